This design comes from an exercise in tuning for small area and a short achievable clock period on the open sky130 flow, not from production work.
Function was checked by simulation only, so behaviour that the tests miss may differ from the original.
The runs stand in the order in which they began. Some may have run side by side, so a run need not build on the results above it, and the first need not be the original design.
Some runs may be left out. An edit can pass the tests and still lose a function that they never use.
Power and IR drop assume default switching activity.

<file path="design/flow/config.mk">
export PLATFORM = sky130hd
export DESIGN_NAME = core_complex_fabric
export DESIGN_NICKNAME = core_complex_fabric
export VERILOG_FILES = /design/flow/design.v
export SDC_FILE = /design/flow/constraint.sdc
export NUM_CORES = 4
export LEC_CHECK = 0
export CAP_MARGIN = 20
export CORE_MARGIN = 2
export CORE_UTILIZATION = 40
export SLEW_MARGIN = 20
</file>
<file path="design/flow/constraint.sdc">
create_clock -name core_clock -period 6.0 [get_ports {clk_i}]
set_input_delay 1.2000 -clock core_clock [delete_from_list [all_inputs] [get_ports {clk_i}]]
set_output_delay 1.2000 -clock core_clock [all_outputs]
set_load 0.01 [all_outputs]
</file>
<file path="design/flow/design.v">
`default_nettype none
package offload_pkg;
  typedef logic [31:0] data_t;
  typedef logic [31:0] addr_t;
  typedef logic [4:0]  acc_id_t;
  typedef logic [1:0]  acc_target_t;
  typedef logic [3:0]  strb_t;
  typedef logic [11:0] ssr_word_t;
  localparam acc_target_t TARGET_FPU  = 2'd0;
  localparam acc_target_t TARGET_HIVE = 2'd1;
  localparam acc_target_t TARGET_SSR  = 2'd2;
  localparam int unsigned NUM_TARGETS = 3;
  localparam int unsigned TGT_IDX_W   = $clog2(NUM_TARGETS);
  localparam int unsigned NUM_SSRS      = 3;
  localparam int unsigned NUM_SSR_REGS  = 8;
  localparam int unsigned SSR_DM_SEL_W  = $clog2(NUM_SSRS);
  localparam int unsigned SSR_REG_SEL_W = $clog2(NUM_SSR_REGS);
  localparam logic [31:0] SCFG_MASK    = 32'h0000_707f;
  localparam logic [31:0] SCFGRI_MATCH = 32'h0000_102b;
  localparam logic [31:0] SCFGWI_MATCH = 32'h0000_202b;
  localparam logic [31:0] SCFGR_MATCH  = 32'h0000_502b;
  localparam logic [31:0] SCFGW_MATCH  = 32'h0000_602b;
  localparam int unsigned TCDM_ADDR_WIDTH = 17;
  localparam addr_t       TCDM_MASK       = {32{1'b1}} << TCDM_ADDR_WIDTH;
  localparam int unsigned MEM_RSP_DEPTH   = 4;
  localparam int unsigned MEM_PTR_W       = $clog2(MEM_RSP_DEPTH);
  typedef struct packed {
    acc_target_t target;
    acc_id_t     id;
    data_t       data_op;
    data_t       data_arga;
    data_t       data_argb;
    data_t       data_argc;
  } acc_req_t;
  typedef struct packed {
    acc_id_t id;
    data_t   data;
    logic    error;
  } acc_rsp_t;
  localparam int unsigned ACC_RSP_W = 5 + 32 + 1;
  typedef struct packed {
    addr_t addr;
    data_t wdata;
    logic  write;
    strb_t strb;
  } mem_req_t;
  typedef struct packed {
    data_t rdata;
    logic  error;
  } mem_rsp_t;
  typedef enum logic {
    MEM_SOC  = 1'b0,
    MEM_TCDM = 1'b1
  } mem_port_t;
endpackage
`default_nettype wire
`timescale 1ns/1ps
`default_nettype none
module offload_req_stage
(
  input  logic                   clk_i,
  input  logic                   rst_ni,
  input  offload_pkg::acc_req_t               acc_req_i,
  input  logic                   acc_valid_i,
  output logic                   acc_ready_o,
  output offload_pkg::acc_req_t               tgt_req_o,
  output logic [offload_pkg::NUM_TARGETS-1:0] tgt_valid_o,
  input  logic [offload_pkg::NUM_TARGETS-1:0] tgt_ready_i
);
  offload_pkg::acc_req_t             a_data_q, b_data_q;
  logic                 a_full_q, b_full_q;
  logic                 a_fill, a_drain, b_fill, b_drain;
  logic                 out_valid, out_ready;
  logic [offload_pkg::TGT_IDX_W-1:0] tgt_idx;
  assign acc_ready_o = ~a_full_q | ~b_full_q;
  assign a_fill      = acc_valid_i & acc_ready_o;
  assign a_drain     = a_full_q & ~b_full_q;
  assign b_fill      = a_drain & ~out_ready;
  assign b_drain     = b_full_q & out_ready;
  always_ff @(posedge clk_i) begin
    if (rst_ni) begin
      a_full_q <= 1'b0;
      b_full_q <= 1'b0;
    end else begin
      if (a_fill || a_drain) begin
        a_full_q <= a_fill;
      end
      if (b_fill || b_drain) begin
        b_full_q <= b_fill;
      end
    end
  end
  always_ff @(posedge clk_i) begin
    if (a_fill) begin
      a_data_q <= acc_req_i;
    end
    if (b_fill) begin
      b_data_q <= a_data_q;
    end
  end
  assign out_valid = a_full_q | b_full_q;
  assign tgt_req_o = b_full_q ? b_data_q : a_data_q;
  always_comb begin
    case (tgt_req_o.target)
      offload_pkg::TARGET_HIVE: tgt_idx = offload_pkg::TGT_IDX_W'(1);
      offload_pkg::TARGET_SSR:  tgt_idx = offload_pkg::TGT_IDX_W'(2);
      default:     tgt_idx = offload_pkg::TGT_IDX_W'(0);
    endcase
  end
  always_comb begin
    for (int unsigned i = 0; i < offload_pkg::NUM_TARGETS; i++) begin
      tgt_valid_o[i] = out_valid && (tgt_idx == i);
    end
  end
  assign out_ready = tgt_ready_i[tgt_idx];
endmodule
`default_nettype wire
`timescale 1ns/1ps
`default_nettype none
module ssr_cfg_unit
(
  input  logic     clk_i,
  input  logic     rst_ni,
  input  offload_pkg::acc_req_t req_i,
  input  logic     valid_i,
  output logic     ready_o,
  output offload_pkg::acc_rsp_t rsp_o,
  output logic     rsp_valid_o,
  input  logic     rsp_ready_i
);
  logic [offload_pkg::NUM_SSRS*offload_pkg::NUM_SSR_REGS-1:0][31:0] cfg_q;
  logic [4:0]  cfg_idx;
  offload_pkg::acc_rsp_t    rsp_q;
  logic        rsp_valid_q;
  logic        is_rd_imm, is_wr_imm, is_rd_reg, is_wr_reg;
  logic        is_write;
  logic [11:0] cfg_addr;
  offload_pkg::ssr_word_t   cfg_word;
  logic [4:0]  word_dm;
  logic [6:0]  word_reg;
  logic        in_range;
  offload_pkg::data_t       rdata;
  logic        req_hs;
  assign is_rd_imm = (req_i.data_op & offload_pkg::SCFG_MASK) == offload_pkg::SCFGRI_MATCH;
  assign is_wr_imm = (req_i.data_op & offload_pkg::SCFG_MASK) == offload_pkg::SCFGWI_MATCH;
  assign is_rd_reg = (req_i.data_op & offload_pkg::SCFG_MASK) == offload_pkg::SCFGR_MATCH;
  assign is_wr_reg = (req_i.data_op & offload_pkg::SCFG_MASK) == offload_pkg::SCFGW_MATCH;
  assign is_write  = is_wr_imm | is_wr_reg;
  always_comb begin
    if (is_rd_imm || is_wr_imm) begin
      cfg_addr = req_i.data_op[31:20];
    end else if (is_rd_reg || is_wr_reg) begin
      cfg_addr = req_i.data_argb[11:0];
    end else begin
      cfg_addr = '0;
    end
  end
  assign cfg_word = {cfg_addr[4:0], cfg_addr[11:5]};
  assign word_dm  = cfg_word[11:7];
  assign word_reg = cfg_word[6:0];
  assign cfg_idx  = {word_dm[offload_pkg::SSR_DM_SEL_W-1:0], word_reg[offload_pkg::SSR_REG_SEL_W-1:0]};
  assign in_range = (word_dm < offload_pkg::NUM_SSRS) && (word_reg < offload_pkg::NUM_SSR_REGS);
  assign rdata = in_range ?
      cfg_q[cfg_idx] : '0;
  assign ready_o = ~rsp_valid_q | rsp_ready_i;
  assign req_hs  = valid_i & ready_o;
  always_ff @(posedge clk_i) begin
    if (rst_ni) begin
      cfg_q <= '0;
    end else begin
      for (int unsigned w = 0; w < offload_pkg::NUM_SSRS*offload_pkg::NUM_SSR_REGS; w++) begin
        if (req_hs && is_write && in_range && (cfg_idx == w)) begin
          cfg_q[w] <= req_i.data_arga[31:0];
        end
      end
    end
  end
  always_ff @(posedge clk_i) begin
    if (rst_ni) begin
      rsp_valid_q <= 1'b0;
    end else if (req_hs) begin
      rsp_valid_q <= 1'b1;
    end else if (rsp_ready_i) begin
      rsp_valid_q <= 1'b0;
    end
  end
  always_ff @(posedge clk_i) begin
    if (req_hs) begin
      rsp_q.id    <= is_write ? offload_pkg::acc_id_t'(0) : req_i.id;
      rsp_q.data  <= rdata;
      rsp_q.error <= 1'b0;
    end
  end
  assign rsp_o       = rsp_q;
  assign rsp_valid_o = rsp_valid_q;
endmodule
`default_nettype wire
`timescale 1ns/1ps
`default_nettype none
module offload_rsp_arbiter
(
  input  logic                              clk_i,
  input  logic                              rst_ni,
  input  logic [offload_pkg::NUM_TARGETS*offload_pkg::ACC_RSP_W-1:0] src_rsp_i,
  input  logic     [offload_pkg::NUM_TARGETS-1:0]        src_valid_i,
  output logic     [offload_pkg::NUM_TARGETS-1:0]        src_ready_o,
  output offload_pkg::acc_rsp_t                          rsp_o,
  output logic                              rsp_valid_o,
  input  logic                              rsp_ready_i
);
  offload_pkg::acc_rsp_t               rsp_q;
  logic                   rsp_valid_q;
  logic [offload_pkg::TGT_IDX_W-1:0]   last_q, gnt_idx;
  logic [offload_pkg::NUM_TARGETS-1:0] gnt;
  logic                   any_gnt;
  logic                   load_en;
  assign load_en = ~rsp_valid_q | rsp_ready_i;
  always_comb begin
    int unsigned idx;
    gnt     = '0;
    gnt_idx = last_q;
    any_gnt = 1'b0;
    for (int unsigned k = 1; k <= offload_pkg::NUM_TARGETS; k++) begin
      idx = (last_q + k) % offload_pkg::NUM_TARGETS;
      if (!any_gnt && src_valid_i[idx]) begin
        any_gnt  = 1'b1;
        gnt_idx  = idx[offload_pkg::TGT_IDX_W-1:0];
        gnt[idx] = 1'b1;
      end
    end
  end
  assign src_ready_o = gnt & {offload_pkg::NUM_TARGETS{load_en}};
  always_ff @(posedge clk_i) begin
    if (rst_ni) begin
      rsp_valid_q <= 1'b0;
      last_q      <= offload_pkg::TGT_IDX_W'(offload_pkg::NUM_TARGETS - 1);
    end else if (load_en) begin
      rsp_valid_q <= any_gnt;
      if (any_gnt) begin
        last_q <= gnt_idx;
      end
    end
  end
  always_ff @(posedge clk_i) begin
    if (load_en && any_gnt) begin
      rsp_q <= src_rsp_i[gnt_idx*offload_pkg::ACC_RSP_W +: offload_pkg::ACC_RSP_W];
    end
  end
  assign rsp_o       = rsp_q;
  assign rsp_valid_o = rsp_valid_q;
endmodule
`default_nettype wire
`timescale 1ns/1ps
`default_nettype none
module mem_route
(
  input  logic     clk_i,
  input  logic     rst_ni,
  input  offload_pkg::addr_t    tcdm_base_i,
  input  offload_pkg::mem_req_t core_req_i,
  input  logic     core_valid_i,
  output logic     core_ready_o,
  output offload_pkg::mem_rsp_t core_rsp_o,
  output logic     core_rsp_valid_o,
  output offload_pkg::mem_req_t tcdm_req_o,
  output logic     tcdm_valid_o,
  input  logic     tcdm_ready_i,
  input  offload_pkg::mem_rsp_t tcdm_rsp_i,
  input  logic     tcdm_rsp_valid_i,
  output logic     tcdm_rsp_ready_o,
  output offload_pkg::mem_req_t soc_req_o,
  output logic     soc_valid_o,
  input  logic     soc_ready_i,
  input  offload_pkg::mem_rsp_t soc_rsp_i,
  input  logic     soc_rsp_valid_i,
  output logic     soc_rsp_ready_o
);
  logic                              fifo_q [offload_pkg::MEM_RSP_DEPTH];
  logic [offload_pkg::MEM_PTR_W-1:0] wr_ptr_q, rd_ptr_q;
  logic [offload_pkg::MEM_PTR_W:0]   count_q;
  logic                 fifo_full, fifo_empty;
  logic                 is_tcdm;
  logic                 push, pop;
  logic                              head_port;
  assign is_tcdm = (core_req_i.addr & offload_pkg::TCDM_MASK) == (tcdm_base_i & offload_pkg::TCDM_MASK);
  assign tcdm_req_o   = core_req_i;
  assign soc_req_o    = core_req_i;
  assign tcdm_valid_o = core_valid_i & ~fifo_full & is_tcdm;
  assign soc_valid_o  = core_valid_i & ~fifo_full & ~is_tcdm;
  assign core_ready_o = ~fifo_full & (is_tcdm ? tcdm_ready_i : soc_ready_i);
  assign push         = core_valid_i & core_ready_o;
  assign fifo_full  = count_q == (offload_pkg::MEM_PTR_W + 1)'(offload_pkg::MEM_RSP_DEPTH);
  assign fifo_empty = count_q == '0;
  assign head_port  = fifo_q[rd_ptr_q];
  assign tcdm_rsp_ready_o = ~fifo_empty & (head_port == offload_pkg::MEM_TCDM);
  assign soc_rsp_ready_o  = ~fifo_empty & (head_port == offload_pkg::MEM_SOC);
  assign core_rsp_valid_o = (tcdm_rsp_valid_i & tcdm_rsp_ready_o) |
                            (soc_rsp_valid_i & soc_rsp_ready_o);
  assign core_rsp_o       = (head_port == offload_pkg::MEM_TCDM) ? tcdm_rsp_i : soc_rsp_i;
  assign pop              = core_rsp_valid_o;
  always_ff @(posedge clk_i) begin
    if (rst_ni) begin
      wr_ptr_q <= '0;
      rd_ptr_q <= '0;
      count_q  <= '0;
    end else begin
      if (push) begin
        wr_ptr_q <= wr_ptr_q + 1'b1;
      end
      if (pop) begin
        rd_ptr_q <= rd_ptr_q + 1'b1;
      end
      case ({push, pop})
        2'b10:   count_q <= count_q + 1'b1;
        2'b01:   count_q <= count_q - 1'b1;
        default: count_q <= count_q;
      endcase
    end
  end
  always_ff @(posedge clk_i) begin
    if (push) begin
      fifo_q[wr_ptr_q] <= is_tcdm ? offload_pkg::MEM_TCDM : offload_pkg::MEM_SOC;
    end
  end
endmodule
`default_nettype wire
`timescale 1ns/1ps
`default_nettype none
module core_complex_fabric
(
  input  logic     clk_i,
  input  logic     rst_ni,
  input  offload_pkg::acc_req_t acc_req_i,
  input  logic     acc_valid_i,
  output logic     acc_ready_o,
  output offload_pkg::acc_rsp_t acc_rsp_o,
  output logic     acc_rsp_valid_o,
  input  logic     acc_rsp_ready_i,
  output offload_pkg::acc_req_t fpu_req_o,
  output logic     fpu_valid_o,
  input  logic     fpu_ready_i,
  input  offload_pkg::acc_rsp_t fpu_rsp_i,
  input  logic     fpu_rsp_valid_i,
  output logic     fpu_rsp_ready_o,
  output offload_pkg::acc_req_t hive_req_o,
  output logic     hive_valid_o,
  input  logic     hive_ready_i,
  input  offload_pkg::acc_rsp_t hive_rsp_i,
  input  logic     hive_rsp_valid_i,
  output logic     hive_rsp_ready_o,
  input  offload_pkg::addr_t    tcdm_base_i,
  input  offload_pkg::mem_req_t core_req_i,
  input  logic     core_valid_i,
  output logic     core_ready_o,
  output offload_pkg::mem_rsp_t core_rsp_o,
  output logic     core_rsp_valid_o,
  output offload_pkg::mem_req_t tcdm_req_o,
  output logic     tcdm_valid_o,
  input  logic     tcdm_ready_i,
  input  offload_pkg::mem_rsp_t tcdm_rsp_i,
  input  logic     tcdm_rsp_valid_i,
  output logic     tcdm_rsp_ready_o,
  output offload_pkg::mem_req_t soc_req_o,
  output logic     soc_valid_o,
  input  logic     soc_ready_i,
  input  offload_pkg::mem_rsp_t soc_rsp_i,
  input  logic     soc_rsp_valid_i,
  output logic     soc_rsp_ready_o
);
  offload_pkg::acc_req_t                   tgt_req;
  logic     [offload_pkg::NUM_TARGETS-1:0] tgt_valid, tgt_ready;
  offload_pkg::acc_rsp_t                   ssr_rsp;
  logic                       ssr_rsp_valid;
  logic [offload_pkg::NUM_TARGETS*offload_pkg::ACC_RSP_W-1:0] src_rsp;
  logic     [offload_pkg::NUM_TARGETS-1:0] src_valid, src_ready;
  offload_req_stage i_offload_req_stage (
    .clk_i       (clk_i),
    .rst_ni      (rst_ni),
    .acc_req_i   (acc_req_i),
    .acc_valid_i (acc_valid_i),
    .acc_ready_o (acc_ready_o),
    .tgt_req_o   (tgt_req),
    .tgt_valid_o (tgt_valid),
    .tgt_ready_i (tgt_ready)
  );
  assign fpu_req_o    = tgt_req;
  assign hive_req_o   = tgt_req;
  assign fpu_valid_o  = tgt_valid[offload_pkg::TARGET_FPU];
  assign hive_valid_o = tgt_valid[offload_pkg::TARGET_HIVE];
  assign tgt_ready[offload_pkg::TARGET_FPU]  = fpu_ready_i;
  assign tgt_ready[offload_pkg::TARGET_HIVE] = hive_ready_i;
  ssr_cfg_unit i_ssr_cfg_unit (
    .clk_i       (clk_i),
    .rst_ni      (rst_ni),
    .req_i       (tgt_req),
    .valid_i     (tgt_valid[offload_pkg::TARGET_SSR]),
    .ready_o     (tgt_ready[offload_pkg::TARGET_SSR]),
    .rsp_o       (ssr_rsp),
    .rsp_valid_o (ssr_rsp_valid),
    .rsp_ready_i (src_ready[offload_pkg::TARGET_SSR])
  );
  assign src_rsp   = {ssr_rsp, hive_rsp_i, fpu_rsp_i};
  assign src_valid = {ssr_rsp_valid, hive_rsp_valid_i, fpu_rsp_valid_i};
  assign fpu_rsp_ready_o  = src_ready[offload_pkg::TARGET_FPU];
  assign hive_rsp_ready_o = src_ready[offload_pkg::TARGET_HIVE];
  offload_rsp_arbiter i_offload_rsp_arbiter (
    .clk_i       (clk_i),
    .rst_ni      (rst_ni),
    .src_rsp_i   (src_rsp),
    .src_valid_i (src_valid),
    .src_ready_o (src_ready),
    .rsp_o       (acc_rsp_o),
    .rsp_valid_o (acc_rsp_valid_o),
    .rsp_ready_i (acc_rsp_ready_i)
  );
  mem_route i_mem_route (
    .clk_i            (clk_i),
    .rst_ni           (rst_ni),
    .tcdm_base_i      (tcdm_base_i),
    .core_req_i       (core_req_i),
    .core_valid_i     (core_valid_i),
    .core_ready_o     (core_ready_o),
    .core_rsp_o       (core_rsp_o),
    .core_rsp_valid_o (core_rsp_valid_o),
    .tcdm_req_o       (tcdm_req_o),
    .tcdm_valid_o     (tcdm_valid_o),
    .tcdm_ready_i     (tcdm_ready_i),
    .tcdm_rsp_i       (tcdm_rsp_i),
    .tcdm_rsp_valid_i (tcdm_rsp_valid_i),
    .tcdm_rsp_ready_o (tcdm_rsp_ready_o),
    .soc_req_o        (soc_req_o),
    .soc_valid_o      (soc_valid_o),
    .soc_ready_i      (soc_ready_i),
    .soc_rsp_i        (soc_rsp_i),
    .soc_rsp_valid_i  (soc_rsp_valid_i),
    .soc_rsp_ready_o  (soc_rsp_ready_o)
  );
endmodule
`default_nettype wire
</file>
<file path="design/flow/run.sh">
#!/bin/bash
# synth_recipe.tcl (not shown) runs the flow's synth.tcl, then flattens the netlist and writes it again
# the make line also repeats each setting of config.mk as NAME=value (left out here)
make -C /OpenROAD-flow-scripts/flow DESIGN_CONFIG=/design/flow/config.mk WORK_HOME=/design/flow/orfs CLKGATE_MAP_FILE= SYNTH_SCRIPT=/design/flow/synth_recipe.tcl finish
</file>
==> results of run 1 <==
[cells by family after synthesis]
group	after synthesis	synth area share (%)
AO/OA/AOI/OAI	1028	13.8
XOR/XNOR	21	0.381
adder cells (fa/ha/maj)	17	0.439
buffers and inverters	779	8.40
flip-flops	1132	52.1
multiplexers	483	10.1
AND/OR/NAND/NOR	1803	14.8
[through the flow]
step | hold WS, ns | util (%) | TNS (ns)
after detailed placement | 0.431 | 46.1 | 0
after floorplan | 0.422 | - | -88.68
final | 0.435 | 49.5 | 0
after CTS | 0.437 | 49.4 | 0
after global placement | 0.424 | 46.1 | 0
after global routing | 0.448 | 49.5 | 0
[cell type report]
class / count / area share [%]
Sequential cell: 1132 / 42.6
Clock buffer: 176 / 5.77
Tap cell: 1637 / 3.33
Multi-Input combinational cell: 3352 / 32.5
Antenna cell: 53 / 0.216
Timing Repair Buffer: 896 / 14.3
Inverter: 51 / 0.311
Clock inverter: 47 / 0.949
[Yosys cell counts, drive strengths merged, types with 29 or more instances]
cell     count  area [sq um]
nor3        33           265
a31oi       64           400
a21oi      297          1500
mux2       140          1590
a211oi     460          3450
o21ai       47           235
nand3       92           460
nor2       769          2890
inv         51           191
clkbuf     280          1050
dfxtp      783         15700
nand2      808          3040
a221oi      29           260
buf        448          2970
mux2i      342          3450
edfxtp     349         10500
o2bb2ai     37           324
nor4        33           236
o22ai       29           181
[where the power goes]
| group | internal, uW | total, uW | switching, uW | leakage (uW) |
|---|---|---|---|---|
| Combinational | 1660 | 3910 | 2250 | 0.00942 |
| Sequential | 8380 | 8490 | 113 | 0.00961 |
| Clock | 4560 | 7760 | 3200 | 0.00205 |
| Total | 14600 | 20200 | 5570 | 0.0211 |
[routing by layer]
layer	part of all wire, %	global-route usage, %	vias up	routed length (microns)
met4	8.3	22.7	4	16200
met2	45	45.2	1848	88300
met1	38	35.8	19600	74800
li1	-	-	18800	-
met3	7.9	5.68	434	15300
met5	0.012	0	-	23
[state kept, by name, summed over array words and instances (netlist names), 3 cells and up, named ones only]
| signal | count |
|---|---|
| i_ssr_cfg_unit.cfg_q | 768 |
| i_offload_rsp_arbiter.rsp_q | 38 |
| i_mem_route.count_q | 3 |
| i_mem_route.fifo_q | 4 |
| i_offload_req_stage.b_data_q | 135 |
| i_ssr_cfg_unit.rsp_q | 37 |
| i_offload_req_stage.a_data_q | 135 |
[worst paths after layout]
check / startpoint / to / slack, ns / cells past startpoint
max: i_offload_req_stage.b_full_q$_SDFFE_PP0P_ / hive_req_o[79] / 0.40 / 4
min: i_offload_req_stage.a_data_q[58]$_DFFE_PP_ / i_offload_req_stage.b_data_q[58]$_DFFE_PP_ / 0.44 / 0
max reg2reg: i_offload_req_stage.b_full_q$_SDFFE_PP0P_ / i_ssr_cfg_unit.rsp_q[4]$_SDFFCE_PN0P_ / 1.14 / 10
min reg2reg: i_offload_req_stage.a_data_q[58]$_DFFE_PP_ / i_offload_req_stage.b_data_q[58]$_DFFE_PP_ / 0.44 / 0
==> results.toml, run 1 <==
[sta]
drv_slew = 0
max_freq_mhz = 179
setup_viol = 0
rsz0062_at_grt = "false"
setup_ws_ns = 0.399
max_slew_margin_pct = 11.4
tightest_slew_ns = 1.29
skew_ns = 0.0323
min_period_over_period_pct = 93.3
hold_viol = 0
fin_crit_ns = 5.60

[route]
num_vias = 40700
drc_errors = 0
drt_iter0_markers = 4165
first_pass_iters = 6
antenna_left = 0
via_per_inst = 5.54
wl_per_cell_microns = 26.5
wl_mm = 195

[synthesis]
synth_edf_count = 349
synth_cell_types = 77
synthCells = 5263
syn-num-nets = 5671
yosys_warnings = 4
ys_ff_latch = 1132
synth_ff_type = "dfxtp_1"
ys_async_sr_fraction_pct = 0
synth.avg_cell_area_sq_um = 9.54
synth_area_sq_um = 50200
seq_area_frac_synth_pct = 52.1

[clock_tree]
clk_latency_ns = 0.75
hold_buffers = 0
cts_sinks = 1132
numCtsBuffers = 117
path_clk_slew_ns = 0.06
clk_path_buf_depth = 3
cts_tree = "done"
root_buffer = "clkbuf_16"
post_cts_buffers = 0
htree_levels = 3
cts_resized = 0

[critical_path]
startpoint_type = "flip-flop"
max_stage_delay_ns = 0.96
critPathTopFamily = "buffers and inverters"
crit_chain = "buf_12 -> mux2i_1 -> inv_1 -> clkdlybuf4s50_1"
worst_path_max_delay_cell = "mux2i_1"
critPathCaptureType = "primary output"
critPathArrivalTime_ns = 4.40
critPathBufInv = 3
crit_fanout = 99
critPathRequiredTime_ns = 4.80
critical_path_class = "flip-flop to primary output"

[hold_path]
hold_path.class = "flip-flop to flip-flop"

[cells_and_area]
register_area_sq_um = 26200
finish.cell_count_without_fillers = 7344
layout_common_cells = "nand2_1, dfxtp_1, nor2_1"
fin_area_sq_um = 61500
layout-drive-gt1-share_pct = 10.5
layout_commonest_cell = "nand2_1"
multi_input_area_sq_um = 20000
fillers = 11600
fin_nets = 5958
syn_to_final_growth_pct = 22.4

[placed_design]
dp_cells = 7068
hpwl_mm = 134
port_buffers = 702
placed_cell_area_sq_um = 57200
post-place-ws_ns = 0.990
gp_congestion = 0.926

[grt]
grt_pass1_wl_mm = 272
grt_pass1_vias = 37700
grt.overflow.total = 0
grt.total_usage_pct = 29.2
antenna_found_initial = 28
grt_max_degree = 125

[die]
die_x_microns = 358
rows = 129
die-area_sq_um = 128000
core_area_sq_um = 124000
start_util_pct = 40.4
die_y_microns = 358
ioPinCount = 882

[run]
max_cap_violations = 0

[power_and_ir_drop]
leakage_uw = 0.0211
power_density_nw_per_um2 = 328
ir_worst_vdd_v = 0.000337
design_power_total_uw = 20200

[outcome]
status = "timing/DRC/antenna clean"
==> run 2, diff against run 1 <==
--- a/design/flow/design.v
+++ b/design/flow/design.v
@@ -60,59 +60,95 @@
 (
   input  logic                   clk_i,
   input  logic                   rst_ni,
-  input  offload_pkg::acc_req_t               acc_req_i,
+  input  offload_pkg::acc_req_t  acc_req_i,
   input  logic                   acc_valid_i,
   output logic                   acc_ready_o,
-  output offload_pkg::acc_req_t               tgt_req_o,
+  output offload_pkg::acc_req_t  tgt_req_o,
   output logic [offload_pkg::NUM_TARGETS-1:0] tgt_valid_o,
-  input  logic [offload_pkg::NUM_TARGETS-1:0] tgt_ready_i
+  input  logic [offload_pkg::NUM_TARGETS-1:0] tgt_ready_i,
+  output logic                   ssr_write_o,
+  output logic [4:0]             ssr_idx_o
 );
-  offload_pkg::acc_req_t             a_data_q, b_data_q;
-  logic                 a_full_q, b_full_q;
-  logic                 a_fill, a_drain, b_fill, b_drain;
-  logic                 out_valid, out_ready;
-  logic [offload_pkg::TGT_IDX_W-1:0] tgt_idx;
-  assign acc_ready_o = ~a_full_q | ~b_full_q;
-  assign a_fill      = acc_valid_i & acc_ready_o;
-  assign a_drain     = a_full_q & ~b_full_q;
-  assign b_fill      = a_drain & ~out_ready;
-  assign b_drain     = b_full_q & out_ready;
+  offload_pkg::acc_req_t h_data_q, t_data_q;
+  logic [offload_pkg::NUM_TARGETS-1:0] h_tgt_q, t_tgt_q, in_tgt;
+  logic       h_wr_q, t_wr_q, in_wr;
+  logic [4:0] h_idx_q, t_idx_q, in_idx;
+  logic       h_valid_q, full_q;
+  logic       push, pop;
+  logic       h_load_in, h_load_t, t_load;
+  logic        is_rd_imm, is_wr_imm, is_rd_reg, is_wr_reg;
+  logic [11:0] cfg_addr;
+  logic        in_range;
+  always_comb begin
+    case (acc_req_i.target)
+      offload_pkg::TARGET_HIVE: in_tgt = 3'b010;
+      offload_pkg::TARGET_SSR:  in_tgt = 3'b100;
+      default:                  in_tgt = 3'b001;
+    endcase
+  end
+  assign is_rd_imm = (acc_req_i.data_op & offload_pkg::SCFG_MASK) == offload_pkg::SCFGRI_MATCH;
+  assign is_wr_imm = (acc_req_i.data_op & offload_pkg::SCFG_MASK) == offload_pkg::SCFGWI_MATCH;
+  assign is_rd_reg = (acc_req_i.data_op & offload_pkg::SCFG_MASK) == offload_pkg::SCFGR_MATCH;
+  assign is_wr_reg = (acc_req_i.data_op & offload_pkg::SCFG_MASK) == offload_pkg::SCFGW_MATCH;
+  assign in_wr     = is_wr_imm | is_wr_reg;
+  always_comb begin
+    if (is_rd_imm || is_wr_imm) begin
+      cfg_addr = acc_req_i.data_op[31:20];
+    end else if (is_rd_reg || is_wr_reg) begin
+      cfg_addr = acc_req_i.data_argb[11:0];
+    end else begin
+      cfg_addr = '0;
+    end
+  end
+  assign in_range = (cfg_addr[4:0] < 5'(offload_pkg::NUM_SSRS)) &&
+                    (cfg_addr[11:5] < 7'(offload_pkg::NUM_SSR_REGS));
+  assign in_idx   = in_range ? {cfg_addr[1:0], cfg_addr[7:5]} : 5'd31;
+  assign acc_ready_o = ~full_q;
+  assign push        = acc_valid_i & ~full_q;
+  assign pop         = |(h_tgt_q & tgt_ready_i);
+  assign h_load_in = push & (~h_valid_q | pop);
+  assign h_load_t  = full_q & pop;
+  assign t_load    = push & h_valid_q & ~pop;
   always_ff @(posedge clk_i) begin
     if (rst_ni) begin
-      a_full_q <= 1'b0;
-      b_full_q <= 1'b0;
+      h_valid_q <= 1'b0;
+      full_q    <= 1'b0;
+      h_tgt_q   <= '0;
     end else begin
-      if (a_fill || a_drain) begin
-        a_full_q <= a_fill;
+      if (h_load_in) begin
+        h_valid_q <= 1'b1;
+        h_tgt_q   <= in_tgt;
+      end else if (h_load_t) begin
+        h_valid_q <= 1'b1;
+        h_tgt_q   <= t_tgt_q;
+      end else if (pop) begin
+        h_valid_q <= 1'b0;
+        h_tgt_q   <= '0;
       end
-      if (b_fill || b_drain) begin
-        b_full_q <= b_fill;
+      if (t_load) begin
+        full_q <= 1'b1;
+      end else if (pop) begin
+        full_q <= 1'b0;
       end
     end
   end
   always_ff @(posedge clk_i) begin
-    if (a_fill) begin
-      a_data_q <= acc_req_i;
-    end
-    if (b_fill) begin
-      b_data_q <= a_data_q;
-    end
-  end
-  assign out_valid = a_full_q | b_full_q;
-  assign tgt_req_o = b_full_q ? b_data_q : a_data_q;
-  always_comb begin
-    case (tgt_req_o.target)
-      offload_pkg::TARGET_HIVE: tgt_idx = offload_pkg::TGT_IDX_W'(1);
-      offload_pkg::TARGET_SSR:  tgt_idx = offload_pkg::TGT_IDX_W'(2);
-      default:     tgt_idx = offload_pkg::TGT_IDX_W'(0);
-    endcase
-  end
-  always_comb begin
-    for (int unsigned i = 0; i < offload_pkg::NUM_TARGETS; i++) begin
-      tgt_valid_o[i] = out_valid && (tgt_idx == i);
-    end
-  end
-  assign out_ready = tgt_ready_i[tgt_idx];
+    if (h_load_in || h_load_t) begin
+      h_data_q <= full_q ? t_data_q : acc_req_i;
+      h_wr_q   <= full_q ? t_wr_q   : in_wr;
+      h_idx_q  <= full_q ? t_idx_q  : in_idx;
+    end
+    if (t_load) begin
+      t_data_q <= acc_req_i;
+      t_wr_q   <= in_wr;
+      t_idx_q  <= in_idx;
+      t_tgt_q  <= in_tgt;
+    end
+  end
+  assign tgt_req_o   = h_data_q;
+  assign tgt_valid_o = h_tgt_q;
+  assign ssr_write_o = h_wr_q;
+  assign ssr_idx_o   = h_idx_q;
 endmodule
 `default_nettype wire
 `timescale 1ns/1ps
@@ -122,60 +158,54 @@
   input  logic     clk_i,
   input  logic     rst_ni,
   input  offload_pkg::acc_req_t req_i,
+  input  logic     write_i,
+  input  logic [4:0] idx_i,
   input  logic     valid_i,
   output logic     ready_o,
   output offload_pkg::acc_rsp_t rsp_o,
   output logic     rsp_valid_o,
   input  logic     rsp_ready_i
 );
-  logic [offload_pkg::NUM_SSRS*offload_pkg::NUM_SSR_REGS-1:0][31:0] cfg_q;
-  logic [4:0]  cfg_idx;
-  offload_pkg::acc_rsp_t    rsp_q;
-  logic        rsp_valid_q;
-  logic        is_rd_imm, is_wr_imm, is_rd_reg, is_wr_reg;
-  logic        is_write;
-  logic [11:0] cfg_addr;
-  offload_pkg::ssr_word_t   cfg_word;
-  logic [4:0]  word_dm;
-  logic [6:0]  word_reg;
-  logic        in_range;
-  offload_pkg::data_t       rdata;
-  logic        req_hs;
-  assign is_rd_imm = (req_i.data_op & offload_pkg::SCFG_MASK) == offload_pkg::SCFGRI_MATCH;
-  assign is_wr_imm = (req_i.data_op & offload_pkg::SCFG_MASK) == offload_pkg::SCFGWI_MATCH;
-  assign is_rd_reg = (req_i.data_op & offload_pkg::SCFG_MASK) == offload_pkg::SCFGR_MATCH;
-  assign is_wr_reg = (req_i.data_op & offload_pkg::SCFG_MASK) == offload_pkg::SCFGW_MATCH;
-  assign is_write  = is_wr_imm | is_wr_reg;
+  localparam int unsigned NW = offload_pkg::NUM_SSRS*offload_pkg::NUM_SSR_REGS;
+  logic [NW-1:0][31:0] cfg_q;
+  logic [NW-1:0]       wr_q;
+  logic [NW-1:0]       sel;
+  offload_pkg::acc_rsp_t rsp_q;
+  logic                rsp_valid_q;
+  offload_pkg::data_t  rdata;
+  logic                req_hs;
   always_comb begin
-    if (is_rd_imm || is_wr_imm) begin
-      cfg_addr = req_i.data_op[31:20];
-    end else if (is_rd_reg || is_wr_reg) begin
-      cfg_addr = req_i.data_argb[11:0];
-    end else begin
-      cfg_addr = '0;
+    for (int unsigned w = 0; w < NW; w++) begin
+      sel[w] = idx_i == 5'(w);
+    end
+  end
+  always_comb begin
+    rdata = '0;
+    for (int unsigned w = 0; w < NW; w++) begin
+      rdata = rdata | (cfg_q[w] & {32{sel[w] & wr_q[w]}});
     end
   end
-  assign cfg_word = {cfg_addr[4:0], cfg_addr[11:5]};
-  assign word_dm  = cfg_word[11:7];
-  assign word_reg = cfg_word[6:0];
-  assign cfg_idx  = {word_dm[offload_pkg::SSR_DM_SEL_W-1:0], word_reg[offload_pkg::SSR_REG_SEL_W-1:0]};
-  assign in_range = (word_dm < offload_pkg::NUM_SSRS) && (word_reg < offload_pkg::NUM_SSR_REGS);
-  assign rdata = in_range ?
-      cfg_q[cfg_idx] : '0;
   assign ready_o = ~rsp_valid_q | rsp_ready_i;
   assign req_hs  = valid_i & ready_o;
   always_ff @(posedge clk_i) begin
     if (rst_ni) begin
-      cfg_q <= '0;
+      wr_q <= '0;
     end else begin
-      for (int unsigned w = 0; w < offload_pkg::NUM_SSRS*offload_pkg::NUM_SSR_REGS; w++) begin
-        if (req_hs && is_write && in_range && (cfg_idx == w)) begin
-          cfg_q[w] <= req_i.data_arga[31:0];
+      for (int unsigned w = 0; w < NW; w++) begin
+        if (req_hs && write_i && sel[w]) begin
+          wr_q[w] <= 1'b1;
         end
       end
     end
   end
   always_ff @(posedge clk_i) begin
+    for (int unsigned w = 0; w < NW; w++) begin
+      if (req_hs && write_i && sel[w]) begin
+        cfg_q[w] <= req_i.data_arga;
+      end
+    end
+  end
+  always_ff @(posedge clk_i) begin
     if (rst_ni) begin
       rsp_valid_q <= 1'b0;
     end else if (req_hs) begin
@@ -186,7 +216,7 @@
   end
   always_ff @(posedge clk_i) begin
     if (req_hs) begin
-      rsp_q.id    <= is_write ? offload_pkg::acc_id_t'(0) : req_i.id;
+      rsp_q.id    <= write_i ? offload_pkg::acc_id_t'(0) : req_i.id;
       rsp_q.data  <= rdata;
       rsp_q.error <= 1'b0;
     end
@@ -208,42 +238,36 @@
   output logic                              rsp_valid_o,
   input  logic                              rsp_ready_i
 );
-  offload_pkg::acc_rsp_t               rsp_q;
-  logic                   rsp_valid_q;
-  logic [offload_pkg::TGT_IDX_W-1:0]   last_q, gnt_idx;
-  logic [offload_pkg::NUM_TARGETS-1:0] gnt;
-  logic                   any_gnt;
-  logic                   load_en;
+  localparam int unsigned W = offload_pkg::ACC_RSP_W;
+  offload_pkg::acc_rsp_t rsp_q;
+  logic       rsp_valid_q;
+  logic [2:0] last_q;
+  logic [2:0] v, gnt;
+  logic       any_gnt;
+  logic       load_en;
+  assign v = src_valid_i;
   assign load_en = ~rsp_valid_q | rsp_ready_i;
-  always_comb begin
-    int unsigned idx;
-    gnt     = '0;
-    gnt_idx = last_q;
-    any_gnt = 1'b0;
-    for (int unsigned k = 1; k <= offload_pkg::NUM_TARGETS; k++) begin
-      idx = (last_q + k) % offload_pkg::NUM_TARGETS;
-      if (!any_gnt && src_valid_i[idx]) begin
-        any_gnt  = 1'b1;
-        gnt_idx  = idx[offload_pkg::TGT_IDX_W-1:0];
-        gnt[idx] = 1'b1;
-      end
-    end
-  end
-  assign src_ready_o = gnt & {offload_pkg::NUM_TARGETS{load_en}};
+  assign gnt[0] = v[0] & (last_q[2] | (last_q[1] & ~v[2]) | (last_q[0] & ~v[1] & ~v[2]));
+  assign gnt[1] = v[1] & (last_q[0] | (last_q[2] & ~v[0]) | (last_q[1] & ~v[2] & ~v[0]));
+  assign gnt[2] = v[2] & (last_q[1] | (last_q[0] & ~v[1]) | (last_q[2] & ~v[0] & ~v[1]));
+  assign any_gnt = |v;
+  assign src_ready_o = gnt & {3{load_en}};
   always_ff @(posedge clk_i) begin
     if (rst_ni) begin
       rsp_valid_q <= 1'b0;
-      last_q      <= offload_pkg::TGT_IDX_W'(offload_pkg::NUM_TARGETS - 1);
+      last_q      <= 3'b100;
     end else if (load_en) begin
       rsp_valid_q <= any_gnt;
       if (any_gnt) begin
-        last_q <= gnt_idx;
+        last_q <= gnt;
       end
     end
   end
   always_ff @(posedge clk_i) begin
     if (load_en && any_gnt) begin
-      rsp_q <= src_rsp_i[gnt_idx*offload_pkg::ACC_RSP_W +: offload_pkg::ACC_RSP_W];
+      rsp_q <= ({W{gnt[0]}} & src_rsp_i[0*W +: W]) |
+               ({W{gnt[1]}} & src_rsp_i[1*W +: W]) |
+               ({W{gnt[2]}} & src_rsp_i[2*W +: W]);
     end
   end
   assign rsp_o       = rsp_q;
@@ -275,52 +299,55 @@
   input  logic     soc_rsp_valid_i,
   output logic     soc_rsp_ready_o
 );
-  logic                              fifo_q [offload_pkg::MEM_RSP_DEPTH];
-  logic [offload_pkg::MEM_PTR_W-1:0] wr_ptr_q, rd_ptr_q;
-  logic [offload_pkg::MEM_PTR_W:0]   count_q;
-  logic                 fifo_full, fifo_empty;
-  logic                 is_tcdm;
-  logic                 push, pop;
-  logic                              head_port;
-  assign is_tcdm = (core_req_i.addr & offload_pkg::TCDM_MASK) == (tcdm_base_i & offload_pkg::TCDM_MASK);
+  logic [3:0] port_q;
+  logic [3:0] occ_q;        
+  logic       head_tcdm_q, head_soc_q;
+  logic [3:0] port_d;
+  logic [3:0] occ_d;
+  logic       is_tcdm, full;
+  logic       push, pop;
+  assign is_tcdm = core_req_i.addr[31:17] == tcdm_base_i[31:17];
+  assign full    = occ_q[3];
   assign tcdm_req_o   = core_req_i;
   assign soc_req_o    = core_req_i;
-  assign tcdm_valid_o = core_valid_i & ~fifo_full & is_tcdm;
-  assign soc_valid_o  = core_valid_i & ~fifo_full & ~is_tcdm;
-  assign core_ready_o = ~fifo_full & (is_tcdm ? tcdm_ready_i : soc_ready_i);
+  assign tcdm_valid_o = core_valid_i & ~full & is_tcdm;
+  assign soc_valid_o  = core_valid_i & ~full & ~is_tcdm;
+  assign core_ready_o = ~full & (is_tcdm ? tcdm_ready_i : soc_ready_i);
   assign push         = core_valid_i & core_ready_o;
-  assign fifo_full  = count_q == (offload_pkg::MEM_PTR_W + 1)'(offload_pkg::MEM_RSP_DEPTH);
-  assign fifo_empty = count_q == '0;
-  assign head_port  = fifo_q[rd_ptr_q];
-  assign tcdm_rsp_ready_o = ~fifo_empty & (head_port == offload_pkg::MEM_TCDM);
-  assign soc_rsp_ready_o  = ~fifo_empty & (head_port == offload_pkg::MEM_SOC);
-  assign core_rsp_valid_o = (tcdm_rsp_valid_i & tcdm_rsp_ready_o) |
-                            (soc_rsp_valid_i & soc_rsp_ready_o);
-  assign core_rsp_o       = (head_port == offload_pkg::MEM_TCDM) ? tcdm_rsp_i : soc_rsp_i;
+  assign tcdm_rsp_ready_o = head_tcdm_q;
+  assign soc_rsp_ready_o  = head_soc_q;
+  assign core_rsp_valid_o = (tcdm_rsp_valid_i & head_tcdm_q) | (soc_rsp_valid_i & head_soc_q);
+  assign core_rsp_o       = head_tcdm_q ? tcdm_rsp_i : soc_rsp_i;
   assign pop              = core_rsp_valid_o;
+  always_comb begin
+    logic [3:0] p, o;
+    p = port_q;
+    o = occ_q;
+    if (pop) begin
+      p = {1'b0, p[3:1]};
+      o = {1'b0, o[3:1]};
+    end
+    if (push && !o[0])         p[0] = is_tcdm;
+    if (push && o[0] && !o[1]) p[1] = is_tcdm;
+    if (push && o[1] && !o[2]) p[2] = is_tcdm;
+    if (push && o[2] && !o[3]) p[3] = is_tcdm;
+    if (push) o = {o[2:0], 1'b1};
+    port_d = p;
+    occ_d  = o;
+  end
   always_ff @(posedge clk_i) begin
     if (rst_ni) begin
-      wr_ptr_q <= '0;
-      rd_ptr_q <= '0;
-      count_q  <= '0;
+      occ_q       <= '0;
+      head_tcdm_q <= 1'b0;
+      head_soc_q  <= 1'b0;
     end else begin
-      if (push) begin
-        wr_ptr_q <= wr_ptr_q + 1'b1;
-      end
-      if (pop) begin
-        rd_ptr_q <= rd_ptr_q + 1'b1;
-      end
-      case ({push, pop})
-        2'b10:   count_q <= count_q + 1'b1;
-        2'b01:   count_q <= count_q - 1'b1;
-        default: count_q <= count_q;
-      endcase
+      occ_q       <= occ_d;
+      head_tcdm_q <= occ_d[0] & port_d[0];
+      head_soc_q  <= occ_d[0] & ~port_d[0];
     end
   end
   always_ff @(posedge clk_i) begin
-    if (push) begin
-      fifo_q[wr_ptr_q] <= is_tcdm ? offload_pkg::MEM_TCDM : offload_pkg::MEM_SOC;
-    end
+    port_q <= port_d;
   end
 endmodule
 `default_nettype wire
@@ -372,6 +399,8 @@
   offload_pkg::acc_rsp_t                   ssr_rsp;
   logic                       ssr_rsp_valid;
   logic [offload_pkg::NUM_TARGETS*offload_pkg::ACC_RSP_W-1:0] src_rsp;
+  logic                       ssr_write;
+  logic [4:0]                 ssr_idx;
   logic     [offload_pkg::NUM_TARGETS-1:0] src_valid, src_ready;
   offload_req_stage i_offload_req_stage (
     .clk_i       (clk_i),
@@ -381,7 +410,9 @@
     .acc_ready_o (acc_ready_o),
     .tgt_req_o   (tgt_req),
     .tgt_valid_o (tgt_valid),
-    .tgt_ready_i (tgt_ready)
+    .tgt_ready_i (tgt_ready),
+    .ssr_write_o (ssr_write),
+    .ssr_idx_o   (ssr_idx)
   );
   assign fpu_req_o    = tgt_req;
   assign hive_req_o   = tgt_req;
@@ -393,6 +424,8 @@
     .clk_i       (clk_i),
     .rst_ni      (rst_ni),
     .req_i       (tgt_req),
+    .write_i     (ssr_write),
+    .idx_i       (ssr_idx),
     .valid_i     (tgt_valid[offload_pkg::TARGET_SSR]),
     .ready_o     (tgt_ready[offload_pkg::TARGET_SSR]),
     .rsp_o       (ssr_rsp),
==> results.toml, run 2 <==
[synthesis]
synth_commonest_cells = "edfxtp_1, a22oi_1, buf_4, mux2_2, nor2_1"
synth_cell_types = 57
syn-num-nets = 3064
ys_ff_latch = 1172
seq_area_frac_synth_pct = 76.4
yosysMostFrequentCell = "edfxtp_1"
synth_edf_count = 1131
yosys-top-cells-area = "edfxtp_1, a22oi_1, buf_4, mux2_2, dfxtp_1"
synthCells = 2671
synth.avg_cell_area_sq_um = 17.1
synth_area_leader_cell = "edfxtp_1"
ys_async_sr_fraction_pct = 0
synth_area_sq_um = 45500
synth_ff_type = "edfxtp_1"
synth_top_area_share_pct = 74.6
yosys_warnings = 4

[clock_tree]
path_clk_slew_ns = 0.06
htree_levels = 3
post_cts_buffers = 0
cts_sinks = 1172
clk_path_buf_depth = 3
cts_resized = 0
numCtsBuffers = 118
hold_buffers = 0
cts_tree = "done"
root_buffer = "clkbuf_16"
clk_latency_ns = 0.71

[run]
max_cap_violations = 0

[sta]
rsz0062_at_grt = "false"
min_period_over_period_pct = 92.0
drv_slew = 0
skew_ns = 0.0220
setup_viol = 0
hold_viol = 0
max_freq_mhz = 181
setup_ws_ns = 0.482
fin_crit_ns = 5.52
setup_tns_ns = 0
max_slew_margin_pct = 23.3
tightest_slew_ns = 1.15

[route]
first_pass_iters = 7
wl_mm = 164
antenna_left = 0
drc_errors = 0
drt_iter0_markers = 3315
via_per_inst = 5.72
wl_per_cell_microns = 34.4
num_vias = 27200

[power_and_ir_drop]
power_density_nw_per_um2 = 332
ir_worst_vdd_v = 0.000249
design_power_total_uw = 18800
leakage_uw = 0.0184

[die]
die_x_microns = 341
die-area_sq_um = 117000
rows = 123
start_util_pct = 40.4
die_y_microns = 341
core_area_sq_um = 113000
ioPinCount = 882

[placed_design]
gp_congestion = 1.02
placed_cell_area_sq_um = 52700
post-place-ws_ns = 0.651
port_buffers = 702
hpwl_mm = 107
dp_cells = 4539

[cells_and_area]
layout_commonest_cell = "edfxtp_1"
regMostFlops = "i_ssr_cfg_unit.cfg_q"
fin_nets = 3552
fillers = 9230
finish.cell_count_without_fillers = 4765
layout-drive-gt1-share_pct = 15.1
largest_reg_flops = 768
reg_top3 = "i_ssr_cfg_unit.cfg_q (768), i_offload_req_stage.h_data_q (135), i_offload_req_stage.t_data_q (135)"
layout_common_cells = "edfxtp_1, clkdlybuf4s50_1, a22oi_1"
fin_area_sq_um = 56500
syn_to_final_growth_pct = 24.1

[grt]
grt.overflow.total = 0
antenna_found_initial = 17
grt_pass1_vias = 26800
grt_max_degree = 61
grt_pass1_wl_mm = 219
grt.total_usage_pct = 27.3

[outcome]
status = "timing/DRC/antenna clean"

[hold_path]
whs_path_depth = 2
hold_path_end = "i_ssr_cfg_unit.wr_q[22]$_SDFFE_PP0P_"
min-delay-start = "i_ssr_cfg_unit.wr_q[22]$_SDFFE_PP0P_"
hold_path.class = "flip-flop to flip-flop"

[critical_path]
reg2reg_slack_ns = 2.44
critPathCaptureType = "primary output"
crit_fanout = 4
r2r-start = "i_offload_req_stage.h_idx_q[0]$_DFFE_PP_"
startpoint_type = "input port"
critical_path_class = "input port to primary output"
r2r_end = "i_ssr_cfg_unit.rsp_q[1]$_DFFE_PP_"
r2r_cells = 7
critPathArrivalTime_ns = 4.32
critPathRequiredTime_ns = 4.80
==> run 2: cell count changes after synthesis, sizes merged, moves of 96 or more <==
| cell | delta |
|---|---|
| mux2i | -342 |
| clkbuf | -210 |
| a21oi | -266 |
| dfxtp | -742 |
| a22oi | +319 |
| buf | -96 |
| a211oi | -457 |
| edfxtp | +782 |
| nand2 | -780 |
| nor2 | -675 |
==> run 2: final cells by class <==
| class | instances | area (sq um) | share of cell area (%) |
|---|---|---|---|
| Multi-Input combinational cell | 1029 | 8040 | 14.2 |
| Inverter | 48 | 180 | 0.319 |
| Clock inverter | 75 | 693 | 1.23 |
| Timing Repair Buffer | 790 | 7840 | 13.9 |
| Clock buffer | 144 | 3080 | 5.45 |
| Tap cell | 1500 | 1880 | 3.32 |
| Antenna cell | 7 | 17.5 | 0.0310 |
| Sequential cell | 1172 | 34800 | 61.6 |
==> run 2: how the worst max path moves through the flow <==
| stage | endpoint | slack, ns | cells past startpoint | from |
|---|---|---|---|---|
| after floorplan | i_offload_req_stage.t_data_q[0]$_DFFE_PP_ | 0.17 | 4 | acc_rsp_ready_i |
| after global placement | tcdm_valid_o | 0.60 | 6 | core_req_i[59] |
| after detailed placement | tcdm_valid_o | 0.65 | 6 | core_req_i[59] |
| after CTS | tcdm_valid_o | 0.63 | 6 | core_req_i[59] |
| after global routing | tcdm_valid_o | 0.49 | 6 | core_req_i[64] |
| final | tcdm_valid_o | 0.48 | 6 | core_req_i[56] |
==> run 2: logic make-up after synthesis <==
logic type	after synthesis	share of synthesized area [%]
compound gates	504	8.56
xor+xnor	16	0.308
fa+ha+maj	2	0.0549
buf+inv	470	6.47
flops	1172	76.4
mux	175	4.33
simple gates	332	3.91
==> run 2: power breakdown <==
part | internal (uW) | total [uW] | switching (uW) | leakage, uW
Sequential | 9470 | 9860 | 385 | 0.0107
Clock | 4090 | 7220 | 3140 | 0.00186
Combinational | 887 | 1680 | 789 | 0.00592
==> run 2: per-stage QoR <==
stage	utilization [%]	hold WS, ns
CTS	50.1	0.461
finish	50.2	0.462
global placement	46.8	0.442
floorplan	-	0.429
detailed placement	46.8	0.445
global route	50.2	0.491
==> run 2: worst max-delay path, stage by stage <==
cell             delay, ns
clkdlybuf4s50_1       0.74
xor2_1                0.28
nor4_1                0.41
and4_1                0.49
and3_1                0.53
clkdlybuf4s50_1       0.64
==> run 2: layer usage <==
layer / GRT usage (%) / part of all wire, %
met5: 0 / 0
met3: 7.79 / 11
met4: 11.9 / 4.7
met2: 44.5 / 48
met1: 34.0 / 37
==> run 3, diff against run 2 <==
--- a/design/flow/config.mk
+++ b/design/flow/config.mk
@@ -5,7 +5,9 @@
 export SDC_FILE = /design/flow/constraint.sdc
 export NUM_CORES = 4
 export LEC_CHECK = 0
+export ABC_AREA = 1
 export CAP_MARGIN = 20
 export CORE_MARGIN = 2
 export CORE_UTILIZATION = 40
+export SETUP_SLACK_MARGIN = 3.0
 export SLEW_MARGIN = 20
==> results.toml, run 3 <==
[synthesis]
yosysMostFrequentCell = "nand2_1"
synth_ff_type = "edfxtp_1"
ys_async_sr_fraction_pct = 0
syn-num-nets = 4027
synth_area_leader_cell = "edfxtp_1"
synth_top_area_share_pct = 72.4
synth_cell_types = 46
yosys_warnings = 4
synthCells = 3634
yosys-top-cells-area = "edfxtp_1, nand2_1, buf_4, dfxtp_1, inv_1"
synth_area_sq_um = 46900
synth_commonest_cells = "nand2_1, edfxtp_1, buf_4, inv_1, nand3_1"
synth.avg_cell_area_sq_um = 12.9
ys_ff_latch = 1172
seq_area_frac_synth_pct = 74.1
synth_edf_count = 1131

[power_and_ir_drop]
leakage_uw = 0.0222
ir_worst_vdd_v = 0.000301
power_density_nw_per_um2 = 318

[cells_and_area]
reg_top3 = "i_ssr_cfg_unit.cfg_q (768), i_offload_req_stage.h_data_q (135), i_offload_req_stage.t_data_q (135)"
layout_commonest_cell = "nand2_1"
syn_to_final_growth_pct = 27.4
fin_area_sq_um = 59800
layout-drive-gt1-share_pct = 13.7
largest_reg_flops = 768
finish.cell_count_without_fillers = 5889
fin_nets = 4655
layout_common_cells = "nand2_1, edfxtp_1, clkdlybuf4s50_1"
regMostFlops = "i_ssr_cfg_unit.cfg_q"

[critical_path]
critPathArrivalTime_ns = 2.27
critPathRequiredTime_ns = 4.80
worst_path_max_delay_cell = "clkdlybuf4s15_1"
crit_chain = "clkdlybuf4s15_1 -> xnor2_2 -> nand3_2 -> nor2_4 -> nand2_4 -> buf_6 -> inv_4 -> nor3_2 -> buf_2"
startpoint_type = "input port"
max_stage_delay_ns = 0.19
critical_path_class = "input port to primary output"
crit_fanout = 5
critPathCaptureType = "primary output"

[run]
max_cap_violations = 0

[grt]
grt_max_degree = 104
grt_pass1_wl_mm = 207
met2_usage_pct = 37.4
grt.overflow.total = 0
grtUsageMet1_pct = 32.9
grt_busiest_layer = "met2"
grtUsageMet3_pct = 5.55
grt_pass1_vias = 29600
grt.total_usage_pct = 23.8
antenna_found_initial = 14

[placed_design]
port_buffers = 702
post-place-ws_ns = 1.37
hpwl_mm = 86.5
gp_congestion = 0.815
placed_cell_area_sq_um = 54000
dp_cells = 5527

[sta]
hold_ws_ns = 0.465
setup_tns_ns = 0
tightest_slew_ns = 1.09
min_period_over_period_pct = 57.8
hold_viol = 0
max_slew_margin_pct = 27.4
skew_ns = 0.0291
drv_slew = 0
fin_crit_ns = 3.47
setup_viol = 0
rsz0062_at_grt = "true"
max_freq_mhz = 288
setup_ws_ns = 2.53

[route]
drc_errors = 0
wl_mm = 146
via_per_inst = 5.14
drt_iter0_markers = 2961
first_pass_iters = 8
wl_per_cell_microns = 24.8
num_vias = 30300
antenna_left = 0

[outcome]
status = "timing/DRC/antenna clean"

[die]
core_area_sq_um = 116000
rows = 125
die_x_microns = 346
start_util_pct = 40.4
ioPinCount = 882
die_y_microns = 346
die-area_sq_um = 120000

[clock_tree]
numCtsBuffers = 130
clk_path_buf_depth = 3
cts_tree = "done"
htree_levels = 4
cts_sinks = 1172
path_clk_slew_ns = 0.06
clk_latency_ns = 0.75
root_buffer = "clkbuf_16"

[hold_path]
hold_path.class = "flip-flop to flip-flop"
## run 3: kinds of logic after synthesis
kind of cell / count (synthesis) / share of synthesized area (%)
muxes: 33 / 0.792
buffers and inverters: 608 / 7.37
and+or+nand+nor: 1579 / 13.8
xor gates and xnor gates: 1 / 0.0187
AOI/OAI and AO/OA: 239 / 3.78
DFF: 1172 / 74.1
adders and majority gates: 2 / 0.0533
## run 3: worst max-delay path: cells and delay by family
| family | cells | cell delay [ns] |
|---|---|---|
| buffers and inverters | 4 | 0.53 |
| and+or+nand+nor | 4 | 0.39 |
| xor gates and xnor gates | 1 | 0.14 |
## run 3: what timing repair did
item | in CTS | in global routing
pin swaps | 38 | 31
gates resized for setup | 689 | 64
endpoints found under the setup margin | 1220 | 324
hold buffers | 0 | 0
cloned | 5 | 5
setup buffers | 91 | 25
## run 3: routing by layer
| metal | vias to the layer above | part of all wire (%) |
|---|---|---|
| li1 | 13700 | - |
| met1 | 14900 | 42 |
| met2 | 1406 | 46 |
| met3 | 260 | 9.3 |
| met4 | 2 | 2.7 |
| met5 | - | 0.0089 |
## run 3: layout make-up
type / count / area (sq um)
fillers: 10000 / 56400
flip-flops and latches: 1172 / 34800
multi-input cells: 1856 / 9090
diodes: 2 / 5.00
inverters: 211 / 938
clock inverters: 67 / 664
repair inverters: 3 / 23.8
clock buffers: 166 / 3450
well taps: 1524 / 1910
repair buffers: 888 / 8900
## run 3: final timing paths
kind,cells past startpoint,startpoint,to,slack [ns]
max,9,tcdm_base_i[22],soc_valid_o,2.53
min,1,i_ssr_cfg_unit.wr_q[17]$_SDFFE_PP0P_,i_ssr_cfg_unit.wr_q[17]$_SDFFE_PP0P_,0.47
max reg2reg,9,i_offload_req_stage.h_idx_q[2]$_DFFE_PP_,i_ssr_cfg_unit.rsp_q[2]$_DFFE_PP_,3.11
min reg2reg,1,i_ssr_cfg_unit.wr_q[17]$_SDFFE_PP0P_,i_ssr_cfg_unit.wr_q[17]$_SDFFE_PP0P_,0.47
## run 3: per-stage QoR
step / power [uW] / util (%)
floorplan: 10400 / -
global placement: 11200 / 46.3
detailed placement: 11300 / 46.5
CTS: 19100 / 51.0
global route: 19600 / 51.4
finish: 19000 / 51.4
## run 3: power by group
group | internal, uW | switching, uW
Clock | 4420 | 3320
Combinational | 853 | 950
Sequential | 9340 | 126
==> run 4, diff against run 3 <==
==> design/flow/flow/run.sh (new file) <==
#!/bin/bash
# Standard ORFS layout with two changes: port buffers start as the
# smallest buffer (repair_timing upsizes the ones on critical paths),
# and CTS does not add dummy loads to the clock tree.
set -euo pipefail
export BUFFER_PORTS_ARGS="-buffer_cell sky130_fd_sc_hd__buf_1"
export CTS_ARGS="-sink_clustering_enable -repair_clock_nets -dont_use_dummy_load"
bash standard.sh > flow_make.log 2>&1
==> design/flow/standard.sh (new file) <==
#!/bin/bash
# synth_recipe.tcl (not shown) runs the flow's synth.tcl, then flattens the netlist and writes it again
# the make line also repeats each setting of config.mk as NAME=value (left out here)
make -C /OpenROAD-flow-scripts/flow DESIGN_CONFIG=/design/flow/config.mk WORK_HOME=/design/flow/orfs CLKGATE_MAP_FILE= SYNTH_SCRIPT=/design/flow/synth_recipe.tcl "${@:-finish}"
removed: design/flow/run.sh
==> results.toml, run 4 <==
[critical_path]
critical_path_class = "input port to primary output"
critPathBufInv = 3
critPathRequiredTime_ns = 4.80
crit_fanout = 6
critPathTopFamily = "simple AND/OR/NAND/NOR gates"
worst_path_max_delay_cell = "nor2_4"
critPathCaptureType = "primary output"
max_stage_delay_ns = 0.17
crit_chain = "buf_8 -> nor2_4 -> nor2_1 -> nor2_1 -> nand2_1 -> nor2_4 -> nand2_4 -> nand2_2 -> inv_2 -> nor2_4 -> buf_6"
critPathArrivalTime_ns = 2.26
crit_path_frequent_cell = "nor2_4"
startpoint_type = "input port"

[synthesis]
seq_area_frac_synth_pct = 74.1
synth_commonest_cells = "nand2_1, edfxtp_1, buf_4, inv_1, nand3_1"
syn-num-nets = 4027
synth.avg_cell_area_sq_um = 12.9
yosysMostFrequentCell = "nand2_1"
synth_ff_type = "edfxtp_1"
yosys-top-cells-area = "edfxtp_1, nand2_1, buf_4, dfxtp_1, inv_1"
synth_cell_types = 46
synth_edf_count = 1131
yosys_warnings = 4
ys_async_sr_fraction_pct = 0
synth_area_sq_um = 46900
synthCells = 3634
synth_top_area_share_pct = 72.4
synth_area_leader_cell = "edfxtp_1"
ys_ff_latch = 1172

[sta]
fin_crit_ns = 3.46
max_slew_margin_pct = 34.3
setup_tns_ns = 0
setup_viol = 0
tightest_slew_ns = 0.985
hold_viol = 0
rsz0062_at_grt = "true"
skew_ns = 0.0891
max_freq_mhz = 289
min_period_over_period_pct = 57.7
drv_slew = 0

[grt]
grt.total_usage_pct = 23.5
antenna_found_initial = 10
grt_pass1_vias = 28500
grt_pass1_wl_mm = 203
grt_max_degree = 89
grt.overflow.total = 0

[clock_tree]
cts_tree = "done"
root_buffer = "clkbuf_16"
clk_latency_ns = 0.73
clk_path_buf_depth = 3
cts_sinks = 1172
hold_buffers = 0
numCtsBuffers = 120
htree_levels = 3
path_clk_slew_ns = 0.05

[route]
antenna_left = 0
drc_errors = 0
via_per_inst = 5.19
drt_iter0_markers = 3211
wl_per_cell_microns = 25.1
wl_mm = 145
first_pass_iters = 5
num_vias = 30000

[placed_design]
port_buffers = 702
hpwl_mm = 80.5
dp_cells = 5507
gp_congestion = 0.854

[hold_path]
hold_path.class = "flip-flop to flip-flop"

[power_and_ir_drop]
power_density_nw_per_um2 = 313
leakage_uw = 0.0196
ir_worst_vdd_v = 0.000305

[die]
core_area_sq_um = 116000
die_y_microns = 346
rows = 125
die_x_microns = 346
die-area_sq_um = 120000
start_util_pct = 40.4
ioPinCount = 882

[cells_and_area]
regMostFlops = "i_ssr_cfg_unit.cfg_q"
reg_top3 = "i_ssr_cfg_unit.cfg_q (768), i_offload_req_stage.h_data_q (135), i_offload_req_stage.t_data_q (135)"
largest_reg_flops = 768
layout_commonest_cell = "nand2_1"
syn_to_final_growth_pct = 16.7
layout_common_cells = "nand2_1, edfxtp_1, buf_1"
layout-drive-gt1-share_pct = 11.9
fin_nets = 4639
finish.cell_count_without_fillers = 5771

[outcome]
status = "timing/DRC/antenna clean"

[run]
max_cap_violations = 0
## run 4: cell counts after synthesis
Identical to the previous run, type by type.
## run 4: area by class of cell
class,count,area (sq um)
fillers,10300,61500
flip-flops and latches,1172,34800
multi-input cells,1859,9080
repair buffers,864,4880
clock buffers,120,3000
well taps,1524,1910
inverters,211,927
repair inverters,18,135
diodes,3,7.51
## run 4: logic make-up (layout without fill, tap and decap cells)
kind of cell | count (synthesis) | in the layout | synth area share (%)
AOI/OAI and AO/OA | 239 | 239 | 3.78
xor gates and xnor gates | 1 | 1 | 0.0187
adders and majority gates | 2 | 2 | 0.0533
buffers and inverters | 608 | 1213 | 7.37
DFF | 1172 | 1172 | 74.1
muxes | 33 | 33 | 0.792
other | 0 | 3 | 0
and+or+nand+nor | 1579 | 1584 | 13.8
## run 4: worst paths after layout
check / from / end / slack (ns) / depth (start not counted)
setup / recovery: core_req_i[54] / core_ready_o / 2.54 / 11
hold / removal: i_ssr_cfg_unit.wr_q[0]$_SDFFE_PP0P_ / i_ssr_cfg_unit.wr_q[0]$_SDFFE_PP0P_ / 0.46 / 1
setup reg to reg: i_offload_req_stage.h_idx_q[1]$_DFFE_PP_ / i_ssr_cfg_unit.rsp_q[6]$_DFFE_PP_ / 3.12 / 10
hold reg to reg: i_ssr_cfg_unit.wr_q[0]$_SDFFE_PP0P_ / i_ssr_cfg_unit.wr_q[0]$_SDFFE_PP0P_ / 0.46 / 1
## run 4: stage by stage
step	hold WS, ns	util, %	total power, uW	setup WS (ns)	instance area [sq um]
3_3_place_gp	0.446	42.5	10800	1.53	49400
3_5_place_dp	0.453	42.5	10800	1.51	49400
5_1_grt	0.480	47.1	17600	2.43	54700
6_report	0.465	47.1	17100	2.54	54700
2_1_floorplan	0.436	-	10400	1.65	47100
4_1_cts	0.465	46.3	17200	2.50	53800
## run 4: per-layer routing
metal  part of all wire [%]  GRT usage [%]
met5                  0.023              0
met4                    4.2           9.58
met3                    9.8           5.47
met2                     46           37.1
met1                     40           31.5
## run 4: report_power, final
| group | leakage, uW | switching [uW] | total, uW | internal, uW |
|---|---|---|---|---|
| logic | 0.00742 | 890 | 1330 | 442 |
| clock network | 0.00148 | 2820 | 6290 | 3470 |
| registers | 0.0107 | 161 | 9500 | 9340 |
## run 4: timing repair
| action | 4_1_cts | 5_1_grt |
|---|---|---|
| pin swaps | 14 | 23 |
| setup buffers | 76 | 36 |
| resized for setup | 95 | 168 |
| gates cloned | 27 | 2 |
| endpoints found under the setup margin | 985 | 237 |
## run 4: worst reg2reg max path, cell delays in order, from the launching register on
cell      delay (ns)
edfxtp_1        0.45
inv_1           0.08
nand2_1         0.09
nor2_2          0.39
nand3_1         0.33
inv_4           0.54
nand2_1         0.12
nand3_1         0.10
nand3b_1        0.16
nor3_1          0.06
nand2_1         0.28
==> run 5, diff against run 4 <==
==> design/flow/flow/run.sh (replaced) <==
#!/bin/bash
# Standard ORFS layout with two changes: port buffers start as the
# smallest buffer (repair_timing upsizes the ones on critical paths),
# and CTS builds larger sink clusters without dummy loads.
set -euo pipefail
export BUFFER_PORTS_ARGS="-buffer_cell sky130_fd_sc_hd__buf_1"
export CTS_ARGS="-sink_clustering_enable -repair_clock_nets -dont_use_dummy_load -sink_clustering_size 24 -sink_clustering_max_diameter 150"
bash standard.sh > flow_make.log 2>&1
==> results.toml, run 5 <==
[outcome]
status = "timing/DRC/antenna clean"

[sta]
min_period_over_period_pct = 57.6
setup_ws_ns = 2.54
hold_viol = 0
max_freq_mhz = 289
fin_crit_ns = 3.46
skew_ns = 0.107
setup_tns_ns = 0
drv_slew = 0
tightest_slew_ns = 1.01
setup_viol = 0
max_slew_margin_pct = 32.4
rsz0062_at_grt = "true"

[cells_and_area]
fin_nets = 4562
layout_commonest_cell = "nand2_1"
fillers = 10500
reg_top3 = "i_ssr_cfg_unit.cfg_q (768), i_offload_req_stage.h_data_q (135), i_offload_req_stage.t_data_q (135)"
layout-drive-gt1-share_pct = 9.43
layout_common_cells = "nand2_1, edfxtp_1, buf_1"
syn_to_final_growth_pct = 12.1
multi_input_area_sq_um = 8920
register_area_sq_um = 34800
fin_area_sq_um = 52600
largest_reg_flops = 768
regMostFlops = "i_ssr_cfg_unit.cfg_q"

[critical_path]
critical_path_class = "input port to primary output"
crit_fanout = 6
crit_path_start = "tcdm_base_i[31]"
r2r-start = "i_offload_req_stage.h_idx_q[4]$_DFFE_PP_"
critPathArrivalTime_ns = 2.26
reg2reg_slack_ns = 3.05
r2r_end = "i_ssr_cfg_unit.rsp_q[16]$_DFFE_PP_"
crit_end = "core_ready_o"
critPathCaptureType = "primary output"
r2r_cells = 7
critPathRequiredTime_ns = 4.80
startpoint_type = "input port"

[die]
start_util_pct = 40.4
die_y_microns = 346
die_x_microns = 346
rows = 125
ioPinCount = 882
die-area_sq_um = 120000
core_area_sq_um = 116000

[synthesis]
synth_area_sq_um = 46900
synth_area_leader_cell = "edfxtp_1"
synth.avg_cell_area_sq_um = 12.9
synth_ff_type = "edfxtp_1"
yosys_warnings = 4
ys_async_sr_fraction_pct = 0
synth_commonest_cells = "nand2_1, edfxtp_1, buf_4, inv_1, nand3_1"
synthCells = 3634
ys_ff_latch = 1172
seq_area_frac_synth_pct = 74.1
synth_cell_types = 46
yosys-top-cells-area = "edfxtp_1, nand2_1, buf_4, dfxtp_1, inv_1"
syn-num-nets = 4027
synth_edf_count = 1131
synth_top_area_share_pct = 72.4
yosysMostFrequentCell = "nand2_1"

[clock_tree]
root_buffer = "clkbuf_16"
path_clk_slew_ns = 0.10
cts_sinks = 1172
cts_tree = "done"
hold_buffers = 0
clk_latency_ns = 0.70
htree_levels = 2
clk_path_buf_depth = 3
numCtsBuffers = 55

[placed_design]
hpwl_mm = 80.5
post-place-ws_ns = 1.51
placed_cell_area_sq_um = 49400
gp_congestion = 0.854
port_buffers = 702

[grt]
grt_max_degree = 89
antenna_found_initial = 13
grt.overflow.total = 0
grt.total_usage_pct = 23.0
grt_pass1_vias = 28000
grt_pass1_wl_mm = 199

[power_and_ir_drop]
design_power_total_uw = 14800
leakage_uw = 0.0184
ir_worst_vdd_v = 0.000202
power_density_nw_per_um2 = 282

[run]
max_cap_violations = 0

[route]
antenna_left = 0
drt_iter0_markers = 3211
drc_errors = 0
wl_mm = 142
via_per_inst = 5.20
first_pass_iters = 5
num_vias = 29600
wl_per_cell_microns = 25.0

[hold_path]
hold_path.class = "flip-flop to flip-flop"
==> run 5: changes by cell type in the layout (fill, tap and decap cells not counted), moves of 3 or more <==
cell       previous run  this run
buf_16                4         1
clkbuf_16           122        55
buf_4               106       101
mux2_2                1        33
buf_12               40        43
buf_6                53        17
buf_1               641       673
mux2_4               32         0
==> run 5: layer usage <==
layer | GRT usage [%] | part of all wire [%] | routed length [microns] | up-vias
met4 | 8.63 | 4.1 | 5850 | 4
met3 | 4.91 | 9.4 | 13300 | 296
li1 | - | - | - | 13400
met5 | 0 | 0.018 | 26 | -
met2 | 36.5 | 45 | 64600 | 1503
met1 | 31.3 | 41 | 58300 | 14400
==> run 5: layout make-up <==
class / instances / share of cell area [%]
Sequential cell: 1172 / 66.2
Multi-Input combinational cell: 1858 / 17.0
Timing Repair Buffer: 853 / 8.57
Tap cell: 1524 / 3.63
Clock buffer: 55 / 2.62
Inverter: 211 / 1.76
Timing Repair inverter: 18 / 0.257
Antenna cell: 2 / 0.00952
==> run 5: worst min-delay path by stage <==
stage / start / end / slack (ns) / cells after the start
after floorplan: i_ssr_cfg_unit.wr_q[16]$_SDFFE_PP0P_ / i_ssr_cfg_unit.wr_q[16]$_SDFFE_PP0P_ / 0.44 / 2
after global placement: i_ssr_cfg_unit.wr_q[12]$_SDFFE_PP0P_ / i_ssr_cfg_unit.wr_q[12]$_SDFFE_PP0P_ / 0.45 / 1
after detailed placement: i_ssr_cfg_unit.wr_q[0]$_SDFFE_PP0P_ / i_ssr_cfg_unit.wr_q[0]$_SDFFE_PP0P_ / 0.45 / 1
after CTS: i_ssr_cfg_unit.wr_q[6]$_SDFFE_PP0P_ / i_ssr_cfg_unit.wr_q[6]$_SDFFE_PP0P_ / 0.48 / 1
after global routing: i_ssr_cfg_unit.wr_q[10]$_SDFFE_PP0P_ / i_ssr_cfg_unit.wr_q[10]$_SDFFE_PP0P_ / 0.49 / 1
final: i_ssr_cfg_unit.wr_q[17]$_SDFFE_PP0P_ / i_ssr_cfg_unit.wr_q[17]$_SDFFE_PP0P_ / 0.48 / 1
==> run 5: report_power, final <==
group          leakage (uW)  switching, uW  internal (uW)
registers            0.0107            136           9320
clock network      0.000678           2450           1630
logic               0.00706            887            370
total                0.0184           3480          11300
==> run 5: per-stage QoR <==
step | hold WS, ns | util, % | cells
6_report | 0.475 | 45.2 | 5693
3_3_place_gp | 0.446 | 42.5 | 5506
4_1_cts | 0.475 | 44.8 | 5661
5_1_grt | 0.493 | 45.2 | 5691
2_1_floorplan | 0.436 | - | 3634
3_5_place_dp | 0.453 | 42.5 | 5507
==> run 5: cells by family after synthesis <==
family	count (synthesis)	share of synthesized area (%)
compound gates	239	3.78
xor+xnor	1	0.0187
buf+inv	608	7.37
flops	1172	74.1
fa+ha+maj	2	0.0533
simple gates	1579	13.8
mux	33	0.792
==> run 5: worst max-delay path, cell delays in order <==
cell     delay, ns
buf_1         0.11
inv_1         0.05
nand2_1       0.05
nand2_1       0.04
nor2_1        0.09
nand2_1       0.09
nor2_4        0.16
nand2_4       0.10
nand2_2       0.09
inv_2         0.04
nor2_4        0.09
buf_6         0.12
==> run 5: timing repair <==
item	in CTS	in global routing
pin swaps	14	23
setup buffers	77	29
endpoints found under the setup margin	965	194
cloned	22	1
resized for setup	81	49
==> run 6, diff against run 5 <==
--- a/design/flow/design.v
+++ b/design/flow/design.v
@@ -310,10 +310,27 @@
   assign full    = occ_q[3];
   assign tcdm_req_o   = core_req_i;
   assign soc_req_o    = core_req_i;
-  assign tcdm_valid_o = core_valid_i & ~full & is_tcdm;
-  assign soc_valid_o  = core_valid_i & ~full & ~is_tcdm;
-  assign core_ready_o = ~full & (is_tcdm ? tcdm_ready_i : soc_ready_i);
-  assign push         = core_valid_i & core_ready_o;
+  assign push         = core_valid_i & ~full & (is_tcdm ? tcdm_ready_i : soc_ready_i);
+  logic [14:0] bit_eq;
+  logic [4:0]  grp_ne;
+  logic        ne01, ne234, win_ne;
+  logic        vld, nvld, tcdm_rdy, soc_rdy;
+  assign vld      = core_valid_i & ~full;
+  assign nvld     = ~vld;
+  assign tcdm_rdy = tcdm_ready_i & ~full;
+  assign soc_rdy  = soc_ready_i & ~full;
+  for (genvar i = 0; i < 15; i++) begin : g_bit
+    mr_xnor2 i_eq (.a_i(core_req_i.addr[17+i]), .b_i(tcdm_base_i[17+i]), .y_o(bit_eq[i]));
+  end
+  for (genvar g = 0; g < 5; g++) begin : g_grp
+    mr_nand3 i_ne (.a_i(bit_eq[3*g]), .b_i(bit_eq[3*g+1]), .c_i(bit_eq[3*g+2]), .y_o(grp_ne[g]));
+  end
+  mr_nor2  i_eq01  (.a_i(grp_ne[0]), .b_i(grp_ne[1]), .y_o(ne01));
+  mr_nor3  i_eq234 (.a_i(grp_ne[2]), .b_i(grp_ne[3]), .c_i(grp_ne[4]), .y_o(ne234));
+  mr_nand2 i_ne    (.a_i(ne01), .b_i(ne234), .y_o(win_ne));
+  mr_nor2  i_tcdm_valid (.a_i(win_ne), .b_i(nvld), .y_o(tcdm_valid_o));
+  mr_and2  i_soc_valid  (.a_i(win_ne), .b_i(vld), .y_o(soc_valid_o));
+  mr_mux2  i_core_ready (.s_i(win_ne), .a_i(tcdm_rdy), .b_i(soc_rdy), .y_o(core_ready_o));
   assign tcdm_rsp_ready_o = head_tcdm_q;
   assign soc_rsp_ready_o  = head_soc_q;
   assign core_rsp_valid_o = (tcdm_rsp_valid_i & head_tcdm_q) | (soc_rsp_valid_i & head_soc_q);
@@ -350,6 +367,27 @@
     port_q <= port_d;
   end
 endmodule
+module mr_xnor2 (input logic a_i, input logic b_i, output logic y_o);
+  assign y_o = ~(a_i ^ b_i);
+endmodule
+module mr_nand3 (input logic a_i, input logic b_i, input logic c_i, output logic y_o);
+  assign y_o = ~(a_i & b_i & c_i);
+endmodule
+module mr_nand2 (input logic a_i, input logic b_i, output logic y_o);
+  assign y_o = ~(a_i & b_i);
+endmodule
+module mr_nor2 (input logic a_i, input logic b_i, output logic y_o);
+  assign y_o = ~(a_i | b_i);
+endmodule
+module mr_nor3 (input logic a_i, input logic b_i, input logic c_i, output logic y_o);
+  assign y_o = ~(a_i | b_i | c_i);
+endmodule
+module mr_and2 (input logic a_i, input logic b_i, output logic y_o);
+  assign y_o = a_i & b_i;
+endmodule
+module mr_mux2 (input logic s_i, input logic a_i, input logic b_i, output logic y_o);
+  assign y_o = s_i ? b_i : a_i;
+endmodule
 `default_nettype wire
 `timescale 1ns/1ps
 `default_nettype none
==> design/flow/flow/run.sh (replaced) <==
#!/bin/bash
# Standard ORFS layout (standard.sh) with these changes:
#  - the small gate modules of the port-side TCDM window compare in
#    mem_route.sv are kept through technology mapping, so the compare
#    is mapped as the shallow tree the RTL spells out (the modules are
#    flattened again by the standard flow's synthesis script before the layout);
#  - the pins of each port-to-port path are kept next to each other;
#  - port buffers start as the smallest buffer (repair_timing upsizes
#    the ones on critical paths);
#  - CTS builds larger sink clusters without dummy loads.
set -euo pipefail
HERE=$(pwd)
export SYNTH_KEEP_MODULES="mr_xnor2 mr_nand3 mr_nand2 mr_nor2 mr_nor3 mr_and2 mr_mux2"
export PRE_IO_PLACEMENT_TCL="$HERE/flow/io.tcl"
export BUFFER_PORTS_ARGS="-buffer_cell sky130_fd_sc_hd__buf_1"
export CTS_ARGS="-sink_clustering_enable -repair_clock_nets -dont_use_dummy_load -sink_clustering_size 24 -sink_clustering_max_diameter 150"
bash standard.sh > flow_make.log 2>&1
==> design/flow/flow/io.tcl (new file) <==
# Keep the pins of each port-to-port path next to each other
set_io_pin_constraint -group -order -pin_names {core_req_i[54] tcdm_base_i[17] core_req_i[55] tcdm_base_i[18] core_req_i[56] tcdm_base_i[19] core_req_i[57] tcdm_base_i[20] core_req_i[58] tcdm_base_i[21] core_req_i[59] tcdm_base_i[22] core_req_i[60] tcdm_base_i[23] tcdm_valid_o soc_valid_o core_ready_o core_valid_i tcdm_ready_i soc_ready_i core_req_i[61] tcdm_base_i[24] core_req_i[62] tcdm_base_i[25] core_req_i[63] tcdm_base_i[26] core_req_i[64] tcdm_base_i[27] core_req_i[65] tcdm_base_i[28] core_req_i[66] tcdm_base_i[29] core_req_i[67] tcdm_base_i[30] core_req_i[68] tcdm_base_i[31]}
set_io_pin_constraint -group -order -pin_names {tcdm_rsp_i[0] core_rsp_o[0] soc_rsp_i[0] tcdm_rsp_i[1] core_rsp_o[1] soc_rsp_i[1] tcdm_rsp_i[2] core_rsp_o[2] soc_rsp_i[2] tcdm_rsp_i[3] core_rsp_o[3] soc_rsp_i[3] tcdm_rsp_i[4] core_rsp_o[4] soc_rsp_i[4] tcdm_rsp_i[5] core_rsp_o[5] soc_rsp_i[5] tcdm_rsp_i[6] core_rsp_o[6] soc_rsp_i[6] tcdm_rsp_i[7] core_rsp_o[7] soc_rsp_i[7] tcdm_rsp_i[8] core_rsp_o[8] soc_rsp_i[8] tcdm_rsp_i[9] core_rsp_o[9] soc_rsp_i[9] tcdm_rsp_i[10] core_rsp_o[10] soc_rsp_i[10] tcdm_rsp_i[11] core_rsp_o[11] soc_rsp_i[11] tcdm_rsp_i[12] core_rsp_o[12] soc_rsp_i[12] tcdm_rsp_i[13] core_rsp_o[13] soc_rsp_i[13] tcdm_rsp_i[14] core_rsp_o[14] soc_rsp_i[14] tcdm_rsp_i[15] core_rsp_o[15] soc_rsp_i[15] tcdm_rsp_i[16] core_rsp_o[16] soc_rsp_i[16] tcdm_rsp_valid_i core_rsp_valid_o soc_rsp_valid_i tcdm_rsp_ready_o soc_rsp_ready_o tcdm_rsp_i[17] core_rsp_o[17] soc_rsp_i[17] tcdm_rsp_i[18] core_rsp_o[18] soc_rsp_i[18] tcdm_rsp_i[19] core_rsp_o[19] soc_rsp_i[19] tcdm_rsp_i[20] core_rsp_o[20] soc_rsp_i[20] tcdm_rsp_i[21] core_rsp_o[21] soc_rsp_i[21] tcdm_rsp_i[22] core_rsp_o[22] soc_rsp_i[22] tcdm_rsp_i[23] core_rsp_o[23] soc_rsp_i[23] tcdm_rsp_i[24] core_rsp_o[24] soc_rsp_i[24] tcdm_rsp_i[25] core_rsp_o[25] soc_rsp_i[25] tcdm_rsp_i[26] core_rsp_o[26] soc_rsp_i[26] tcdm_rsp_i[27] core_rsp_o[27] soc_rsp_i[27] tcdm_rsp_i[28] core_rsp_o[28] soc_rsp_i[28] tcdm_rsp_i[29] core_rsp_o[29] soc_rsp_i[29] tcdm_rsp_i[30] core_rsp_o[30] soc_rsp_i[30] tcdm_rsp_i[31] core_rsp_o[31] soc_rsp_i[31] tcdm_rsp_i[32] core_rsp_o[32] soc_rsp_i[32]}
set_io_pin_constraint -group -order -pin_names {fpu_rsp_valid_i fpu_rsp_ready_o acc_rsp_ready_i hive_rsp_ready_o hive_rsp_valid_i}
==> results.toml, run 6 <==
[outcome]
status = "timing/DRC/antenna clean"

[sta]
fin_crit_ns = 3.29
skew_ns = 0.114
drv_slew = 0
setup_viol = 0
max_freq_mhz = 304
tightest_slew_ns = 0.978
rsz0062_at_grt = "true"
min_period_over_period_pct = 54.9
hold_viol = 0
setup_tns_ns = 0
max_slew_margin_pct = 34.7

[clock_tree]
cts_tree = "done"
clk_latency_ns = 0.74
cts_sinks = 1172
htree_levels = 2
numCtsBuffers = 54
clk_path_buf_depth = 3
path_clk_slew_ns = 0.10
root_buffer = "clkbuf_16"

[cells_and_area]
layout-drive-gt1-share_pct = 10.7
regMostFlops = "i_ssr_cfg_unit.cfg_q"
layout_commonest_cell = "nand2_1"
fin_util_pct = 45.2
layout_common_cells = "nand2_1, edfxtp_1, buf_1"
syn_to_final_growth_pct = 12.4
fin_nets = 4730
largest_reg_flops = 768
reg_top3 = "i_ssr_cfg_unit.cfg_q (768), i_offload_req_stage.h_data_q (135), i_offload_req_stage.t_data_q (135)"

[power_and_ir_drop]
power.share.sequential_pct = 64.0
pwr-share-comb_pct = 8.6
power_switching_uw = 3540
power.internal_uw = 11300
ir_worst_vdd_v = 0.000228
leakage_uw = 0.0195
power_density_nw_per_um2 = 279
power.share.switching_pct = 23.8
clock_power_share_pct = 27.5

[synthesis]
synth_area_leader_cell = "edfxtp_1"
synth_comb_area_leader = "simple AND/OR/NAND/NOR gates"
synth-simple-area-share_pct = 13.7
ys_ff_latch = 1172
synth_cell_types = 42
seq_area_frac_synth_pct = 73.5
synth_edf_count = 1131
synth_xor_area_share_pct = 0.0185
synthCells = 3765
ys_async_sr_fraction_pct = 0
yosys_warnings = 4
synth.avg_cell_area_sq_um = 12.6
synth_compound_area_share_pct = 4.32
syn-num-nets = 4158
yosys-top-cells-area = "edfxtp_1, nand2_1, buf_4, inv_1, a22o_1"
synthAdderAreaFrac_pct = 0.0529
synth_ff_type = "edfxtp_1"
synth_top_area_share_pct = 71.7
synth_commonest_cells = "nand2_1, edfxtp_1, buf_4, inv_1, nor2_1"
yosysMostFrequentCell = "nand2_1"
synth_area_sq_um = 47300
synthMuxAreaShare_pct = 0.785

[die]
die_x_microns = 348
core_area_sq_um = 118000
ioPinCount = 882
die_y_microns = 348
rows = 126
die-area_sq_um = 121000
start_util_pct = 40.2

[route]
first_pass_iters = 6
wl_per_cell_microns = 27.5
drt_iter0_markers = 3391
num_vias = 30600
antenna_left = 0
via_per_inst = 5.21
drc_errors = 0
wl_mm = 161

[critical_path]
r2r_end = "i_ssr_cfg_unit.cfg_q[371]$_DFFE_PP_"
crit_fanout = 6
critPathArrivalTime_ns = 2.09
reg2reg_slack_ns = 3.01
startpoint_type = "input port"
critPathRequiredTime_ns = 4.80
r2r-start = "i_offload_rsp_arbiter.rsp_valid_q$_SDFFE_PP0P_"
critPathCaptureType = "primary output"
r2r_cells = 10
critical_path_class = "input port to primary output"

[grt]
antenna_found_initial = 11
grt_pass1_wl_mm = 217
grt.total_usage_pct = 25.7
grt.overflow.total = 0
grt_max_degree = 77
grt_pass1_vias = 28000

[hold_path]
whs_path_depth = 2
min-delay-start = "i_offload_req_stage.t_data_q[94]$_DFFE_PP_"
hold_path_end = "i_offload_req_stage.h_data_q[94]$_DFFE_PP_"
hold_path.class = "flip-flop to flip-flop"

[placed_design]
gp_congestion = 0.898
port_buffers = 702
hpwl_mm = 101

[run]
max_cap_violations = 0
[run 6: cell count changes after synthesis, moves of 8 or more]
cell / change
a211oi_1: +43
nand4_1: -23
buf_1: +8
nand3_2: +9
o2111a_1: -9
inv_1: +67
nor2_1: +97
a22o_1: +29
nand3_1: -37
buf_4: -10
o21a_1: -8
[run 6: how the worst max path moves through the flow]
stage                     slack (ns)                                        end             start  cells after the start
after CTS                       2.68                               core_ready_o    core_req_i[64]                     13
after floorplan                 1.64  i_offload_req_stage.t_data_q[0]$_DFFE_PP_   acc_rsp_ready_i                      6
after global routing            2.63                               core_ready_o    core_req_i[66]                     11
final                           2.71                               core_ready_o    core_req_i[66]                     10
after global placement          1.88        i_ssr_cfg_unit.cfg_q[146]$_DFFE_PP_  hive_rsp_valid_i                     12
after detailed placement        1.87        i_ssr_cfg_unit.cfg_q[554]$_DFFE_PP_  hive_rsp_valid_i                     12
[run 6: stage by stage]
step / setup slack, ns / area (sq um) / hold WS, ns / power, uW / instances
after floorplan: 1.64 / 47500 / 0.436 / 10400 / 3765
after global routing: 2.63 / 53200 / 0.499 / 15300 / 5871
after global placement: 1.88 / 50000 / 0.447 / 10800 / 5678
after CTS: 2.68 / 52600 / 0.481 / 14900 / 5840
final: 2.71 / 53200 / 0.478 / 14800 / 5875
after detailed placement: 1.87 / 50100 / 0.459 / 10800 / 5680
[run 6: area by class of cell]
| class | instances | area [sq um] |
|---|---|---|
| clock buffers | 54 | 1350 |
| repair buffers | 884 | 4580 |
| fillers | 10800 | 64600 |
| multi-input cells | 1930 | 9260 |
| flip-flops and latches | 1172 | 34800 |
| diodes | 4 | 10.0 |
| well taps | 1536 | 1920 |
| inverters | 279 | 1190 |
| repair inverters | 16 | 120 |
[run 6: per-layer routing]
metal  track usage (%)  part of all wire [%]  up-vias
li1                  -                     -    13700
met1              32.2                    38    15100
met2              43.6                    48     1585
met3              4.71                   8.9      214
met4              11.6                   5.1        4
met5             0.120                 0.017        -
[run 6: modules after synthesis, one instance, submodules excluded]
module | flops+latches | cells inside | times used
mr_nand3 | 0 | 1 | 5
core_complex_fabric | 1172 | 3672 | 1
mr_nand2 | 0 | 1 | 1
mr_nor3 | 0 | 4 | 1
mr_mux2 | 0 | 4 | 1
mr_xnor2 | 0 | 5 | 15
mr_nor2 | 0 | 1 | 2
mr_and2 | 0 | 2 | 1
[run 6: repair_timing]
| action | 4_1_cts | 5_1_grt |
|---|---|---|
| setup buffers | 87 | 29 |
| gates cloned | 19 | 2 |
| hold buffers | 0 | 0 |
| pin swaps | 19 | 22 |
| endpoints found under the setup margin | 876 | 577 |
| resized for setup | 125 | 72 |
[run 6: worst max-delay path, cell delays in order]
cell and delay (ns):
clkbuf_4 0.15, inv_1 0.06, nand2_1 0.04, nand2_1 0.08, nand3_2 0.08, nor2_2 0.12, nand2_2 0.10, nand2_1 0.09
nand2_2 0.05, buf_6 0.12
[run 6: logic make-up (layout without fill, tap and decap cells)]
group | Yosys count | count (layout)
fa+ha+maj | 2 | 2
mux | 33 | 33
flops | 1172 | 1172
xor+xnor | 1 | 1
compound gates | 276 | 276
buf+inv | 667 | 1233
other cells | 0 | 4
simple gates | 1614 | 1618
[run 6: power by group through the flow]
stage / Combinational [uW] / Sequential, uW / Clock, uW
finish: 1270 / 9500 / 4080
global route: 1380 / 9520 / 4410
CTS: 1240 / 9510 / 4160
detailed placement: 1090 / 9740 / 0
global placement: 1080 / 9740 / 0
floorplan: 675 / 9740 / 0
==> run 7, diff against run 6 <==
--- a/design/flow/design.v
+++ b/design/flow/design.v
@@ -313,7 +313,7 @@
   assign push         = core_valid_i & ~full & (is_tcdm ? tcdm_ready_i : soc_ready_i);
   logic [14:0] bit_eq;
   logic [4:0]  grp_ne;
-  logic        ne01, ne234, win_ne;
+  logic        eq01, eq23, eq4, win_eq, win_ne, rdy_t, rdy_s;
   logic        vld, nvld, tcdm_rdy, soc_rdy;
   assign vld      = core_valid_i & ~full;
   assign nvld     = ~vld;
@@ -325,12 +325,16 @@
   for (genvar g = 0; g < 5; g++) begin : g_grp
     mr_nand3 i_ne (.a_i(bit_eq[3*g]), .b_i(bit_eq[3*g+1]), .c_i(bit_eq[3*g+2]), .y_o(grp_ne[g]));
   end
-  mr_nor2  i_eq01  (.a_i(grp_ne[0]), .b_i(grp_ne[1]), .y_o(ne01));
-  mr_nor3  i_eq234 (.a_i(grp_ne[2]), .b_i(grp_ne[3]), .c_i(grp_ne[4]), .y_o(ne234));
-  mr_nand2 i_ne    (.a_i(ne01), .b_i(ne234), .y_o(win_ne));
+  mr_nor2  i_eq01 (.a_i(grp_ne[0]), .b_i(grp_ne[1]), .y_o(eq01));
+  mr_nor2  i_eq23 (.a_i(grp_ne[2]), .b_i(grp_ne[3]), .y_o(eq23));
+  mr_inv   i_eq4  (.a_i(grp_ne[4]), .y_o(eq4));
+  mr_nand3 i_ne   (.a_i(eq01), .b_i(eq23), .c_i(eq4), .y_o(win_ne));
+  mr_and3  i_eq   (.a_i(eq01), .b_i(eq23), .c_i(eq4), .y_o(win_eq));
   mr_nor2  i_tcdm_valid (.a_i(win_ne), .b_i(nvld), .y_o(tcdm_valid_o));
-  mr_and2  i_soc_valid  (.a_i(win_ne), .b_i(vld), .y_o(soc_valid_o));
-  mr_mux2  i_core_ready (.s_i(win_ne), .a_i(tcdm_rdy), .b_i(soc_rdy), .y_o(core_ready_o));
+  mr_nor2  i_soc_valid  (.a_i(win_eq), .b_i(nvld), .y_o(soc_valid_o));
+  mr_nand2 i_rdy_t      (.a_i(win_eq), .b_i(tcdm_rdy), .y_o(rdy_t));
+  mr_nand2 i_rdy_s      (.a_i(win_ne), .b_i(soc_rdy), .y_o(rdy_s));
+  mr_nand2 i_core_ready (.a_i(rdy_t), .b_i(rdy_s), .y_o(core_ready_o));
   assign tcdm_rsp_ready_o = head_tcdm_q;
   assign soc_rsp_ready_o  = head_soc_q;
   assign core_rsp_valid_o = (tcdm_rsp_valid_i & head_tcdm_q) | (soc_rsp_valid_i & head_soc_q);
@@ -370,23 +374,20 @@
 module mr_xnor2 (input logic a_i, input logic b_i, output logic y_o);
   assign y_o = ~(a_i ^ b_i);
 endmodule
-module mr_nand3 (input logic a_i, input logic b_i, input logic c_i, output logic y_o);
-  assign y_o = ~(a_i & b_i & c_i);
+module mr_inv (input logic a_i, output logic y_o);
+  assign y_o = ~a_i;
 endmodule
 module mr_nand2 (input logic a_i, input logic b_i, output logic y_o);
   assign y_o = ~(a_i & b_i);
 endmodule
-module mr_nor2 (input logic a_i, input logic b_i, output logic y_o);
-  assign y_o = ~(a_i | b_i);
-endmodule
-module mr_nor3 (input logic a_i, input logic b_i, input logic c_i, output logic y_o);
-  assign y_o = ~(a_i | b_i | c_i);
+module mr_nand3 (input logic a_i, input logic b_i, input logic c_i, output logic y_o);
+  assign y_o = ~(a_i & b_i & c_i);
 endmodule
-module mr_and2 (input logic a_i, input logic b_i, output logic y_o);
-  assign y_o = a_i & b_i;
+module mr_and3 (input logic a_i, input logic b_i, input logic c_i, output logic y_o);
+  assign y_o = a_i & b_i & c_i;
 endmodule
-module mr_mux2 (input logic s_i, input logic a_i, input logic b_i, output logic y_o);
-  assign y_o = s_i ? b_i : a_i;
+module mr_nor2 (input logic a_i, input logic b_i, output logic y_o);
+  assign y_o = ~(a_i | b_i);
 endmodule
 `default_nettype wire
 `timescale 1ns/1ps
--- a/design/flow/flow/run.sh
+++ b/design/flow/flow/run.sh
@@ -10,7 +10,7 @@
 #  - CTS builds larger sink clusters without dummy loads.
 set -euo pipefail
 HERE=$(pwd)
-export SYNTH_KEEP_MODULES="mr_xnor2 mr_nand3 mr_nand2 mr_nor2 mr_nor3 mr_and2 mr_mux2"
+export SYNTH_KEEP_MODULES="mr_xnor2 mr_inv mr_nand2 mr_nand3 mr_and3 mr_nor2"
 export PRE_IO_PLACEMENT_TCL="$HERE/flow/io.tcl"
 export BUFFER_PORTS_ARGS="-buffer_cell sky130_fd_sc_hd__buf_1"
 export CTS_ARGS="-sink_clustering_enable -repair_clock_nets -dont_use_dummy_load -sink_clustering_size 24 -sink_clustering_max_diameter 150"
==> results.toml, run 7 <==
[route]
drc_errors = 0
wl_mm = 147
first_pass_iters = 6
wl_per_cell_microns = 25.2
drt_iter0_markers = 3222
antenna_left = 0
via_per_inst = 5.12
num_vias = 29900

[outcome]
status = "timing/DRC/antenna clean"

[sta]
rsz0062_at_grt = "true"
setup_tns_ns = 0
setup_viol = 0
fin_crit_ns = 3.29
tightest_slew_ns = 1.04
skew_ns = 0.0925
setup_ws_ns = 2.71
max_slew_margin_pct = 30.3
min_period_over_period_pct = 54.8
max_freq_mhz = 304
drv_slew = 0
hold_viol = 0

[critical_path]
crit_chain = "buf_8 -> inv_2 -> nand2_1 -> nand2_1 -> nand3_2 -> nor2_4 -> nand2_2 -> nor2_2 -> nand2_1 -> nand2_2 -> buf_6"
critPathArrivalTime_ns = 2.09
critPathRequiredTime_ns = 4.80
critical_path_class = "input port to primary output"
crit_fanout = 6
critPathTopFamily = "simple AND/OR/NAND/NOR gates"
worst_path_max_delay_cell = "nor2_4"
crit_path_frequent_cell = "nand2_1"
max_stage_delay_ns = 0.13
critPathBufInv = 3
startpoint_type = "input port"
critPathCaptureType = "primary output"

[cells_and_area]
layout-drive-gt1-share_pct = 9.24
reg_top3 = "i_ssr_cfg_unit.cfg_q (768), i_offload_req_stage.h_data_q (135), i_offload_req_stage.t_data_q (135)"
multi_input_area_sq_um = 9250
syn_to_final_growth_pct = 11.2
fillers = 10600
register_area_sq_um = 34800
fin_nets = 4691
largest_reg_flops = 768
fin_util_pct = 44.8
regMostFlops = "i_ssr_cfg_unit.cfg_q"
layout_common_cells = "nand2_1, edfxtp_1, buf_1"
layout_commonest_cell = "nand2_1"

[grt]
grt.total_usage_pct = 23.5
grt_pass1_vias = 27400
antenna_found_initial = 2
grt_max_degree = 101
grt_pass1_wl_mm = 202
grt.overflow.total = 0

[placed_design]
post-place-ws_ns = 1.67
port_buffers = 702
gp_congestion = 0.825
hpwl_mm = 87.7

[synthesis]
seq_area_frac_synth_pct = 73.4
syn-num-nets = 4181
yosys_warnings = 4
yosysMostFrequentCell = "nand2_1"
synth_ff_type = "edfxtp_1"
synth_edf_count = 1131
ys_async_sr_fraction_pct = 0
synth.avg_cell_area_sq_um = 12.5
synth_area_leader_cell = "edfxtp_1"
synthCells = 3788
synth_top_area_share_pct = 71.7
synth_area_sq_um = 47400
synth_commonest_cells = "nand2_1, edfxtp_1, buf_4, inv_1, nor2_1"
yosys-top-cells-area = "edfxtp_1, nand2_1, buf_4, inv_1, dfxtp_1"
synth_cell_types = 37
ys_ff_latch = 1172

[die]
start_util_pct = 40.2
die_y_microns = 348
core_area_sq_um = 118000
rows = 126
ioPinCount = 882
die_x_microns = 348
die-area_sq_um = 121000

[clock_tree]
clk_path_buf_depth = 3
root_buffer = "clkbuf_16"
htree_levels = 2
hold_buffers = 0
numCtsBuffers = 55
clk_latency_ns = 0.72
cts_sinks = 1172
cts_tree = "done"
path_clk_slew_ns = 0.11

[power_and_ir_drop]
power_density_nw_per_um2 = 281
design_power_total_uw = 14800
leakage_uw = 0.0191
ir_worst_vdd_v = 0.000293

[hold_path]
hold_path.class = "flip-flop to flip-flop"

[run]
max_cap_violations = 0
run 7: changes by cell type in the layout (fill, tap and decap cells not counted), sizes merged, moves of 5 or more:
cell      delta
buf         -47
nand2       +42
nor2        -21
a22o        -15
nand3       +14
a211oi      -13
clkinvlp    -13
o2111ai      +9
nor4         +7
o21ai        +6
a221oi       -5
a22oi        -5
nand3b       +5
run 7: power by group:
part	internal, uW	switching [uW]	total [uW]	leakage, uW
clock	1630	2460	4090	0.000678
combinational	378	899	1280	0.00774
sequential	9320	139	9460	0.0107
run 7: worst paths after layout:
kind,start,endpoint,slack [ns],cells past startpoint
setup / recovery,core_req_i[56],core_ready_o,2.71,11
hold / removal,i_ssr_cfg_unit.wr_q[15]$_SDFFE_PP0P_,i_ssr_cfg_unit.wr_q[15]$_SDFFE_PP0P_,0.48,1
setup reg to reg,i_offload_req_stage.h_idx_q[3]$_DFFE_PP_,i_ssr_cfg_unit.rsp_q[15]$_DFFE_PP_,3.02,7
hold reg to reg,i_ssr_cfg_unit.wr_q[15]$_SDFFE_PP0P_,i_ssr_cfg_unit.wr_q[15]$_SDFFE_PP0P_,0.48,1
run 7: modules after synthesis (local to each module, per instance):
module	flip-flops and latches	cells	area (sq um)
mr_and3	0	3	13.8
mr_xnor2	0	5	18.8
mr_nand3	0	1	5.00
mr_inv	0	1	3.75
core_complex_fabric	1172	3696	47000
mr_nor2	0	1	3.75
mr_nand2	0	1	3.75
run 7: cell families (layout without fill, tap and decap cells):
logic type,count (synthesis),count (layout),synth area share (%)
xor+xnor,1,1,0.0185
mux,33,33,0.784
flops,1172,1172,73.4
buf+inv,669,1172,7.67
fa+ha+maj,2,2,0.0528
compound gates,251,251,3.86
simple gates,1660,1665,14.2
other cells,0,1,0
run 7: final cells by class:
type	instances	share of cell area, %
multi-input cells	1952	17.6
diodes	1	0.00475
inverters	277	2.25
repair buffers	836	7.88
clock buffers	55	2.61
repair inverters	4	0.0570
flip-flops and latches	1172	66.0
well taps	1536	3.65
run 7: metal layers:
layer | global-route usage, % | part of all wire, % | up-vias
li1 | - | - | 13700
met1 | 30.7 | 39 | 14500
met2 | 40.3 | 49 | 1543
met3 | 4.58 | 9.7 | 148
met4 | 5.34 | 2.4 | 0
met5 | 0.200 | 0 | -
run 7: worst register-to-register path, delay by kind of cell (launching register included):
family	cells	cell delay [ns]
buffers and inverters	1	0.82
DFF	1	0.50
and+or+nand+nor	6	1.51
run 7: metrics by stage:
step | cell area [sq um] | std cells | hold WS, ns
floorplan | 47500 | 3788 | 0.436
global placement | 50000 | 5697 | 0.447
detailed placement | 50100 | 5699 | 0.454
CTS | 52300 | 5808 | 0.478
global route | 52700 | 5832 | 0.485
finish | 52700 | 5833 | 0.479
run 7: what timing repair did:
item,in CTS,in global routing
setup buffers,47,21
resized for setup,132,82
cloned,7,3
endpoints found under the setup margin,800,451
pin swaps,24,28
==> run 8, diff against run 7 <==
--- a/design/flow/design.v
+++ b/design/flow/design.v
@@ -133,12 +133,12 @@
     end
   end
   always_ff @(posedge clk_i) begin
-    if (h_load_in || h_load_t) begin
+    if (!h_valid_q || pop) begin
       h_data_q <= full_q ? t_data_q : acc_req_i;
       h_wr_q   <= full_q ? t_wr_q   : in_wr;
       h_idx_q  <= full_q ? t_idx_q  : in_idx;
     end
-    if (t_load) begin
+    if (!full_q) begin
       t_data_q <= acc_req_i;
       t_wr_q   <= in_wr;
       t_idx_q  <= in_idx;
@@ -215,7 +215,7 @@
     end
   end
   always_ff @(posedge clk_i) begin
-    if (req_hs) begin
+    if (ready_o) begin
       rsp_q.id    <= write_i ? offload_pkg::acc_id_t'(0) : req_i.id;
       rsp_q.data  <= rdata;
       rsp_q.error <= 1'b0;
@@ -264,7 +264,7 @@
     end
   end
   always_ff @(posedge clk_i) begin
-    if (load_en && any_gnt) begin
+    if (load_en) begin
       rsp_q <= ({W{gnt[0]}} & src_rsp_i[0*W +: W]) |
                ({W{gnt[1]}} & src_rsp_i[1*W +: W]) |
                ({W{gnt[2]}} & src_rsp_i[2*W +: W]);
@@ -313,7 +313,7 @@
   assign push         = core_valid_i & ~full & (is_tcdm ? tcdm_ready_i : soc_ready_i);
   logic [14:0] bit_eq;
   logic [4:0]  grp_ne;
-  logic        eq01, eq23, eq4, win_eq, win_ne, rdy_t, rdy_s;
+  logic        eq01, eq23, eq4, eq4v, win_ne, rdy_t, rdy_s;
   logic        vld, nvld, tcdm_rdy, soc_rdy;
   assign vld      = core_valid_i & ~full;
   assign nvld     = ~vld;
@@ -325,14 +325,14 @@
   for (genvar g = 0; g < 5; g++) begin : g_grp
     mr_nand3 i_ne (.a_i(bit_eq[3*g]), .b_i(bit_eq[3*g+1]), .c_i(bit_eq[3*g+2]), .y_o(grp_ne[g]));
   end
-  mr_nor2  i_eq01 (.a_i(grp_ne[0]), .b_i(grp_ne[1]), .y_o(eq01));
-  mr_nor2  i_eq23 (.a_i(grp_ne[2]), .b_i(grp_ne[3]), .y_o(eq23));
-  mr_inv   i_eq4  (.a_i(grp_ne[4]), .y_o(eq4));
-  mr_nand3 i_ne   (.a_i(eq01), .b_i(eq23), .c_i(eq4), .y_o(win_ne));
-  mr_and3  i_eq   (.a_i(eq01), .b_i(eq23), .c_i(eq4), .y_o(win_eq));
-  mr_nor2  i_tcdm_valid (.a_i(win_ne), .b_i(nvld), .y_o(tcdm_valid_o));
-  mr_nor2  i_soc_valid  (.a_i(win_eq), .b_i(nvld), .y_o(soc_valid_o));
-  mr_nand2 i_rdy_t      (.a_i(win_eq), .b_i(tcdm_rdy), .y_o(rdy_t));
+  mr_nor2  i_eq01  (.a_i(grp_ne[0]), .b_i(grp_ne[1]), .y_o(eq01));
+  mr_nor2  i_eq23  (.a_i(grp_ne[2]), .b_i(grp_ne[3]), .y_o(eq23));
+  mr_inv   i_eq4   (.a_i(grp_ne[4]), .y_o(eq4));
+  mr_nor2  i_eq4v  (.a_i(grp_ne[4]), .b_i(nvld), .y_o(eq4v));
+  mr_nand3 i_ne    (.a_i(eq01), .b_i(eq23), .c_i(eq4), .y_o(win_ne));
+  mr_and3  i_tcdm_valid (.a_i(eq01), .b_i(eq23), .c_i(eq4v), .y_o(tcdm_valid_o));
+  mr_and2  i_soc_valid  (.a_i(win_ne), .b_i(vld), .y_o(soc_valid_o));
+  mr_nand4 i_rdy_t      (.a_i(eq01), .b_i(eq23), .c_i(eq4), .d_i(tcdm_rdy), .y_o(rdy_t));
   mr_nand2 i_rdy_s      (.a_i(win_ne), .b_i(soc_rdy), .y_o(rdy_s));
   mr_nand2 i_core_ready (.a_i(rdy_t), .b_i(rdy_s), .y_o(core_ready_o));
   assign tcdm_rsp_ready_o = head_tcdm_q;
@@ -386,6 +386,12 @@
 module mr_and3 (input logic a_i, input logic b_i, input logic c_i, output logic y_o);
   assign y_o = a_i & b_i & c_i;
 endmodule
+module mr_and2 (input logic a_i, input logic b_i, output logic y_o);
+  assign y_o = a_i & b_i;
+endmodule
+module mr_nand4 (input logic a_i, input logic b_i, input logic c_i, input logic d_i, output logic y_o);
+  assign y_o = ~(a_i & b_i & c_i & d_i);
+endmodule
 module mr_nor2 (input logic a_i, input logic b_i, output logic y_o);
   assign y_o = ~(a_i | b_i);
 endmodule
--- a/design/flow/flow/run.sh
+++ b/design/flow/flow/run.sh
@@ -10,7 +10,7 @@
 #  - CTS builds larger sink clusters without dummy loads.
 set -euo pipefail
 HERE=$(pwd)
-export SYNTH_KEEP_MODULES="mr_xnor2 mr_inv mr_nand2 mr_nand3 mr_and3 mr_nor2"
+export SYNTH_KEEP_MODULES="mr_xnor2 mr_inv mr_nand2 mr_nand3 mr_nand4 mr_and2 mr_and3 mr_nor2"
 export PRE_IO_PLACEMENT_TCL="$HERE/flow/io.tcl"
 export BUFFER_PORTS_ARGS="-buffer_cell sky130_fd_sc_hd__buf_1"
 export CTS_ARGS="-sink_clustering_enable -repair_clock_nets -dont_use_dummy_load -sink_clustering_size 24 -sink_clustering_max_diameter 150"
==> results.toml, run 8 <==
[outcome]
status = "timing/DRC/antenna clean"

[grt]
grt_pass1_wl_mm = 194
grt.overflow.total = 0
grt_max_degree = 80
grt.total_usage_pct = 23.1
antenna_found_initial = 5
grt_pass1_vias = 27000

[cells_and_area]
fin_nets = 4701
reg_top3 = "i_ssr_cfg_unit.cfg_q (768), i_offload_req_stage.h_data_q (135), i_offload_req_stage.t_data_q (135)"
fillers = 10500
fin_util_pct = 44.7
syn_to_final_growth_pct = 10.9
finish.cell_count_without_fillers = 5819
layout-drive-gt1-share_pct = 8.71
layout_common_cells = "nand2_1, edfxtp_1, buf_1"
layout_commonest_cell = "nand2_1"
regMostFlops = "i_ssr_cfg_unit.cfg_q"
largest_reg_flops = 768

[synthesis]
synth_ff_type = "edfxtp_1"
synth_cell_types = 48
synth_commonest_cells = "nand2_1, edfxtp_1, buf_4, inv_1, dfxtp_1"
synthCells = 3826
yosys-top-cells-area = "edfxtp_1, nand2_1, dfxtp_1, buf_4, inv_1"
yosys_warnings = 4
seq_area_frac_synth_pct = 72.5
synth_top_area_share_pct = 64.6
ys_async_sr_fraction_pct = 0
synth.avg_cell_area_sq_um = 12.0
ys_ff_latch = 1172
synth_edf_count = 990
synth_area_sq_um = 46000
syn-num-nets = 4219
synth_area_leader_cell = "edfxtp_1"
yosysMostFrequentCell = "nand2_1"

[route]
wl_mm = 142
dr.max_layer_used = "met5"
wl_met1_mm = 57.3
drc_errors = 0
via_per_inst = 5.08
met3_length_mm = 13.3
wl_per_cell_microns = 24.5
num_vias = 29600
antenna_left = 0
first_pass_iters = 5
drt_iter0_markers = 3070
wl_met2_mm = 68.5

[sta]
max_slew_margin_pct = 31.8
hold_ws_ns = 0.456
max_freq_mhz = 304
skew_ns = 0.103
rsz0062_at_grt = "true"
setup_tns_ns = 0
setup_viol = 0
setup_ws_ns = 2.71
drv_slew = 0
min_period_over_period_pct = 54.9
fin_crit_ns = 3.29
tightest_slew_ns = 1.02
hold_viol = 0

[critical_path]
r2r-start = "i_offload_req_stage.h_idx_q[1]$_DFFE_PP_"
crit_fanout = 5
r2r_end = "i_ssr_cfg_unit.rsp_q[17]$_DFFE_PN_"
critical_path_class = "input port to primary output"
crit_end = "core_ready_o"
crit_path_start = "core_req_i[63]"
critPathRequiredTime_ns = 4.80
r2r_cells = 11
reg2reg_slack_ns = 3.14
critPathArrivalTime_ns = 2.09
startpoint_type = "input port"
critPathCaptureType = "primary output"

[power_and_ir_drop]
ir_worst_vdd_v = 0.000234
leakage_uw = 0.0188
power.share.switching_pct = 24.4
clock_power_share_pct = 26.9
power_density_nw_per_um2 = 294
power.internal_uw = 11400
power.share.sequential_pct = 63.6
power_switching_uw = 3670
pwr-share-comb_pct = 9.5

[clock_tree]
cts_sinks = 1172
htree_levels = 2
hold_buffers = 0
path_clk_slew_ns = 0.09
numCtsBuffers = 54
clk_path_buf_depth = 3
clk_latency_ns = 0.73
cts_tree = "done"
root_buffer = "clkbuf_16"

[die]
die-area_sq_um = 118000
rows = 124
die_y_microns = 343
ioPinCount = 882
core_area_sq_um = 114000
die_x_microns = 343
start_util_pct = 40.3

[placed_design]
port_buffers = 702
post-place-ws_ns = 1.76
hpwl_mm = 87.4
dp_cells = 5705
gp_congestion = 0.835

[hold_path]
hold_path.class = "flip-flop to flip-flop"
whs_path_depth = 2

[run]
max_cap_violations = 0
[run 8: cell count changes after synthesis, sizes merged, moves of 11 or more]
cell and change:
nand3 +18, edfxtp -141, inv -68, a22o -48
o2111ai -11, a211oi -46, dfxtp +141, nor2 -19
nand4 +54, nand2 +107
[run 8: cell type report]
| class | count | area (sq um) | share of cell area, % |
|---|---|---|---|
| Antenna cell | 1 | 2.50 | 0.00490 |
| Clock buffer | 54 | 1350 | 2.65 |
| Inverter | 211 | 856 | 1.68 |
| Multi-Input combinational cell | 2045 | 9530 | 18.7 |
| Sequential cell | 1172 | 33400 | 65.4 |
| Tap cell | 1512 | 1890 | 3.71 |
| Timing Repair Buffer | 824 | 4030 | 7.90 |
[run 8: what timing repair did]
action,in CTS,in global routing
setup endpoints to repair,402,375
hold endpoints to repair,0,0
resized for setup,139,50
pin swaps,34,24
gates cloned,4,3
setup buffers,42,10
[run 8: through the flow]
| step | total power (uW) | cell area [sq um] |
|---|---|---|
| after floorplan | 10600 | 46200 |
| after global placement | 11000 | 48600 |
| after detailed placement | 11000 | 48600 |
| after CTS | 15100 | 50800 |
| after global routing | 15500 | 51000 |
| final | 15000 | 51000 |
[run 8: power groups by stage]
| stage | registers [uW] | clock network, uW | logic (uW) |
|---|---|---|---|
| 6_report | 9550 | 4040 | 1430 |
| 5_1_grt | 9590 | 4370 | 1560 |
| 4_1_cts | 9570 | 4150 | 1410 |
| 3_5_place_dp | 9820 | 0 | 1230 |
| 3_3_place_gp | 9810 | 0 | 1220 |
| 2_1_floorplan | 9820 | 0 | 782 |
[run 8: per-module statistics from Yosys, one instance, submodules excluded]
module	cell area, sq um	copies in the design
core_complex_fabric	45700	1
mr_and2	7.51	1
mr_and3	13.8	1
mr_inv	3.75	1
mr_nand2	3.75	2
mr_nand3	5.00	6
mr_nand4	18.8	1
mr_nor2	3.75	3
mr_xnor2	18.8	15
[run 8: per-layer routing]
metal / track usage (%) / vias to the layer above
li1: - / 13600
met1: 31.3 / 14300
met2: 39.0 / 1535
met3: 4.14 / 161
met4: 5.19 / 2
met5: 0.601 / -
[run 8: worst min path at each step]
stage	slack, ns	end	startpoint
after floorplan	0.42	i_offload_req_stage.t_data_q[0]$_DFF_P_	i_offload_req_stage.t_data_q[0]$_DFF_P_
after global placement	0.43	i_offload_req_stage.t_data_q[19]$_DFF_P_	i_offload_req_stage.t_data_q[19]$_DFF_P_
after detailed placement	0.43	i_offload_req_stage.t_data_q[71]$_DFF_P_	i_offload_req_stage.t_data_q[71]$_DFF_P_
after CTS	0.46	i_offload_req_stage.t_data_q[131]$_DFF_P_	i_offload_req_stage.t_data_q[131]$_DFF_P_
after global routing	0.48	i_offload_req_stage.t_data_q[55]$_DFF_P_	i_offload_req_stage.t_data_q[55]$_DFF_P_
final	0.46	i_offload_req_stage.t_data_q[14]$_DFF_P_	i_offload_req_stage.t_data_q[14]$_DFF_P_
[run 8: worst max-delay path, stage by stage]
cell     delay, ns
buf_8         0.10
inv_2         0.04
nand2_1       0.05
nand2_1       0.07
nand3_2       0.10
nor2_4        0.17
nand3_2       0.10
nand2_1       0.07
nand2_1       0.06
buf_6         0.12
[run 8: cell families after synthesis]
logic type      after synthesis  share of synthesized area [%]
buf+inv                     613                           7.63
compound gates              176                           2.61
fa+ha+maj                     2                         0.0543
flops                      1172                           72.5
xor+xnor                      1                         0.0190
simple gates               1829                           16.4
mux                          33                          0.807
==> run 9, diff against run 8 <==
--- a/design/flow/design.v
+++ b/design/flow/design.v
@@ -234,6 +234,7 @@
   input  logic [offload_pkg::NUM_TARGETS*offload_pkg::ACC_RSP_W-1:0] src_rsp_i,
   input  logic     [offload_pkg::NUM_TARGETS-1:0]        src_valid_i,
   output logic     [offload_pkg::NUM_TARGETS-1:0]        src_ready_o,
+  output logic     [1:0]                                 port_ready_o,
   output offload_pkg::acc_rsp_t                          rsp_o,
   output logic                              rsp_valid_o,
   input  logic                              rsp_ready_i
@@ -252,6 +253,15 @@
   assign gnt[2] = v[2] & (last_q[1] | (last_q[0] & ~v[1]) | (last_q[2] & ~v[0] & ~v[1]));
   assign any_gnt = |v;
   assign src_ready_o = gnt & {3{load_en}};
+  logic [1:0] pr_a, pr_b;
+  assign pr_a[0] = last_q[2] | (last_q[1] & ~v[2]);
+  assign pr_b[0] = last_q[0] & ~v[2];
+  assign pr_a[1] = last_q[0];
+  assign pr_b[1] = last_q[2] | (last_q[1] & ~v[2]);
+  ar_ready i_fpu_ready  (.nvld_i(~rsp_valid_q), .rdy_i(rsp_ready_i), .a_i(pr_a[0]), .b_i(pr_b[0]),
+                         .v_i(v[1]), .y_o(port_ready_o[0]));
+  ar_ready i_hive_ready (.nvld_i(~rsp_valid_q), .rdy_i(rsp_ready_i), .a_i(pr_a[1]), .b_i(pr_b[1]),
+                         .v_i(v[0]), .y_o(port_ready_o[1]));
   always_ff @(posedge clk_i) begin
     if (rst_ni) begin
       rsp_valid_q <= 1'b0;
@@ -273,6 +283,17 @@
   assign rsp_o       = rsp_q;
   assign rsp_valid_o = rsp_valid_q;
 endmodule
+module ar_ready
+(
+  input  logic nvld_i,
+  input  logic rdy_i,
+  input  logic a_i,
+  input  logic b_i,
+  input  logic v_i,
+  output logic y_o
+);
+  assign y_o = (nvld_i | rdy_i) & (a_i | (b_i & ~v_i));
+endmodule
 `default_nettype wire
 `timescale 1ns/1ps
 `default_nettype none
@@ -337,9 +358,10 @@
   mr_nand2 i_core_ready (.a_i(rdy_t), .b_i(rdy_s), .y_o(core_ready_o));
   assign tcdm_rsp_ready_o = head_tcdm_q;
   assign soc_rsp_ready_o  = head_soc_q;
-  assign core_rsp_valid_o = (tcdm_rsp_valid_i & head_tcdm_q) | (soc_rsp_valid_i & head_soc_q);
   assign core_rsp_o       = head_tcdm_q ? tcdm_rsp_i : soc_rsp_i;
-  assign pop              = core_rsp_valid_o;
+  assign pop              = (tcdm_rsp_valid_i & head_tcdm_q) | (soc_rsp_valid_i & head_soc_q);
+  mr_a22o i_core_rsp_valid (.a1_i(tcdm_rsp_valid_i), .a2_i(head_tcdm_q), .b1_i(soc_rsp_valid_i),
+                            .b2_i(head_soc_q), .y_o(core_rsp_valid_o));
   always_comb begin
     logic [3:0] p, o;
     p = port_q;
@@ -392,6 +414,10 @@
 module mr_nand4 (input logic a_i, input logic b_i, input logic c_i, input logic d_i, output logic y_o);
   assign y_o = ~(a_i & b_i & c_i & d_i);
 endmodule
+module mr_a22o (input logic a1_i, input logic a2_i, input logic b1_i, input logic b2_i,
+                output logic y_o);
+  assign y_o = (a1_i & a2_i) | (b1_i & b2_i);
+endmodule
 module mr_nor2 (input logic a_i, input logic b_i, output logic y_o);
   assign y_o = ~(a_i | b_i);
 endmodule
@@ -445,6 +471,7 @@
   logic                       ssr_rsp_valid;
   logic [offload_pkg::NUM_TARGETS*offload_pkg::ACC_RSP_W-1:0] src_rsp;
   logic                       ssr_write;
+  logic [1:0]                 port_ready;
   logic [4:0]                 ssr_idx;
   logic     [offload_pkg::NUM_TARGETS-1:0] src_valid, src_ready;
   offload_req_stage i_offload_req_stage (
@@ -479,14 +506,15 @@
   );
   assign src_rsp   = {ssr_rsp, hive_rsp_i, fpu_rsp_i};
   assign src_valid = {ssr_rsp_valid, hive_rsp_valid_i, fpu_rsp_valid_i};
-  assign fpu_rsp_ready_o  = src_ready[offload_pkg::TARGET_FPU];
-  assign hive_rsp_ready_o = src_ready[offload_pkg::TARGET_HIVE];
+  assign fpu_rsp_ready_o  = port_ready[0];
+  assign hive_rsp_ready_o = port_ready[1];
   offload_rsp_arbiter i_offload_rsp_arbiter (
     .clk_i       (clk_i),
     .rst_ni      (rst_ni),
     .src_rsp_i   (src_rsp),
     .src_valid_i (src_valid),
     .src_ready_o (src_ready),
+    .port_ready_o(port_ready),
     .rsp_o       (acc_rsp_o),
     .rsp_valid_o (acc_rsp_valid_o),
     .rsp_ready_i (acc_rsp_ready_i)
--- a/design/flow/flow/run.sh
+++ b/design/flow/flow/run.sh
@@ -10,7 +10,7 @@
 #  - CTS builds larger sink clusters without dummy loads.
 set -euo pipefail
 HERE=$(pwd)
-export SYNTH_KEEP_MODULES="mr_xnor2 mr_inv mr_nand2 mr_nand3 mr_nand4 mr_and2 mr_and3 mr_nor2"
+export SYNTH_KEEP_MODULES="mr_xnor2 mr_inv mr_nand2 mr_nand3 mr_nand4 mr_and2 mr_and3 mr_nor2 mr_a22o ar_ready"
 export PRE_IO_PLACEMENT_TCL="$HERE/flow/io.tcl"
 export BUFFER_PORTS_ARGS="-buffer_cell sky130_fd_sc_hd__buf_1"
 export CTS_ARGS="-sink_clustering_enable -repair_clock_nets -dont_use_dummy_load -sink_clustering_size 24 -sink_clustering_max_diameter 150"
--- a/design/flow/config.mk
+++ b/design/flow/config.mk
@@ -5,7 +5,7 @@
 export SDC_FILE = /design/flow/constraint.sdc
 export NUM_CORES = 4
 export LEC_CHECK = 0
-export ABC_AREA = 1
+export ABC_AREA = 0
 export CAP_MARGIN = 20
 export CORE_MARGIN = 2
 export CORE_UTILIZATION = 40
==> results.toml, run 9 <==
[route]
wl_met1_mm = 56.1
wl_met2_mm = 71.0
drc_errors = 0
dr.max_layer_used = "met5"
met3_length_mm = 18.0
num_vias = 26700
wl_mm = 154
antenna_left = 0
via_per_inst = 5.73
wl_per_cell_microns = 33.0
first_pass_iters = 8
drt_iter0_markers = 3354

[grt]
grt.total_usage_pct = 26.1
grt_pass1_wl_mm = 202
antenna_found_initial = 15
grt_pass1_vias = 24300
grt.overflow.total = 0
grt_max_degree = 146

[cells_and_area]
largest_reg_flops = 768
fin_nets = 3566
fillers = 9672
layout_commonest_cell = "edfxtp_1"
fin_area_sq_um = 49500
layout_common_cells = "edfxtp_1, buf_1, a22oi_1"
fin_util_pct = 45.3
regMostFlops = "i_ssr_cfg_unit.cfg_q"
reg_top3 = "i_ssr_cfg_unit.cfg_q (768), i_offload_req_stage.h_data_q (135), i_offload_req_stage.t_data_q (135)"
syn_to_final_growth_pct = 12.0
layout-drive-gt1-share_pct = 16.7

[synthesis]
yosys_warnings = 4
syn-num-nets = 3068
synth_commonest_cells = "edfxtp_1, a22oi_1, buf_4, dfxtp_1, mux2_2"
ys_async_sr_fraction_pct = 0
synth_cell_types = 65
yosysMostFrequentCell = "edfxtp_1"
ys_ff_latch = 1172
synth_area_leader_cell = "edfxtp_1"
synth.avg_cell_area_sq_um = 16.5
synthCells = 2675
synth_top_area_share_pct = 67.3
seq_area_frac_synth_pct = 75.5
synth_edf_count = 990
yosys-top-cells-area = "edfxtp_1, dfxtp_1, a22oi_1, buf_4, mux2_2"
synth_ff_type = "edfxtp_1"
synth_area_sq_um = 44200

[sta]
setup_viol = 0
fin_crit_ns = 3.32
hold_viol = 0
tightest_slew_ns = 1.09
skew_ns = 0.108
hold_ws_ns = 0.466
max_freq_mhz = 301
min_period_over_period_pct = 55.4
drv_slew = 0
rsz0062_at_grt = "true"
max_slew_margin_pct = 27.3

[placed_design]
hpwl_mm = 94.5
gp_congestion = 0.915
placed_cell_area_sq_um = 46800
port_buffers = 702

[die]
start_util_pct = 40.4
die-area_sq_um = 113000
core_area_sq_um = 109000
die_x_microns = 336
rows = 121
die_y_microns = 336
ioPinCount = 882

[critical_path]
critical_path_class = "input port to primary output"
critPathRequiredTime_ns = 4.80
crit_fanout = 3
critPathArrivalTime_ns = 2.12
critPathCaptureType = "primary output"
startpoint_type = "input port"

[hold_path]
hold_path.class = "flip-flop to flip-flop"

[outcome]
status = "timing/DRC/antenna clean"

[power_and_ir_drop]
design_power_total_uw = 14900
ir_worst_vdd_v = 0.000230
leakage_uw = 0.0161
power_density_nw_per_um2 = 301

[clock_tree]
cts_tree = "done"
clk_path_buf_depth = 3
path_clk_slew_ns = 0.09
cts_sinks = 1172
hold_buffers = 0
root_buffer = "clkbuf_16"
clk_latency_ns = 0.72
numCtsBuffers = 54
htree_levels = 2

[run]
max_cap_violations = 0
-- run 9: cell count changes after synthesis, sizes merged, moves of 22 or more --
cell and delta:
o21ai -32, a221oi +35, nor2 -78, mux2 +132
a222oi +37, o21a -22, inv -156, nor3 -28
a22oi +310, xnor2 +27, and3 +24, nand3 -128
nand2 -1327
-- run 9: area by class of cell --
cell class	count	area [sq um]	share of cell area, %
multi-input combinational	1040	8440	17.1
inverter	53	203	0.410
clock buffer	54	1350	2.73
sequential	1172	33400	67.5
antenna	8	20.0	0.0405
tap	1476	1850	3.73
timing repair buffer	852	4240	8.57
-- run 9: logic make-up (layout without fill, tap and decap cells) --
group                    Yosys count  in the layout  share of synthesized area [%]
flip-flops                      1172           1172                           75.5
multiplexers                     168            168                           4.27
other                              0              8                              0
AND/OR/NAND/NOR                  319            322                           4.05
XOR/XNOR                          31             31                          0.614
buffers and inverters            466            959                           6.60
adder cells (fa/ha/maj)            2              2                         0.0566
AO/OA/AOI/OAI                    517            517                           8.92
-- run 9: path summary, 6_finish.rpt --
kind,start,to,slack (ns),cells after the start
hold reg to reg,i_ssr_cfg_unit.wr_q[18]$_SDFFE_PP0P_,i_ssr_cfg_unit.wr_q[18]$_SDFFE_PP0P_,0.47,2
setup reg to reg,i_offload_req_stage.h_idx_q[3]$_DFFE_PP_,i_ssr_cfg_unit.rsp_q[31]$_DFFE_PN_,3.10,8
hold / removal,i_ssr_cfg_unit.wr_q[18]$_SDFFE_PP0P_,i_ssr_cfg_unit.wr_q[18]$_SDFFE_PP0P_,0.47,2
setup / recovery,tcdm_base_i[25],soc_valid_o,2.68,7
-- run 9: where the power goes --
| group | switching [uW] | internal [uW] |
|---|---|---|
| Clock | 2400 | 1610 |
| Sequential | 249 | 9290 |
| Combinational | 871 | 445 |
-- run 9: per-layer routing --
layer  vias up  track usage [%]
li1      11200                -
met1     13600             32.6
met2      1680             41.1
met3       259             8.12
met4         4             12.7
met5         -            0.511
-- run 9: timing repair --
action / in CTS / in global routing
pin swaps: 35 / 24
setup buffers: 67 / 23
endpoints found under the setup margin: 478 / 126
resized for setup: 106 / 54
cloned: 3 / 1
-- run 9: Yosys stat by module, one instance, submodules excluded, a selection --
module / flip-flops and latches / cells inside
mr_inv: 0 / 1
mr_nor2: 0 / 1
mr_and3: 0 / 1
mr_and2: 0 / 1
ar_ready: 0 / 2
mr_a22o: 0 / 1
core_complex_fabric: 1172 / 2640
mr_xnor2: 0 / 1
mr_nand3: 0 / 1
-- run 9: worst max-delay path: stages --
cell,delay (ns)
buf_4,0.14
xnor2_4,0.14
nand3_2,0.10
nor2_4,0.15
nand3_2,0.10
and2_4,0.17
buf_6,0.11
-- run 9: per-stage QoR --
step                cells  setup slack, ns  TNS (ns)
detailed placement   4499             1.98         0
CTS                  4623             2.70         0
floorplan            2675            -1.98   -283.65
global route         4654             2.62         0
finish               4655             2.68         0
global placement     4498             2.02         0
==> run 10, diff against run 9 <==
--- a/design/flow/design.v
+++ b/design/flow/design.v
@@ -352,7 +352,7 @@
   mr_nor2  i_eq4v  (.a_i(grp_ne[4]), .b_i(nvld), .y_o(eq4v));
   mr_nand3 i_ne    (.a_i(eq01), .b_i(eq23), .c_i(eq4), .y_o(win_ne));
   mr_and3  i_tcdm_valid (.a_i(eq01), .b_i(eq23), .c_i(eq4v), .y_o(tcdm_valid_o));
-  mr_and2  i_soc_valid  (.a_i(win_ne), .b_i(vld), .y_o(soc_valid_o));
+  mr_a31oi i_soc_valid  (.a1_i(eq01), .a2_i(eq23), .a3_i(eq4), .b1_i(nvld), .y_o(soc_valid_o));
   mr_nand4 i_rdy_t      (.a_i(eq01), .b_i(eq23), .c_i(eq4), .d_i(tcdm_rdy), .y_o(rdy_t));
   mr_nand2 i_rdy_s      (.a_i(win_ne), .b_i(soc_rdy), .y_o(rdy_s));
   mr_nand2 i_core_ready (.a_i(rdy_t), .b_i(rdy_s), .y_o(core_ready_o));
@@ -408,9 +408,6 @@
 module mr_and3 (input logic a_i, input logic b_i, input logic c_i, output logic y_o);
   assign y_o = a_i & b_i & c_i;
 endmodule
-module mr_and2 (input logic a_i, input logic b_i, output logic y_o);
-  assign y_o = a_i & b_i;
-endmodule
 module mr_nand4 (input logic a_i, input logic b_i, input logic c_i, input logic d_i, output logic y_o);
   assign y_o = ~(a_i & b_i & c_i & d_i);
 endmodule
@@ -418,6 +415,10 @@
                 output logic y_o);
   assign y_o = (a1_i & a2_i) | (b1_i & b2_i);
 endmodule
+module mr_a31oi (input logic a1_i, input logic a2_i, input logic a3_i, input logic b1_i,
+                 output logic y_o);
+  assign y_o = ~((a1_i & a2_i & a3_i) | b1_i);
+endmodule
 module mr_nor2 (input logic a_i, input logic b_i, output logic y_o);
   assign y_o = ~(a_i | b_i);
 endmodule
--- a/design/flow/flow/run.sh
+++ b/design/flow/flow/run.sh
@@ -10,7 +10,7 @@
 #  - CTS builds larger sink clusters without dummy loads.
 set -euo pipefail
 HERE=$(pwd)
-export SYNTH_KEEP_MODULES="mr_xnor2 mr_inv mr_nand2 mr_nand3 mr_nand4 mr_and2 mr_and3 mr_nor2 mr_a22o ar_ready"
+export SYNTH_KEEP_MODULES="mr_xnor2 mr_inv mr_nand2 mr_nand3 mr_nand4 mr_and3 mr_nor2 mr_a22o mr_a31oi ar_ready"
 export PRE_IO_PLACEMENT_TCL="$HERE/flow/io.tcl"
 export BUFFER_PORTS_ARGS="-buffer_cell sky130_fd_sc_hd__buf_1"
 export CTS_ARGS="-sink_clustering_enable -repair_clock_nets -dont_use_dummy_load -sink_clustering_size 24 -sink_clustering_max_diameter 150"
==> results.toml, run 10 <==
[outcome]
status = "timing/DRC/antenna clean"

[synthesis]
synth_area_sq_um = 44200
synth_ff_type = "edfxtp_1"
yosysMostFrequentCell = "edfxtp_1"
yosys-top-cells-area = "edfxtp_1, dfxtp_1, a22oi_1, buf_4, mux2_2"
synth.avg_cell_area_sq_um = 16.5
synth_top_area_share_pct = 67.3
syn-num-nets = 3068
ys_ff_latch = 1172
synth_cell_types = 64
synthCells = 2675
synth_area_leader_cell = "edfxtp_1"
ys_async_sr_fraction_pct = 0
synth_commonest_cells = "edfxtp_1, a22oi_1, buf_4, dfxtp_1, mux2_2"
synth_edf_count = 990
yosys_warnings = 4
seq_area_frac_synth_pct = 75.5

[die]
die-area_sq_um = 113000
core_area_sq_um = 109000
rows = 121
die_y_microns = 336
ioPinCount = 882
die_x_microns = 336
start_util_pct = 40.5

[sta]
hold_ws_ns = 0.464
max_freq_mhz = 299
skew_ns = 0.106
drv_slew = 0
rsz0062_at_grt = "true"
setup_viol = 0
tightest_slew_ns = 1.04
min_period_over_period_pct = 55.7
hold_viol = 0
fin_crit_ns = 3.34
max_slew_margin_pct = 31.0

[cells_and_area]
fillers = 9616
largest_reg_flops = 768
regMostFlops = "i_ssr_cfg_unit.cfg_q"
reg_top3 = "i_ssr_cfg_unit.cfg_q (768), i_offload_req_stage.h_data_q (135), i_offload_req_stage.t_data_q (135)"
multi_input_area_sq_um = 8420
layout_common_cells = "edfxtp_1, buf_1, a22oi_1"
register_area_sq_um = 33400
fin_nets = 3579
syn_to_final_growth_pct = 11.9
layout_commonest_cell = "edfxtp_1"
layout-drive-gt1-share_pct = 17.0
fin_util_pct = 45.3

[route]
drc_errors = 0
drt_iter0_markers = 3493
first_pass_iters = 6
via_per_inst = 5.69
wl_mm = 154
antenna_left = 0
wl_per_cell_microns = 33.0
num_vias = 26600

[critical_path]
critPathArrivalTime_ns = 2.14
crit_path_start = "core_req_i[58]"
startpoint_type = "input port"
critical_path_class = "input port to primary output"
reg2reg_slack_ns = 2.98
worst_path_max_delay_cell = "nor2_2"
crit_chain = "buf_6 -> xnor2_2 -> nand3_1 -> nor2_2 -> nand3_1 -> nand2_1 -> nand2_1 -> buf_2"
crit_end = "core_ready_o"
r2r_end = "i_ssr_cfg_unit.rsp_q[18]$_DFFE_PN_"
max_stage_delay_ns = 0.19
crit_fanout = 4
r2r-start = "i_offload_req_stage.h_idx_q[0]$_DFFE_PP_"
critPathCaptureType = "primary output"
critPathRequiredTime_ns = 4.80
r2r_cells = 7

[power_and_ir_drop]
ir_worst_vdd_v = 0.000275
leakage_uw = 0.0161
power_density_nw_per_um2 = 301
design_power_total_uw = 14900

[clock_tree]
htree_levels = 2
numCtsBuffers = 54
root_buffer = "clkbuf_16"
path_clk_slew_ns = 0.10
cts_tree = "done"
clk_latency_ns = 0.73
cts_sinks = 1172
hold_buffers = 0
clk_path_buf_depth = 3

[grt]
antenna_found_initial = 14
grt_pass1_wl_mm = 203
grt.overflow.total = 0
grt_busiest_layer = "met2"
grt.total_usage_pct = 26.2
grt_pass1_vias = 24500
met2_usage_pct = 41.4
grtUsageMet3_pct = 7.46
grtUsageMet1_pct = 32.8
grt_max_degree = 129

[placed_design]
gp_congestion = 0.963
hpwl_mm = 94.8
port_buffers = 702

[hold_path]
hold_path.class = "flip-flop to flip-flop"
min-delay-start = "i_offload_req_stage.t_idx_q[4]$_DFF_P_"

[run]
max_cap_violations = 0
==> run 10: changes by cell type in the layout (fill, tap and decap cells not counted), moves of 4 or more <==
cell	delta
and3_4	+6
buf_12	-4
buf_2	+6
buf_4	+5
clkbuf_2	+4
nand3_1	+6
nand3_2	-4
nor2_2	+5
xnor2_1	+4
==> run 10: area by class of cell <==
cell class	instances	area share [%]
tap	1476	3.74
inverter	53	0.410
timing repair buffer	861	8.53
antenna	7	0.0354
sequential	1172	67.5
clock buffer	54	2.73
multi-input combinational	1044	17.0
==> run 10: per-module statistics from Yosys, one instance, submodules excluded <==
module,area (sq um),flops+latches
mr_a22o,8.76,0
mr_nor2,3.75,0
mr_nand2,3.75,0
mr_and3,6.26,0
mr_xnor2,8.76,0
mr_nand3,5.00,0
mr_nand4,6.26,0
core_complex_fabric,43900,1172
ar_ready,22.5,0
mr_a31oi,6.26,0
mr_inv,3.75,0
==> run 10: worst min-delay path by stage <==
stage          cells past startpoint                                     end  slack (ns)
5_1_grt                            1  i_offload_req_stage.t_idx_q[4]$_DFF_P_        0.49
3_3_place_gp                       2     i_ssr_cfg_unit.wr_q[1]$_SDFFE_PP0P_        0.44
4_1_cts                            2    i_ssr_cfg_unit.wr_q[20]$_SDFFE_PP0P_        0.47
2_1_floorplan                      2      i_offload_req_stage.t_wr_q$_DFF_P_        0.42
3_5_place_dp                       2    i_ssr_cfg_unit.wr_q[20]$_SDFFE_PP0P_        0.45
6_report                           1  i_offload_req_stage.t_idx_q[4]$_DFF_P_        0.46
==> run 10: critical path: cells and delay by family <==
kind                   cells  cell delay (ns)
buffers and inverters      2             0.25
XOR/XNOR                   1             0.14
AND/OR/NAND/NOR            5             0.53
==> run 10: layer usage <==
layer	wire, microns	part of all wire [%]
met4	9230	6.0
met5	34	0.022
met1	57200	37
met3	16800	11
met2	70700	46
==> run 10: report_power, final <==
| part | total (uW) | internal (uW) | switching (uW) |
|---|---|---|---|
| clock network | 4040 | 1610 | 2440 |
| registers | 9530 | 9290 | 241 |
| logic | 1290 | 432 | 863 |
| total | 14900 | 11300 | 3540 |
==> run 10: cells by family after synthesis <==
kind of cell               Yosys count  share of synthesized area (%)
AOI/OAI and AO/OA                  518                           8.96
DFF                               1172                           75.5
xor gates and xnor gates            31                          0.615
muxes                              168                           4.27
buffers and inverters              466                           6.51
adders and majority gates            2                         0.0566
and+or+nand+nor                    318                           4.03
==> run 10: timing repair <==
item / in CTS / in global routing
cloned: 6 / 2
pin swaps: 30 / 20
endpoints found under the setup margin: 372 / 125
gates resized for setup: 85 / 46
setup buffers: 63 / 33
==> run 10: per-stage QoR <==
| stage | setup TNS [ns] | instances | worst slack (ns) | cell area, sq um |
|---|---|---|---|---|
| after floorplan | -283.65 | 2675 | -1.98 | 44400 |
| after detailed placement | 0 | 4502 | 2.00 | 46800 |
| after CTS | 0 | 4625 | 2.69 | 49000 |
| final | 0 | 4667 | 2.66 | 49400 |
| after global routing | 0 | 4661 | 2.64 | 49400 |
| after global placement | 0 | 4500 | 2.01 | 46700 |
==> run 11, diff against run 10 <==
==> design/flow/flow/io.tcl (replaced) <==
# Keep the pins of each port-to-port path next to each other
set_io_pin_constraint -group -order -pin_names {tcdm_req_o[54] core_req_i[54] soc_req_o[54] tcdm_base_i[17] tcdm_req_o[55] core_req_i[55] soc_req_o[55] tcdm_base_i[18] tcdm_req_o[56] core_req_i[56] soc_req_o[56] tcdm_base_i[19] tcdm_req_o[57] core_req_i[57] soc_req_o[57] tcdm_base_i[20] tcdm_req_o[58] core_req_i[58] soc_req_o[58] tcdm_base_i[21] tcdm_req_o[59] core_req_i[59] soc_req_o[59] tcdm_base_i[22] tcdm_req_o[60] core_req_i[60] soc_req_o[60] tcdm_base_i[23] tcdm_valid_o soc_valid_o core_ready_o core_valid_i tcdm_ready_i soc_ready_i tcdm_req_o[61] core_req_i[61] soc_req_o[61] tcdm_base_i[24] tcdm_req_o[62] core_req_i[62] soc_req_o[62] tcdm_base_i[25] tcdm_req_o[63] core_req_i[63] soc_req_o[63] tcdm_base_i[26] tcdm_req_o[64] core_req_i[64] soc_req_o[64] tcdm_base_i[27] tcdm_req_o[65] core_req_i[65] soc_req_o[65] tcdm_base_i[28] tcdm_req_o[66] core_req_i[66] soc_req_o[66] tcdm_base_i[29] tcdm_req_o[67] core_req_i[67] soc_req_o[67] tcdm_base_i[30] tcdm_req_o[68] core_req_i[68] soc_req_o[68] tcdm_base_i[31]}
set_io_pin_constraint -group -order -pin_names {tcdm_rsp_i[0] core_rsp_o[0] soc_rsp_i[0] tcdm_rsp_i[1] core_rsp_o[1] soc_rsp_i[1] tcdm_rsp_i[2] core_rsp_o[2] soc_rsp_i[2] tcdm_rsp_i[3] core_rsp_o[3] soc_rsp_i[3] tcdm_rsp_i[4] core_rsp_o[4] soc_rsp_i[4] tcdm_rsp_i[5] core_rsp_o[5] soc_rsp_i[5] tcdm_rsp_i[6] core_rsp_o[6] soc_rsp_i[6] tcdm_rsp_i[7] core_rsp_o[7] soc_rsp_i[7] tcdm_rsp_i[8] core_rsp_o[8] soc_rsp_i[8] tcdm_rsp_i[9] core_rsp_o[9] soc_rsp_i[9] tcdm_rsp_i[10] core_rsp_o[10] soc_rsp_i[10] tcdm_rsp_i[11] core_rsp_o[11] soc_rsp_i[11] tcdm_rsp_i[12] core_rsp_o[12] soc_rsp_i[12] tcdm_rsp_i[13] core_rsp_o[13] soc_rsp_i[13] tcdm_rsp_i[14] core_rsp_o[14] soc_rsp_i[14] tcdm_rsp_i[15] core_rsp_o[15] soc_rsp_i[15] tcdm_rsp_i[16] core_rsp_o[16] soc_rsp_i[16] tcdm_rsp_valid_i core_rsp_valid_o soc_rsp_valid_i tcdm_rsp_ready_o soc_rsp_ready_o tcdm_rsp_i[17] core_rsp_o[17] soc_rsp_i[17] tcdm_rsp_i[18] core_rsp_o[18] soc_rsp_i[18] tcdm_rsp_i[19] core_rsp_o[19] soc_rsp_i[19] tcdm_rsp_i[20] core_rsp_o[20] soc_rsp_i[20] tcdm_rsp_i[21] core_rsp_o[21] soc_rsp_i[21] tcdm_rsp_i[22] core_rsp_o[22] soc_rsp_i[22] tcdm_rsp_i[23] core_rsp_o[23] soc_rsp_i[23] tcdm_rsp_i[24] core_rsp_o[24] soc_rsp_i[24] tcdm_rsp_i[25] core_rsp_o[25] soc_rsp_i[25] tcdm_rsp_i[26] core_rsp_o[26] soc_rsp_i[26] tcdm_rsp_i[27] core_rsp_o[27] soc_rsp_i[27] tcdm_rsp_i[28] core_rsp_o[28] soc_rsp_i[28] tcdm_rsp_i[29] core_rsp_o[29] soc_rsp_i[29] tcdm_rsp_i[30] core_rsp_o[30] soc_rsp_i[30] tcdm_rsp_i[31] core_rsp_o[31] soc_rsp_i[31] tcdm_rsp_i[32] core_rsp_o[32] soc_rsp_i[32]}
set_io_pin_constraint -group -order -pin_names {fpu_rsp_valid_i fpu_rsp_ready_o acc_rsp_ready_i hive_rsp_ready_o hive_rsp_valid_i}
--- a/design/flow/config.mk
+++ b/design/flow/config.mk
@@ -8,6 +8,6 @@
 export ABC_AREA = 0
 export CAP_MARGIN = 20
 export CORE_MARGIN = 2
-export CORE_UTILIZATION = 40
+export CORE_UTILIZATION = 50
 export SETUP_SLACK_MARGIN = 3.0
 export SLEW_MARGIN = 20
==> results.toml, run 11 <==
[outcome]
status = "timing/DRC/antenna clean"

[die]
core_area_sq_um = 88000
die_y_microns = 301
ioPinCount = 882
die-area_sq_um = 90700
rows = 109
die_x_microns = 301
start_util_pct = 50.2

[placed_design]
dp_cells = 4192
port_buffers = 702
gp_congestion = 0.958
post-place-ws_ns = 2.05
hpwl_mm = 94.5

[sta]
skew_ns = 0.0775
max_freq_mhz = 305
hold_viol = 0
min_period_over_period_pct = 54.7
max_slew_margin_pct = 25.7
drv_slew = 0
setup_viol = 0
setup_ws_ns = 2.72
fin_crit_ns = 3.28
rsz0062_at_grt = "true"
tightest_slew_ns = 1.11

[critical_path]
max_stage_delay_ns = 0.17
critPathArrivalTime_ns = 2.08
critical_path_class = "input port to primary output"
crit_fanout = 4
crit_chain = "buf_6 -> xnor2_2 -> nand3_2 -> nor2_4 -> nand3_2 -> nand2_1 -> nand2_1 -> buf_6"
critPathCaptureType = "primary output"
critPathBufInv = 2
critPathRequiredTime_ns = 4.80
crit_path_start = "core_req_i[64]"
r2r-start = "i_offload_req_stage.h_idx_q[4]$_DFFE_PP_"
critPathTopFamily = "simple AND/OR/NAND/NOR gates"
startpoint_type = "input port"
worst_path_max_delay_cell = "xnor2_2"

[synthesis]
synthCells = 2675
seq_area_frac_synth_pct = 75.5
synth_cell_types = 64
yosys-top-cells-area = "edfxtp_1, dfxtp_1, a22oi_1, buf_4, mux2_2"
synth_area_sq_um = 44200
synth_ff_type = "edfxtp_1"
synth.avg_cell_area_sq_um = 16.5
ys_async_sr_fraction_pct = 0
synth_commonest_cells = "edfxtp_1, a22oi_1, buf_4, dfxtp_1, mux2_2"
syn-num-nets = 3068
yosys_warnings = 4
yosysMostFrequentCell = "edfxtp_1"
synth_top_area_share_pct = 67.3
ys_ff_latch = 1172
synth_edf_count = 990
synth_area_leader_cell = "edfxtp_1"

[grt]
grt.overflow.total = 0
antenna_found_initial = 7
grt_pass1_vias = 25200
grt_max_degree = 156
grt_pass1_wl_mm = 202
grt.total_usage_pct = 32.6

[cells_and_area]
layout_commonest_cell = "edfxtp_1"
layout-drive-gt1-share_pct = 15.7
regMostFlops = "i_ssr_cfg_unit.cfg_q"
fin_nets = 3561
finish.cell_count_without_fillers = 4334
layout_common_cells = "edfxtp_1, buf_1, a22oi_1"
largest_reg_flops = 768
reg_top3 = "i_ssr_cfg_unit.cfg_q (768), i_offload_req_stage.h_data_q (135), i_offload_req_stage.t_data_q (135)"
fillers = 7091
syn_to_final_growth_pct = 10.7
fin_util_pct = 55.6
multi_input_area_sq_um = 8430
register_area_sq_um = 33400

[power_and_ir_drop]
power.internal_uw = 11300
power.share.switching_pct = 23.5
ir_worst_vdd_v = 0.000218
power_density_nw_per_um2 = 303
power_switching_uw = 3480
leakage_uw = 0.0160
design_power_total_uw = 14800
clock_power_share_pct = 27.0
power.share.sequential_pct = 64.6
pwr-share-comb_pct = 8.5

[route]
drt_iter0_markers = 3664
antenna_left = 0
wl_mm = 152
via_per_inst = 6.23
drc_errors = 0
first_pass_iters = 14
wl_per_cell_microns = 35.1
num_vias = 27000

[clock_tree]
path_clk_slew_ns = 0.09
clk_path_buf_depth = 3
cts_tree = "done"
clk_latency_ns = 0.67
root_buffer = "clkbuf_16"
cts_sinks = 1172
numCtsBuffers = 54
htree_levels = 2

[run]
max_cap_violations = 0

[hold_path]
min-delay-start = "i_offload_req_stage.t_idx_q[4]$_DFF_P_"
hold_path.class = "flip-flop to flip-flop"
==> run 11: cell counts after synthesis <==
Identical to the previous run, type by type.
==> run 11: logic make-up after synthesis <==
family                     count (synthesis)  synth area share [%]
adders and majority gates                  2                0.0566
buffers and inverters                    466                  6.51
AOI/OAI and AO/OA                        518                  8.96
and+or+nand+nor                          318                  4.03
xor gates and xnor gates                  31                 0.615
muxes                                    168                  4.27
DFF                                     1172                  75.5
==> run 11: power by group through the flow <==
| stage | Combinational, uW | Clock, uW | Sequential [uW] |
|---|---|---|---|
| after floorplan | 687 | 0 | 9780 |
| after global placement | 1010 | 0 | 9800 |
| after detailed placement | 1020 | 0 | 9830 |
| after CTS | 1170 | 4040 | 9580 |
| after global routing | 1330 | 4300 | 9590 |
| final | 1250 | 3990 | 9560 |
==> run 11: path summary, 6_finish.rpt <==
path,slack (ns),cells past startpoint,end
setup / recovery,2.72,8,core_ready_o
hold / removal,0.46,1,i_offload_req_stage.t_idx_q[4]$_DFF_P_
setup reg to reg,3.05,7,i_ssr_cfg_unit.rsp_q[31]$_DFFE_PN_
hold reg to reg,0.46,1,i_offload_req_stage.t_idx_q[4]$_DFF_P_
==> run 11: timing repair <==
item / in CTS / in global routing
setup endpoints to repair: 404 / 96
hold buffers: 0 / 0
gates resized for setup: 70 / 57
pin swaps: 35 / 24
setup buffers: 55 / 25
cloned: 5 / 0
==> run 11: final cells by class <==
class / instances / area share [%]
antenna: 3 / 0.0154
inverter: 53 / 0.415
clock buffer: 54 / 2.76
tap: 1165 / 2.98
sequential: 1172 / 68.3
timing repair buffer: 845 / 8.28
multi-input combinational: 1042 / 17.3
==> run 11: per-module statistics from Yosys, one instance, submodules excluded, a selection <==
module | cells | times used
mr_and3 | 1 | 1
mr_nand3 | 1 | 6
mr_xnor2 | 1 | 15
mr_inv | 1 | 1
mr_a22o | 1 | 1
mr_nor2 | 1 | 3
core_complex_fabric | 2640 | 1
ar_ready | 2 | 2
mr_a31oi | 1 | 1
==> run 11: metrics by stage <==
step	setup TNS, ns	hold slack, ns	instance area (sq um)
final	0	0.459	48900
after global routing	0	0.481	48900
after CTS	0	0.462	48500
after detailed placement	0	0.440	46400
after global placement	0	0.438	46300
after floorplan	-283.65	0.417	44400
==> run 11: routing by layer <==
layer	routed length [microns]	part of all wire (%)	global-route usage [%]	vias up
li1	-	-	-	11100
met1	55800	37	42.3	13700
met2	68000	45	49.1	1946
met3	20400	13	11.6	261
met4	7450	4.9	14.1	9
met5	434	0.29	3.97	-

==> afterwards: timing with drivers on the ports <==
How much do the figures lean on ideal ports? The routed layouts below were timed once more, with nothing changed but the port constraints. Step 1: set_driving_cell puts a clkbuf_16 on clk_i and a buf_2 on each other input, an assumption about the parent block. Step 2 also shifts input and output timing later by t, the mid clock arrival at the registers, as if the neighbouring blocks saw the same clock. a / b / c = no drivers / after step 1 / after step 2; a / b = the first two.
run	t, ns	setup WS [ns]	worst hold slack (ns)	worst setup path at the end	clock arrival spread, ns
run 1	0.815	0.399 / 0.322 / 0.910	0.435 / 0.435 / 0.435	input to register	0.032 / 0.032
run 2	0.768	0.482 / 0.456 / 0.456	0.462 / 0.462 / 0.462	input to output	0.024 / 0.023
run 3	0.815	2.533 / 2.493 / 2.272	0.465 / 0.465 / 0.465	input to register	0.032 / 0.032
run 4	0.766	2.536 / 2.484 / 2.309	0.465 / 0.465 / 0.465	input to register	0.091 / 0.091
run 5	0.734	2.543 / 2.488 / 2.389	0.475 / 0.475 / 0.475	input to register	0.111 / 0.112
run 6	0.750	2.707 / 2.658 / 2.046	0.478 / 0.478 / 0.478	input to register	0.119 / 0.119
run 7	0.748	2.714 / 2.676 / 2.288	0.479 / 0.479 / 0.479	input to register	0.096 / 0.096
run 8	0.742	2.708 / 2.662 / 2.368	0.456 / 0.456 / 0.456	input to register	0.104 / 0.104
run 9	0.740	2.679 / 2.624 / 2.295	0.466 / 0.466 / 0.466	input to register	0.111 / 0.111
run 10	0.752	2.659 / 2.626 / 2.285	0.464 / 0.464 / 0.464	input to register	0.109 / 0.109
run 11	0.707	2.716 / 2.682 / 2.313	0.459 / 0.459 / 0.459	input to register	0.078 / 0.079
After both steps setup and hold are still met in every run listed. For run 6, which loses most, drivers alone change the setup slack by -0.049 ns; drivers and shift together by -0.661 ns.
